This design comes from an exercise in tuning for small area, a short achievable clock period and few clock cycles per item on the open sky130 flow, not from production work. At most, simulation tests tie the RTL to the original design; equivalence was not proved. Runs are listed by start time; runs that overlapped did not see each other's results, and the first one shown may already differ from the original design. Some runs may be left out. An edit can pass the tests and still lose a function that they never use. For runs 6 and 13, only the layout was checked, not whether the RTL still works.

==> flow/config.mk <==
export PLATFORM = sky130hd
export DESIGN_NAME = drive_to_relative_point
export DESIGN_NICKNAME = drive_to_relative_point
export VERILOG_FILES = /design/flow/design.v
export SDC_FILE = /design/flow/constraint.sdc
export NUM_CORES = 4
export LEC_CHECK = 0
export CAP_MARGIN = 20
export CORE_MARGIN = 2
export CORE_UTILIZATION = 40
export SLEW_MARGIN = 20
==> flow/constraint.sdc <==
create_clock -name core_clock -period 11.0 [get_ports {i_clk}]
set_input_delay 2.2000 -clock core_clock [delete_from_list [all_inputs] [get_ports {i_clk}]]
set_output_delay 2.2000 -clock core_clock [all_outputs]
set_load 0.01 [all_outputs]
==> flow/design.v <==
`timescale 1ns / 1ps
package dtrp_pkg;
    localparam int MAG_W   = 31;
    localparam int SPEED_W = 15;
    localparam int ROOT_W  = 32;
    localparam int RAD_W   = 2 * ROOT_W;
    localparam int NUM_W   = MAG_W + SPEED_W;
    localparam int QUOT_W  = 16;
    localparam int OUT_W   = 16;
    localparam int CIDX_W  = 3;
    localparam int CDAT_W  = 32;
    typedef enum logic [1:0] {
        ACT_START  = 2'd0,
        ACT_UPDATE = 2'd1,
        ACT_TICK   = 2'd2
    } t_action;
    localparam logic [1:0] CAUSE_NONE    = 2'd0;
    localparam logic [1:0] CAUSE_REACHED = 2'd1;
    localparam logic [1:0] CAUSE_TIMEOUT = 2'd2;
    localparam logic [CIDX_W-1:0] REG_OFFSET_X   = 3'd0;
    localparam logic [CIDX_W-1:0] REG_OFFSET_Y   = 3'd1;
    localparam logic [CIDX_W-1:0] REG_TGT_HDG    = 3'd2;
    localparam logic [CIDX_W-1:0] REG_SPEED      = 3'd3;
    localparam logic [CIDX_W-1:0] REG_THRESHOLD  = 3'd4;
    localparam logic [CIDX_W-1:0] REG_TIMEOUT    = 3'd5;
    localparam logic [CIDX_W-1:0] REG_STOP       = 3'd6;
endpackage
`timescale 1ns / 1ps
import dtrp_pkg::*;
module dtrp_sqrt (
    input  logic              i_clk,
    input  logic              i_rst_n,
    input  logic              i_start,
    input  logic [RAD_W-1:0]  i_radicand,
    output logic              o_busy,
    output logic [ROOT_W-1:0] o_root
);
    localparam int REM_W = ROOT_W + 2;
    localparam int CNT_W = $clog2(ROOT_W + 1);
    logic [RAD_W-1:0]  r_rad;
    logic [REM_W-1:0]  r_rem;
    logic [ROOT_W-1:0] r_root;
    logic [CNT_W-1:0]  r_cnt;
    logic              r_busy;
    logic [REM_W+1:0]  trial;
    logic [REM_W+1:0]  cand;
    logic              ge;
    assign trial = {r_rem, r_rad[RAD_W-1 -: 2]};
    assign cand  = {2'b00, r_root, 2'b01};
    assign ge    = (trial >= cand);
    always_ff @(posedge i_clk) begin
        if (!i_rst_n) begin
            r_busy <= 1'b0;
            r_cnt  <= '0;
        end else if (i_start) begin
            r_busy <= 1'b1;
            r_cnt  <= CNT_W'(ROOT_W);
            r_rad  <= i_radicand;
            r_rem  <= '0;
            r_root <= '0;
        end else if (r_busy) begin
            r_rad  <= {r_rad[RAD_W-3:0], 2'b00};
            r_rem  <= ge ? REM_W'(trial - cand) : REM_W'(trial);
            r_root <= {r_root[ROOT_W-2:0], ge};
            r_cnt  <= r_cnt - 1'b1;
            if (r_cnt == CNT_W'(1)) begin
                r_busy <= 1'b0;
            end
        end
    end
    assign o_busy = r_busy;
    assign o_root = r_root;
endmodule
`timescale 1ns / 1ps
import dtrp_pkg::*;
module dtrp_div (
    input  logic              i_clk,
    input  logic              i_rst_n,
    input  logic              i_start,
    input  logic [NUM_W-1:0]  i_num,
    input  logic [ROOT_W-1:0] i_den,
    output logic              o_busy,
    output logic [QUOT_W-1:0] o_quot
);
    localparam int CNT_W = $clog2(QUOT_W + 1);
    logic [ROOT_W-1:0] r_rem;
    logic [ROOT_W-1:0] r_den;
    logic [QUOT_W-1:0] r_lo;
    logic [QUOT_W-1:0] r_quot;
    logic [CNT_W-1:0]  r_cnt;
    logic              r_busy;
    logic [ROOT_W:0]   trial;
    logic              ge;
    assign trial = {r_rem, r_lo[QUOT_W-1]};
    assign ge    = (trial >= {1'b0, r_den});
    always_ff @(posedge i_clk) begin
        if (!i_rst_n) begin
            r_busy <= 1'b0;
            r_cnt  <= '0;
        end else if (i_start) begin
            r_busy <= 1'b1;
            r_cnt  <= CNT_W'(QUOT_W);
            r_rem  <= ROOT_W'(i_num[NUM_W-1:QUOT_W]);
            r_lo   <= i_num[QUOT_W-1:0];
            r_den  <= i_den;
            r_quot <= '0;
        end else if (r_busy) begin
            r_rem  <= ge ? ROOT_W'(trial - {1'b0, r_den}) : ROOT_W'(trial);
            r_lo   <= {r_lo[QUOT_W-2:0], 1'b0};
            r_quot <= {r_quot[QUOT_W-2:0], ge};
            r_cnt  <= r_cnt - 1'b1;
            if (r_cnt == CNT_W'(1)) begin
                r_busy <= 1'b0;
            end
        end
    end
    assign o_busy = r_busy;
    assign o_quot = r_quot;
endmodule
`timescale 1ns / 1ps
import dtrp_pkg::*;
module dtrp_rot #(
    parameter int VEL_FRAC_BITS = 15
) (
    input  logic             i_clk,
    input  logic             i_rst_n,
    input  logic             i_start,
    input  logic [31:0]      i_err_mag,
    input  logic             i_err_neg,
    output logic             o_busy,
    output logic [OUT_W-1:0] o_vel_rot
);
    localparam int NW    = 12 + VEL_FRAC_BITS;
    localparam int VW    = VEL_FRAC_BITS + 2;
    localparam int CNT_W = $clog2(NW + 1);
    localparam logic [VW-1:0] RMAX = VW'(3) << (VEL_FRAC_BITS - 2);
    logic [NW-1:0]    r_num;
    logic [NW-1:0]    r_quo;
    logic [2:0]       r_rem;
    logic [CNT_W-1:0] r_cnt;
    logic             r_busy;
    logic             r_big;
    logic             r_neg;
    logic [3:0]       trial;
    logic             ge;
    logic [VW-1:0]    vr;
    logic [VW-1:0]    mag;
    logic [31:0]      mag32;
    logic [31:0]      sgn32;
    assign trial = {r_rem, r_num[NW-1]};
    assign ge    = (trial >= 4'd5);
    always_ff @(posedge i_clk) begin
        if (!i_rst_n) begin
            r_busy <= 1'b0;
            r_cnt  <= '0;
        end else if (i_start) begin
            r_busy <= 1'b1;
            r_cnt  <= CNT_W'(NW);
            r_num  <= {i_err_mag[11:0], {VEL_FRAC_BITS{1'b0}}};
            r_quo  <= '0;
            r_rem  <= '0;
            r_big  <= (i_err_mag[31:12] != '0);
            r_neg  <= i_err_neg;
        end else if (r_busy) begin
            r_rem <= ge ? 3'(trial - 4'd5) : 3'(trial);
            r_quo <= {r_quo[NW-2:0], ge};
            r_num <= {r_num[NW-2:0], 1'b0};
            r_cnt <= r_cnt - 1'b1;
            if (r_cnt == CNT_W'(1)) begin
                r_busy <= 1'b0;
            end
        end
    end
    assign vr    = r_quo[NW-1:10];
    assign mag   = (r_big || (vr > RMAX)) ? RMAX : vr;
    assign mag32 = 32'(mag);
    assign sgn32 = r_neg ? (32'd0 - mag32) : mag32;
    assign o_busy    = r_busy;
    assign o_vel_rot = sgn32[OUT_W-1:0];
endmodule
`timescale 1ns / 1ps
import dtrp_pkg::*;
module drive_to_relative_point #(
    parameter int POS_WIDTH     = 32,
    parameter int VEL_FRAC_BITS = 15
) (
    input  logic                 i_clk,
    input  logic                 i_rst_n,
    input  logic                 i_cfg_we,
    input  logic [CIDX_W-1:0]    i_cfg_idx,
    input  logic [CDAT_W-1:0]    i_cfg_wdata,
    input  logic                 i_in_valid,
    output logic                 o_in_ready,
    input  logic [1:0]           i_action,
    input  logic [POS_WIDTH-1:0] i_pos_x,
    input  logic [POS_WIDTH-1:0] i_pos_y,
    input  logic [31:0]          i_yaw,
    output logic                 o_out_valid,
    input  logic                 i_out_ready,
    output logic [OUT_W-1:0]     o_vel_x,
    output logic [OUT_W-1:0]     o_vel_y,
    output logic [OUT_W-1:0]     o_vel_rot,
    output logic                 o_finished,
    output logic [1:0]           o_finish_cause,
    output logic                 o_stop_drive
);
    localparam int SW = ((POS_WIDTH > 32) ? POS_WIDTH : 32) + 1;
    localparam int DW = POS_WIDTH + 1;
    localparam int MW = (DW > 32) ? DW : 32;
    localparam logic [SW-1:0] PMAX = SW'({(POS_WIDTH-1){1'b1}});
    localparam logic [SW-1:0] PMIN = ~PMAX;
    typedef enum logic [3:0] {
        S_IDLE, S_EXEC, S_NORM, S_SQX, S_SQY, S_ROOT_GO, S_ROOT_WAIT,
        S_MULX, S_DIVX, S_MULY, S_DIVY, S_FIN, S_PUT
    } t_state;
    t_state r_state;
    logic [31:0]          r_off_x, r_off_y, r_tgt_hdg;
    logic [SPEED_W-1:0]   r_speed;
    logic [15:0]          r_thresh;
    logic [23:0]          r_tmo;
    logic                 r_stop;
    logic [POS_WIDTH-1:0] r_goal_x, r_goal_y;
    logic                 r_reached, r_running;
    logic [23:0]          r_ticks;
    logic [1:0]           r_act;
    logic [POS_WIDTH-1:0] r_px, r_py;
    logic [31:0]          r_yaw;
    logic [MW-1:0]        r_ax, r_ay;
    logic                 r_dx_neg, r_dy_neg, r_shifted;
    logic [RAD_W-1:0]     r_sum, r_sq;
    logic [ROOT_W-1:0]    r_root;
    logic [NUM_W-1:0]     r_prod;
    logic                 r_div_go;
    logic [OUT_W-1:0]     r_vx, r_vy;
    logic                 r_fin, r_sdrv;
    logic [1:0]           r_cause;
    logic                 r_out_valid;
    logic [OUT_W-1:0]     r_o_vx, r_o_vy, r_o_vrot;
    logic                 r_o_fin, r_o_sdrv;
    logic [1:0]           r_o_cause;
    logic [SW-1:0]        sum_x, sum_y;
    logic [DW-1:0]        dx, dy, ax_d, ay_d;
    logic [32:0]          err, err_mag;
    logic [23:0]          n_ticks;
    logic [MAG_W-1:0]     ax31, ay31, mul_a, mul_b;
    logic [2*MAG_W-1:0]   mul_p;
    logic                 sqrt_start, sqrt_busy, div_busy, rot_start, rot_busy;
    logic [ROOT_W-1:0]    root;
    logic [QUOT_W-1:0]    quot;
    logic [OUT_W-1:0]     vel_rot, q_neg;
    logic                 wide;
    always_ff @(posedge i_clk) begin
        if (!i_rst_n) begin
            r_off_x   <= '0;
            r_off_y   <= '0;
            r_tgt_hdg <= '0;
            r_speed   <= '0;
            r_thresh  <= 16'd256;
            r_tmo     <= '0;
            r_stop    <= 1'b0;
        end else if (i_cfg_we) begin
            case (i_cfg_idx)
                REG_OFFSET_X:  r_off_x   <= i_cfg_wdata;
                REG_OFFSET_Y:  r_off_y   <= i_cfg_wdata;
                REG_TGT_HDG:   r_tgt_hdg <= i_cfg_wdata;
                REG_SPEED:     r_speed   <= i_cfg_wdata[SPEED_W-1:0];
                REG_THRESHOLD: r_thresh  <= i_cfg_wdata[15:0];
                REG_TIMEOUT:   r_tmo     <= i_cfg_wdata[23:0];
                REG_STOP:      r_stop    <= i_cfg_wdata[0];
                default: ;
            endcase
        end
    end
    assign sum_x = SW'($signed(r_px)) + SW'($signed(r_off_x));
    assign sum_y = SW'($signed(r_py)) + SW'($signed(r_off_y));
    assign dx    = DW'($signed(r_goal_x)) - DW'($signed(r_px));
    assign dy    = DW'($signed(r_goal_y)) - DW'($signed(r_py));
    assign ax_d  = dx[DW-1] ? (DW'(0) - dx) : dx;
    assign ay_d  = dy[DW-1] ? (DW'(0) - dy) : dy;
    assign err   = 33'($signed(r_tgt_hdg)) - 33'($signed(r_yaw));
    assign err_mag = err[32] ? (33'd0 - err) : err;
    assign n_ticks = (r_ticks != '1) ? (r_ticks + 24'd1) : r_ticks;
    assign ax31 = r_ax[MAG_W-1:0];
    assign ay31 = r_ay[MAG_W-1:0];
    assign wide = ((r_ax | r_ay) >> MAG_W) != '0;
    always_comb begin
        mul_a = ax31;
        mul_b = ax31;
        case (r_state)
            S_SQY:  begin mul_a = ay31; mul_b = ay31; end
            S_MULX: begin mul_a = ax31; mul_b = MAG_W'(r_speed); end
            S_MULY: begin mul_a = ay31; mul_b = MAG_W'(r_speed); end
            default: ;
        endcase
    end
    assign mul_p = mul_a * mul_b;
    assign sqrt_start = (r_state == S_ROOT_GO);
    assign rot_start  = (r_state == S_EXEC) && (r_act == ACT_UPDATE) && r_running;
    assign q_neg      = OUT_W'(0) - quot;
    dtrp_sqrt u_sqrt (
        .i_clk      (i_clk),
        .i_rst_n    (i_rst_n),
        .i_start    (sqrt_start),
        .i_radicand (r_sum + r_sq),
        .o_busy     (sqrt_busy),
        .o_root     (root)
    );
    dtrp_div u_div (
        .i_clk   (i_clk),
        .i_rst_n (i_rst_n),
        .i_start (r_div_go),
        .i_num   (r_prod),
        .i_den   (r_root),
        .o_busy  (div_busy),
        .o_quot  (quot)
    );
    dtrp_rot #(
        .VEL_FRAC_BITS (VEL_FRAC_BITS)
    ) u_rot (
        .i_clk     (i_clk),
        .i_rst_n   (i_rst_n),
        .i_start   (rot_start),
        .i_err_mag (err_mag[31:0]),
        .i_err_neg (err[32]),
        .o_busy    (rot_busy),
        .o_vel_rot (vel_rot)
    );
    always_ff @(posedge i_clk) begin
        if (!i_rst_n) begin
            r_state     <= S_IDLE;
            r_goal_x    <= '0;
            r_goal_y    <= '0;
            r_reached   <= 1'b0;
            r_running   <= 1'b0;
            r_ticks     <= '0;
            r_out_valid <= 1'b0;
            r_div_go    <= 1'b0;
        end else begin
            r_div_go <= 1'b0;
            if (r_out_valid && i_out_ready) begin
                r_out_valid <= 1'b0;
            end
            case (r_state)
                S_IDLE: begin
                    if (i_in_valid) begin
                        r_act   <= i_action;
                        r_px    <= i_pos_x;
                        r_py    <= i_pos_y;
                        r_yaw   <= i_yaw;
                        r_state <= S_EXEC;
                    end
                end
                S_EXEC: begin
                    r_vx    <= '0;
                    r_vy    <= '0;
                    r_fin   <= 1'b0;
                    r_cause <= CAUSE_NONE;
                    r_sdrv  <= 1'b0;
                    r_state <= S_PUT;
                    case (r_act)
                        ACT_START: begin
                            if ($signed(sum_x) > $signed(PMAX)) begin
                                r_goal_x <= PMAX[POS_WIDTH-1:0];
                            end else if ($signed(sum_x) < $signed(PMIN)) begin
                                r_goal_x <= PMIN[POS_WIDTH-1:0];
                            end else begin
                                r_goal_x <= sum_x[POS_WIDTH-1:0];
                            end
                            if ($signed(sum_y) > $signed(PMAX)) begin
                                r_goal_y <= PMAX[POS_WIDTH-1:0];
                            end else if ($signed(sum_y) < $signed(PMIN)) begin
                                r_goal_y <= PMIN[POS_WIDTH-1:0];
                            end else begin
                                r_goal_y <= sum_y[POS_WIDTH-1:0];
                            end
                            r_reached <= 1'b0;
                            r_ticks   <= '0;
                            r_running <= 1'b1;
                        end
                        ACT_UPDATE: begin
                            if (r_running) begin
                                r_ax      <= MW'(ax_d);
                                r_ay      <= MW'(ay_d);
                                r_dx_neg  <= dx[DW-1];
                                r_dy_neg  <= dy[DW-1];
                                r_shifted <= 1'b0;
                                r_state   <= S_NORM;
                            end
                        end
                        ACT_TICK: begin
                            if (r_running) begin
                                r_ticks <= n_ticks;
                                if ((r_tmo != '0) && (n_ticks >= r_tmo)) begin
                                    r_fin     <= 1'b1;
                                    r_cause   <= CAUSE_TIMEOUT;
                                    r_sdrv    <= r_stop;
                                    r_running <= 1'b0;
                                end
                            end
                        end
                        default: ;
                    endcase
                end
                S_NORM: begin
                    if (wide) begin
                        r_ax      <= r_ax >> 1;
                        r_ay      <= r_ay >> 1;
                        r_shifted <= 1'b1;
                    end else begin
                        r_state <= S_SQX;
                    end
                end
                S_SQX: begin
                    r_sum   <= RAD_W'(mul_p);
                    r_state <= S_SQY;
                end
                S_SQY: begin
                    r_sq    <= RAD_W'(mul_p);
                    r_state <= S_ROOT_GO;
                end
                S_ROOT_GO: begin
                    r_state <= S_ROOT_WAIT;
                end
                S_ROOT_WAIT: begin
                    if (!sqrt_busy) begin
                        r_root  <= root;
                        r_state <= (root == '0) ? S_FIN : S_MULX;
                    end
                end
                S_MULX: begin
                    r_prod   <= mul_p[NUM_W-1:0];
                    r_div_go <= 1'b1;
                    r_state  <= S_DIVX;
                end
                S_DIVX: begin
                    if (!r_div_go && !div_busy) begin
                        r_vx    <= r_dx_neg ? q_neg : quot;
                        r_state <= S_MULY;
                    end
                end
                S_MULY: begin
                    r_prod   <= mul_p[NUM_W-1:0];
                    r_div_go <= 1'b1;
                    r_state  <= S_DIVY;
                end
                S_DIVY: begin
                    if (!r_div_go && !div_busy) begin
                        r_vy    <= r_dy_neg ? q_neg : quot;
                        r_state <= S_FIN;
                    end
                end
                S_FIN: begin
                    if (!rot_busy) begin
                        if (r_reached || (!r_shifted && (r_root <= ROOT_W'(r_thresh)))) begin
                            r_reached <= 1'b1;
                            r_fin     <= 1'b1;
                            r_cause   <= CAUSE_REACHED;
                            r_sdrv    <= r_stop;
                            r_running <= 1'b0;
                        end
                        r_state <= S_PUT;
                    end
                end
                S_PUT: begin
                    if (!r_out_valid || i_out_ready) begin
                        r_out_valid <= 1'b1;
                        r_o_vx      <= r_vx;
                        r_o_vy      <= r_vy;
                        r_o_vrot    <= (r_act == ACT_UPDATE && r_running) ||
                                       (r_act == ACT_UPDATE && r_cause == CAUSE_REACHED)
                                       ? vel_rot : '0;
                        r_o_fin     <= r_fin;
                        r_o_cause   <= r_cause;
                        r_o_sdrv    <= r_sdrv;
                        r_state     <= S_IDLE;
                    end
                end
                default: r_state <= S_IDLE;
            endcase
        end
    end
    assign o_in_ready     = (r_state == S_IDLE);
    assign o_out_valid    = r_out_valid;
    assign o_vel_x        = r_o_vx;
    assign o_vel_y        = r_o_vy;
    assign o_vel_rot      = r_o_vrot;
    assign o_finished     = r_o_fin;
    assign o_finish_cause = r_o_cause;
    assign o_stop_drive   = r_o_sdrv;
endmodule
==> flow/run.sh <==
#!/bin/bash
# synth_recipe.tcl (not shown) runs the flow's synth.tcl, then flattens the netlist and writes it again
# the make line also repeats each setting of config.mk as NAME=value (left out here)
make -C /OpenROAD-flow-scripts/flow DESIGN_CONFIG=/design/flow/config.mk WORK_HOME=/design/flow/orfs CLKGATE_MAP_FILE= SYNTH_SCRIPT=/design/flow/synth_recipe.tcl finish
==> results of run 1 <==
-- worst max-delay path: cells and delay by family (launching register included) --
family	cells	cell delay (ns)
AOI/OAI and AO/OA	14	3.88
adders and majority gates	9	4.30
buffers and inverters	7	0.98
DFF	1	0.69
and+or+nand+nor	2	0.30
-- repair_timing --
item,in CTS,in global routing
setup buffers,0,2
gates resized for setup,0,1
endpoints found under the setup margin,0,6
-- flip-flops by register name, indices dropped and copies added (netlist names), 33 cells and up --
| name | flops |
|---|---|
| r_prod | 46 |
| r_ax | 33 |
| r_sq | 62 |
| r_ay | 33 |
| u_sqrt.r_rad | 64 |
| u_sqrt.r_rem | 34 |
| r_sum | 62 |
-- layout by cell type, fill, tap and decap left out, drive strengths merged, types with 50 or more instances in the layout --
cell type      Yosys  final
inv             1204   1207
nand2           1184   1184
fa               844    844
nor2             816    816
edfxtp           727    727
ha               597    597
a21oi            473    473
o21ai            412    412
dfxtp            267    267
xnor2            264    264
a21o             221    221
clkdlybuf4s50      0    190
a21boi           185    185
buf               34    167
xor2             162    162
clkbuf           360    130
mux2             106    106
nand3            105    105
nor2b            103    103
nor3             101    101
and2              79     79
a31oi             73     73
o21a              72     72
mux2i             71     71
nand2b            70     70
nor4              52     52
and3              50     50
-- final cells by class --
cell class	count	share of cell area, %
diodes	3	0.00779
clock buffers	130	2.94
clock inverters	70	0.839
inverters	1208	4.70
multi-input cells	6611	56.3
flip-flops and latches	994	28.2
well taps	2854	3.70
repair buffers	357	3.35
-- path summary, 6_finish.rpt --
kind,end,slack [ns],cells after the start
worst max-delay path,r_sum[59],0.53,32
worst min-delay path,r_o_fin,0.42,0
worst max register to register,r_sum[59],0.53,32
worst min register to register,r_o_fin,0.42,0
-- metrics by stage --
stage | worst slack [ns] | cells | hold slack (ns)
final | 0.528 | 12200 | 0.416
after global routing | 0.0239 | 12200 | 0.425
after CTS | 0.410 | 12200 | 0.421
after detailed placement | 0.446 | 12000 | 0.406
after global placement | 0.610 | 12000 | 0.406
after floorplan | 1.13 | 9207 | 0.400
-- cell families after synthesis --
| family | Yosys count | synth area share, % |
|---|---|---|
| AO/OA/AOI/OAI | 1795 | 13.3 |
| XOR/XNOR | 426 | 4.28 |
| multiplexers | 177 | 2.18 |
| AND/OR/NAND/NOR | 2766 | 14.2 |
| flip-flops | 994 | 31.2 |
| adder cells (fa/ha/maj) | 1447 | 28.0 |
| buffers and inverters | 1602 | 6.92 |
-- routing by layer --
metal / vias to the layer above / track usage [%] / wire [microns]
met5: - / 0 / 13
met4: 2 / 9.24 / 12000
met3: 499 / 3.22 / 17400
met2: 2326 / 37.6 / 119000
met1: 33100 / 31.8 / 114000
li1: 31000 / - / -
==> metrics.md, run 1 <==
| Metric | Value |
|---|---|
| Vias in the first global route | 67100 |
| Clock sinks | a little under 1000 |
| Synth Cell Area | slightly below 90000 sq um |
| CTS Buf Count | ~110 |
| Ys flop type | edfxtp_1 |
| Synth cell types | roughly 110 |
| Crit path launch type | flip-flop |
| WL final | roughly 260000 microns |
| Max clock buf depth | 3 |
| Fillers | 20900 |
| Critical-path top delay cell | dfxtp_1 |
| RSZ-0062 raised after global routing | no |
| Synthesized area per cell | 9.47 sq um |
| Yosys top cell area share | between 20% and 30% |
| Worst r2r src | r_state[3] |
| Crit path max fanout | 19 |
| Cells after Synth | slightly above 9000 |
| Vias per inst | between 5 and 6 |
| Max_slew headroom | between 20% and 30% |
| H-tree depth | 3 |
| Synth cell count leaders | 1204 x inv_1, 1183 x nand2_1, 844 x fa_1 |
| Die W | 471 microns |
| Hold crit path type | reg2reg |
| Synth top area cells | edfxtp_1 25%, fa_1 19%, ha_1 8.6%, dfxtp_1 6.1%, inv_1 5.2% |
| Slew Limit Fails | 0 |
| Max Cap Viol | 0 |
| Placed Area | just over 90000 sq um |
| Max frequency | roughly 0.095 GHz |
| Layout Nets | between 10000 and 15000 |
| Register bit total from synthesis | 994 |
| Most numerous cell in the Yosys netlist | inv_1 |
| Clock transition at the registers of the reported paths | approximately 0.06 ns |
| Hold_sp | r_fin |
| Core Util, Final | about 44% |
| GRT Residual Overflow | 0 |
| Skew-Pair Late Insertion Delay | 0.78 ns |
| Area of the multi-input gates | ~54000 sq um |
| Asr flop ratio synth | 0% |
| Seq/Total Area, Yosys | between 30 and 40% |
| Core area | roughly 220000 sq um |
| Min cycle time layout | around 10 ns |
| Total nets after synthesis | approximately 11000 |
| Area growth, synth to finish | 10.5% |
| CP peak stage delay | roughly 0.7 ns |
| Initial core utilization | 40.2% |
| Final Setup Violations | 0 |
| Status | no timing/DRC/antenna violations |
| Routability-driven placement congestion ratio | approximately 0.98 |
| Syn. warnings | 4 |
| Req. time, crit path | ~11 ns |
| Crit. End Element | flip-flop |
| Core Rows | around 170 |
| Clk_skew | around 0.038 ns |
| ANT nets after route | 0 |
| Largest net degree at the start of global routing | between 90 and 100 |
| DRT iter0 DRCs | around 6100 |
| I/O pins | 192 |
| DRC | 0 |
| CTS tree | built |
| Port-buffer cells | approximately 190 |
| Share of cells above drive strength 1 | between 5 and 6% |
| CTS Root Cell | clkbuf_16 |
| Setup TNS | 0 ns |
| GRT Overall Usage | 23.4% |
| Antenna violations before repair | 2 |
| Most frequent CP cell | fa_1 |
| Via count | approximately 67000 |
| Synth area leader | edfxtp_1 |
| Post-synth EDFFs | just over 700 |
| Crit Path Class | reg2reg |
| Final instance area | 96400 sq um |
| Pre-antenna DRT Iters | 8 |
| Total die area | roughly 220000 sq um |
| First-pass GRT wire length | 402000 microns |
| WL per Instance | between 20 and 25 microns |
| CP arrival | ~11 ns |
| Final Hold Fails | 0 |
| Die height | ~470 microns |
| Worst setup startpoint | r_state[3] |
| Worst Tran Pin Value | roughly 1.1 ns |
| Cts hold-fix bufs | 0 |
| Seq. cell area | roughly 27000 sq um |
| DP Wirelength | between 200000 and 250000 microns |
| Post-route clock period utilization | between 90% and 100% |
Testbench counts, summed over its fixed seeds: cycles 315,172, items 6,400.
Power of run 1 is not shown: default switching activity piles up to over one toggle a cycle in this logic, so the estimate is an artifact.
==> run 2: changes to the inputs <==
==> flow/design.v (replaced) <==
`timescale 1ns / 1ps
package dtrp_pkg;
    localparam int MAG_W   = 31;
    localparam int SPEED_W = 15;
    localparam int ROOT_W  = 32;
    localparam int RAD_W   = 2 * ROOT_W;
    localparam int NUM_W   = MAG_W + SPEED_W;
    localparam int QUOT_W  = 16;
    localparam int OUT_W   = 16;
    localparam int CIDX_W  = 3;
    localparam int CDAT_W  = 32;
    typedef enum logic [1:0] {
        ACT_START  = 2'd0,
        ACT_UPDATE = 2'd1,
        ACT_TICK   = 2'd2
    } t_action;
    localparam logic [1:0] CAUSE_NONE    = 2'd0;
    localparam logic [1:0] CAUSE_REACHED = 2'd1;
    localparam logic [1:0] CAUSE_TIMEOUT = 2'd2;
    localparam logic [CIDX_W-1:0] REG_OFFSET_X   = 3'd0;
    localparam logic [CIDX_W-1:0] REG_OFFSET_Y   = 3'd1;
    localparam logic [CIDX_W-1:0] REG_TGT_HDG    = 3'd2;
    localparam logic [CIDX_W-1:0] REG_SPEED      = 3'd3;
    localparam logic [CIDX_W-1:0] REG_THRESHOLD  = 3'd4;
    localparam logic [CIDX_W-1:0] REG_TIMEOUT    = 3'd5;
    localparam logic [CIDX_W-1:0] REG_STOP       = 3'd6;
endpackage
`timescale 1ns / 1ps
import dtrp_pkg::*;
module dtrp_sqrt (
    input  logic [32:0] i_e,
    input  logic [31:0] i_r,
    input  logic [30:0] i_x,
    input  logic [30:0] i_y,
    input  logic        i_bx,
    input  logic        i_by,
    output logic [32:0] o_e,
    output logic [31:0] o_r
);
    logic [37:0] t, k3, d1, d2, d3;
    logic [32:0] rp1;
    assign t  = {3'b000, i_e, 2'b00}
              + (i_bx ? {5'b0, i_x, 2'b01} : 38'd0)
              + (i_by ? {5'b0, i_y, 2'b01} : 38'd0);
    assign k3 = {3'b000, i_r, 3'b000} + {4'b0000, i_r, 2'b00} + 38'd9;
    assign d1 = t - {4'b0000, i_r, 2'b01};
    assign d2 = t - {3'b000, i_r, 3'b100};
    assign d3 = t - k3;
    assign rp1 = {1'b0, i_r} + 33'd1;
    always_comb begin
        if (!d3[37]) begin
            o_e = d3[32:0];
            o_r = {rp1[30:0], 1'b1};
        end else if (!d2[37]) begin
            o_e = d2[32:0];
            o_r = {rp1[30:0], 1'b0};
        end else if (!d1[37]) begin
            o_e = d1[32:0];
            o_r = {i_r[30:0], 1'b1};
        end else begin
            o_e = t[32:0];
            o_r = {i_r[30:0], 1'b0};
        end
    end
endmodule
`timescale 1ns / 1ps
import dtrp_pkg::*;
module dtrp_div (
    input  logic [31:0] i_rem,
    input  logic [30:0] i_a,
    input  logic [31:0] i_r,
    input  logic        i_bit,
    output logic [31:0] o_rem,
    output logic [1:0]  o_qd
);
    logic [34:0] t, d1, d2;
    assign t  = {2'b00, i_rem, 1'b0} + (i_bit ? {4'b0000, i_a} : 35'd0);
    assign d1 = t - {3'b000, i_r};
    assign d2 = t - {2'b00, i_r, 1'b0};
    always_comb begin
        if (!d2[34]) begin
            o_rem = d2[31:0];
            o_qd  = 2'd2;
        end else if (!d1[34]) begin
            o_rem = d1[31:0];
            o_qd  = 2'd1;
        end else begin
            o_rem = t[31:0];
            o_qd  = 2'd0;
        end
    end
endmodule
`timescale 1ns / 1ps
import dtrp_pkg::*;
module dtrp_rot (
    input  logic [32:0]      i_mag,
    input  logic             i_neg,
    output logic [OUT_W-1:0] o_vel_rot
);
    logic [11:0] m12;
    logic [9:0]  q5;
    logic [2:0]  r5;
    logic [4:0]  frac;
    logic [14:0] v;
    logic        big;
    assign m12  = i_mag[11:0];
    assign q5   = 10'(m12 / 12'd5);
    assign r5   = 3'(m12 % 12'd5);
    assign big  = (i_mag >= 33'd3840);
    always_comb begin
        case (r5)
            3'd1:    frac = 5'd6;
            3'd2:    frac = 5'd12;
            3'd3:    frac = 5'd19;
            3'd4:    frac = 5'd25;
            default: frac = 5'd0;
        endcase
    end
    assign v = big ? 15'd24576 : {q5, frac};
    assign o_vel_rot = i_neg ? (16'd0 - {1'b0, v}) : {1'b0, v};
endmodule
`timescale 1ns / 1ps
import dtrp_pkg::*;
module drive_to_relative_point #(
    parameter int POS_WIDTH     = 32,
    parameter int VEL_FRAC_BITS = 15
) (
    input  logic                 i_clk,
    input  logic                 i_rst_n,
    input  logic                 i_cfg_we,
    input  logic [CIDX_W-1:0]    i_cfg_idx,
    input  logic [CDAT_W-1:0]    i_cfg_wdata,
    input  logic                 i_in_valid,
    output logic                 o_in_ready,
    input  logic [1:0]           i_action,
    input  logic [POS_WIDTH-1:0] i_pos_x,
    input  logic [POS_WIDTH-1:0] i_pos_y,
    input  logic [31:0]          i_yaw,
    output logic                 o_out_valid,
    input  logic                 i_out_ready,
    output logic [OUT_W-1:0]     o_vel_x,
    output logic [OUT_W-1:0]     o_vel_y,
    output logic [OUT_W-1:0]     o_vel_rot,
    output logic                 o_finished,
    output logic [1:0]           o_finish_cause,
    output logic                 o_stop_drive
);
    localparam int QD = 4;      
    localparam int QA = 2;      
    typedef enum logic [2:0] {
        S_IDLE, S_CLAMP, S_ABS, S_LZ, S_SQ, S_END
    } t_front;
    typedef enum logic [1:0] {
        D_EMPTY, D_BUSY, D_DONE
    } t_div;
    logic [31:0]        r_off_x, r_off_y, r_tgt_hdg;
    logic [SPEED_W-1:0] r_speed;
    logic [15:0]        r_thresh;
    logic [23:0]        r_tmo;
    logic               r_stop;
    logic [31:0]        r_goal_x, r_goal_y;
    logic               r_running;
    logic [23:0]        r_ticks;
    t_front             s_state;
    logic               r_in_ready;
    logic [32:0]        r_dx, r_dy, r_err;
    logic               r_xneg, r_yneg, r_eneg, r_shift;
    logic [30:0]        r_x, r_y;
    logic [32:0]        r_e;
    logic [31:0]        r_r;
    logic [4:0]         r_ptr;
    logic               r_bx, r_by;
    t_div               d_state;
    logic [30:0]        d_ax, d_ay;
    logic [31:0]        d_r, d_remx, d_remy;
    logic [SPEED_W-1:0] d_qx, d_qy;
    logic               d_xneg, d_yneg;
    logic [OUT_W-1:0]   d_rot;
    logic [3:0]         d_j;
    logic               d_bit;
    logic [4:0]         q_mem [QD];
    logic [QA-1:0]      q_wr, q_rd;
    logic [QA:0]        q_cnt;
    logic               r_out_valid;
    logic [OUT_W-1:0]   r_o_vx, r_o_vy, r_o_vrot;
    logic               r_o_fin, r_o_sdrv;
    logic [1:0]         r_o_cause;
    always_ff @(posedge i_clk) begin
        if (!i_rst_n) begin
            r_off_x   <= '0;
            r_off_y   <= '0;
            r_tgt_hdg <= '0;
            r_speed   <= '0;
            r_thresh  <= 16'd256;
            r_tmo     <= '0;
            r_stop    <= 1'b0;
        end else if (i_cfg_we) begin
            case (i_cfg_idx)
                REG_OFFSET_X:  r_off_x   <= i_cfg_wdata;
                REG_OFFSET_Y:  r_off_y   <= i_cfg_wdata;
                REG_TGT_HDG:   r_tgt_hdg <= i_cfg_wdata;
                REG_SPEED:     r_speed   <= i_cfg_wdata[SPEED_W-1:0];
                REG_THRESHOLD: r_thresh  <= i_cfg_wdata[15:0];
                REG_TIMEOUT:   r_tmo     <= i_cfg_wdata[23:0];
                REG_STOP:      r_stop    <= i_cfg_wdata[0];
                default: ;
            endcase
        end
    end
    logic        accept;
    logic [32:0] sum_x, sum_y, dif_x, dif_y, err;
    logic [23:0] n_ticks;
    logic        tmo_hit;
    logic [31:0] ax32, ay32;
    logic        wide;
    logic [30:0] nz;
    logic [4:0]  lead;
    logic        lead_bx, lead_by;
    logic [32:0] e_n;
    logic [31:0] r_n;
    logic [4:0]  ptr_m1;
    logic [OUT_W-1:0] rot;
    logic        reached;
    logic        q_push, q_pop, pop_upd, d_free, q_room;
    logic [4:0]  q_in;
    logic [4:0]  q_head;
    logic        head_ok, can_load;
    t_front      s_next;
    logic [3:0]  spd_lead;
    assign accept  = i_in_valid && r_in_ready;
    assign sum_x   = 33'($signed(i_pos_x)) + 33'($signed(r_off_x));
    assign sum_y   = 33'($signed(i_pos_y)) + 33'($signed(r_off_y));
    assign dif_x   = 33'($signed(r_goal_x)) - 33'($signed(i_pos_x));
    assign dif_y   = 33'($signed(r_goal_y)) - 33'($signed(i_pos_y));
    assign err     = 33'($signed(r_tgt_hdg)) - 33'($signed(i_yaw));
    assign n_ticks = (r_ticks != '1) ? (r_ticks + 24'd1) : r_ticks;
    assign tmo_hit = (r_tmo != '0) && (n_ticks >= r_tmo);
    assign ax32 = r_dx[32] ? 32'(33'd0 - r_dx) : r_dx[31:0];
    assign ay32 = r_dy[32] ? 32'(33'd0 - r_dy) : r_dy[31:0];
    assign wide = ax32[31] | ay32[31];
    assign nz = r_dx[30:0] | r_dy[30:0];
    always_comb begin
        lead = '0;
        for (int i = 0; i < 31; i++) begin
            if (nz[i]) lead = 5'(i);
        end
    end
    assign lead_bx = r_dx[lead];
    assign lead_by = r_dy[lead];
    assign ptr_m1  = r_ptr - 5'd1;
    dtrp_sqrt u_sqrt (
        .i_e  (r_e),
        .i_r  (r_r),
        .i_x  (r_x),
        .i_y  (r_y),
        .i_bx (r_bx),
        .i_by (r_by),
        .o_e  (e_n),
        .o_r  (r_n)
    );
    dtrp_rot u_rot (
        .i_mag     (r_err),
        .i_neg     (r_eneg),
        .o_vel_rot (rot)
    );
    assign reached = !r_shift && (r_r <= {16'd0, r_thresh});
    always_comb begin
        spd_lead = '0;
        for (int i = 0; i < SPEED_W; i++) begin
            if (r_speed[i]) spd_lead = 4'(i);
        end
    end
    assign q_head   = q_mem[q_rd];
    assign can_load = !r_out_valid || i_out_ready;
    assign head_ok  = (q_cnt != '0) && (!q_head[4] || (d_state == D_DONE));
    assign q_pop    = can_load && head_ok;
    assign pop_upd  = q_pop && q_head[4];
    assign d_free   = (d_state == D_EMPTY) || pop_upd;
    assign q_room   = (q_cnt != (QA+1)'(QD));
    always_comb begin
        q_push = 1'b0;
        q_in   = 5'b0;
        s_next = s_state;
        case (s_state)
            S_IDLE: begin
                if (accept) begin
                    case (i_action)
                        ACT_START: begin
                            q_push = 1'b1;
                            s_next = S_CLAMP;
                        end
                        ACT_UPDATE: begin
                            if (r_running) s_next = S_ABS;
                            else           q_push = 1'b1;
                        end
                        ACT_TICK: begin
                            q_push = 1'b1;
                            if (r_running && tmo_hit)
                                q_in = {1'b0, 1'b1, CAUSE_TIMEOUT, r_stop};
                        end
                        default: q_push = 1'b1;
                    endcase
                end
            end
            S_CLAMP: s_next = S_IDLE;
            S_ABS:   s_next = S_LZ;
            S_LZ:    s_next = (nz == '0) ? S_END : S_SQ;
            S_SQ:    if (r_ptr == '0) s_next = S_END;
            S_END: begin
                if (d_free && q_room) begin
                    q_push = 1'b1;
                    q_in   = reached ? {1'b1, 1'b1, CAUSE_REACHED, r_stop}
                                     : {1'b1, 1'b0, CAUSE_NONE, 1'b0};
                    s_next = S_IDLE;
                end
            end
            default: s_next = S_IDLE;
        endcase
    end
    always_ff @(posedge i_clk) begin
        if (!i_rst_n) begin
            s_state    <= S_IDLE;
            r_in_ready <= 1'b1;
            r_goal_x   <= '0;
            r_goal_y   <= '0;
            r_running  <= 1'b0;
            r_ticks    <= '0;
        end else begin
            s_state    <= s_next;
            r_in_ready <= (s_next == S_IDLE) &&
                          ((q_cnt + (QA+1)'(q_push) - (QA+1)'(q_pop)) != (QA+1)'(QD));
            if (accept) begin
                case (i_action)
                    ACT_START: begin
                        r_ticks   <= '0;
                        r_running <= 1'b1;
                    end
                    ACT_TICK: begin
                        if (r_running) begin
                            r_ticks <= n_ticks;
                            if (tmo_hit) r_running <= 1'b0;
                        end
                    end
                    default: ;
                endcase
            end
            if (s_state == S_CLAMP) begin
                r_goal_x <= (r_dx[32:31] == 2'b01) ? 32'h7FFF_FFFF :
                            (r_dx[32:31] == 2'b10) ? 32'h8000_0000 : r_dx[31:0];
                r_goal_y <= (r_dy[32:31] == 2'b01) ? 32'h7FFF_FFFF :
                            (r_dy[32:31] == 2'b10) ? 32'h8000_0000 : r_dy[31:0];
            end
            if (s_state == S_END && s_next == S_IDLE && reached) begin
                r_running <= 1'b0;
            end
        end
    end
    always_ff @(posedge i_clk) begin
        case (s_state)
            S_IDLE: begin
                r_dx  <= (i_action == ACT_START) ? sum_x : dif_x;
                r_dy  <= (i_action == ACT_START) ? sum_y : dif_y;
                r_err <= err;
            end
            S_ABS: begin
                r_dx    <= {2'b00, wide ? ax32[31:1] : ax32[30:0]};
                r_dy    <= {2'b00, wide ? ay32[31:1] : ay32[30:0]};
                r_xneg  <= r_dx[32];
                r_yneg  <= r_dy[32];
                r_shift <= wide;
                r_err   <= r_err[32] ? (33'd0 - r_err) : r_err;
                r_eneg  <= r_err[32];
                r_x     <= '0;
                r_y     <= '0;
                r_e     <= '0;
                r_r     <= '0;
            end
            S_LZ: begin
                r_ptr <= lead;
                r_bx  <= lead_bx;
                r_by  <= lead_by;
                r_err <= {17'd0, rot};
            end
            S_SQ: begin
                r_e   <= e_n;
                r_r   <= r_n;
                r_x   <= {r_x[29:0], r_bx};
                r_y   <= {r_y[29:0], r_by};
                r_ptr <= ptr_m1;
                r_bx  <= r_dx[ptr_m1];
                r_by  <= r_dy[ptr_m1];
            end
            default: ;
        endcase
    end
    logic [31:0] remx_n, remy_n;
    logic [1:0]  qdx, qdy;
    logic [3:0]  j_m1;
    logic        handoff;
    assign handoff = (s_state == S_END) && (s_next == S_IDLE);
    assign j_m1    = d_j - 4'd1;
    dtrp_div u_divx (
        .i_rem (d_remx),
        .i_a   (d_ax),
        .i_r   (d_r),
        .i_bit (d_bit),
        .o_rem (remx_n),
        .o_qd  (qdx)
    );
    dtrp_div u_divy (
        .i_rem (d_remy),
        .i_a   (d_ay),
        .i_r   (d_r),
        .i_bit (d_bit),
        .o_rem (remy_n),
        .o_qd  (qdy)
    );
    always_ff @(posedge i_clk) begin
        if (!i_rst_n) begin
            d_state <= D_EMPTY;
        end else if (handoff) begin
            d_state <= ((r_r == '0) || (r_speed == '0)) ? D_DONE : D_BUSY;
        end else if (pop_upd) begin
            d_state <= D_EMPTY;
        end else if (d_state == D_BUSY && d_j == '0) begin
            d_state <= D_DONE;
        end
    end
    always_ff @(posedge i_clk) begin
        if (handoff) begin
            d_ax   <= r_x;
            d_ay   <= r_y;
            d_r    <= r_r;
            d_remx <= '0;
            d_remy <= '0;
            d_qx   <= '0;
            d_qy   <= '0;
            d_xneg <= r_xneg;
            d_yneg <= r_yneg;
            d_rot  <= r_err[OUT_W-1:0];
            d_j    <= spd_lead;
            d_bit  <= 1'b1;
        end else if (d_state == D_BUSY) begin
            d_remx <= remx_n;
            d_remy <= remy_n;
            d_qx   <= {SPEED_W'(d_qx + SPEED_W'(qdx[1])), qdx[0]};
            d_qy   <= {SPEED_W'(d_qy + SPEED_W'(qdy[1])), qdy[0]};
            d_j    <= j_m1;
            d_bit  <= r_speed[j_m1];
        end
    end
    always_ff @(posedge i_clk) begin
        if (!i_rst_n) begin
            q_wr  <= '0;
            q_rd  <= '0;
            q_cnt <= '0;
        end else begin
            if (q_push) begin
                q_mem[q_wr] <= q_in;
                q_wr        <= q_wr + 1'b1;
            end
            if (q_pop) q_rd <= q_rd + 1'b1;
            q_cnt <= q_cnt + (QA+1)'(q_push) - (QA+1)'(q_pop);
        end
    end
    logic [OUT_W-1:0] vx, vy;
    assign vx = d_xneg ? (OUT_W'(0) - OUT_W'(d_qx)) : OUT_W'(d_qx);
    assign vy = d_yneg ? (OUT_W'(0) - OUT_W'(d_qy)) : OUT_W'(d_qy);
    always_ff @(posedge i_clk) begin
        if (!i_rst_n) begin
            r_out_valid <= 1'b0;
        end else if (can_load) begin
            r_out_valid <= head_ok;
        end
    end
    always_ff @(posedge i_clk) begin
        if (q_pop) begin
            r_o_vx    <= q_head[4] ? vx    : '0;
            r_o_vy    <= q_head[4] ? vy    : '0;
            r_o_vrot  <= q_head[4] ? d_rot : '0;
            r_o_fin   <= q_head[3];
            r_o_cause <= q_head[2:1];
            r_o_sdrv  <= q_head[0];
        end
    end
    assign o_in_ready     = r_in_ready;
    assign o_out_valid    = r_out_valid;
    assign o_vel_x        = r_o_vx;
    assign o_vel_y        = r_o_vy;
    assign o_vel_rot      = r_o_vrot;
    assign o_finished     = r_o_fin;
    assign o_finish_cause = r_o_cause;
    assign o_stop_drive   = r_o_sdrv;
endmodule
==> run 2 against run 1 <==
  * Largest cell class unchanged
  * Final cell count down 17%
  * First-iteration DRC count down 17%
  * Setup slack better by 1.8 ns
  * Critical path type unchanged
  * Hold slack better by 0.025 ns
  * Synthesized cell count down 14%
  * Non-clock buffer count down 107
  * Final area down 25%
  * Global-route usage down 0.11 points
==> metrics.md, run 2 <==
| Metric | Value |
|---|---|
| CP peak stage delay | 0.67 ns |
| Most common cell after layout, fill and taps aside | nand2_1 |
| Largest net degree at the start of global routing | about 120 |
| Port-buffer cells | around 190 |
| Syn. warnings | 4 |
| Flop-to-flop setup slack | 2.34 ns |
| Post-route clock period utilization | about four fifths |
| Slew Limit Fails | 0 |
| Synth cell count leaders | 915 x nand2_1, 627 x ha_1, 617 x a21oi_1 |
| Cells after Synth | around 8000 |
| Antenna violations before repair | 16 |
| First-pass GRT wire length | ~310000 microns |
| Max Cap Viol | 0 |
| GRT Residual Overflow | 0 |
| I/O pins | ~190 |
| Max frequency | 0.115 GHz |
| Hold crit path type | reg2reg |
| Final Setup Violations | 0 |
| Setup TNS | 0 ns |
| Depth of the most critical reg-to-reg path | 33 |
| Post-CTS Setup Bufs | 0 |
| Core Rows | about 150 |
| Die height | between 400 and 500 microns |
| Most frequent CP cell | a21oi_1 |
| Routability-driven placement congestion ratio | approximately 0.91 |
| Seq/Total Area, Yosys | 30.4% |
| CTS tree | built |
| Pre-antenna DRT Iters | 6 |
| Worst Tran Pin Value | ~1.2 ns |
| Req. time, crit path | roughly 11 ns |
| ANT nets after route | 0 |
| Clock sinks | ~780 |
| R2R Path End | r_r[31] |
| Hold Path End | d_ax[23] |
| Min cycle time layout | 8.66 ns |
| Synth top area cells | edfxtp_1 20%, ha_1 12%, dfxtp_1 11%, nand2_1 5.3%, xnor2_1 4.7% |
| DP Wirelength | 149000 microns |
| CTS Root Cell | clkbuf_16 |
| Total die area | 166000 sq um |
| CTS Buf Count | 93 |
| Skew-Pair Late Insertion Delay | 0.73 ns |
| Post-synth EDFFs | around 430 |
| CTS-repair resized insts | 0 |
| H-tree depth | 3 |
| Synth cell types | approximately 100 |
| Crit. End Element | flip-flop |
| Die W | between 400 and 500 microns |
| Ys flop type | edfxtp_1 |
| Hold_sp | r_x[23] |
| Register bit total from synthesis | between 700 and 800 |
| RSZ-0062 raised after global routing | no |
| Most frequent cells in the layout | 913 x nand2_1, 627 x ha_1, 616 x a21oi_1 |
| Area growth, synth to finish | 10.8% |
| Worst Hold Slack | ~0.44 ns |
| Asr flop ratio synth | 0% |
| Seq. cell area | roughly 20000 sq um |
| PnR worst setup slack | ~2.3 ns |
| Crit Path Class | reg2reg |
| Total nets after synthesis | between 8000 and 9000 |
| Layout Nets | a little under 9000 |
| Cts hold-fix bufs | 0 |
| Hold depth | 0 |
| Yosys top cell area share | ~20% |
| Initial core utilization | approximately two fifths |
| Area of the multi-input gates | 41900 sq um |
| Max_slew headroom | approximately 17% |
| Status | no timing/DRC/antenna violations |
| Max clock buf depth | 3 |
| Final Hold Fails | 0 |
| CP arrival | a little over 9 ns |
| Vias per inst | ~5.6 |
| Crit path max fanout | 14 |
| Share of cells above drive strength 1 | between 4 and 5% |
| DRC | 0 |
| Critical-path top delay cell | nor4b_1 |
| Fillers | between 15000 and 20000 |
| Worst setup startpoint | r_r[1] |
| Setup slack after placement | between 2 and 2.5 ns |
| Worst r2r src | r_r[1] |
| Most numerous cell in the Yosys netlist | nand2_1 |
| Synth Cell Area | 65200 sq um |
| Clk_skew | 0.0616 ns |
| WL per Instance | a little under 20 microns |
| Synthesized area per cell | slightly above 8 sq um |
| GRT Overall Usage | 23.3% |
| Synth area leader | edfxtp_1 |
| DRT iter0 DRCs | roughly 5000 |
| Vias in the first global route | between 50000 and 60000 |
| Crit path launch type | flip-flop |
| Core area | about 160000 sq um |
| Via count | between 50000 and 60000 |
| WL final | ~200000 microns |
| Clock transition at the registers of the reported paths | 0.06 ns |
[run 2: cell count changes after synthesis, sizes merged, moves of 146 or more]
| cell | change |
|---|---|
| fa | -796 |
| a21oi | +146 |
| nand2 | -266 |
| nor2 | -231 |
| inv | -602 |
| o21ai | +189 |
| edfxtp | -302 |
[run 2: area by class of cell]
class                           count  area share [%]
Multi-Input combinational cell   6204            57.9
Tap cell                         2175            3.77
Clock inverter                     59           0.987
Sequential cell                   777            27.4
Antenna cell                        7          0.0242
Timing Repair Buffer              250            3.27
Clock buffer                      115            3.48
Inverter                          604            3.14
[run 2: layer usage]
metal | vias to the layer above | GRT usage, % | routed length (microns)
met3 | 296 | 2.87 | 11000
li1 | 28300 | - | -
met5 | - | 0 | 13
met4 | 2 | 8.15 | 6720
met2 | 1581 | 36.5 | 86900
met1 | 27300 | 32.8 | 94600
[run 2: cells by family (layout without fill, tap and decap cells)]
kind of cell	after synthesis	after routing	synth area share, %
other	0	7	0
buffers and inverters	964	1028	5.62
AND/OR/NAND/NOR	2527	2527	18.2
adder cells (fa/ha/maj)	676	676	13.5
flip-flops	777	777	30.4
multiplexers	92	92	1.67
XOR/XNOR	591	591	8.00
AO/OA/AOI/OAI	2318	2318	22.6
[run 2: worst max path at each step]
stage                         end  slack [ns]  cells after the start
after floorplan           d_ax[0]        2.47                      9
after global placement    r_r[30]        2.58                     37
after detailed placement  r_r[31]        2.46                     33
after CTS                 r_r[31]        2.45                     33
after global routing      r_r[31]        1.60                     33
final                     r_r[31]        2.34                     33
[run 2: worst max-delay path: cells and delay by family (launching register included)]
kind	cells	cell delay [ns]
and+or+nand+nor	7	2.08
adders and majority gates	4	1.40
buffers and inverters	2	0.10
AOI/OAI and AO/OA	20	4.29
DFF	1	0.53
[run 2: per-stage QoR]
step	util [%]	std cells	area, sq um
2_1_floorplan	-	7945	65200
3_3_place_gp	42.5	10000	69000
3_5_place_dp	42.5	10000	69000
4_1_cts	44.5	10200	72200
5_1_grt	44.5	10200	72200
6_report	44.5	10200	72300
Testbench counts for the RTL of run 2, summed over its fixed seeds: cycles 73,608, items 6,400.
Power of run 2 is not shown: the default activity estimate is doubtful for this run.
==> run 3: changes to the inputs <==
--- a/flow/design.v
+++ b/flow/design.v
@@ -32,2 +32,3 @@
     input  logic [31:0] i_r,
+    input  logic [33:0] i_r3,
     input  logic [30:0] i_x,
@@ -37,13 +38,18 @@
     output logic [32:0] o_e,
-    output logic [31:0] o_r
+    output logic [31:0] o_r,
+    output logic [33:0] o_r3
 );
-    logic [37:0] t, k3, d1, d2, d3;
+    logic [37:0] ea, xa, ya, s, c;
+    logic [37:0] t, d1, d2, d3;
     logic [32:0] rp1;
-    assign t  = {3'b000, i_e, 2'b00}
-              + (i_bx ? {5'b0, i_x, 2'b01} : 38'd0)
-              + (i_by ? {5'b0, i_y, 2'b01} : 38'd0);
-    assign k3 = {3'b000, i_r, 3'b000} + {4'b0000, i_r, 2'b00} + 38'd9;
-    assign d1 = t - {4'b0000, i_r, 2'b01};
-    assign d2 = t - {3'b000, i_r, 3'b100};
-    assign d3 = t - k3;
+    logic [1:0]  dig;
+    assign ea = {3'b000, i_e, 2'b00};
+    assign xa = i_bx ? {5'b0, i_x, 2'b01} : 38'd0;
+    assign ya = i_by ? {5'b0, i_y, 2'b01} : 38'd0;
+    assign s  = ea ^ xa ^ ya;
+    assign c  = {((ea & xa) | (ea & ya) | (xa & ya)), 1'b0};
+    assign t  = s + c;
+    assign d1 = s + c - {4'b0000, i_r, 2'b01};
+    assign d2 = s + c - {3'b000, i_r, 3'b100};
+    assign d3 = s + c - {2'b00, i_r3, 2'b01} - 38'd8;
     assign rp1 = {1'b0, i_r} + 33'd1;
@@ -53,2 +59,3 @@
             o_r = {rp1[30:0], 1'b1};
+            dig = 2'd3;
         end else if (!d2[37]) begin
@@ -56,2 +63,3 @@
             o_r = {rp1[30:0], 1'b0};
+            dig = 2'd2;
         end else if (!d1[37]) begin
@@ -59,2 +67,3 @@
             o_r = {i_r[30:0], 1'b1};
+            dig = 2'd1;
         end else begin
@@ -62,4 +71,6 @@
             o_r = {i_r[30:0], 1'b0};
+            dig = 2'd0;
         end
     end
+    assign o_r3 = {i_r3[32:0], 1'b0} + {31'd0, dig, 1'b0} + {32'd0, dig};
 endmodule
@@ -75,6 +86,8 @@
 );
-    logic [34:0] t, d1, d2;
-    assign t  = {2'b00, i_rem, 1'b0} + (i_bit ? {4'b0000, i_a} : 35'd0);
-    assign d1 = t - {3'b000, i_r};
-    assign d2 = t - {2'b00, i_r, 1'b0};
+    logic [34:0] ra, aa, t, d1, d2;
+    assign ra = {2'b00, i_rem, 1'b0};
+    assign aa = i_bit ? {4'b0000, i_a} : 35'd0;
+    assign t  = ra + aa;
+    assign d1 = ra + aa - {3'b000, i_r};
+    assign d2 = ra + aa - {2'b00, i_r, 1'b0};
     always_comb begin
@@ -94,4 +107,26 @@
 import dtrp_pkg::*;
+module dtrp_rot_step (
+    input  logic [2:0] i_rem,
+    input  logic [1:0] i_bits,
+    output logic [2:0] o_rem,
+    output logic [1:0] o_q
+);
+    logic [4:0] v;
+    assign v = {i_rem, i_bits};
+    always_comb begin
+        if (v >= 5'd15) begin
+            o_q = 2'd3; o_rem = 3'(v - 5'd15);
+        end else if (v >= 5'd10) begin
+            o_q = 2'd2; o_rem = 3'(v - 5'd10);
+        end else if (v >= 5'd5) begin
+            o_q = 2'd1; o_rem = 3'(v - 5'd5);
+        end else begin
+            o_q = 2'd0; o_rem = v[2:0];
+        end
+    end
+endmodule
 module dtrp_rot (
-    input  logic [32:0]      i_mag,
+    input  logic [9:0]       i_q5,
+    input  logic [2:0]       i_r5,
+    input  logic             i_big,
     input  logic             i_neg,
@@ -99,14 +134,6 @@
 );
-    logic [11:0] m12;
-    logic [9:0]  q5;
-    logic [2:0]  r5;
     logic [4:0]  frac;
     logic [14:0] v;
-    logic        big;
-    assign m12  = i_mag[11:0];
-    assign q5   = 10'(m12 / 12'd5);
-    assign r5   = 3'(m12 % 12'd5);
-    assign big  = (i_mag >= 33'd3840);
     always_comb begin
-        case (r5)
+        case (i_r5)
             3'd1:    frac = 5'd6;
@@ -118,3 +145,3 @@
     end
-    assign v = big ? 15'd24576 : {q5, frac};
+    assign v = i_big ? 15'd24576 : {i_q5, frac};
     assign o_vel_rot = i_neg ? (16'd0 - {1'b0, v}) : {1'b0, v};
@@ -152,5 +179,2 @@
     } t_front;
-    typedef enum logic [1:0] {
-        D_EMPTY, D_BUSY, D_DONE
-    } t_div;
     logic [31:0]        r_off_x, r_off_y, r_tgt_hdg;
@@ -166,3 +190,3 @@
     logic [32:0]        r_dx, r_dy, r_err;
-    logic               r_xneg, r_yneg, r_eneg, r_shift;
+    logic               r_xneg, r_yneg, r_eneg, r_shift, r_big;
     logic [30:0]        r_x, r_y;
@@ -170,5 +194,6 @@
     logic [31:0]        r_r;
+    logic [33:0]        r_r3;
     logic [4:0]         r_ptr;
     logic               r_bx, r_by;
-    t_div               d_state;
+    logic               d_valid, d_run;
     logic [30:0]        d_ax, d_ay;
@@ -177,5 +202,8 @@
     logic               d_xneg, d_yneg;
-    logic [OUT_W-1:0]   d_rot;
     logic [3:0]         d_j;
     logic               d_bit;
+    logic [11:0]        d_e;
+    logic [2:0]         d_r5;
+    logic [2:0]         d_rcnt;
+    logic               d_big, d_eneg;
     logic [4:0]         q_mem [QD];
@@ -209,4 +237,5 @@
     end
-    logic        accept;
-    logic [32:0] sum_x, sum_y, dif_x, dif_y, err;
+    logic        accept, is_start;
+    logic [31:0] op_x, op_y;
+    logic [32:0] sum_x, sum_y, err, err_abs;
     logic [23:0] n_ticks;
@@ -220,6 +249,6 @@
     logic [31:0] r_n;
+    logic [33:0] r3_n;
     logic [4:0]  ptr_m1;
-    logic [OUT_W-1:0] rot;
     logic        reached;
-    logic        q_push, q_pop, pop_upd, d_free, q_room;
+    logic        q_push, q_pop, pop_upd, d_free, d_done, q_room, handoff;
     logic [4:0]  q_in;
@@ -229,13 +258,19 @@
     logic [3:0]  spd_lead;
-    assign accept  = i_in_valid && r_in_ready;
-    assign sum_x   = 33'($signed(i_pos_x)) + 33'($signed(r_off_x));
-    assign sum_y   = 33'($signed(i_pos_y)) + 33'($signed(r_off_y));
-    assign dif_x   = 33'($signed(r_goal_x)) - 33'($signed(i_pos_x));
-    assign dif_y   = 33'($signed(r_goal_y)) - 33'($signed(i_pos_y));
-    assign err     = 33'($signed(r_tgt_hdg)) - 33'($signed(i_yaw));
-    assign n_ticks = (r_ticks != '1) ? (r_ticks + 24'd1) : r_ticks;
-    assign tmo_hit = (r_tmo != '0) && (n_ticks >= r_tmo);
-    assign ax32 = r_dx[32] ? 32'(33'd0 - r_dx) : r_dx[31:0];
-    assign ay32 = r_dy[32] ? 32'(33'd0 - r_dy) : r_dy[31:0];
-    assign wide = ax32[31] | ay32[31];
+    assign accept   = i_in_valid && r_in_ready;
+    assign is_start = (i_action == ACT_START);
+    assign op_x     = is_start ? r_off_x : r_goal_x;
+    assign op_y     = is_start ? r_off_y : r_goal_y;
+    assign sum_x    = 33'($signed(op_x))
+                    + 33'($signed(is_start ? i_pos_x : ~i_pos_x))
+                    + 33'(!is_start);
+    assign sum_y    = 33'($signed(op_y))
+                    + 33'($signed(is_start ? i_pos_y : ~i_pos_y))
+                    + 33'(!is_start);
+    assign err      = 33'($signed(r_tgt_hdg)) - 33'($signed(i_yaw));
+    assign n_ticks  = (r_ticks != '1) ? (r_ticks + 24'd1) : r_ticks;
+    assign tmo_hit  = (r_tmo != '0) && (n_ticks >= r_tmo);
+    assign ax32    = r_dx[32] ? 32'(33'd0 - r_dx) : r_dx[31:0];
+    assign ay32    = r_dy[32] ? 32'(33'd0 - r_dy) : r_dy[31:0];
+    assign wide    = ax32[31] | ay32[31];
+    assign err_abs = r_err[32] ? (33'd0 - r_err) : r_err;
     assign nz = r_dx[30:0] | r_dy[30:0];
@@ -253,2 +288,3 @@
         .i_r  (r_r),
+        .i_r3 (r_r3),
         .i_x  (r_x),
@@ -258,8 +294,4 @@
         .o_e  (e_n),
-        .o_r  (r_n)
-    );
-    dtrp_rot u_rot (
-        .i_mag     (r_err),
-        .i_neg     (r_eneg),
-        .o_vel_rot (rot)
+        .o_r  (r_n),
+        .o_r3 (r3_n)
     );
@@ -273,8 +305,11 @@
     assign q_head   = q_mem[q_rd];
+    assign d_done   = d_valid && !d_run && (d_rcnt == '0);
     assign can_load = !r_out_valid || i_out_ready;
-    assign head_ok  = (q_cnt != '0) && (!q_head[4] || (d_state == D_DONE));
+    assign head_ok  = (q_cnt != '0) && (!q_head[4] || d_done);
     assign q_pop    = can_load && head_ok;
     assign pop_upd  = q_pop && q_head[4];
-    assign d_free   = (d_state == D_EMPTY) || pop_upd;
+    assign d_free   = !d_valid || (d_done && !r_out_valid &&
+                                   (q_cnt != '0) && q_head[4]);
     assign q_room   = (q_cnt != (QA+1)'(QD));
+    assign handoff  = (s_state == S_END) && d_free && q_room;
     always_comb begin
@@ -309,3 +344,3 @@
             S_END: begin
-                if (d_free && q_room) begin
+                if (handoff) begin
                     q_push = 1'b1;
@@ -352,3 +387,3 @@
             end
-            if (s_state == S_END && s_next == S_IDLE && reached) begin
+            if (handoff && reached) begin
                 r_running <= 1'b0;
@@ -360,4 +395,4 @@
             S_IDLE: begin
-                r_dx  <= (i_action == ACT_START) ? sum_x : dif_x;
-                r_dy  <= (i_action == ACT_START) ? sum_y : dif_y;
+                r_dx  <= sum_x;
+                r_dy  <= sum_y;
                 r_err <= err;
@@ -370,3 +405,3 @@
                 r_shift <= wide;
-                r_err   <= r_err[32] ? (33'd0 - r_err) : r_err;
+                r_err   <= err_abs;
                 r_eneg  <= r_err[32];
@@ -376,2 +411,3 @@
                 r_r     <= '0;
+                r_r3    <= '0;
             end
@@ -381,3 +417,3 @@
                 r_by  <= lead_by;
-                r_err <= {17'd0, rot};
+                r_big <= (r_err >= 33'd3840);
             end
@@ -386,2 +422,3 @@
                 r_r   <= r_n;
+                r_r3  <= r3_n;
                 r_x   <= {r_x[29:0], r_bx};
@@ -398,5 +435,5 @@
     logic [3:0]  j_m1;
-    logic        handoff;
-    assign handoff = (s_state == S_END) && (s_next == S_IDLE);
-    assign j_m1    = d_j - 4'd1;
+    logic [2:0]  r5_n;
+    logic [1:0]  q5_n;
+    assign j_m1 = d_j - 4'd1;
     dtrp_div u_divx (
@@ -417,11 +454,21 @@
     );
+    dtrp_rot_step u_rot_step (
+        .i_rem  (d_r5),
+        .i_bits (d_e[11:10]),
+        .o_rem  (r5_n),
+        .o_q    (q5_n)
+    );
     always_ff @(posedge i_clk) begin
         if (!i_rst_n) begin
-            d_state <= D_EMPTY;
+            d_valid <= 1'b0;
+            d_run   <= 1'b0;
+            d_rcnt  <= '0;
         end else if (handoff) begin
-            d_state <= ((r_r == '0) || (r_speed == '0)) ? D_DONE : D_BUSY;
-        end else if (pop_upd) begin
-            d_state <= D_EMPTY;
-        end else if (d_state == D_BUSY && d_j == '0) begin
-            d_state <= D_DONE;
+            d_valid <= 1'b1;
+            d_run   <= (r_r != '0) && (r_speed != '0);
+            d_rcnt  <= 3'd6;
+        end else begin
+            if (pop_upd) d_valid <= 1'b0;
+            if (d_run && d_j == '0) d_run <= 1'b0;
+            if (d_rcnt != '0) d_rcnt <= d_rcnt - 3'd1;
         end
@@ -439,12 +486,21 @@
             d_yneg <= r_yneg;
-            d_rot  <= r_err[OUT_W-1:0];
             d_j    <= spd_lead;
             d_bit  <= 1'b1;
-        end else if (d_state == D_BUSY) begin
-            d_remx <= remx_n;
-            d_remy <= remy_n;
-            d_qx   <= {SPEED_W'(d_qx + SPEED_W'(qdx[1])), qdx[0]};
-            d_qy   <= {SPEED_W'(d_qy + SPEED_W'(qdy[1])), qdy[0]};
-            d_j    <= j_m1;
-            d_bit  <= r_speed[j_m1];
+            d_e    <= r_err[11:0];
+            d_r5   <= '0;
+            d_big  <= r_big;
+            d_eneg <= r_eneg;
+        end else begin
+            if (d_run) begin
+                d_remx <= remx_n;
+                d_remy <= remy_n;
+                d_qx   <= {SPEED_W'(d_qx + SPEED_W'(qdx[1])), qdx[0]};
+                d_qy   <= {SPEED_W'(d_qy + SPEED_W'(qdy[1])), qdy[0]};
+                d_j    <= j_m1;
+                d_bit  <= r_speed[j_m1];
+            end
+            if (d_rcnt != '0) begin
+                d_e  <= {d_e[9:0], q5_n};
+                d_r5 <= r5_n;
+            end
         end
@@ -465,5 +521,12 @@
     end
-    logic [OUT_W-1:0] vx, vy;
+    logic [OUT_W-1:0] vx, vy, vrot;
     assign vx = d_xneg ? (OUT_W'(0) - OUT_W'(d_qx)) : OUT_W'(d_qx);
     assign vy = d_yneg ? (OUT_W'(0) - OUT_W'(d_qy)) : OUT_W'(d_qy);
+    dtrp_rot u_rot (
+        .i_q5      (d_e[9:0]),
+        .i_r5      (d_r5),
+        .i_big     (d_big),
+        .i_neg     (d_eneg),
+        .o_vel_rot (vrot)
+    );
     always_ff @(posedge i_clk) begin
@@ -477,5 +540,5 @@
         if (q_pop) begin
-            r_o_vx    <= q_head[4] ? vx    : '0;
-            r_o_vy    <= q_head[4] ? vy    : '0;
-            r_o_vrot  <= q_head[4] ? d_rot : '0;
+            r_o_vx    <= q_head[4] ? vx   : '0;
+            r_o_vy    <= q_head[4] ? vy   : '0;
+            r_o_vrot  <= q_head[4] ? vrot : '0;
             r_o_fin   <= q_head[3];
==> run 3 against run 2 <==
  * Critical path depth up 6
  * Utilization increased by 0.39 points
  * Clock-buffer cell count increased by 4
  * Final area is 5.3% lower
  * Final cell count fell by 8.3%
  * Hold slack improved by 0.0079 ns
  * First-iteration DRC count is 18% lower
  * Sequential cell count increased by 38
  * Maximum frequency down 11%
  * Largest cell class unchanged
==> metrics.md, run 3 <==
| Metric | Value |
|---|---|
| Via count | ~52000 |
| Setup TNS | 0 ns |
| DP Wirelength | around 140000 microns |
| H-tree depth | 3 |
| Synthesized area per cell | roughly 8.5 sq um |
| Port-buffer cells | ~190 |
| Share of cells above drive strength 1 | under 10% |
| R2R Path End | r_r3[20] |
| CTS Root Cell | clkbuf_16 |
| Synth top area cells | edfxtp_1 22%, dfxtp_1 12%, ha_1 10%, nand2_1 5.6%, xnor2_1 5.4% |
| Yosys top cell area share | approximately 22% |
| Crit Path Class | reg2reg |
| Ys flop type | edfxtp_1 |
| CP arrival | 10.26 ns |
| Initial core utilization | roughly two fifths |
| Post-CTS Setup Bufs | 0 |
| Post-route clock period utilization | between 80% and 90% |
| Critical-path top delay cell | a2111oi_0 |
| Asr flop ratio synth | 0% |
| Syn. warnings | 5 |
| Most frequent cells in the layout | 911 x nand2_1, 580 x a21oi_1, 553 x nor2_1 |
| ANT nets after route | 0 |
| Max clock buf depth | 3 |
| First-pass GRT wire length | ~280000 microns |
| Crit path launch type | flip-flop |
| Die W | just under 400 microns |
| Depth of the most critical reg-to-reg path | 39 |
| CTS tree | built |
| Core Util, Final | around 45% |
| DRC | 0 |
| Synth cell count leaders | 917 x nand2_1, 581 x a21oi_1, 560 x nor2_1 |
| RSZ-0062 raised after global routing | no |
| Layout Nets | around 7900 |
| Core area | about 150000 sq um |
| Worst r2r src | r_bx |
| Skew-Pair Late Insertion Delay | 0.73 ns |
| Reg with most FFs | r_r3 |
| Final Setup Violations | 0 |
| Worst setup startpoint | r_bx |
| Req. time, crit path | around 12 ns |
| Worst Tran Pin Value | ~1.1 ns |
| Clock transition at the registers of the reported paths | ~0.060 ns |
| Routability-driven placement congestion ratio | just over 0.9 |
| GRT Residual Overflow | 0 |
| Status | no timing/DRC/antenna violations |
| Antenna violations before repair | 9 |
| Max Cap Viol | 0 |
| Area growth, synth to finish | 11.4% |
| Clock sinks | a little over 800 |
| Most common cell after layout, fill and taps aside | nand2_1 |
| WL per Instance | approximately 19 microns |
| Wire length on met1 | ~85000 microns |
| Fillers | ~15000 |
| Core Rows | between 100 and 150 |
| Max frequency | roughly 0.10 GHz |
| Vias per inst | around 5.6 |
| CTS Buf Count | 94 |
| Total nets after synthesis | 7907 |
| Die height | between 300 and 400 microns |
| I/O pins | around 190 |
| Max_slew headroom | between 20% and 30% |
| Synth area leader | edfxtp_1 |
| Flop-to-flop setup slack | 1.31 ns |
| Max FFs per register | 34 |
| DRT iter0 DRCs | 4115 |
| Pre-antenna DRT Iters | 6 |
| Highest Signal Layer | met5 |
| CP peak stage delay | ~0.84 ns |
| Seq/Total Area, Yosys | roughly 34% |
| Total die area | about 160000 sq um |
| CTS-repair resized insts | 0 |
| Clk_skew | ~0.085 ns |
| Met3 WL post-DR | around 11000 microns |
| Post-synth EDFFs | between 400 and 500 |
| Vias in the first global route | a little under 50000 |
| Synth Cell Area | around 60000 sq um |
| Synth cell types | 93 |
| CP Capture Point | r_r3[20] |
| Crit. End Element | flip-flop |
| Met2 Wirelength | ~77000 microns |
| Crit path max fanout | 30 |
| Slew Limit Fails | 0 |
| Hold crit path type | reg2reg |
| Min cycle time layout | around 9.7 ns |
| Register bit total from synthesis | 815 |
| Cts hold-fix bufs | 0 |
| Most numerous cell in the Yosys netlist | nand2_1 |
| Largest net degree at the start of global routing | 88 |
| WL final | about 180000 microns |
| GRT Overall Usage | around 22% |
| Final Hold Fails | 0 |
| Cells after Synth | just over 7000 |
==> run 3: cells by family (layout without fill, tap and decap cells) <==
logic type                 Yosys count  in the layout  synth area share, %
adders and majority gates          566            566                 12.1
DFF                                815            815                 34.0
other                                0              3                    0
buffers and inverters              767            870                 4.82
muxes                              157            157                 2.99
AOI/OAI and AO/OA                 1855           1855                 18.8
xor gates and xnor gates           623            623                 8.88
and+or+nand+nor                   2424           2424                 18.4
==> run 3: through the flow <==
step	hold slack [ns]	cells	setup slack [ns]	cell area (sq um)
6_report	0.449	9343	1.31	68400
5_1_grt	0.465	9341	0.459	68400
4_1_cts	0.452	9340	1.40	68400
3_5_place_dp	0.438	9165	1.40	65200
3_3_place_gp	0.419	9165	1.63	65200
2_1_floorplan	0.400	7207	2.57	61400
==> run 3: final cells by class <==
cell class                 instances  area [sq um]  area share (%)
clock inverter                    56           618           0.903
multi-input combinational       5625         37700            55.1
inverter                         442          1670            2.44
antenna                            3          7.51          0.0110
tap                             2030          2540            3.71
sequential                       815         20900            30.5
timing repair buffer             253          2380            3.47
clock buffer                     119          2580            3.77
==> run 3: metal layers <==
| layer | track usage, % | vias to the layer above |
|---|---|---|
| li1 | - | 25800 |
| met3 | 3.11 | 230 |
| met4 | 5.92 | 8 |
| met5 | 0 | - |
| met1 | 32.3 | 24900 |
| met2 | 34.4 | 1419 |
==> run 3: worst min path at each step <==
stage | start | endpoint | slack [ns] | cells past startpoint
after floorplan | r_big | d_big | 0.40 | 0
after global placement | r_eneg | d_eneg | 0.42 | 0
after detailed placement | r_big | d_big | 0.44 | 0
after CTS | r_goal_x[8] | r_goal_x[8] | 0.45 | 2
after global routing | r_eneg | d_eneg | 0.47 | 0
final | r_goal_y[3] | r_goal_y[3] | 0.45 | 2
==> run 3: critical path: cells and delay by family, from the launching register on <==
kind / cells / cell delay (ns)
DFF: 1 / 0.40
xor gates and xnor gates: 1 / 0.39
buffers and inverters: 8 / 1.17
and+or+nand+nor: 9 / 1.51
adders and majority gates: 6 / 2.20
AOI/OAI and AO/OA: 15 / 3.88
Testbench counts for the RTL of run 3, summed over its fixed seeds: cycles 73,608, items 6,400.
Power of run 3 is not shown: the default activity estimate is doubtful for this run.
==> run 4: changes to the inputs <==
--- a/flow/config.mk
+++ b/flow/config.mk
@@ -10,2 +10,3 @@
 export CORE_UTILIZATION = 40
+export SETUP_SLACK_MARGIN = 3.5
 export SLEW_MARGIN = 20
==> run 4 against run 3 <==
  * Still clean on timing, DRC and antenna
  * Via count increased by 1.2%
  * Wire length up 2.5%
  * Setup slack better by 2.1 ns
  * Register-to-register slack better by 2.1 ns
  * Sequential cell count did not move
  * Synthesized area did not move
  * Global-route usage rose by 0.41 points
  * Critical path type unchanged
  * Largest cell class unchanged
==> metrics.md, run 4 <==
| Metric | Value |
|---|---|
| Synth area leader | edfxtp_1 |
| Pre-antenna DRT Iters | 6 |
| Seq. cell area | approximately 21000 sq um |
| Total nets after synthesis | between 7000 and 8000 |
| Crit Path Class | reg2reg |
| Max FFs per register | 34 |
| Core Rows | 143 |
| Slew Limit Fails | 0 |
| Max clock buf depth | 3 |
| GRT Residual Overflow | 0 |
| Ys flop type | edfxtp_1 |
| CTS Buf Count | 95 |
| Most frequent CP cell | a21o_1 |
| Hold Path End | d_eneg |
| Die height | between 300 and 400 microns |
| R2R Path End | r_r3[26] |
| Skew-Pair Late Insertion Delay | roughly 0.7 ns |
| Status | no timing/DRC/antenna violations |
| Core Util, Final | 45.9% |
| Min cycle time layout | approximately 7.6 ns |
| DRT iter0 DRCs | between 4000 and 5000 |
| ANT nets after route | 0 |
| Initial core utilization | 40.3% |
| Antenna violations before repair | 16 |
| WL final | around 180000 microns |
| PnR worst setup slack | ~3.4 ns |
| Area growth, synth to finish | 13.7% |
| Synthesized area per cell | ~8.5 sq um |
| Cells after Synth | about 7200 |
| Most common cell after layout, fill and taps aside | nand2_1 |
| Asr flop ratio synth | 0% |
| DRC | 0 |
| Hold crit path type | reg2reg |
| Worst r2r src | r_by |
| Die W | slightly below 400 microns |
| Vias per inst | 5.63 |
| Setup slack after placement | approximately 1.5 ns |
| Mux share of post-synthesis cell area | 2.99% |
| CTS tree | built |
| I/O pins | 192 |
| Most frequent cells in the layout | 906 x nand2_1, 570 x a21oi_1, 548 x nor2_1 |
| Crit path launch type | flip-flop |
| Layout Nets | ~8000 |
| Post-synthesis compound-gate area fraction | 18.8% |
| Simple-Gate Fraction of Synth Area | about 18% |
| H-tree depth | 3 |
| CTS Root Cell | clkbuf_16 |
| Setup TNS | 0 ns |
| Final Setup Violations | 0 |
| Fillers | 14500 |
| Crit path max fanout | 7 |
| Yosys top cell area share | between 20% and 30% |
| Cells after DPL | 9166 |
| Synth top area cells | edfxtp_1 22%, dfxtp_1 12%, ha_1 10%, nand2_1 5.6%, xnor2_1 5.4% |
| Cts hold-fix bufs | 0 |
| Synth cell count leaders | 917 x nand2_1, 581 x a21oi_1, 560 x nor2_1 |
| DP Wirelength | 136000 microns |
| Crit. End Element | flip-flop |
| CP peak stage delay | ~0.48 ns |
| Register bit total from synthesis | ~820 |
| Clock transition at the registers of the reported paths | ~0.06 ns |
| Post-route clock period utilization | roughly 69% |
| Req. time, crit path | roughly 11 ns |
| Most numerous cell in the Yosys netlist | nand2_1 |
| Finished Layout Cells | roughly 9400 |
| Via count | ~53000 |
| Synth cell types | 93 |
| Routability-driven placement congestion ratio | approximately 0.94 |
| Seq/Total Area, Yosys | between 30% and 40% |
| Largest net degree at the start of global routing | roughly 100 |
| Max Cap Viol | 0 |
| RSZ-0062 raised after global routing | yes |
| Syn. warnings | 5 |
| Core area | ~150000 sq um |
| Area of the multi-input gates | between 30000 and 40000 sq um |
| Adder-cell share of the synthesized area | about an eighth |
| Depth of the most critical reg-to-reg path | 38 |
| GRT Overall Usage | between 20 and 25% |
| Share of cells above drive strength 1 | around 7.6% |
| Max_slew headroom | 25.3% |
| Worst Tran Pin Value | 1.12 ns |
| XOR/XNOR Fraction of Synth Area | about 8.9% |
| Port-buffer cells | 191 |
| Hold depth | 0 |
| CP arrival | 8.04 ns |
| Clk_skew | 0.0566 ns |
| Post-synth EDFFs | between 400 and 500 |
| Flop-to-flop setup slack | 3.41 ns |
| Largest family of logic cells by synthesized area | compound AO/OA/AOI/OAI gates |
| Total die area | about 160000 sq um |
| Synth Cell Area | 61400 sq um |
| WL per Instance | approximately 20 microns |
| Final Hold Fails | 0 |
| Hold_sp | r_eneg |
| Critical-path top delay cell | fa_2 |
| Max frequency | about 0.13 GHz |
| Reg with most FFs | r_r3 |
| First-pass GRT wire length | around 290000 microns |
| Clock sinks | a little over 800 |
| Vias in the first global route | approximately 50000 |
[run 4: metrics by stage]
step | instance area (sq um) | hold WS [ns]
floorplan | 61500 | 0.400
global placement | 65200 | 0.404
detailed placement | 65200 | 0.406
CTS | 69400 | 0.423
global route | 69900 | 0.428
finish | 69900 | 0.424
[run 4: per-layer routing]
metal  share of wire (%)  routed length [microns]  vias up  global-route usage, %
li1                    -                        -    25900                      -
met1                  48                    87800    25300                   33.0
met2                  43                    79300     1479                   35.1
met3                 6.0                    11000      251                   2.86
met4                 2.5                     4630       14                   6.21
met5               0.050                       92        -                      0
[run 4: critical path, delay by kind of cell (launching register included)]
family | cells | cell delay (ns)
DFF | 1 | 0.46
adders and majority gates | 6 | 1.81
xor gates and xnor gates | 2 | 0.38
and+or+nand+nor | 9 | 1.23
AOI/OAI and AO/OA | 14 | 2.70
buffers and inverters | 7 | 0.72
[run 4: what timing repair did]
item	CTS	global route
gates resized for setup	100	63
endpoints found under the setup margin	95	46
hold endpoints to repair	0	0
pin swaps	38	53
setup buffers	26	20
cloned	3	2
[run 4: how the worst max path moves through the flow]
stage | start | to | slack [ns] | cells after the start
2_1_floorplan | r_bx | r_r3[8] | 3.51 | 41
3_5_place_dp | r_bx | r_r3[20] | 1.46 | 38
5_1_grt | r_bx | r_r3[26] | 3.13 | 38
6_report | r_by | r_r3[26] | 3.41 | 38
4_1_cts | r_by | r_r3[26] | 3.46 | 39
3_3_place_gp | r_bx | r_r3[16] | 1.73 | 37
[run 4: final cells by class]
cell class / instances / area share [%]
repair buffers: 305 / 4.22
clock buffers: 128 / 4.03
flip-flops and latches: 815 / 29.9
well taps: 2030 / 3.64
diodes: 3 / 0.0107
clock inverters: 51 / 0.829
inverters: 442 / 2.39
multi-input cells: 5625 / 55.0
[run 4: logic make-up (layout without fill, tap and decap cells)]
logic type / after synthesis / in the layout
AOI/OAI and AO/OA: 1855 / 1855
and+or+nand+nor: 2424 / 2424
adders and majority gates: 566 / 566
other: 0 / 3
xor gates and xnor gates: 623 / 623
DFF: 815 / 815
muxes: 157 / 157
buffers and inverters: 767 / 926
Power of run 4 is not shown: the default activity estimate is doubtful for this run.
==> run 5: changes to the inputs <==
--- a/flow/design.v
+++ b/flow/design.v
@@ -41,6 +41,7 @@
 );
-    logic [37:0] ea, xa, ya, s, c;
+    logic [37:0] ea, xa, ya, s, c, k1, k2, k3;
+    logic [37:0] s1, c1, s2, c2, s3, c3;
     logic [37:0] t, d1, d2, d3;
     logic [32:0] rp1;
-    logic [1:0]  dig;
+    logic [33:0] r3z, r3a, r3b, r3c;
     assign ea = {3'b000, i_e, 2'b00};
@@ -49,28 +50,41 @@
     assign s  = ea ^ xa ^ ya;
-    assign c  = {((ea & xa) | (ea & ya) | (xa & ya)), 1'b0};
+    assign c  = {((ea[36:0] & xa[36:0]) | (ea[36:0] & ya[36:0])
+                | (xa[36:0] & ya[36:0])), 1'b0};
+    assign k1 = ~{4'b0000, i_r, 2'b01};
+    assign k2 = ~{3'b000, i_r, 3'b100};
+    assign k3 = ~{2'b00, i_r3, 2'b01};
+    assign s1 = s ^ c ^ k1;
+    assign c1 = {((s[36:0] & c[36:0]) | (s[36:0] & k1[36:0]) | (c[36:0] & k1[36:0])), 1'b1};
+    assign s2 = s ^ c ^ k2;
+    assign c2 = {((s[36:0] & c[36:0]) | (s[36:0] & k2[36:0]) | (c[36:0] & k2[36:0])), 1'b1};
+    assign s3 = s ^ c ^ k3;
+    assign c3 = {((s[36:0] & c[36:0]) | (s[36:0] & k3[36:0]) | (c[36:0] & k3[36:0])), 1'b1};
     assign t  = s + c;
-    assign d1 = s + c - {4'b0000, i_r, 2'b01};
-    assign d2 = s + c - {3'b000, i_r, 3'b100};
-    assign d3 = s + c - {2'b00, i_r3, 2'b01} - 38'd8;
+    assign d1 = s1 + c1;
+    assign d2 = s2 + c2;
+    assign d3 = s3 + c3;
     assign rp1 = {1'b0, i_r} + 33'd1;
+    assign r3z = {i_r3[32:0], 1'b0} - 34'd2;
+    assign r3a = {i_r3[32:0], 1'b0} + 34'd1;
+    assign r3b = {i_r3[32:0], 1'b0} + 34'd4;
+    assign r3c = {i_r3[32:0], 1'b0} + 34'd7;
     always_comb begin
         if (!d3[37]) begin
-            o_e = d3[32:0];
-            o_r = {rp1[30:0], 1'b1};
-            dig = 2'd3;
+            o_e  = d3[32:0];
+            o_r  = {rp1[30:0], 1'b1};
+            o_r3 = r3c;
         end else if (!d2[37]) begin
-            o_e = d2[32:0];
-            o_r = {rp1[30:0], 1'b0};
-            dig = 2'd2;
+            o_e  = d2[32:0];
+            o_r  = {rp1[30:0], 1'b0};
+            o_r3 = r3b;
         end else if (!d1[37]) begin
-            o_e = d1[32:0];
-            o_r = {i_r[30:0], 1'b1};
-            dig = 2'd1;
+            o_e  = d1[32:0];
+            o_r  = {i_r[30:0], 1'b1};
+            o_r3 = r3a;
         end else begin
-            o_e = t[32:0];
-            o_r = {i_r[30:0], 1'b0};
-            dig = 2'd0;
+            o_e  = t[32:0];
+            o_r  = {i_r[30:0], 1'b0};
+            o_r3 = r3z;
         end
     end
-    assign o_r3 = {i_r3[32:0], 1'b0} + {31'd0, dig, 1'b0} + {32'd0, dig};
 endmodule
@@ -86,8 +100,14 @@
 );
-    logic [34:0] ra, aa, t, d1, d2;
+    logic [34:0] ra, aa, t, d1, d2, k1, k2, s1, c1, s2, c2;
     assign ra = {2'b00, i_rem, 1'b0};
     assign aa = i_bit ? {4'b0000, i_a} : 35'd0;
+    assign k1 = ~{3'b000, i_r};
+    assign k2 = ~{2'b00, i_r, 1'b0};
+    assign s1 = ra ^ aa ^ k1;
+    assign c1 = {((ra[33:0] & aa[33:0]) | (ra[33:0] & k1[33:0]) | (aa[33:0] & k1[33:0])), 1'b1};
+    assign s2 = ra ^ aa ^ k2;
+    assign c2 = {((ra[33:0] & aa[33:0]) | (ra[33:0] & k2[33:0]) | (aa[33:0] & k2[33:0])), 1'b1};
     assign t  = ra + aa;
-    assign d1 = ra + aa - {3'b000, i_r};
-    assign d2 = ra + aa - {2'b00, i_r, 1'b0};
+    assign d1 = s1 + c1;
+    assign d2 = s2 + c2;
     always_comb begin
@@ -411,3 +431,3 @@
                 r_r     <= '0;
-                r_r3    <= '0;
+                r_r3    <= 34'd2;
             end
--- a/flow/config.mk
+++ b/flow/config.mk
@@ -10,3 +10,3 @@
 export CORE_UTILIZATION = 40
-export SETUP_SLACK_MARGIN = 3.5
+export SETUP_SLACK_MARGIN = 5
 export SLEW_MARGIN = 20
==> run 5 against run 4 <==
  * Hold slack got worse by 0.00060 ns
  * Sequential share of layout area decreased by 2.8 points
  * Final cell count increased by 13%
  * Critical path depth decreased by 21
  * Synthesized cell count increased by 14%
  * Die area increased by 12%
  * Utilization decreased by 0.92 points
  * Via count increased by 13%
  * Largest cell class unchanged
  * Highest routed layer unchanged
==> metrics.md, run 5 <==
| Metric | Value |
|---|---|
| Status | no timing/DRC/antenna violations |
| Worst r2r src | r_by |
| Cells after Synth | about 8200 |
| Seq/Total Area, Yosys | between 30% and 40% |
| Vias in the first global route | 57000 |
| DP Wirelength | approximately 160000 microns |
| Core Util, Final | between 40 and 50% |
| Post-synth EDFFs | 457 |
| Req. time, crit path | 11.52 ns |
| Synth Cell Area | 69100 sq um |
| Die W | about 420 microns |
| CTS Root Cell | clkbuf_16 |
| WL per Instance | around 20 microns |
| Max_slew headroom | about a fifth |
| ANT nets after route | 0 |
| CP Capture Point | r_dy[30] |
| Synth area leader | edfxtp_1 |
| Syn. warnings | 5 |
| Slew Limit Fails | 0 |
| DRT iter0 DRCs | between 4000 and 5000 |
| RSZ-0062 raised after global routing | yes |
| Max Cap Viol | 0 |
| Post-route clock period utilization | 52.9% |
| Hold crit path type | reg2reg |
| Die height | around 420 microns |
| Adder-cell share of the synthesized area | between 10% and 20% |
| Via count | roughly 60000 |
| Synthesized area per cell | approximately 8.4 sq um |
| H-tree depth | 3 |
| I/O pins | around 190 |
| Core Rows | 152 |
| Reg with most FFs | r_r3 |
| Most numerous cell in the Yosys netlist | nand2_1 |
| Depth of the most critical reg-to-reg path | 19 |
| Area of the multi-input gates | 44300 sq um |
| XOR/XNOR Fraction of Synth Area | between 7 and 8% |
| Yosys top cell area share | around 20% |
| Placed Area | ~73000 sq um |
| Skew-Pair Late Insertion Delay | 0.76 ns |
| Clock transition at the registers of the reported paths | 0.06 ns |
| Routability-driven placement congestion ratio | 0.961 |
| WL final | about 220000 microns |
| Seq. cell area | roughly 21000 sq um |
| Port-buffer cells | 191 |
| Mux share of post-synthesis cell area | 2.50% |
| Crit. End Element | flip-flop |
| Total nets after synthesis | around 9100 |
| Initial core utilization | roughly two fifths |
| DRC | 0 |
| Antenna violations before repair | 8 |
| Cts hold-fix bufs | 0 |
| Simple-Gate Fraction of Synth Area | between 10% and 20% |
| Final Setup Violations | 0 |
| Total die area | roughly 180000 sq um |
| Crit Path Class | in2reg |
| Crit path max fanout | 8 |
| First-pass GRT wire length | about 340000 microns |
| Max clock buf depth | 3 |
| Synth cell count leaders | 894 x nand2_1, 789 x inv_1, 730 x a21oi_1 |
| Clk_skew | between 0.06 and 0.07 ns |
| Clock sinks | slightly above 800 |
| Core area | between 150000 and 200000 sq um |
| Final instance area | between 70000 and 80000 sq um |
| Vias per inst | approximately 5.6 |
| Final Hold Fails | 0 |
| Asr flop ratio synth | 0% |
| Setup TNS | 0 ns |
| Pre-antenna DRT Iters | 6 |
| Most frequent cells in the layout | 889 x nand2_1, 786 x inv_1, 725 x a21oi_1 |
| Area growth, synth to finish | 11.7% |
| Layout Nets | 9115 |
| Synth top area cells | edfxtp_1 20%, dfxtp_1 10%, ha_1 9.0%, fa_1 7.4%, a21oi_1 5.3% |
| Most common cell after layout, fill and taps aside | nand2_1 |
| Worst Tran Pin Value | ~1.2 ns |
| CTS tree | built |
| Fillers | roughly 17000 |
| Share of cells above drive strength 1 | 5.68% |
| Max frequency | ~0.17 GHz |
| Worst setup startpoint | i_action[0] |
| CP arrival | roughly 6.3 ns |
| CTS Buf Count | 94 |
| Ys flop type | edfxtp_1 |
| Crit path launch type | input port |
| Max FFs per register | 34 |
| Synth cell types | just over 90 |
| GRT Residual Overflow | 0 |
| Min cycle time layout | 5.82 ns |
| GRT Overall Usage | 24.4% |
| Register bit total from synthesis | between 800 and 900 |
| Flop-to-flop setup slack | roughly 5.2 ns |
| Largest net degree at the start of global routing | 91 |
| Post-synthesis compound-gate area fraction | between 15 and 20% |
| Largest family of logic cells by synthesized area | compound AO/OA/AOI/OAI gates |
| R2R Path End | r_r3[14] |
==> run 5: area by class of cell <==
| type | instances | area share (%) |
|---|---|---|
| multi-input combinational | 6244 | 57.3 |
| sequential | 815 | 27.1 |
| inverter | 792 | 3.87 |
| tap | 2310 | 3.74 |
| timing repair buffer | 276 | 3.50 |
| clock buffer | 114 | 3.43 |
| clock inverter | 62 | 1.05 |
| antenna | 3 | 0.00972 |
==> run 5: cell families after synthesis <==
kind of cell / Yosys count
xor+xnor: 628
flops: 815
buf+inv: 1179
compound gates: 2166
fa+ha+maj: 754
mux: 154
simple gates: 2540
==> run 5: stage by stage <==
step | instances | setup slack, ns | hold WS, ns
global route | 10600 | 4.90 | 0.444
detailed placement | 10400 | 2.95 | 0.411
global placement | 10400 | 3.01 | 0.406
CTS | 10600 | 4.96 | 0.426
finish | 10600 | 5.18 | 0.424
floorplan | 8236 | 5.01 | 0.400
==> run 5: what timing repair did <==
item	4_1_cts	5_1_grt
resized for setup	29	56
gates cloned	2	1
endpoints found under the setup margin	105	76
pin swaps	2	13
setup buffers	4	10
==> run 5: worst min-delay path by stage <==
stage           from  endpoint  slack [ns]  cells past startpoint
6_report       r_big     d_big        0.42                      0
5_1_grt        r_big     d_big        0.44                      0
4_1_cts        r_big     d_big        0.43                      0
3_5_place_dp   r_big     d_big        0.41                      0
3_3_place_gp   r_big     d_big        0.41                      0
2_1_floorplan  r_big     d_big        0.40                      0
==> run 5: worst max-delay path, cell delays in order <==
cell and delay, ns:
clkdlybuf4s50_1 0.49, buf_8 0.19, or2_4 0.18, buf_12 0.14, mux2_2 0.37, fa_2 0.43, a211oi_2 0.28, o21bai_1 0.11
nor3b_1 0.17, o31a_1 0.35, o22ai_4 0.19, a21oi_2 0.13, o31ai_4 0.28, a21oi_1 0.10, o21a_1 0.18, or3_1 0.31
a31o_2 0.24
==> run 5: layer usage <==
layer	share of wire [%]	global-route usage, %	up-vias
met3	6.4	3.00	325
met5	0.0037	0	-
met2	44	38.1	1935
met4	3.2	7.97	2
met1	46	34.8	28700
li1	-	-	28800
Testbench counts for the RTL of run 5, summed over its fixed seeds: cycles 73,608, items 6,400.
Power of run 5 is not shown: the default activity estimate is doubtful for this run.
==> run 6: changes to the inputs <==
--- a/flow/design.v
+++ b/flow/design.v
@@ -30,5 +30,4 @@
 module dtrp_sqrt (
-    input  logic [32:0] i_e,
+    input  logic [33:0] i_e,
     input  logic [31:0] i_r,
-    input  logic [33:0] i_r3,
     input  logic [30:0] i_x,
@@ -37,12 +36,10 @@
     input  logic        i_by,
-    output logic [32:0] o_e,
-    output logic [31:0] o_r,
-    output logic [33:0] o_r3
+    output logic [33:0] o_e,
+    output logic [31:0] o_r
 );
-    logic [37:0] ea, xa, ya, s, c, k1, k2, k3;
-    logic [37:0] s1, c1, s2, c2, s3, c3;
-    logic [37:0] t, d1, d2, d3;
+    logic [37:0] ea, xa, ya, s, c, k1, k2;
+    logic [37:0] s1, c1, s2, c2;
+    logic [37:0] t, d1, d2;
     logic [32:0] rp1;
-    logic [33:0] r3z, r3a, r3b, r3c;
-    assign ea = {3'b000, i_e, 2'b00};
+    assign ea = {2'b00, i_e, 2'b00};
     assign xa = i_bx ? {5'b0, i_x, 2'b01} : 38'd0;
@@ -52,5 +49,4 @@
                 | (xa[36:0] & ya[36:0])), 1'b0};
-    assign k1 = ~{4'b0000, i_r, 2'b01};
-    assign k2 = ~{3'b000, i_r, 3'b100};
-    assign k3 = ~{2'b00, i_r3, 2'b01};
+    assign k1 = ~{2'b00, i_r, 4'b0100};
+    assign k2 = ~{1'b0, i_r, 5'b10000};
     assign s1 = s ^ c ^ k1;
@@ -59,30 +55,16 @@
     assign c2 = {((s[36:0] & c[36:0]) | (s[36:0] & k2[36:0]) | (c[36:0] & k2[36:0])), 1'b1};
-    assign s3 = s ^ c ^ k3;
-    assign c3 = {((s[36:0] & c[36:0]) | (s[36:0] & k3[36:0]) | (c[36:0] & k3[36:0])), 1'b1};
-    assign t  = s + c;
-    assign d1 = s1 + c1;
-    assign d2 = s2 + c2;
-    assign d3 = s3 + c3;
+    assign t   = s + c;
+    assign d1  = s1 + c1;
+    assign d2  = s2 + c2;
     assign rp1 = {1'b0, i_r} + 33'd1;
-    assign r3z = {i_r3[32:0], 1'b0} - 34'd2;
-    assign r3a = {i_r3[32:0], 1'b0} + 34'd1;
-    assign r3b = {i_r3[32:0], 1'b0} + 34'd4;
-    assign r3c = {i_r3[32:0], 1'b0} + 34'd7;
     always_comb begin
-        if (!d3[37]) begin
-            o_e  = d3[32:0];
-            o_r  = {rp1[30:0], 1'b1};
-            o_r3 = r3c;
-        end else if (!d2[37]) begin
-            o_e  = d2[32:0];
-            o_r  = {rp1[30:0], 1'b0};
-            o_r3 = r3b;
+        if (!d2[37]) begin
+            o_e = d2[33:0];
+            o_r = {rp1[30:0], 1'b0};
         end else if (!d1[37]) begin
-            o_e  = d1[32:0];
-            o_r  = {i_r[30:0], 1'b1};
-            o_r3 = r3a;
+            o_e = d1[33:0];
+            o_r = {i_r[30:0], 1'b1};
         end else begin
-            o_e  = t[32:0];
-            o_r  = {i_r[30:0], 1'b0};
-            o_r3 = r3z;
+            o_e = t[33:0];
+            o_r = {i_r[30:0], 1'b0};
         end
@@ -212,5 +194,4 @@
     logic [30:0]        r_x, r_y;
-    logic [32:0]        r_e;
+    logic [33:0]        r_e;
     logic [31:0]        r_r;
-    logic [33:0]        r_r3;
     logic [4:0]         r_ptr;
@@ -267,6 +248,6 @@
     logic        lead_bx, lead_by;
-    logic [32:0] e_n;
+    logic [33:0] e_n;
     logic [31:0] r_n;
-    logic [33:0] r3_n;
-    logic [4:0]  ptr_m1;
+    logic [4:0]  ptr_m1, ptr_m2;
+    logic        nxt_bx, nxt_by;
     logic        reached;
@@ -302,5 +283,8 @@
     end
-    assign lead_bx = r_dx[lead];
-    assign lead_by = r_dy[lead];
+    assign lead_bx = (lead != '0) && r_dx[lead - 5'd1];
+    assign lead_by = (lead != '0) && r_dy[lead - 5'd1];
     assign ptr_m1  = r_ptr - 5'd1;
+    assign ptr_m2  = r_ptr - 5'd2;
+    assign nxt_bx  = (r_ptr > 5'd1) && r_dx[ptr_m2];
+    assign nxt_by  = (r_ptr > 5'd1) && r_dy[ptr_m2];
     dtrp_sqrt u_sqrt (
@@ -308,3 +292,2 @@
         .i_r  (r_r),
-        .i_r3 (r_r3),
         .i_x  (r_x),
@@ -314,4 +297,3 @@
         .o_e  (e_n),
-        .o_r  (r_n),
-        .o_r3 (r3_n)
+        .o_r  (r_n)
     );
@@ -427,9 +409,8 @@
                 r_eneg  <= r_err[32];
-                r_x     <= '0;
-                r_y     <= '0;
-                r_e     <= '0;
                 r_r     <= '0;
-                r_r3    <= 34'd2;
             end
             S_LZ: begin
+                r_x   <= {30'd0, r_dx[lead]};
+                r_y   <= {30'd0, r_dy[lead]};
+                r_e   <= {33'd0, r_dx[lead]} + {33'd0, r_dy[lead]};
                 r_ptr <= lead;
@@ -442,3 +423,2 @@
                 r_r   <= r_n;
-                r_r3  <= r3_n;
                 r_x   <= {r_x[29:0], r_bx};
@@ -446,4 +426,4 @@
                 r_ptr <= ptr_m1;
-                r_bx  <= r_dx[ptr_m1];
-                r_by  <= r_dy[ptr_m1];
+                r_bx  <= nxt_bx;
+                r_by  <= nxt_by;
             end
@@ -497,4 +477,4 @@
         if (handoff) begin
-            d_ax   <= r_x;
-            d_ay   <= r_y;
+            d_ax   <= r_dx[30:0];
+            d_ay   <= r_dy[30:0];
             d_r    <= r_r;
==> flow/flow/run.sh (new file) <==
#!/bin/bash
set -euo pipefail
MARGIN=7
sed "s/SETUP_SLACK_MARGIN=[0-9.-]*/SETUP_SLACK_MARGIN=${MARGIN}/" standard.sh > standard_margin.sh
grep -q "SETUP_SLACK_MARGIN=${MARGIN} " standard_margin.sh
bash standard_margin.sh > standard.log 2>&1
==> flow/standard.sh (new file) <==
#!/bin/bash
# synth_recipe.tcl (not shown) runs the flow's synth.tcl, then flattens the netlist and writes it again
# the make line also repeats each setting of config.mk as NAME=value (left out here)
make -C /OpenROAD-flow-scripts/flow DESIGN_CONFIG=/design/flow/config.mk WORK_HOME=/design/flow/orfs CLKGATE_MAP_FILE= SYNTH_SCRIPT=/design/flow/synth_recipe.tcl "${@:-finish}"
removed: flow/run.sh
==> run 6 against run 5 <==
  * Setup slack improved by 0.61 ns
  * Utilization increased by 6.7 points
  * Largest cell class unchanged
  * Maximum frequency increased by 12%
  * Non-clock buffer count increased by 534
  * Synthesized area decreased by 4.8%
  * Hold slack got worse by 0.0037 ns
  * Synthesized cell count decreased by 6.9%
  * Sequential cell count decreased by 32
  * Still clean on timing, DRC and antenna
  * Via count increased by 0.32%
  * Clock skew decreased by 0.022 ns
  * Sequential share of layout area decreased by 3.4 points
==> metrics.md, run 6 <==
| Metric | Value |
|---|---|
| Status | no timing/DRC/antenna violations |
| Register bit total from synthesis | roughly 780 |
| Post-synthesis compound-gate area fraction | about 20% |
| Setup slack after placement | between 3 and 4 ns |
| Post-synth EDFFs | 425 |
| WL per Instance | approximately 22 microns |
| Crit path max fanout | 7 |
| Crit path launch type | flip-flop |
| Crit-path cells | buf_6, buf_12, and2_1, fa_2, fa_1, ha_4, nor2_4, nand3b_1, a41o_1, a211oi_4, o31ai_2, buf_4, a2111oi_4, nor2_4, o41ai_4, buf_6, buf_12, buf_4, nor3_2, a2111oi_0 |
| First-pass GRT wire length | 347000 microns |
| Synth cell types | around 110 |
| CTS tree | built |
| Share of cells above drive strength 1 | between 20% and 30% |
| Cells after Synth | 7664 |
| CP bufs+invs | 6 |
| Synth cell count leaders | 895 x nand2_1, 724 x inv_1, 528 x a21oi_1 |
| Via count | 60000 |
| Worst Tran Pin Value | about 1.1 ns |
| Port-buffer cells | about 190 |
| Setup TNS | 0 ns |
| Max_slew headroom | between 20% and 30% |
| Antenna violations before repair | 8 |
| Clock sinks | about 780 |
| Yosys top cell area share | 19.4% |
| I/O pins | approximately 190 |
| XOR/XNOR Fraction of Synth Area | between 7 and 8% |
| GRT Residual Overflow | 0 |
| Die W | just over 400 microns |
| Max Cap Viol | 0 |
| Largest net degree at the start of global routing | approximately 100 |
| Most numerous cell in the Yosys netlist | nand2_1 |
| Largest family of logic cells by synthesized area | compound AO/OA/AOI/OAI gates |
| H-tree depth | 3 |
| Area growth, synth to finish | 27.9% |
| Routability-driven placement congestion ratio | ~0.94 |
| Max frequency | approximately 0.19 GHz |
| Top cell family by delay on the critical path | compound AO/OA/AOI/OAI gates |
| Crit Path Class | reg2reg |
| Synth Cell Area | 65800 sq um |
| Vias per inst | around 5.7 |
| Core area | between 150000 and 200000 sq um |
| Post-route clock period utilization | between 40% and 50% |
| PnR worst setup slack | 5.79 ns |
| Cts hold-fix bufs | 0 |
| GRT Overall Usage | a little over a quarter |
| Adder-cell share of the synthesized area | 15.7% |
| Mux share of post-synthesis cell area | ~3.7% |
| Clk_skew | roughly 0.043 ns |
| Clock transition at the registers of the reported paths | 0.06 ns |
| Cells after DPL | roughly 9800 |
| Final Hold Fails | 0 |
| Max FFs per register | 34 |
| ANT nets after route | 0 |
| Core Util, Final | between 50% and 60% |
| Reg with most FFs | r_e |
| Req. time, crit path | 11.46 ns |
| DP Wirelength | approximately 160000 microns |
| DRT iter0 DRCs | between 4000 and 5000 |
| CTS Root Cell | clkbuf_16 |
| Layout Nets | around 9000 |
| Min cycle time layout | 5.21 ns |
| Most common cell after layout, fill and taps aside | nand2_1 |
| CP peak stage delay | ~0.6 ns |
| Synthesized area per cell | around 8.6 sq um |
| DRC | 0 |
| Asr flop ratio synth | 0% |
| Simple-Gate Fraction of Synth Area | between 15 and 20% |
| Total die area | about 170000 sq um |
| Final Setup Violations | 0 |
| Crit. End Element | flip-flop |
| Syn. warnings | 5 |
| Initial core utilization | 40.4% |
| Pre-antenna DRT Iters | 6 |
| Die height | approximately 410 microns |
| Critical-path top delay cell | fa_2 |
| Slew Limit Fails | 0 |
| Flop-to-flop setup slack | just under 6 ns |
| Core Rows | roughly 150 |
| Synth top area cells | edfxtp_1 19%, dfxtp_1 11%, ha_1 8.9%, fa_1 6.7%, nand2_1 5.1% |
| Seq/Total Area, Yosys | around 30% |
| Total nets after synthesis | around 8500 |
| Most frequent cells in the layout | 839 x nand2_1, 674 x inv_1, 461 x nor2_1 |
| CP arrival | ~5.7 ns |
| Ys flop type | edfxtp_1 |
| Hold crit path type | reg2reg |
| Finished Layout Cells | 10500 |
| Synth area leader | edfxtp_1 |
| Skew-Pair Late Insertion Delay | about 0.73 ns |
| Vias in the first global route | a little under 60000 |
| CTS Buf Count | 96 |
| RSZ-0062 raised after global routing | yes |
| WL final | about 230000 microns |
| Max clock buf depth | 3 |
## run 6: cell types whose count changed after synthesis, moves of 46 or more
cell	change
a21oi_1	-202
nor2_1	-179
clkbuf_1	-54
a21boi_0	+170
inv_1	-65
xnor2_1	-46
## run 6: worst paths after layout
kind | start | endpoint | depth (start not counted)
setup / recovery | r_bx | r_e[2] | 20
hold / removal | r_eneg | d_eneg | 0
setup reg to reg | r_bx | r_e[2] | 20
hold reg to reg | r_eneg | d_eneg | 0
## run 6: metal layers
layer,vias up,track usage [%],part of all wire [%]
met3,514,3.29,7.3
met1,29200,35.3,42
met4,6,12.0,5.2
li1,28100,-,-
met5,-,0,0.016
met2,2235,42.6,45
## run 6: layout make-up
type,instances,area (sq um)
multi-input cells,5790,47000
clock inverters,63,642
well taps,2175,2720
flip-flops and latches,783,20000
repair buffers,810,8460
diodes,2,5.00
fillers,14800,78900
inverters,731,2790
clock buffers,119,2630
## run 6: cell families (layout without fill, tap and decap cells)
kind of cell / Yosys count / in the layout
XOR/XNOR: 540 / 540
AO/OA/AOI/OAI: 2044 / 2044
other: 0 / 2
flip-flops: 783 / 783
adder cells (fa/ha/maj): 691 / 691
multiplexers: 185 / 185
AND/OR/NAND/NOR: 2327 / 2330
buffers and inverters: 1094 / 1723
## run 6: what timing repair did
item | CTS | global route
endpoints found under the setup margin | 273 | 330
gates resized for setup | 771 | 359
gates cloned | 31 | 8
setup buffers | 359 | 132
pin swaps | 373 | 260
## run 6: per-stage QoR
step / hold slack [ns] / area, sq um
finish: 0.420 / 84200
CTS: 0.420 / 81400
floorplan: 0.400 / 67400
global placement: 0.405 / 71100
global route: 0.429 / 84200
detailed placement: 0.405 / 71100
Power of run 6 is not shown: the default activity estimate is doubtful for this run.
==> run 7: changes to the inputs <==
--- a/flow/design.v
+++ b/flow/design.v
@@ -30,3 +30,4 @@
 module dtrp_sqrt (
-    input  logic [33:0] i_e,
+    input  logic [35:0] i_s,
+    input  logic        i_f,
     input  logic [31:0] i_r,
@@ -36,34 +37,30 @@
     input  logic        i_by,
-    output logic [33:0] o_e,
-    output logic [31:0] o_r
+    output logic [35:0] o_s,
+    output logic        o_f,
+    output logic [31:0] o_r,
+    output logic        o_c1
 );
-    logic [37:0] ea, xa, ya, s, c, k1, k2;
-    logic [37:0] s1, c1, s2, c2;
-    logic [37:0] t, d1, d2;
+    logic [39:0] ea, xa, ya, k1, k2, d1, d2;
     logic [32:0] rp1;
-    assign ea = {2'b00, i_e, 2'b00};
-    assign xa = i_bx ? {5'b0, i_x, 2'b01} : 38'd0;
-    assign ya = i_by ? {5'b0, i_y, 2'b01} : 38'd0;
-    assign s  = ea ^ xa ^ ya;
-    assign c  = {((ea[36:0] & xa[36:0]) | (ea[36:0] & ya[36:0])
-                | (xa[36:0] & ya[36:0])), 1'b0};
-    assign k1 = ~{2'b00, i_r, 4'b0100};
-    assign k2 = ~{1'b0, i_r, 5'b10000};
-    assign s1 = s ^ c ^ k1;
-    assign c1 = {((s[36:0] & c[36:0]) | (s[36:0] & k1[36:0]) | (c[36:0] & k1[36:0])), 1'b1};
-    assign s2 = s ^ c ^ k2;
-    assign c2 = {((s[36:0] & c[36:0]) | (s[36:0] & k2[36:0]) | (c[36:0] & k2[36:0])), 1'b1};
-    assign t   = s + c;
-    assign d1  = s1 + c1;
-    assign d2  = s2 + c2;
+    assign ea = {{2{i_s[35]}}, i_s, 2'b00};
+    assign xa = i_bx ? {7'b0, i_x, 2'b01} : 40'd0;
+    assign ya = i_by ? {7'b0, i_y, 2'b01} : 40'd0;
+    assign k1 = i_f ? {4'b0000, i_r, 4'b1100} : (40'd0 - {4'b0000, i_r, 4'b0100});
+    assign k2 = i_f ? 40'd0 : (40'd0 - {3'b000, i_r, 5'b10000});
+    assign d1  = ea + xa + ya + k1;
+    assign d2  = ea + xa + ya + k2;
     assign rp1 = {1'b0, i_r} + 33'd1;
+    assign o_c1 = !d1[39];
     always_comb begin
-        if (!d2[37]) begin
-            o_e = d2[33:0];
+        if (!d2[39]) begin
+            o_s = d2[35:0];
+            o_f = 1'b0;
             o_r = {rp1[30:0], 1'b0};
-        end else if (!d1[37]) begin
-            o_e = d1[33:0];
+        end else if (!d1[39]) begin
+            o_s = d1[35:0];
+            o_f = 1'b0;
             o_r = {i_r[30:0], 1'b1};
         end else begin
-            o_e = t[33:0];
+            o_s = d1[35:0];
+            o_f = 1'b1;
             o_r = {i_r[30:0], 1'b0};
@@ -75,3 +72,4 @@
 module dtrp_div (
-    input  logic [31:0] i_rem,
+    input  logic [32:0] i_s,
+    input  logic        i_f,
     input  logic [30:0] i_a,
@@ -79,27 +77,26 @@
     input  logic        i_bit,
-    output logic [31:0] o_rem,
+    output logic [32:0] o_s,
+    output logic        o_f,
     output logic [1:0]  o_qd
 );
-    logic [34:0] ra, aa, t, d1, d2, k1, k2, s1, c1, s2, c2;
-    assign ra = {2'b00, i_rem, 1'b0};
-    assign aa = i_bit ? {4'b0000, i_a} : 35'd0;
-    assign k1 = ~{3'b000, i_r};
-    assign k2 = ~{2'b00, i_r, 1'b0};
-    assign s1 = ra ^ aa ^ k1;
-    assign c1 = {((ra[33:0] & aa[33:0]) | (ra[33:0] & k1[33:0]) | (aa[33:0] & k1[33:0])), 1'b1};
-    assign s2 = ra ^ aa ^ k2;
-    assign c2 = {((ra[33:0] & aa[33:0]) | (ra[33:0] & k2[33:0]) | (aa[33:0] & k2[33:0])), 1'b1};
-    assign t  = ra + aa;
-    assign d1 = s1 + c1;
-    assign d2 = s2 + c2;
+    logic [35:0] sa, aa, k1, k2, d1, d2;
+    assign sa = {{2{i_s[32]}}, i_s, 1'b0};
+    assign aa = i_bit ? {5'b0, i_a} : 36'd0;
+    assign k1 = i_f ? {4'b0000, i_r} : (36'd0 - {4'b0000, i_r});
+    assign k2 = i_f ? 36'd0 : (36'd0 - {3'b000, i_r, 1'b0});
+    assign d1 = sa + aa + k1;
+    assign d2 = sa + aa + k2;
     always_comb begin
-        if (!d2[34]) begin
-            o_rem = d2[31:0];
-            o_qd  = 2'd2;
-        end else if (!d1[34]) begin
-            o_rem = d1[31:0];
-            o_qd  = 2'd1;
+        if (!d2[35]) begin
+            o_s  = d2[32:0];
+            o_f  = 1'b0;
+            o_qd = 2'd2;
+        end else if (!d1[35]) begin
+            o_s  = d1[32:0];
+            o_f  = 1'b0;
+            o_qd = 2'd1;
         end else begin
-            o_rem = t[31:0];
-            o_qd  = 2'd0;
+            o_s  = d1[32:0];
+            o_f  = 1'b1;
+            o_qd = 2'd0;
         end
@@ -176,4 +173,4 @@
 );
-    localparam int QD = 4;      
-    localparam int QA = 2;      
+    localparam int QD = 8;      
+    localparam int QA = 3;      
     typedef enum logic [2:0] {
@@ -194,5 +191,8 @@
     logic [30:0]        r_x, r_y;
-    logic [33:0]        r_e;
+    logic [35:0]        r_e;
+    logic               r_ef;
     logic [31:0]        r_r;
     logic [4:0]         r_ptr;
+    logic               r_pend;
+    logic [QA-1:0]      r_pend_idx;
     logic               r_bx, r_by;
@@ -200,3 +200,5 @@
     logic [30:0]        d_ax, d_ay;
-    logic [31:0]        d_r, d_remx, d_remy;
+    logic [31:0]        d_r;
+    logic [32:0]        d_remx, d_remy;
+    logic               d_fx, d_fy;
     logic [SPEED_W-1:0] d_qx, d_qy;
@@ -209,3 +211,3 @@
     logic               d_big, d_eneg;
-    logic [4:0]         q_mem [QD];
+    logic [3:0]         q_mem [QD];
     logic [QA-1:0]      q_wr, q_rd;
@@ -240,3 +242,5 @@
     logic [31:0] op_x, op_y;
-    logic [32:0] sum_x, sum_y, err, err_abs;
+    logic [32:0] sum_x, sum_y, err;
+    logic [11:0] err_lo;
+    logic        err_big;
     logic [23:0] n_ticks;
@@ -248,10 +252,14 @@
     logic        lead_bx, lead_by;
-    logic [33:0] e_n;
+    logic [1:0]  lead_x2, lead_y2, lead_r;
+    logic [4:0]  lead_m, lead_e;
+    logic [35:0] e_n;
+    logic        ef_n;
     logic [31:0] r_n;
+    logic        c1_n;
     logic [4:0]  ptr_m1, ptr_m2;
     logic        nxt_bx, nxt_by;
-    logic        reached;
+    logic        reach_d, running_eff, sq_last, direct;
     logic        q_push, q_pop, pop_upd, d_free, d_done, q_room, handoff;
-    logic [4:0]  q_in;
-    logic [4:0]  q_head;
+    logic [3:0]  q_in;
+    logic [3:0]  q_head;
     logic        head_ok, can_load;
@@ -275,3 +283,5 @@
     assign wide    = ax32[31] | ay32[31];
-    assign err_abs = r_err[32] ? (33'd0 - r_err) : r_err;
+    assign err_lo  = r_err[32] ? (12'd0 - r_err[11:0]) : r_err[11:0];
+    assign err_big = r_err[32] ? ($signed(r_err) <= -33'sd3840)
+                               : (r_err >= 33'd3840);
     assign nz = r_dx[30:0] | r_dy[30:0];
@@ -283,4 +293,10 @@
     end
-    assign lead_bx = (lead != '0) && r_dx[lead - 5'd1];
-    assign lead_by = (lead != '0) && r_dy[lead - 5'd1];
+    assign lead_x2 = {r_dx[lead], (lead != '0) && r_dx[lead - 5'd1]};
+    assign lead_y2 = {r_dy[lead], (lead != '0) && r_dy[lead - 5'd1]};
+    assign lead_m  = {3'd0, lead_x2} * {3'd0, lead_x2}
+                   + {3'd0, lead_y2} * {3'd0, lead_y2};
+    assign lead_r  = (lead_m >= 5'd16) ? 2'd2 : (lead_m >= 5'd4) ? 2'd1 : 2'd0;
+    assign lead_e  = lead_m - {1'b0, lead_r, 2'b00} * {3'd0, lead_r};
+    assign lead_bx = (lead > 5'd1) && r_dx[lead - 5'd2];
+    assign lead_by = (lead > 5'd1) && r_dy[lead - 5'd2];
     assign ptr_m1  = r_ptr - 5'd1;
@@ -290,3 +306,4 @@
     dtrp_sqrt u_sqrt (
-        .i_e  (r_e),
+        .i_s  (r_e),
+        .i_f  (r_ef),
         .i_r  (r_r),
@@ -296,6 +313,9 @@
         .i_by (r_by),
-        .o_e  (e_n),
-        .o_r  (r_n)
+        .o_s  (e_n),
+        .o_f  (ef_n),
+        .o_r  (r_n),
+        .o_c1 (c1_n)
     );
-    assign reached = !r_shift && (r_r <= {16'd0, r_thresh});
+    assign reach_d     = r_pend && !r_shift && (d_r <= {16'd0, r_thresh});
+    assign running_eff = r_running && !reach_d;
     always_comb begin
@@ -309,12 +329,14 @@
     assign can_load = !r_out_valid || i_out_ready;
-    assign head_ok  = (q_cnt != '0) && (!q_head[4] || d_done);
+    assign head_ok  = (q_cnt != '0) && (!q_head[3] || d_done);
     assign q_pop    = can_load && head_ok;
-    assign pop_upd  = q_pop && q_head[4];
+    assign pop_upd  = q_pop && q_head[3];
     assign d_free   = !d_valid || (d_done && !r_out_valid &&
-                                   (q_cnt != '0) && q_head[4]);
+                                   (q_cnt != '0) && q_head[3]);
     assign q_room   = (q_cnt != (QA+1)'(QD));
-    assign handoff  = (s_state == S_END) && d_free && q_room;
+    assign sq_last  = (s_state == S_SQ) && (r_ptr == '0);
+    assign direct   = sq_last && d_free && q_room;
+    assign handoff  = ((s_state == S_END) || sq_last) && d_free && q_room;
     always_comb begin
         q_push = 1'b0;
-        q_in   = 5'b0;
+        q_in   = 4'b0;
         s_next = s_state;
@@ -329,3 +351,3 @@
                         ACT_UPDATE: begin
-                            if (r_running) s_next = S_ABS;
+                            if (running_eff) s_next = S_ABS;
                             else           q_push = 1'b1;
@@ -334,4 +356,4 @@
                             q_push = 1'b1;
-                            if (r_running && tmo_hit)
-                                q_in = {1'b0, 1'b1, CAUSE_TIMEOUT, r_stop};
+                            if (running_eff && tmo_hit)
+                                q_in = {1'b0, CAUSE_TIMEOUT, r_stop};
                         end
@@ -343,4 +365,12 @@
             S_ABS:   s_next = S_LZ;
-            S_LZ:    s_next = (nz == '0) ? S_END : S_SQ;
-            S_SQ:    if (r_ptr == '0) s_next = S_END;
+            S_LZ:    s_next = (lead == '0) ? S_END : S_SQ;
+            S_SQ: begin
+                if (direct) begin
+                    q_push = 1'b1;
+                    q_in   = {1'b1, CAUSE_NONE, 1'b0};
+                    s_next = S_IDLE;
+                end else if (r_ptr == '0) begin
+                    s_next = S_END;
+                end
+            end
             S_END: begin
@@ -348,4 +378,3 @@
                     q_push = 1'b1;
-                    q_in   = reached ? {1'b1, 1'b1, CAUSE_REACHED, r_stop}
-                                     : {1'b1, 1'b0, CAUSE_NONE, 1'b0};
+                    q_in   = {1'b1, CAUSE_NONE, 1'b0};
                     s_next = S_IDLE;
@@ -360,2 +389,3 @@
             r_in_ready <= 1'b1;
+            r_pend     <= 1'b0;
             r_goal_x   <= '0;
@@ -368,2 +398,5 @@
                           ((q_cnt + (QA+1)'(q_push) - (QA+1)'(q_pop)) != (QA+1)'(QD));
+            r_pend <= handoff;
+            if (handoff) r_pend_idx <= q_wr;
+            if (reach_d) r_running <= 1'b0;
             if (accept) begin
@@ -375,3 +408,3 @@
                     ACT_TICK: begin
-                        if (r_running) begin
+                        if (running_eff) begin
                             r_ticks <= n_ticks;
@@ -389,5 +422,2 @@
             end
-            if (handoff && reached) begin
-                r_running <= 1'b0;
-            end
         end
@@ -407,23 +437,11 @@
                 r_shift <= wide;
-                r_err   <= err_abs;
+                r_err   <= {21'd0, err_lo};
                 r_eneg  <= r_err[32];
-                r_r     <= '0;
+                r_big   <= err_big;
             end
             S_LZ: begin
-                r_x   <= {30'd0, r_dx[lead]};
-                r_y   <= {30'd0, r_dy[lead]};
-                r_e   <= {33'd0, r_dx[lead]} + {33'd0, r_dy[lead]};
-                r_ptr <= lead;
-                r_bx  <= lead_bx;
-                r_by  <= lead_by;
-                r_big <= (r_err >= 33'd3840);
+                r_r   <= (lead == '0) ? {31'd0, (nz != '0)} : {30'd0, lead_r};
             end
             S_SQ: begin
-                r_e   <= e_n;
                 r_r   <= r_n;
-                r_x   <= {r_x[29:0], r_bx};
-                r_y   <= {r_y[29:0], r_by};
-                r_ptr <= ptr_m1;
-                r_bx  <= nxt_bx;
-                r_by  <= nxt_by;
             end
@@ -432,10 +450,36 @@
     end
-    logic [31:0] remx_n, remy_n;
+    always_ff @(posedge i_clk) begin
+        if (s_state == S_LZ) begin
+            r_x   <= {29'd0, lead_x2};
+            r_y   <= {29'd0, lead_y2};
+            r_e   <= {31'd0, lead_e};
+            r_ef  <= 1'b0;
+            r_ptr <= lead - 5'd1;
+            r_bx  <= lead_bx;
+            r_by  <= lead_by;
+        end else begin
+            r_e   <= e_n;
+            r_ef  <= ef_n;
+            r_x   <= {r_x[29:0], r_bx};
+            r_y   <= {r_y[29:0], r_by};
+            r_ptr <= ptr_m1;
+            r_bx  <= nxt_bx;
+            r_by  <= nxt_by;
+        end
+    end
+    logic [32:0] remx_n, remy_n;
+    logic        fx_n, fy_n;
     logic [1:0]  qdx, qdy;
     logic [3:0]  j_m1;
+    logic [15:0] spd16;
+    logic [SPEED_W-2:0] qx_inc, qy_inc;
     logic [2:0]  r5_n;
     logic [1:0]  q5_n;
-    assign j_m1 = d_j - 4'd1;
+    assign j_m1  = d_j - 4'd1;
+    assign qx_inc = d_qx[SPEED_W-2:0] + 14'd1;
+    assign qy_inc = d_qy[SPEED_W-2:0] + 14'd1;
+    assign spd16 = {1'b0, r_speed};
     dtrp_div u_divx (
-        .i_rem (d_remx),
+        .i_s   (d_remx),
+        .i_f   (d_fx),
         .i_a   (d_ax),
@@ -443,3 +487,4 @@
         .i_bit (d_bit),
-        .o_rem (remx_n),
+        .o_s   (remx_n),
+        .o_f   (fx_n),
         .o_qd  (qdx)
@@ -447,3 +492,4 @@
     dtrp_div u_divy (
-        .i_rem (d_remy),
+        .i_s   (d_remy),
+        .i_f   (d_fy),
         .i_a   (d_ay),
@@ -451,3 +497,4 @@
         .i_bit (d_bit),
-        .o_rem (remy_n),
+        .o_s   (remy_n),
+        .o_f   (fy_n),
         .o_qd  (qdy)
@@ -467,3 +514,3 @@
             d_valid <= 1'b1;
-            d_run   <= (r_r != '0) && (r_speed != '0);
+            d_run   <= (direct || (r_r != '0)) && (r_speed != '0);
             d_rcnt  <= 3'd6;
@@ -479,5 +526,3 @@
             d_ay   <= r_dy[30:0];
-            d_r    <= r_r;
-            d_remx <= '0;
-            d_remy <= '0;
+            d_r    <= direct ? {r_r[30:0], c1_n} : r_r;
             d_qx   <= '0;
@@ -486,4 +531,2 @@
             d_yneg <= r_yneg;
-            d_j    <= spd_lead;
-            d_bit  <= 1'b1;
             d_e    <= r_err[11:0];
@@ -494,8 +537,4 @@
             if (d_run) begin
-                d_remx <= remx_n;
-                d_remy <= remy_n;
-                d_qx   <= {SPEED_W'(d_qx + SPEED_W'(qdx[1])), qdx[0]};
-                d_qy   <= {SPEED_W'(d_qy + SPEED_W'(qdy[1])), qdy[0]};
-                d_j    <= j_m1;
-                d_bit  <= r_speed[j_m1];
+                d_qx   <= {qdx[1] ? qx_inc : d_qx[SPEED_W-2:0], qdx[0]};
+                d_qy   <= {qdy[1] ? qy_inc : d_qy[SPEED_W-2:0], qdy[0]};
             end
@@ -508,2 +547,19 @@
     always_ff @(posedge i_clk) begin
+        if (handoff) begin
+            d_remx <= '0;
+            d_remy <= '0;
+            d_fx   <= 1'b0;
+            d_fy   <= 1'b0;
+            d_j    <= spd_lead;
+            d_bit  <= 1'b1;
+        end else begin
+            d_remx <= remx_n;
+            d_remy <= remy_n;
+            d_fx   <= fx_n;
+            d_fy   <= fy_n;
+            d_j    <= j_m1;
+            d_bit  <= spd16[j_m1];
+        end
+    end
+    always_ff @(posedge i_clk) begin
         if (!i_rst_n) begin
@@ -517,2 +573,5 @@
             end
+            if (reach_d) begin
+                q_mem[r_pend_idx] <= {1'b1, CAUSE_REACHED, r_stop};
+            end
             if (q_pop) q_rd <= q_rd + 1'b1;
@@ -540,6 +599,6 @@
         if (q_pop) begin
-            r_o_vx    <= q_head[4] ? vx   : '0;
-            r_o_vy    <= q_head[4] ? vy   : '0;
-            r_o_vrot  <= q_head[4] ? vrot : '0;
-            r_o_fin   <= q_head[3];
+            r_o_vx    <= q_head[3] ? vx   : '0;
+            r_o_vy    <= q_head[3] ? vy   : '0;
+            r_o_vrot  <= q_head[3] ? vrot : '0;
+            r_o_fin   <= |q_head[2:1];
             r_o_cause <= q_head[2:1];
==> flow/run.sh (new file) <==
#!/bin/bash
# synth_recipe.tcl (not shown) runs the flow's synth.tcl, then flattens the netlist and writes it again
# the make line also repeats each setting of config.mk as NAME=value (left out here)
make -C /OpenROAD-flow-scripts/flow DESIGN_CONFIG=/design/flow/config.mk WORK_HOME=/design/flow/orfs CLKGATE_MAP_FILE= SYNTH_SCRIPT=/design/flow/synth_recipe.tcl finish
removed: flow/flow/run.sh
removed: flow/standard.sh
==> run 7 against run 6 <==
  * Still clean on timing, DRC and antenna
  * Setup slack lost 1.1 ns
  * Clock skew is essentially flat
  * Die area shrank 3.4%
  * Global-route usage shrank 1.6 points
  * Final cell count shrank 5.3%
  * Register-to-register slack lost 1.1 ns
  * Hold slack gained 0.012 ns
  * Wire length shrank 9.0%
  * Critical endpoint is now r_r[24]
==> metrics.md, run 7 <==
| Metric | Value |
|---|---|
| CTS Buf Count | 93 |
| CTS Root Cell | clkbuf_16 |
| Initial core utilization | between 40% and 50% |
| Yosys top cell area share | between 10% and 20% |
| Cells after Synth | 7610 |
| Max_slew headroom | ~29% |
| ANT nets after route | 0 |
| Max Cap Viol | 0 |
| Die W | between 400 and 500 microns |
| Max frequency | approximately 0.16 GHz |
| Hold_sp | r_y[26] |
| Crit path max fanout | 6 |
| Flop-to-flop setup slack | 4.64 ns |
| Antenna violations before repair | 10 |
| Post-route clock period utilization | between 50 and 60% |
| Seq/Total Area, Yosys | between 30% and 40% |
| Worst Hold Slack | 0.432 ns |
| Synthesized area per cell | between 8 and 9 sq um |
| Most common cell after layout, fill and taps aside | nand2_1 |
| CP arrival | about 7 ns |
| Port-buffer cells | roughly 190 |
| Most frequent cells in the layout | 930 x nand2_1, 599 x nor2_1, 512 x a21oi_1 |
| Largest net degree at the start of global routing | 200 |
| Cts hold-fix bufs | 0 |
| Area of the multi-input gates | 43200 sq um |
| Highest Signal Layer | met5 |
| Placed Area | roughly 67000 sq um |
| Skew-Pair Late Insertion Delay | about 0.73 ns |
| Final Setup Violations | 0 |
| Synth cell types | 102 |
| Adder-cell share of the synthesized area | 11.4% |
| Clock sinks | 810 |
| H-tree depth | 3 |
| Area growth, synth to finish | 16.4% |
| Ys flop type | dfxtp_1 |
| Clk_skew | about 0.044 ns |
| Max clock buf depth | 3 |
| Syn. warnings | 5 |
| Total die area | ~160000 sq um |
| Hold Path End | r_y[27] |
| Total nets after synthesis | between 8000 and 9000 |
| Synth top area cells | dfxtp_1 16%, edfxtp_1 15%, ha_1 10%, nand2_1 5.7%, xnor2_1 5.0% |
| Critical-path top delay cell | fa_1 |
| XOR/XNOR Fraction of Synth Area | a little under 9% |
| Crit Path Class | reg2reg |
| Largest family of logic cells by synthesized area | simple AND/OR/NAND/NOR gates |
| DP Wirelength | 149000 microns |
| Post-synth EDFFs | slightly above 300 |
| Slew Limit Fails | 0 |
| Synth Cell Area | 63600 sq um |
| Synth cell count leaders | 959 x nand2_1, 614 x nor2_1, 549 x a21oi_1 |
| CP peak stage delay | between 0.4 and 0.5 ns |
| I/O pins | about 190 |
| Via count | 57200 |
| Crit path launch type | flip-flop |
| Vias in the first global route | ~54000 |
| Req. time, crit path | approximately 12 ns |
| Min cycle time layout | 6.36 ns |
| Cells after DPL | roughly 9500 |
| GRT Residual Overflow | 0 |
| Fillers | 15200 |
| Worst Tran Pin Value | approximately 1.1 ns |
| Met2 Wirelength | roughly 95000 microns |
| Reg with most FFs | r_e |
| Final Hold Fails | 0 |
| Register bit total from synthesis | 810 |
| Post-synthesis compound-gate area fraction | around 20% |
| Wire length on met1 | about 94000 microns |
| Vias per inst | between 5 and 6 |
| Most numerous cell in the Yosys netlist | nand2_1 |
| Synth area leader | dfxtp_1 |
| Max FFs per register | 36 |
| Layout Nets | ~8500 |
| Status | no timing/DRC/antenna violations |
| Asr flop ratio synth | 0% |
| Worst r2r src | r_bx |
| WL per Instance | approximately 21 microns |
| First-pass GRT wire length | 317000 microns |
| Seq. cell area | about 19000 sq um |
| Core area | around 160000 sq um |
| WL final | approximately 210000 microns |
| Setup TNS | 0 ns |
| Depth of the most critical reg-to-reg path | 28 |
| Core Rows | 146 |
| Mux share of post-synthesis cell area | a little over 5% |
| DRC | 0 |
| Simple-Gate Fraction of Synth Area | approximately 20% |
| Pre-antenna DRT Iters | 6 |
| Share of cells above drive strength 1 | between 10% and 20% |
| DRT iter0 DRCs | 5161 |
| Routability-driven placement congestion ratio | between 0.9 and 1 |
| Hold depth | 1 |
| Die height | approximately 400 microns |
| Finished Layout Cells | slightly below 10000 |
| CTS tree | built |
| Most frequent CP cell | a31oi_4 |
| Crit. End Element | flip-flop |
| R2R Path End | r_r[24] |
| Met3 WL post-DR | 13800 microns |
| RSZ-0062 raised after global routing | yes |
| Hold crit path type | reg2reg |
| GRT Overall Usage | between 20% and 30% |
| Final instance area | roughly 74000 sq um |
| Clock transition at the registers of the reported paths | roughly 0.060 ns |
-- run 7: cell types whose count changed in the layout (fill, tap and decap cells not counted), moves of 76 or more --
| cell | change |
|---|---|
| and2_1 | +82 |
| buf_4 | -215 |
| buf_6 | -76 |
| dfxtp_1 | +151 |
| edfxtp_1 | -116 |
| fa_1 | -163 |
| ha_1 | +152 |
| ha_4 | -102 |
| inv_1 | -395 |
| nand2_1 | +91 |
| nor2_1 | +138 |
| o21ai_0 | +143 |
-- run 7: layout make-up --
type | count | area share, %
Multi-Input combinational cell | 6111 | 58.4
Sequential cell | 810 | 26.1
Timing Repair Buffer | 457 | 6.25
Tap cell | 2072 | 3.50
Clock buffer | 121 | 3.50
Inverter | 286 | 1.47
Clock inverter | 54 | 0.771
Antenna cell | 8 | 0.0270
-- run 7: cell families (layout without fill, tap and decap cells) --
logic type	after synthesis	count (layout)
AOI/OAI and AO/OA	2012	2014
xor gates and xnor gates	635	635
buffers and inverters	692	918
muxes	236	236
adders and majority gates	553	553
and+or+nand+nor	2672	2673
other	0	8
DFF	810	810
-- run 7: worst max-delay path, delay by kind of cell, from the launching register on --
family                   cells  cell delay, ns
AO/OA/AOI/OAI               16            3.01
XOR/XNOR                     1            0.21
adder cells (fa/ha/maj)      4            1.31
buffers and inverters        2            0.26
flip-flops                   1            0.37
AND/OR/NAND/NOR              5            1.09
-- run 7: per-layer routing --
metal	vias up	global-route usage, %
met1	27400	34.1
met4	4	8.91
met2	1978	39.7
li1	27500	-
met3	394	3.52
met5	-	0
-- run 7: worst max path at each step --
stage                     cells after the start   startpoint        to  slack (ns)
after detailed placement                     27         r_by   r_r[16]        3.16
final                                        28         r_bx   r_r[24]        4.64
after global routing                         28         r_bx   r_r[24]        4.43
after floorplan                              17  i_action[1]  r_dx[30]        4.70
after CTS                                    27         r_by   r_r[10]        4.76
after global placement                       27         r_by   r_r[12]        3.28
-- run 7: through the flow --
step | util, % | setup slack [ns]
after floorplan | - | 4.70
after global placement | 42.5 | 3.28
after detailed placement | 42.5 | 3.16
after CTS | 45.9 | 4.76
after global routing | 46.8 | 4.43
final | 46.8 | 4.64
-- run 7: timing repair --
action | 4_1_cts | 5_1_grt
cloned | 16 | 5
setup endpoints to repair | 198 | 170
resized for setup | 224 | 155
pin swaps | 81 | 96
setup buffers | 102 | 75
Testbench counts for the RTL of run 7, summed over its fixed seeds: cycles 67,409, items 6,400.
Power of run 7 is not shown: the default activity estimate is doubtful for this run.
==> run 8: changes to the inputs <==
--- a/flow/design.v
+++ b/flow/design.v
@@ -33,6 +33,3 @@
     input  logic [31:0] i_r,
-    input  logic [30:0] i_x,
-    input  logic [30:0] i_y,
-    input  logic        i_bx,
-    input  logic        i_by,
+    input  logic [34:0] i_dxy,
     output logic [35:0] o_s,
@@ -42,11 +39,10 @@
 );
-    logic [39:0] ea, xa, ya, k1, k2, d1, d2;
+    logic [39:0] ea, xy, k1, k2, d1, d2;
     logic [32:0] rp1;
     assign ea = {{2{i_s[35]}}, i_s, 2'b00};
-    assign xa = i_bx ? {7'b0, i_x, 2'b01} : 40'd0;
-    assign ya = i_by ? {7'b0, i_y, 2'b01} : 40'd0;
+    assign xy = {5'b0, i_dxy};
     assign k1 = i_f ? {4'b0000, i_r, 4'b1100} : (40'd0 - {4'b0000, i_r, 4'b0100});
     assign k2 = i_f ? 40'd0 : (40'd0 - {3'b000, i_r, 5'b10000});
-    assign d1  = ea + xa + ya + k1;
-    assign d2  = ea + xa + ya + k2;
+    assign d1  = ea + xy + k1;
+    assign d2  = ea + xy + k2;
     assign rp1 = {1'b0, i_r} + 33'd1;
@@ -198,2 +194,3 @@
     logic               r_bx, r_by;
+    logic [34:0]        r_dxy;
     logic               d_valid, d_run;
@@ -260,2 +257,4 @@
     logic        nxt_bx, nxt_by;
+    logic [30:0] x_n, y_n;
+    logic [34:0] dxy_n, dxy_lead;
     logic        reach_d, running_eff, sq_last, direct;
@@ -305,2 +304,8 @@
     assign nxt_by  = (r_ptr > 5'd1) && r_dy[ptr_m2];
+    assign x_n      = {r_x[29:0], r_bx};
+    assign y_n      = {r_y[29:0], r_by};
+    assign dxy_n    = (nxt_bx ? {2'b00, x_n, 2'b01} : 35'd0)
+                    + (nxt_by ? {2'b00, y_n, 2'b01} : 35'd0);
+    assign dxy_lead = (lead_bx ? {29'd0, lead_x2, 2'b01} : 35'd0)
+                    + (lead_by ? {29'd0, lead_y2, 2'b01} : 35'd0);
     dtrp_sqrt u_sqrt (
@@ -309,6 +314,3 @@
         .i_r  (r_r),
-        .i_x  (r_x),
-        .i_y  (r_y),
-        .i_bx (r_bx),
-        .i_by (r_by),
+        .i_dxy (r_dxy),
         .o_s  (e_n),
@@ -459,2 +461,3 @@
             r_by  <= lead_by;
+            r_dxy <= dxy_lead;
         end else begin
@@ -462,4 +465,4 @@
             r_ef  <= ef_n;
-            r_x   <= {r_x[29:0], r_bx};
-            r_y   <= {r_y[29:0], r_by};
+            r_x   <= x_n;
+            r_y   <= y_n;
             r_ptr <= ptr_m1;
@@ -467,2 +470,3 @@
             r_by  <= nxt_by;
+            r_dxy <= dxy_n;
         end
==> run 8 against run 7 <==
  * Sequential share of layout area up 1.1 points
  * Critical path depth up 1
  * Wire length down 2.7%
  * Final cell count up 1.0%
  * Clock skew up 0.035 ns
  * Utilization down 0.31 points
  * Via count about the same
  * Non-clock buffer count down 38
  * Hold slack worse by 0.010 ns
  * Critical path type unchanged
==> metrics.md, run 8 <==
| Metric | Value |
|---|---|
| DRT iter0 DRCs | between 5000 and 6000 |
| ANT nets after route | 0 |
| GRT Residual Overflow | 0 |
| H-tree depth | 3 |
| Skew-Pair Late Insertion Delay | 0.77 ns |
| WL per Instance | approximately 20 microns |
| Cells after Synth | 7728 |
| CP arrival | 6.54 ns |
| Port-buffer cells | around 190 |
| Post-route clock period utilization | about 54% |
| Synthesized area per cell | 8.20 sq um |
| Hold crit path type | reg2reg |
| Depth of the most critical reg-to-reg path | 29 |
| Max Cap Viol | 0 |
| Crit. End Element | flip-flop |
| R2R Path End | d_remy[20] |
| Largest family of logic cells by synthesized area | simple AND/OR/NAND/NOR gates |
| Ys flop type | dfxtp_1 |
| CP peak stage delay | 0.38 ns |
| Clk_skew | between 0.07 and 0.08 ns |
| Total nets after synthesis | around 8400 |
| Synth area leader | dfxtp_1 |
| Yosys top cell area share | 16.8% |
| Synth cell count leaders | 877 x nand2_1, 821 x nor2_1, 756 x a21oi_1 |
| Synth top area cells | dfxtp_1 17%, edfxtp_1 15%, ha_1 11%, a21oi_1 6.0%, xnor2_1 5.5% |
| XOR/XNOR Fraction of Synth Area | under 10% |
| CTS Root Cell | clkbuf_16 |
| Mux share of post-synthesis cell area | under 10% |
| Routability-driven placement congestion ratio | between 0.9 and 1 |
| Reg with most FFs | r_e |
| Placed Area | 67100 sq um |
| Max clock buf depth | 3 |
| Hold Path End | r_e[0] |
| Die height | 402 microns |
| Status | no timing/DRC/antenna violations |
| Clock transition at the registers of the reported paths | 0.06 ns |
| CTS Buf Count | 101 |
| Slew Limit Fails | 0 |
| Largest net degree at the start of global routing | between 100 and 150 |
| Most common cell after layout, fill and taps aside | nand2_1 |
| Hold_sp | r_dxy[0] |
| Post-synth EDFFs | approximately 310 |
| Vias in the first global route | about 53000 |
| Most numerous cell in the Yosys netlist | nand2_1 |
| Worst Tran Pin Value | roughly 1.0 ns |
| Most frequent cells in the layout | 873 x nand2_1, 811 x nor2_1, 722 x a21oi_1 |
| I/O pins | approximately 190 |
| Biggest regs | r_e: 36 flops, r_dxy: 34 flops |
| Initial core utilization | between 40% and 50% |
| Antenna violations before repair | 11 |
| Synth cell types | 87 |
| Area of the multi-input gates | 42100 sq um |
| Vias per inst | between 5 and 6 |
| Flop-to-flop setup slack | just over 5 ns |
| Seq. cell area | about 20000 sq um |
| Via count | roughly 57000 |
| Synth Cell Area | 63300 sq um |
| Share of cells above drive strength 1 | 9.90% |
| Final Setup Violations | 0 |
| Post-synthesis compound-gate area fraction | between 10% and 20% |
| Crit Path Class | reg2reg |
| Final Hold Fails | 0 |
| Worst Hold Slack | 0.422 ns |
| RSZ-0062 raised after global routing | yes |
| DP Wirelength | approximately 150000 microns |
| Clock sinks | around 840 |
| Register bit total from synthesis | between 800 and 900 |
| Simple-Gate Fraction of Synth Area | roughly a fifth |
| Asr flop ratio synth | 0% |
| Hold depth | 2 |
| Critical-path top delay cell | o32a_1 |
| CTS tree | built |
| Core Rows | between 100 and 150 |
| Crit path max fanout | 14 |
| Max FFs per register | 36 |
| Die W | 402 microns |
| DRC | 0 |
| Seq/Total Area, Yosys | 31.5% |
| Pre-antenna DRT Iters | 7 |
| Max frequency | 0.169 GHz |
| Max_slew headroom | between 30% and 40% |
| Core area | 158000 sq um |
| Syn. warnings | 5 |
| Fillers | between 15000 and 20000 |
| Min cycle time layout | around 6 ns |
| Area growth, synth to finish | 15.8% |
| WL final | about 200000 microns |
| Req. time, crit path | about 12 ns |
| GRT Overall Usage | ~24% |
| Layout Nets | between 8000 and 9000 |
| Total die area | approximately 160000 sq um |
| Setup TNS | 0 ns |
| Final instance area | 73400 sq um |
| First-pass GRT wire length | between 300000 and 400000 microns |
| Worst r2r src | d_bit |
| Crit path launch type | flip-flop |
| Adder-cell share of the synthesized area | 11.2% |
run 8: layout make-up:
type / instances / area share (%)
antenna: 7 / 0.0239
clock buffer: 130 / 3.69
clock inverter: 61 / 1.11
inverter: 287 / 1.50
multi-input combinational: 6202 / 57.4
sequential: 842 / 27.2
tap: 2072 / 3.53
timing repair buffer: 419 / 5.54
run 8: metrics by stage:
step / instances / util [%] / setup WS (ns)
detailed placement: 9676 / 42.5 / 3.28
global placement: 9675 / 42.5 / 3.35
finish: 10000 / 46.5 / 5.07
CTS: 9919 / 45.4 / 4.93
global route: 10000 / 46.5 / 4.86
floorplan: 7728 / - / 4.85
run 8: timing repair:
item,4_1_cts,5_1_grt
endpoints found under the setup margin,213,181
setup buffers,46,86
resized for setup,127,166
pin swaps,41,93
gates cloned,6,8
hold buffers,0,0
run 8: how the worst max path moves through the flow:
| stage | start | to | slack (ns) |
|---|---|---|---|
| after detailed placement | i_action[1] | r_dy[31] | 3.28 |
| after global placement | i_action[1] | r_dy[31] | 3.35 |
| after floorplan | i_action[1] | r_dx[32] | 4.85 |
| final | d_bit | d_remy[20] | 5.07 |
| after CTS | r_e[0] | d_r[0] | 4.93 |
| after global routing | d_bit | d_fy | 4.86 |
run 8: kinds of logic (layout without fill, tap and decap cells):
family | count (synthesis) | in the layout
AO/OA/AOI/OAI | 2027 | 2027
XOR/XNOR | 688 | 688
adder cells (fa/ha/maj) | 558 | 558
buffers and inverters | 687 | 897
flip-flops | 842 | 842
multiplexers | 210 | 210
other | 0 | 7
AND/OR/NAND/NOR | 2716 | 2719
run 8: worst max-delay path: cells and delay by family (launching register included):
kind	cells	cell delay [ns]
buffers and inverters	4	0.64
AO/OA/AOI/OAI	14	3.22
adder cells (fa/ha/maj)	2	0.52
XOR/XNOR	2	0.39
AND/OR/NAND/NOR	7	0.62
flip-flops	1	0.37
run 8: per-layer routing:
metal	GRT usage, %	part of all wire, %
met3	3.61	6.9
met4	9.02	3.8
met1	33.4	45
met5	0	0.0078
met2	38.3	45
Testbench counts for the RTL of run 8, summed over its fixed seeds: cycles 67,409, items 6,400.
Power of run 8 is not shown: the default activity estimate is doubtful for this run.
==> run 9: changes to the inputs <==
==> flow/flow/run.sh (new file) <==
#!/bin/bash
set -euo pipefail
MARGIN=7
sed "s/SETUP_SLACK_MARGIN=[0-9.-]*/SETUP_SLACK_MARGIN=${MARGIN}/" standard.sh > standard_margin.sh
grep -q "SETUP_SLACK_MARGIN=${MARGIN} " standard_margin.sh
bash standard_margin.sh > standard.log 2>&1
==> flow/standard.sh (new file) <==
#!/bin/bash
# synth_recipe.tcl (not shown) runs the flow's synth.tcl, then flattens the netlist and writes it again
# the make line also repeats each setting of config.mk as NAME=value (left out here)
make -C /OpenROAD-flow-scripts/flow DESIGN_CONFIG=/design/flow/config.mk WORK_HOME=/design/flow/orfs CLKGATE_MAP_FILE= SYNTH_SCRIPT=/design/flow/synth_recipe.tcl "${@:-finish}"
removed: flow/run.sh
==> run 9 against run 8 <==
  * Non-clock buffer count grew 438
  * Highest routed layer unchanged
  * Wire length rose by 11%
  * Critical endpoint is now d_remy[28]
  * Synthesized area unchanged
  * First-iteration DRC count grew 17%
  * Via count is 5.7% higher
  * Global-route usage is 2.7 points higher
  * Clock skew down 0.0086 ns
==> metrics.md, run 9 <==
| Metric | Value |
|---|---|
| Final Setup Violations | 0 |
| Die height | roughly 400 microns |
| CP peak stage delay | 0.46 ns |
| Yosys top cell area share | 16.8% |
| Max Cap Viol | 0 |
| Most frequent cells in the layout | 822 x nand2_1, 729 x nor2_1, 616 x a21oi_1 |
| Met2 Wirelength | roughly 100000 microns |
| WL final | about 230000 microns |
| Ys flop type | dfxtp_1 |
| Synth cell count leaders | 877 x nand2_1, 821 x nor2_1, 756 x a21oi_1 |
| Top cell family by delay on the critical path | compound AO/OA/AOI/OAI gates |
| Layout Nets | 9002 |
| Core area | around 160000 sq um |
| Post-synth EDFFs | ~300 |
| Seq/Total Area, Yosys | 31.5% |
| Die W | about 400 microns |
| Clock sinks | between 800 and 900 |
| Area growth, synth to finish | 31.4% |
| Depth of the most critical reg-to-reg path | 28 |
| Cell depth of the worst setup path | 28 |
| CTS Buf Count | 100 |
| Core Rows | 146 |
| Skew-Pair Late Insertion Delay | around 0.77 ns |
| Seq. cell area | 20000 sq um |
| Synth top area cells | dfxtp_1 17%, edfxtp_1 15%, ha_1 11%, a21oi_1 6.0%, xnor2_1 5.5% |
| Vias per inst | 5.77 |
| RSZ-0062 raised after global routing | yes |
| H-tree depth | 3 |
| DRT iter0 DRCs | about 5900 |
| Antenna violations before repair | 8 |
| Synth area leader | dfxtp_1 |
| Initial core utilization | around two fifths |
| Most common cell after layout, fill and taps aside | nand2_1 |
| Worst r2r src | d_bit |
| Slew Limit Fails | 0 |
| First-pass GRT wire length | roughly 340000 microns |
| Max clock buf depth | 3 |
| Final Hold Fails | 0 |
| Biggest regs | r_e: 36 flops, r_dxy: 34 flops |
| Vias in the first global route | approximately 58000 |
| Post-route clock period utilization | between 50 and 60% |
| Via count | between 60000 and 70000 |
| Crit. End Element | flip-flop |
| Most numerous cell in the Yosys netlist | nand2_1 |
| Syn. warnings | 5 |
| GRT Residual Overflow | 0 |
| Largest net degree at the start of global routing | about 110 |
| Pre-antenna DRT Iters | 6 |
| Met3 WL post-DR | ~18000 microns |
| GRT Overall Usage | between 20 and 30% |
| CTS Root Cell | clkbuf_16 |
| Port-buffer cells | ~190 |
| Worst setup startpoint | d_bit |
| Wire length on met1 | around 98000 microns |
| CTS tree | built |
| Total die area | around 160000 sq um |
| Synth cell types | 87 |
| CP bufs+invs | 4 |
| Max FFs per register | 36 |
| Max_slew headroom | 11.1% |
| ANT nets after route | 0 |
| Crit Path Class | reg2reg |
| Reg with most FFs | r_e |
| Clock transition at the registers of the reported paths | ~0.070 ns |
| Synthesized area per cell | between 8 and 9 sq um |
| Clk_skew | 0.0701 ns |
| Area of the multi-input gates | ~47000 sq um |
| Crit path launch type | flip-flop |
| Setup TNS | 0 ns |
| Worst Tran Pin Value | around 1.3 ns |
| Status | no timing/DRC/antenna violations |
| Flop-to-flop setup slack | ~5.0 ns |
| Cells after Synth | 7728 |
| Register bit total from synthesis | approximately 840 |
| Crit path max fanout | 5 |
| Cts hold-fix bufs | 0 |
| Fillers | 14300 |
| Synth Cell Area | approximately 63000 sq um |
| Critical-path top delay cell | or4_1 |
| DRC | 0 |
| WL per Instance | around 22 microns |
| CP Capture Point | d_remy[28] |
| Asr flop ratio synth | 0% |
| R2R Path End | d_remy[28] |
| Req. time, crit path | around 12 ns |
| I/O pins | roughly 190 |
| Share of cells above drive strength 1 | between 20 and 25% |
| Hold crit path type | reg2reg |
| Highest Signal Layer | met5 |
| Max frequency | ~0.17 GHz |
| Min cycle time layout | a little under 6 ns |
| CP arrival | ~6.6 ns |
| Total nets after synthesis | about 8400 |
| Routability-driven placement congestion ratio | 0.931 |
| DP Wirelength | about 150000 microns |
[run 9: cell type report]
| type | count | share of cell area, % |
|---|---|---|
| timing repair buffer | 857 | 10.9 |
| tap | 2072 | 3.11 |
| inverter | 287 | 1.39 |
| clock buffer | 128 | 3.37 |
| antenna | 1 | 0.00301 |
| sequential | 842 | 24.0 |
| timing repair inverter | 6 | 0.113 |
| clock inverter | 61 | 1.03 |
| multi-input combinational | 6212 | 56.1 |
[run 9: worst min path at each step]
stage,from,to,slack [ns],depth (start not counted)
finish,r_big,d_big,0.42,0
global route,r_eneg,d_eneg,0.44,0
CTS,r_big,d_big,0.43,0
detailed placement,r_big,d_big,0.41,0
global placement,r_big,d_big,0.40,0
floorplan,r_dxy[0],r_e[0],0.40,2
[run 9: worst register-to-register path: cells and delay by family, from the launching register on]
kind                       cells  cell delay (ns)
AOI/OAI and AO/OA             14             3.07
and+or+nand+nor                6             0.98
buffers and inverters          4             0.64
adders and majority gates      2             0.50
DFF                            1             0.36
xor gates and xnor gates       2             0.32
[run 9: logic make-up (layout without fill, tap and decap cells)]
family                     Yosys count  count (layout)  share of synthesized area, %
and+or+nand+nor                   2716            2726                          19.7
buffers and inverters              687            1339                          4.13
DFF                                842             842                          31.5
xor gates and xnor gates           688             688                          9.51
other                                0               1                             0
AOI/OAI and AO/OA                 2027            2030                          19.6
adders and majority gates          558             558                          11.2
muxes                              210             210                          4.37
[run 9: through the flow]
stage / utilization [%] / hold slack [ns] / instances / setup WS (ns) / cell area (sq um)
2_1_floorplan: - / 0.399 / 7728 / 5.24 / 65700
3_3_place_gp: 43.5 / 0.404 / 9653 / 3.61 / 68600
3_5_place_dp: 43.5 / 0.410 / 9653 / 3.62 / 68600
4_1_cts: 50.8 / 0.426 / 10300 / 5.09 / 80200
5_1_grt: 52.7 / 0.440 / 10500 / 4.84 / 83200
6_report: 52.7 / 0.424 / 10500 / 5.04 / 83200
[run 9: timing repair]
item | in CTS | in global routing
resized for setup | 812 | 353
setup buffers | 415 | 140
gates cloned | 63 | 4
endpoints found under the setup margin | 452 | 398
pin swaps | 347 | 280
[run 9: per-layer routing]
metal  up-vias  GRT usage (%)
met2      2366           41.7
met4         8           12.3
met5         -              0
met1     28900           36.5
met3       564           4.69
li1      28600              -
Power of run 9 is not shown: the default activity estimate is doubtful for this run.
==> run 10: changes to the inputs <==
--- a/flow/design.v
+++ b/flow/design.v
@@ -39,3 +39,3 @@
 );
-    logic [39:0] ea, xy, k1, k2, d1, d2;
+    logic [39:0] ea, xy, k1, k2, d1, d2, s1, c1, s2, c2;
     logic [32:0] rp1;
@@ -45,4 +45,8 @@
     assign k2 = i_f ? 40'd0 : (40'd0 - {3'b000, i_r, 5'b10000});
-    assign d1  = ea + xy + k1;
-    assign d2  = ea + xy + k2;
+    assign s1  = ea ^ xy ^ k1;
+    assign c1  = {((ea[38:0] & xy[38:0]) | (ea[38:0] & k1[38:0]) | (xy[38:0] & k1[38:0])), 1'b0};
+    assign s2  = ea ^ xy ^ k2;
+    assign c2  = {((ea[38:0] & xy[38:0]) | (ea[38:0] & k2[38:0]) | (xy[38:0] & k2[38:0])), 1'b0};
+    assign d1  = s1 + c1;
+    assign d2  = s2 + c2;
     assign rp1 = {1'b0, i_r} + 33'd1;
@@ -77,3 +81,3 @@
 );
-    logic [35:0] sa, aa, k1, k2, d1, d2;
+    logic [35:0] sa, aa, k1, k2, d1, d2, s1, c1, s2, c2;
     assign sa = {{2{i_s[32]}}, i_s, 1'b0};
@@ -82,4 +86,8 @@
     assign k2 = i_f ? 36'd0 : (36'd0 - {3'b000, i_r, 1'b0});
-    assign d1 = sa + aa + k1;
-    assign d2 = sa + aa + k2;
+    assign s1 = sa ^ aa ^ k1;
+    assign c1 = {((sa[34:0] & aa[34:0]) | (sa[34:0] & k1[34:0]) | (aa[34:0] & k1[34:0])), 1'b0};
+    assign s2 = sa ^ aa ^ k2;
+    assign c2 = {((sa[34:0] & aa[34:0]) | (sa[34:0] & k2[34:0]) | (aa[34:0] & k2[34:0])), 1'b0};
+    assign d1 = s1 + c1;
+    assign d2 = s2 + c2;
     always_comb begin
==> flow/run.sh (new file) <==
#!/bin/bash
# synth_recipe.tcl (not shown) runs the flow's synth.tcl, then flattens the netlist and writes it again
# the make line also repeats each setting of config.mk as NAME=value (left out here)
make -C /OpenROAD-flow-scripts/flow DESIGN_CONFIG=/design/flow/config.mk WORK_HOME=/design/flow/orfs CLKGATE_MAP_FILE= SYNTH_SCRIPT=/design/flow/synth_recipe.tcl finish
removed: flow/flow/run.sh
removed: flow/standard.sh
==> run 10 against run 9 <==
  * Non-clock buffer count is 438 lower
  * Wire length is 12% lower
  * Synthesized cell count hardly changed
  * Clock-buffer cell count is 16 higher
  * Setup slack better by 0.10 ns
  * Final cell count is 3.5% lower
  * Critical endpoint is now d_remx[6]
  * Largest cell class unchanged
==> metrics.md, run 10 <==
| Metric | Value |
|---|---|
| Port-buffer cells | around 190 |
| Flop-to-flop setup slack | between 5 and 6 ns |
| Cts hold-fix bufs | 0 |
| Synth area leader | dfxtp_1 |
| Area growth, synth to finish | 14.5% |
| Layout Nets | between 8000 and 9000 |
| Crit path launch type | flip-flop |
| Share of cells above drive strength 1 | about 8.5% |
| Synth cell count leaders | 1061 x nand2_1, 706 x a21oi_1, 642 x inv_1 |
| GRT Residual Overflow | 0 |
| Most numerous cell in the Yosys netlist | nand2_1 |
| Seq. cell area | ~20000 sq um |
| Die W | roughly 410 microns |
| Antenna violations before repair | 3 |
| Vias in the first global route | approximately 53000 |
| PnR worst setup slack | 5.14 ns |
| Max_slew headroom | between 20% and 30% |
| Crit path max fanout | 19 |
| Crit Path Class | reg2reg |
| CP arrival | between 6 and 7 ns |
| Register bit total from synthesis | around 840 |
| Clock sinks | around 840 |
| DRT iter0 DRCs | 4601 |
| Core area | around 160000 sq um |
| CTS Buf Count | between 100 and 150 |
| Synth cell types | between 100 and 150 |
| Routability-driven placement congestion ratio | just over 0.9 |
| Worst r2r src | d_r[0] |
| Syn. warnings | 5 |
| Max Cap Viol | 0 |
| Worst Tran Pin Value | 1.16 ns |
| GRT Overall Usage | 23.7% |
| Hold depth | 0 |
| Max FFs per register | 36 |
| Final Setup Violations | 0 |
| Synthesized area per cell | 8.36 sq um |
| Depth of the most critical reg-to-reg path | 24 |
| Area of the multi-input gates | approximately 42000 sq um |
| Post-route clock period utilization | 53.3% |
| Most common cell after layout, fill and taps aside | nand2_1 |
| Setup slack after placement | 3.43 ns |
| DP Wirelength | ~150000 microns |
| Cells after Synth | approximately 7700 |
| Initial core utilization | between 40 and 50% |
| CTS Root Cell | clkbuf_16 |
| WL per Instance | roughly 20 microns |
| Largest net degree at the start of global routing | approximately 110 |
| Clock transition at the registers of the reported paths | roughly 0.06 ns |
| R2R Path End | d_remx[6] |
| Most frequent cells in the layout | 1055 x nand2_1, 701 x a21oi_1, 637 x inv_1 |
| Vias per inst | 5.53 |
| Req. time, crit path | about 12 ns |
| Max clock buf depth | 3 |
| Yosys top cell area share | between 10% and 20% |
| Slew Limit Fails | 0 |
| Core Rows | about 150 |
| Clk_skew | approximately 0.092 ns |
| First-pass GRT wire length | ~310000 microns |
| Seq/Total Area, Yosys | 30.9% |
| Biggest regs | r_e: 36 flops, r_dxy: 34 flops |
| Via count | 55800 |
| WL final | ~200000 microns |
| Fillers | ~16000 |
| Max frequency | between 0.15 and 0.2 GHz |
| CTS tree | built |
| Asr flop ratio synth | 0% |
| Hold_sp | r_big |
| Synth top area cells | dfxtp_1 17%, edfxtp_1 14%, ha_1 9.2%, nand2_1 6.2%, fa_1 6.0% |
| Status | no timing/DRC/antenna violations |
| Setup TNS | 0 ns |
| Final Hold Fails | 0 |
| Post-synth EDFFs | around 300 |
| RSZ-0062 raised after global routing | yes |
| Ant diodes | 0 |
| Ys flop type | dfxtp_1 |
| H-tree depth | 3 |
| DRC | 0 |
| Hold Path End | d_big |
| I/O pins | between 150 and 200 |
| Die height | ~410 microns |
| Total die area | 165000 sq um |
| Synth Cell Area | 64600 sq um |
| Worst setup startpoint | d_r[0] |
| Pre-antenna DRT Iters | 6 |
| Crit. End Element | flip-flop |
| Reg with most FFs | r_e |
| Skew-Pair Late Insertion Delay | 0.77 ns |
| ANT nets after route | 0 |
| Min cycle time layout | about 6 ns |
| Hold crit path type | reg2reg |
| Total nets after synthesis | 8530 |
==> run 10: changes by cell type in the layout (fill, tap and decap cells not counted), sizes merged, moves of 68 or more <==
cell   change
buf      -439
xor2     -120
inv      +352
o21ai     -71
fa       +178
ha        -68
nand2    +185
nor2     -256
==> run 10: kinds of logic after synthesis <==
family | synth area share [%]
AOI/OAI and AO/OA | 17.3
adders and majority gates | 15.2
xor gates and xnor gates | 7.81
and+or+nand+nor | 18.6
buffers and inverters | 6.32
DFF | 30.9
muxes | 3.86
==> run 10: worst max-delay path: stages, from the launching register on <==
cell,delay (ns)
edfxtp_1,0.48
buf_4,0.18
or3_4,0.34
or3_4,0.38
nor3_4,0.22
nand2b_1,0.16
nor2_2,0.16
xor2_1,0.24
nor2_1,0.13
fa_1,0.52
ha_2,0.22
or3_1,0.31
o22a_1,0.26
a41oi_4,0.33
o2111ai_2,0.22
a2111oi_4,0.38
buf_4,0.19
nor3_4,0.05
buf_4,0.15
o21ai_4,0.14
buf_12,0.16
buf_16,0.17
a211oi_2,0.06
a21oi_1,0.14
nor2_1,0.05
==> run 10: worst max path at each step <==
stage	endpoint	slack [ns]	cells after the start
2_1_floorplan	r_dy[30]	4.76	19
3_3_place_gp	r_dy[30]	3.45	16
3_5_place_dp	r_dy[30]	3.43	16
4_1_cts	d_remx[7]	4.88	22
5_1_grt	d_remx[30]	4.90	21
6_report	d_remx[6]	5.14	24
==> run 10: metal layers <==
metal	vias to the layer above	share of wire [%]	track usage [%]
met5	-	0	0
met4	0	3.5	8.52
met3	348	6.5	3.56
met2	1777	44	36.6
met1	26800	46	33.4
li1	26900	-	-
==> run 10: what timing repair did <==
item,4_1_cts,5_1_grt
cloned,1,3
gates resized for setup,71,112
pin swaps,8,26
setup endpoints to repair,135,150
setup buffers,62,91
==> run 10: final cells by class <==
cell class	count	area share [%]
well taps	2160	3.66
flip-flops and latches	842	27.0
multi-input cells	5837	56.1
clock inverters	45	0.712
repair buffers	419	5.19
clock buffers	144	3.93
inverters	647	3.35
repair inverters	1	0.0152
==> run 10: stage by stage <==
stage               util, %  cells  cell area (sq um)  hold WS, ns
finish                 46.1  10100              73900        0.417
global route           46.1  10100              73900        0.428
CTS                    45.2  10000              72500        0.416
detailed placement     42.5   9749              68200        0.405
global placement       42.5   9749              68200        0.403
floorplan                 -   7724              64600        0.399
Testbench counts for the RTL of run 10, summed over its fixed seeds: cycles 67,409, items 6,400.
Power of run 10 is not shown: the default activity estimate is doubtful for this run.
==> run 11: changes to the inputs <==
--- a/flow/design.v
+++ b/flow/design.v
@@ -43,8 +43,8 @@
     assign xy = {5'b0, i_dxy};
-    assign k1 = i_f ? {4'b0000, i_r, 4'b1100} : (40'd0 - {4'b0000, i_r, 4'b0100});
-    assign k2 = i_f ? 40'd0 : (40'd0 - {3'b000, i_r, 5'b10000});
+    assign k1 = i_f ? {4'b0000, i_r, 4'b1100} : ~{4'b0000, i_r, 4'b0100};
+    assign k2 = i_f ? 40'd0 : ~{3'b000, i_r, 5'b10000};
     assign s1  = ea ^ xy ^ k1;
-    assign c1  = {((ea[38:0] & xy[38:0]) | (ea[38:0] & k1[38:0]) | (xy[38:0] & k1[38:0])), 1'b0};
+    assign c1  = {((ea[38:0] & xy[38:0]) | (ea[38:0] & k1[38:0]) | (xy[38:0] & k1[38:0])), !i_f};
     assign s2  = ea ^ xy ^ k2;
-    assign c2  = {((ea[38:0] & xy[38:0]) | (ea[38:0] & k2[38:0]) | (xy[38:0] & k2[38:0])), 1'b0};
+    assign c2  = {((ea[38:0] & xy[38:0]) | (ea[38:0] & k2[38:0]) | (xy[38:0] & k2[38:0])), !i_f};
     assign d1  = s1 + c1;
@@ -84,8 +84,8 @@
     assign aa = i_bit ? {5'b0, i_a} : 36'd0;
-    assign k1 = i_f ? {4'b0000, i_r} : (36'd0 - {4'b0000, i_r});
-    assign k2 = i_f ? 36'd0 : (36'd0 - {3'b000, i_r, 1'b0});
+    assign k1 = i_f ? {4'b0000, i_r} : ~{4'b0000, i_r};
+    assign k2 = i_f ? 36'd0 : ~{3'b000, i_r, 1'b0};
     assign s1 = sa ^ aa ^ k1;
-    assign c1 = {((sa[34:0] & aa[34:0]) | (sa[34:0] & k1[34:0]) | (aa[34:0] & k1[34:0])), 1'b0};
+    assign c1 = {((sa[34:0] & aa[34:0]) | (sa[34:0] & k1[34:0]) | (aa[34:0] & k1[34:0])), !i_f};
     assign s2 = sa ^ aa ^ k2;
-    assign c2 = {((sa[34:0] & aa[34:0]) | (sa[34:0] & k2[34:0]) | (aa[34:0] & k2[34:0])), 1'b0};
+    assign c2 = {((sa[34:0] & aa[34:0]) | (sa[34:0] & k2[34:0]) | (aa[34:0] & k2[34:0])), !i_f};
     assign d1 = s1 + c1;
==> run 11 against run 10 <==
  * Synthesized area is 1.4% lower
  * Sequential cell count stayed put
  * Critical path type unchanged
  * Sequential share of layout area is 0.57 points higher
  * First-iteration DRC count is 4.8% lower
  * Clock skew is 0.014 ns lower
  * Die area is 1.4% lower
==> metrics.md, run 11 <==
| Metric | Value |
|---|---|
| Status | no timing/DRC/antenna violations |
| DRC | 0 |
| Final Setup Violations | 0 |
| Most frequent CP cell | ha_1 |
| Max_slew headroom | 23.8% |
| First-pass GRT wire length | around 300000 microns |
| CTS tree | built |
| CP peak stage delay | 0.57 ns |
| H-tree depth | 3 |
| Seq/Total Area, Yosys | a little under a third |
| Fillers | between 15000 and 20000 |
| Crit-path cells | or4_4, a311o_1, a311oi_1, nor4_2, o311ai_4, buf_12, inv_2, ha_1, inv_1, a31oi_2, xnor2_2, buf_4, mux2i_1, mux2i_2, nor3b_2, fa_1, ha_1, fa_1, nor2_1, ha_1, ha_1, a21oi_1 |
| Pre-antenna DRT Iters | 6 |
| Initial core utilization | around 40% |
| WL final | between 150000 and 200000 microns |
| Total die area | 162000 sq um |
| Setup TNS | 0 ns |
| Syn. warnings | 5 |
| Clock transition at the registers of the reported paths | approximately 0.06 ns |
| Clk_skew | between 0.07 and 0.08 ns |
| GRT Residual Overflow | 0 |
| Min cycle time layout | around 5.9 ns |
| Die W | between 400 and 500 microns |
| Synth Cell Area | 63600 sq um |
| CTS Buf Count | just over 100 |
| DP Wirelength | between 100000 and 150000 microns |
| Crit Path Class | reg2reg |
| Post-route clock period utilization | between 50% and 60% |
| Cells after Synth | around 7600 |
| Ys flop type | dfxtp_1 |
| Biggest regs | r_e: 36 flops, r_dxy: 34 flops |
| Share of cells above drive strength 1 | under 10% |
| Asr flop ratio synth | 0% |
| Core Rows | between 100 and 150 |
| RSZ-0062 raised after global routing | yes |
| Skew-Pair Late Insertion Delay | 0.77 ns |
| I/O pins | between 150 and 200 |
| Final Hold Fails | 0 |
| CTS Root Cell | clkbuf_16 |
| Most frequent cells in the layout | 1020 x nand2_1, 665 x nor2_1, 646 x a21oi_1 |
| ANT nets after route | 0 |
| Largest net degree at the start of global routing | 79 |
| Area growth, synth to finish | 13.8% |
| Port-buffer cells | approximately 190 |
| Max clock buf depth | 3 |
| Max frequency | 0.170 GHz |
| Max Cap Viol | 0 |
| Cts hold-fix bufs | 0 |
| GRT Overall Usage | a little under a quarter |
| Vias in the first global route | 52100 |
| Via count | about 55000 |
| Synth area leader | dfxtp_1 |
| Req. time, crit path | about 12 ns |
| Clock sinks | 842 |
| Post-synth EDFFs | a little over 300 |
| Vias per inst | around 5.5 |
| Register bit total from synthesis | approximately 840 |
| Die height | a little over 400 microns |
| CP arrival | between 6 and 7 ns |
| DRT iter0 DRCs | ~4400 |
| WL per Instance | roughly 20 microns |
| Max FFs per register | 36 |
| Antenna violations before repair | 3 |
| Yosys top cell area share | between 10% and 20% |
| Synth top area cells | dfxtp_1 17%, edfxtp_1 15%, ha_1 11%, fa_1 6.1%, nand2_1 6.0% |
| Crit. End Element | flip-flop |
| Core area | 158000 sq um |
| Most common cell after layout, fill and taps aside | nand2_1 |
| Flop-to-flop setup slack | between 5 and 6 ns |
| Most numerous cell in the Yosys netlist | nand2_1 |
| Reg with most FFs | r_e |
| Total nets after synthesis | 8470 |
| Critical-path top delay cell | or4_4 |
| Crit path max fanout | 16 |
| Synth cell count leaders | 1021 x nand2_1, 669 x nor2_1, 651 x a21oi_1 |
| Routability-driven placement congestion ratio | just over 0.9 |
| Worst Tran Pin Value | between 1 and 1.5 ns |
| Slew Limit Fails | 0 |
| Layout Nets | between 8000 and 9000 |
| Synth cell types | 96 |
| Crit path launch type | flip-flop |
| Hold crit path type | reg2reg |
| Synthesized area per cell | between 8 and 9 sq um |
-- run 11: cell types whose count changed after synthesis, moves of 40 or more --
cell     delta
nor2_1    +105
xnor2_1   -104
ha_1       +71
mux2i_1    -58
a21oi_1    -55
xor2_1     +54
nand2_1    -40
-- run 11: area by class of cell --
cell class                 instances  area (sq um)  share of cell area (%)
antenna                            3          7.51                  0.0104
clock buffer                     138          2850                    3.93
clock inverter                    54           706                   0.974
inverter                         641          2420                    3.34
multi-input combinational       5739         40200                    55.5
sequential                       842         20000                    27.6
tap                             2072          2590                    3.58
timing repair buffer             405          3670                    5.06
-- run 11: what timing repair did --
action	CTS	global route
resized for setup	28	38
setup buffers	33	100
cloned	2	3
setup endpoints to repair	88	104
pin swaps	5	10
-- run 11: critical path, delay by kind of cell, from the launching register on --
| kind | cells | cell delay (ns) |
|---|---|---|
| AOI/OAI and AO/OA | 5 | 1.15 |
| xor gates and xnor gates | 1 | 0.30 |
| adders and majority gates | 6 | 1.70 |
| buffers and inverters | 4 | 0.65 |
| DFF | 1 | 0.54 |
| muxes | 2 | 0.37 |
| and+or+nand+nor | 4 | 1.09 |
-- run 11: cell families (layout without fill, tap and decap cells) --
family                   Yosys count  after routing  synth area share (%)
multiplexers                     141            141                  3.25
buffers and inverters           1015           1238                  6.05
AND/OR/NAND/NOR                 2581           2584                  18.5
other                              0              3                     0
AO/OA/AOI/OAI                   1756           1756                  16.9
adder cells (fa/ha/maj)          739            739                  16.8
flip-flops                       842            842                  31.3
XOR/XNOR                         519            519                  7.15
-- run 11: path summary, 6_finish.rpt --
check | start | to | cells after the start
worst max-delay path | r_dy[10] | r_e[3] | 22
worst min-delay path | r_big | d_big | 0
worst max register to register | r_dy[10] | r_e[3] | 22
worst min register to register | r_big | d_big | 0
-- run 11: metrics by stage --
step / hold WS (ns) / setup WS (ns) / area [sq um] / std cells / utilization, %
2_1_floorplan: 0.400 / 4.80 / 63700 / 7593 / -
3_3_place_gp: 0.410 / 3.47 / 67400 / 9560 / 42.6
3_5_place_dp: 0.414 / 3.27 / 67400 / 9560 / 42.6
4_1_cts: 0.428 / 4.90 / 71400 / 9787 / 45.1
5_1_grt: 0.448 / 4.91 / 72400 / 9891 / 45.8
6_report: 0.427 / 5.12 / 72400 / 9894 / 45.8
-- run 11: layer usage --
| layer | vias up | share of wire, % | global-route usage (%) |
|---|---|---|---|
| met5 | - | 0 | 0 |
| met4 | 0 | 3.7 | 8.53 |
| met3 | 344 | 6.5 | 3.10 |
| met2 | 1765 | 44 | 36.5 |
| met1 | 26100 | 45 | 32.3 |
| li1 | 26400 | - | - |
Testbench counts for the RTL of run 11, summed over its fixed seeds: cycles 67,409, items 6,400.
Power of run 11 is not shown: the default activity estimate is doubtful for this run.
==> run 12: changes to the inputs <==
==> flow/flow/run.sh (new file) <==
#!/bin/bash
set -euo pipefail
MARGIN=7
sed "s/SETUP_SLACK_MARGIN=[0-9.-]*/SETUP_SLACK_MARGIN=${MARGIN}/" standard.sh > standard_margin.sh
grep -q "SETUP_SLACK_MARGIN=${MARGIN} " standard_margin.sh
bash standard_margin.sh > standard.log 2>&1
==> flow/standard.sh (new file) <==
#!/bin/bash
# synth_recipe.tcl (not shown) runs the flow's synth.tcl, then flattens the netlist and writes it again
# the make line also repeats each setting of config.mk as NAME=value (left out here)
make -C /OpenROAD-flow-scripts/flow DESIGN_CONFIG=/design/flow/config.mk WORK_HOME=/design/flow/orfs CLKGATE_MAP_FILE= SYNTH_SCRIPT=/design/flow/synth_recipe.tcl "${@:-finish}"
removed: flow/run.sh
==> run 12 against run 11 <==
  * Non-clock buffer count is 444 higher
  * Final area is 16% higher
  * Sequential share of layout area is 3.7 points lower
  * Critical endpoint unchanged
  * Largest cell class unchanged
==> metrics.md, run 12 <==
| Metric | Value |
|---|---|
| Depth of the most critical reg-to-reg path | 24 |
| Met2 Wirelength | around 100000 microns |
| Worst r2r src | r_dy[17] |
| ANT nets after route | 0 |
| Area growth, synth to finish | 31.8% |
| Initial core utilization | about two fifths |
| Synth cell count leaders | 1021 x nand2_1, 669 x nor2_1, 651 x a21oi_1 |
| Ys flop type | dfxtp_1 |
| Pre-antenna DRT Iters | 6 |
| DP Wirelength | ~150000 microns |
| Largest net degree at the start of global routing | approximately 100 |
| Biggest regs | r_e: 36 flops, r_dxy: 34 flops |
| Cells after DPL | roughly 9600 |
| CTS Buf Count | ~100 |
| CP arrival | 6.21 ns |
| Max frequency | approximately 0.18 GHz |
| Fillers | ~14000 |
| Post-synth EDFFs | between 300 and 400 |
| Worst Hold Slack | 0.423 ns |
| Core area | roughly 160000 sq um |
| Via count | roughly 59000 |
| Vias per inst | roughly 5.7 |
| Port-buffer cells | roughly 190 |
| Reg with most FFs | r_e |
| Status | no timing/DRC/antenna violations |
| Met3 WL post-DR | a little under 20000 microns |
| Cells after Synth | between 7000 and 8000 |
| DRT iter0 DRCs | approximately 5500 |
| Area of the multi-input gates | roughly 46000 sq um |
| Max Cap Viol | 0 |
| Flop-to-flop setup slack | around 5.5 ns |
| Crit Path Class | reg2reg |
| CP Capture Point | r_e[3] |
| Core Rows | roughly 150 |
| Setup TNS | 0 ns |
| Finished Layout Cells | approximately 10000 |
| Cts hold-fix bufs | 0 |
| Vias in the first global route | between 50000 and 60000 |
| Crit path launch type | flip-flop |
| GRT Overall Usage | between 20% and 30% |
| Post-route clock period utilization | between 50% and 60% |
| Register bit total from synthesis | around 840 |
| Seq. cell area | 20000 sq um |
| Total die area | around 160000 sq um |
| Hold crit path type | reg2reg |
| H-tree depth | 3 |
| RSZ-0062 raised after global routing | yes |
| Most numerous cell in the Yosys netlist | nand2_1 |
| Max FFs per register | 36 |
| Core Util, Final | between 50% and 60% |
| Synth Cell Area | 63600 sq um |
| Clock sinks | 842 |
| Skew-Pair Late Insertion Delay | slightly below 0.8 ns |
| Synth top area cells | dfxtp_1 17%, edfxtp_1 15%, ha_1 11%, fa_1 6.1%, nand2_1 6.0% |
| Total nets after synthesis | about 8500 |
| Most common cell after layout, fill and taps aside | nand2_1 |
| First-pass GRT wire length | around 340000 microns |
| Final Setup Violations | 0 |
| Share of cells above drive strength 1 | 22.3% |
| Antenna violations before repair | 16 |
| Crit path max fanout | 6 |
| GRT Residual Overflow | 0 |
| Routability-driven placement congestion ratio | 0.948 |
| Asr flop ratio synth | 0% |
| Crit. End Element | flip-flop |
| Final Hold Fails | 0 |
| Synth cell types | 96 |
| WL final | about 230000 microns |
| Worst Tran Pin Value | 1.21 ns |
| DRC | 0 |
| Max clock buf depth | 3 |
| Clock transition at the registers of the reported paths | approximately 0.060 ns |
| Syn. warnings | 5 |
| Die height | 403 microns |
| Worst setup startpoint | r_dy[17] |
| Highest Signal Layer | met5 |
| CTS Root Cell | clkbuf_16 |
| Req. time, crit path | approximately 12 ns |
| Synth area leader | dfxtp_1 |
| Min cycle time layout | roughly 5.5 ns |
| Most frequent cells in the layout | 965 x nand2_1, 598 x inv_1, 597 x nor2_1 |
| Seq/Total Area, Yosys | a little under a third |
| Synthesized area per cell | ~8.4 sq um |
| Yosys top cell area share | 16.8% |
| Layout Nets | roughly 9100 |
| Slew Limit Fails | 0 |
| Max_slew headroom | between 10% and 20% |
| CTS tree | built |
| Die W | roughly 400 microns |
| Wire length on met1 | around 96000 microns |
| WL per Instance | 22.4 microns |
| I/O pins | 192 |
| R2R Path End | r_e[3] |
| Clk_skew | 0.0468 ns |
-- run 12: cell counts after synthesis --
No cell type changed its count.
-- run 12: through the flow --
stage,setup slack [ns],area (sq um)
after detailed placement,3.13,69500
after global routing,5.39,83900
after CTS,5.56,80600
after global placement,3.27,69500
after floorplan,5.25,66300
final,5.46,83900
-- run 12: worst min-delay path by stage --
stage | from | to | slack (ns) | cells after the start
floorplan | r_big | d_big | 0.40 | 0
global placement | r_big | d_big | 0.41 | 0
detailed placement | r_eneg | d_eneg | 0.41 | 0
CTS | r_big | d_big | 0.43 | 0
global route | r_big | d_big | 0.44 | 0
finish | r_big | d_big | 0.42 | 0
-- run 12: cells by family (layout without fill, tap and decap cells) --
logic type,Yosys count,in the layout,share of synthesized area [%]
AO/OA/AOI/OAI,1756,1756,16.9
XOR/XNOR,519,519,7.15
adder cells (fa/ha/maj),739,739,16.8
buffers and inverters,1015,1680,6.05
flip-flops,842,842,31.3
multiplexers,141,141,3.25
other,0,8,0
AND/OR/NAND/NOR,2581,2588,18.5
-- run 12: cell type report --
cell class                 instances  share of cell area [%]
clock buffer                     139                    3.49
tap                             2072                    3.09
antenna                            8                  0.0239
multi-input combinational       5743                    55.0
timing repair inverter             2                  0.0239
sequential                       842                    23.8
timing repair buffer             849                    10.8
clock inverter                    49                   0.681
inverter                         641                    2.98
-- run 12: per-layer routing --
metal	track usage, %	vias to the layer above
met1	36.0	28800
met3	5.75	590
met2	42.6	2386
met4	11.8	16
li1	-	27400
met5	0	-
-- run 12: critical path: stages, from the launching register on --
cell      delay (ns)
edfxtp_1        0.49
buf_6           0.18
or4_4           0.52
or3_4           0.37
a311oi_4        0.26
nor4_4          0.08
o311ai_4        0.27
buf_6           0.16
buf_16          0.13
inv_16          0.04
buf_4           0.14
nand2_1         0.06
and3_1          0.17
a311o_1         0.12
a21oi_1         0.06
o41a_2          0.49
buf_4           0.17
buf_4           0.15
fa_1            0.45
ha_2            0.19
fa_2            0.37
nor2_4          0.16
ha_4            0.15
ha_4            0.19
a21oi_2         0.11
-- run 12: repair_timing --
item                                   in CTS  in global routing
resized for setup                         749                419
endpoints found under the hold margin       0                  0
setup buffers                             399                137
gates cloned                               44                 12
pin swaps                                 301                346
setup endpoints to repair                 420                317
Power of run 12 is not shown: the default activity estimate is doubtful for this run.
==> run 13: changes to the inputs <==
--- a/flow/design.v
+++ b/flow/design.v
@@ -180,3 +180,3 @@
     typedef enum logic [2:0] {
-        S_IDLE, S_CLAMP, S_ABS, S_LZ, S_SQ, S_END
+        S_IDLE, S_DIF, S_ABS, S_LZ, S_SQ, S_END
     } t_front;
@@ -193,2 +193,3 @@
     logic [32:0]        r_dx, r_dy, r_err;
+    logic               r_start;
     logic               r_xneg, r_yneg, r_eneg, r_shift, r_big;
@@ -201,3 +202,3 @@
     logic [QA-1:0]      r_pend_idx;
-    logic               r_bx, r_by;
+    logic               r_bx, r_by, r_nbx, r_nby;
     logic [34:0]        r_dxy;
@@ -263,3 +264,4 @@
     logic        c1_n;
-    logic [4:0]  ptr_m1, ptr_m2;
+    logic [4:0]  ptr_m1, ptr_m2, ptr_m3;
+    logic        lead_nbx, lead_nby;
     logic        nxt_bx, nxt_by;
@@ -276,11 +278,11 @@
     assign is_start = (i_action == ACT_START);
-    assign op_x     = is_start ? r_off_x : r_goal_x;
-    assign op_y     = is_start ? r_off_y : r_goal_y;
+    assign op_x     = r_start ? r_off_x : r_goal_x;
+    assign op_y     = r_start ? r_off_y : r_goal_y;
     assign sum_x    = 33'($signed(op_x))
-                    + 33'($signed(is_start ? i_pos_x : ~i_pos_x))
-                    + 33'(!is_start);
+                    + (r_start ? r_dx : ~r_dx)
+                    + 33'(!r_start);
     assign sum_y    = 33'($signed(op_y))
-                    + 33'($signed(is_start ? i_pos_y : ~i_pos_y))
-                    + 33'(!is_start);
-    assign err      = 33'($signed(r_tgt_hdg)) - 33'($signed(i_yaw));
+                    + (r_start ? r_dy : ~r_dy)
+                    + 33'(!r_start);
+    assign err      = 33'($signed(r_tgt_hdg)) - r_err;
     assign n_ticks  = (r_ticks != '1) ? (r_ticks + 24'd1) : r_ticks;
@@ -310,8 +312,11 @@
     assign ptr_m2  = r_ptr - 5'd2;
-    assign nxt_bx  = (r_ptr > 5'd1) && r_dx[ptr_m2];
-    assign nxt_by  = (r_ptr > 5'd1) && r_dy[ptr_m2];
+    assign ptr_m3  = r_ptr - 5'd3;
+    assign nxt_bx  = (r_ptr > 5'd2) && r_dx[ptr_m3];
+    assign nxt_by  = (r_ptr > 5'd2) && r_dy[ptr_m3];
+    assign lead_nbx = (lead > 5'd2) && r_dx[lead - 5'd3];
+    assign lead_nby = (lead > 5'd2) && r_dy[lead - 5'd3];
     assign x_n      = {r_x[29:0], r_bx};
     assign y_n      = {r_y[29:0], r_by};
-    assign dxy_n    = (nxt_bx ? {2'b00, x_n, 2'b01} : 35'd0)
-                    + (nxt_by ? {2'b00, y_n, 2'b01} : 35'd0);
+    assign dxy_n    = (r_nbx ? {2'b00, x_n, 2'b01} : 35'd0)
+                    + (r_nby ? {2'b00, y_n, 2'b01} : 35'd0);
     assign dxy_lead = (lead_bx ? {29'd0, lead_x2, 2'b01} : 35'd0)
@@ -358,6 +363,6 @@
                             q_push = 1'b1;
-                            s_next = S_CLAMP;
+                            s_next = S_DIF;
                         end
                         ACT_UPDATE: begin
-                            if (running_eff) s_next = S_ABS;
+                            if (running_eff) s_next = S_DIF;
                             else           q_push = 1'b1;
@@ -373,3 +378,3 @@
             end
-            S_CLAMP: s_next = S_IDLE;
+            S_DIF:   s_next = r_start ? S_IDLE : S_ABS;
             S_ABS:   s_next = S_LZ;
@@ -426,7 +431,7 @@
             end
-            if (s_state == S_CLAMP) begin
-                r_goal_x <= (r_dx[32:31] == 2'b01) ? 32'h7FFF_FFFF :
-                            (r_dx[32:31] == 2'b10) ? 32'h8000_0000 : r_dx[31:0];
-                r_goal_y <= (r_dy[32:31] == 2'b01) ? 32'h7FFF_FFFF :
-                            (r_dy[32:31] == 2'b10) ? 32'h8000_0000 : r_dy[31:0];
+            if (s_state == S_DIF && r_start) begin
+                r_goal_x <= (sum_x[32:31] == 2'b01) ? 32'h7FFF_FFFF :
+                            (sum_x[32:31] == 2'b10) ? 32'h8000_0000 : sum_x[31:0];
+                r_goal_y <= (sum_y[32:31] == 2'b01) ? 32'h7FFF_FFFF :
+                            (sum_y[32:31] == 2'b10) ? 32'h8000_0000 : sum_y[31:0];
             end
@@ -437,2 +442,8 @@
             S_IDLE: begin
+                r_start <= is_start;
+                r_dx    <= {i_pos_x[31], i_pos_x};
+                r_dy    <= {i_pos_y[31], i_pos_y};
+                r_err   <= {i_yaw[31], i_yaw};
+            end
+            S_DIF: begin
                 r_dx  <= sum_x;
@@ -469,2 +480,4 @@
             r_by  <= lead_by;
+            r_nbx <= lead_nbx;
+            r_nby <= lead_nby;
             r_dxy <= dxy_lead;
@@ -476,4 +489,6 @@
             r_ptr <= ptr_m1;
-            r_bx  <= nxt_bx;
-            r_by  <= nxt_by;
+            r_bx  <= r_nbx;
+            r_by  <= r_nby;
+            r_nbx <= nxt_bx;
+            r_nby <= nxt_by;
             r_dxy <= dxy_n;
==> flow/run.sh (new file) <==
#!/bin/bash
# synth_recipe.tcl (not shown) runs the flow's synth.tcl, then flattens the netlist and writes it again
# the make line also repeats each setting of config.mk as NAME=value (left out here)
make -C /OpenROAD-flow-scripts/flow DESIGN_CONFIG=/design/flow/config.mk WORK_HOME=/design/flow/orfs CLKGATE_MAP_FILE= SYNTH_SCRIPT=/design/flow/synth_recipe.tcl finish
removed: flow/flow/run.sh
removed: flow/standard.sh
==> run 13 against run 12 <==
  * Still clean
  * Setup slack lost 0.30 ns
  * Synthesized area grew 4.4%
  * Critical path depth is the same
  * Clock skew grew 0.026 ns
  * Non-clock buffer count shrank 520
  * Sequential cell count grew 3
  * Die area grew 4.4%
  * Maximum frequency shrank 5.1%
  * Global-route usage shrank 2.5 points
  * First-iteration DRC count shrank 11%
  * Utilization shrank 7.8 points
  * Synthesized cell count grew 2.0%
  * Critical endpoint is now r_e[4]
  * Largest cell class unchanged
==> metrics.md, run 13 <==
| Metric | Value |
|---|---|
| Status | no timing/DRC/antenna violations |
| Fillers | 16000 |
| Crit. End Element | flip-flop |
| ANT nets after route | 0 |
| CTS Root Cell | clkbuf_16 |
| Core area | approximately 160000 sq um |
| Final Setup Violations | 0 |
| Final Hold Fails | 0 |
| Biggest regs | r_e: 36 flops, r_dxy: 34 flops |
| Crit path launch type | flip-flop |
| Share of cells above drive strength 1 | between 7 and 8% |
| Total nets after synthesis | roughly 8600 |
| DRC | 0 |
| Die W | between 400 and 500 microns |
| Synthesized area per cell | ~8.6 sq um |
| Asr flop ratio synth | 0% |
| Max_slew headroom | between 20% and 30% |
| GRT Overall Usage | between 20% and 30% |
| Via count | ~57000 |
| Pre-antenna DRT Iters | 8 |
| Most common cell after layout, fill and taps aside | nand2_1 |
| Cells after Synth | roughly 7700 |
| Ys flop type | dfxtp_1 |
| CTS Buf Count | 102 |
| GRT Residual Overflow | 0 |
| Depth of the most critical reg-to-reg path | 24 |
| Antenna violations before repair | 10 |
| Placed Area | 70500 sq um |
| Most frequent cells in the layout | 904 x nand2_1, 672 x inv_1, 564 x nor2_1 |
| First-pass GRT wire length | around 330000 microns |
| WL per Instance | between 20 and 25 microns |
| Largest net degree at the start of global routing | between 150 and 200 |
| Area growth, synth to finish | 12.4% |
| Post-route clock period utilization | roughly 53% |
| H-tree depth | 3 |
| Seq/Total Area, Yosys | between 30% and 40% |
| DRT iter0 DRCs | 4857 |
| Max frequency | 0.171 GHz |
| Crit path max fanout | 17 |
| Total die area | ~170000 sq um |
| Req. time, crit path | about 12 ns |
| CP Capture Point | r_e[4] |
| CP arrival | between 6 and 7 ns |
| Crit Path Class | reg2reg |
| Skew-Pair Late Insertion Delay | around 0.77 ns |
| Clk_skew | between 0.07 and 0.08 ns |
| DP Wirelength | ~160000 microns |
| Layout Nets | ~8700 |
| Initial core utilization | about 40% |
| R2R Path End | r_e[4] |
| RSZ-0062 raised after global routing | yes |
| Core Rows | around 150 |
| Synth top area cells | dfxtp_1 16%, edfxtp_1 14%, ha_1 10%, fa_1 5.8%, nand2_1 5.1% |
| Max clock buf depth | 3 |
| Slew Limit Fails | 0 |
| Reg with most FFs | r_e |
| Worst Hold Slack | roughly 0.44 ns |
| Seq. cell area | about 20000 sq um |
| Max FFs per register | 36 |
| Vias per inst | 5.65 |
| Worst Tran Pin Value | about 1.2 ns |
| Final instance area | 74700 sq um |
| Most frequent CP cell | ha_1 |
| I/O pins | between 150 and 200 |
| Worst r2r src | r_dx[12] |
| Setup TNS | 0 ns |
| CP peak stage delay | roughly 0.73 ns |
| Most numerous cell in the Yosys netlist | nand2_1 |
| Die height | around 410 microns |
| Post-synth EDFFs | 310 |
| Cts hold-fix bufs | 0 |
| Flop-to-flop setup slack | approximately 5.2 ns |
| Routability-driven placement congestion ratio | 0.944 |
| Crit-path cells | or4_1, o211ai_1, a21oi_2, o21ai_4, clkinvlp_4, buf_4, ha_4, xor2_4, buf_12, mux2i_1, mux2i_1, mux2_2, a211o_1, a22o_4, nand2b_1, fa_1, inv_1, ha_1, fa_1, nor2_2, ha_1, ha_1, nor2_1, a21oi_1 |
| Syn. warnings | 5 |
| Area of the multi-input gates | between 40000 and 50000 sq um |
| Port-buffer cells | between 150 and 200 |
| Min cycle time layout | just under 6 ns |
| Clock sinks | between 800 and 900 |
| Critical-path top delay cell | edfxtp_1 |
| Yosys top cell area share | around 16% |
| Vias in the first global route | approximately 55000 |
| Synth cell types | between 90 and 100 |
| Clock transition at the registers of the reported paths | 0.06 ns |
| Max Cap Viol | 0 |
| CTS tree | built |
| Worst setup startpoint | r_dx[12] |
| Hold crit path type | reg2reg |
| Synth cell count leaders | 904 x nand2_1, 676 x inv_1, 569 x nor2_1 |
| Synth area leader | dfxtp_1 |
| Register bit total from synthesis | about 850 |
| WL final | around 210000 microns |
| Synth Cell Area | around 66000 sq um |
==> run 13: cell types whose count changed in the layout (fill, tap and decap cells not counted), sizes merged, moves of 19 or more <==
cell,change
nand3,+37
a21oi,-169
nor2,-102
o22ai,+19
inv,+34
a21boi,+172
nand2,-118
buf,-510
xor2,-47
clkdlybuf4s50,+27
mux2,+58
a22oi,+31
xnor2,+66
==> run 13: worst min-delay path by stage <==
stage                   end  cells past startpoint  startpoint
global placement    r_x[27]                      1     r_x[26]
global route        r_x[20]                      1     r_x[19]
CTS                 r_x[20]                      1     r_x[19]
finish              r_y[13]                      1     r_y[12]
floorplan             d_big                      0       r_big
detailed placement  r_x[21]                      1     r_x[20]
==> run 13: area by class of cell <==
| type | instances | area share (%) |
|---|---|---|
| Clock buffer | 141 | 4.05 |
| Timing Repair inverter | 1 | 0.00670 |
| Multi-Input combinational cell | 5816 | 57.1 |
| Timing Repair Buffer | 329 | 4.06 |
| Clock inverter | 51 | 0.839 |
| Antenna cell | 3 | 0.0100 |
| Inverter | 680 | 3.44 |
| Tap cell | 2189 | 3.67 |
| Sequential cell | 845 | 26.8 |
==> run 13: layer usage <==
metal,part of all wire (%),GRT usage [%],up-vias
met5,0.022,0,-
met4,4.7,11.4,6
met3,7.4,4.52,417
met2,44,38.1,1926
met1,44,33.2,27200
li1,-,-,27200
==> run 13: timing repair <==
item / in CTS / in global routing
gates resized for setup: 21 / 30
setup buffers: 9 / 30
pin swaps: 3 / 4
gates cloned: 1 / 0
endpoints found under the setup margin: 38 / 111
==> run 13: stage by stage <==
| step | utilization (%) | cells | setup WS [ns] |
|---|---|---|---|
| final | 45.3 | 10100 | 5.16 |
| after global routing | 45.3 | 10100 | 4.92 |
| after CTS | 45.0 | 10000 | 4.96 |
| after detailed placement | 42.7 | 9820 | 4.03 |
| after global placement | 42.7 | 9819 | 4.11 |
| after floorplan | - | 7743 | 5.06 |
==> run 13: cells by family after synthesis <==
kind of cell,after synthesis,synth area share [%]
compound gates,1934,18.9
simple gates,2377,16.7
xor+xnor,538,7.10
buf+inv,1082,6.25
mux,215,4.66
flops,845,30.1
fa+ha+maj,752,16.3
==> run 13: worst max-delay path: cells and delay by family (launching register included) <==
kind / cells / cell delay (ns)
mux: 3 / 0.54
buf+inv: 4 / 0.69
simple gates: 4 / 0.88
compound gates: 6 / 1.25
flops: 1 / 0.73
xor+xnor: 1 / 0.21
fa+ha+maj: 6 / 1.30
Power of run 13 is not shown: the default activity estimate is doubtful for this run.
==> run 14: changes to the inputs <==
==> flow/design.v: back to that of run 11 <==
--- a/flow/config.mk
+++ b/flow/config.mk
@@ -9,3 +9,3 @@
 export CORE_MARGIN = 2
-export CORE_UTILIZATION = 40
+export CORE_UTILIZATION = 60
 export SETUP_SLACK_MARGIN = 5
==> run 14 against run 13 <==
  * Non-clock buffer count is 58 higher
  * Sequential share of layout area is 1.2 points higher
  * Utilization is 22 points higher
  * Synthesized area is 4.3% lower
  * Register-to-register slack worse by 0.06 ns
  * Synthesized cell count is 1.9% lower
  * Via count is 2.0% lower
  * Sequential cell count is 3 lower
  * Die area is 36% lower
==> metrics.md, run 14 <==
| Metric | Value |
|---|---|
| First-pass GRT wire length | about 300000 microns |
| Routing usage on met3 | 5.69% |
| Crit Path Class | reg2reg |
| Reg with most FFs | r_e |
| Die W | 330 microns |
| ANT nets after route | 0 |
| Req. time, crit path | about 12 ns |
| Crit path launch type | flip-flop |
| Fillers | a little under 9000 |
| Crit. End Element | flip-flop |
| Seq/Total Area, Yosys | 31.3% |
| WL final | approximately 190000 microns |
| GRT Overall Usage | approximately 35% |
| Port-buffer cells | approximately 190 |
| Post-synth EDFFs | between 300 and 400 |
| Initial core utilization | 60.5% |
| Placed Area | between 60000 and 70000 sq um |
| GR peak layer | met2 |
| Crit path max fanout | 15 |
| Cts hold-fix bufs | 0 |
| CTS Buf Count | between 90 and 100 |
| Core Rows | 119 |
| Grt met1 use | about half |
| Synth top area cells | dfxtp_1 17%, edfxtp_1 15%, ha_1 11%, fa_1 6.1%, nand2_1 6.0% |
| Synth cell types | 96 |
| DP Wirelength | 141000 microns |
| Clock transition at the registers of the reported paths | approximately 0.07 ns |
| Via count | ~56000 |
| Status | no timing/DRC/antenna violations |
| Routability-driven placement congestion ratio | 0.953 |
| Synth cell count leaders | 1021 x nand2_1, 669 x nor2_1, 651 x a21oi_1 |
| Biggest regs | r_e: 36 flops, r_dxy: 34 flops |
| Pre-antenna DRT Iters | 6 |
| Hold crit path type | reg2reg |
| Area growth, synth to finish | 12.1% |
| Asr flop ratio synth | 0% |
| Final Setup Violations | 0 |
| Antenna violations before repair | 5 |
| Ys flop type | dfxtp_1 |
| Skew-Pair Late Insertion Delay | 0.70 ns |
| Vias per inst | between 6 and 7 |
| DRT iter0 DRCs | roughly 5500 |
| Most frequent cells in the layout | 1020 x nand2_1, 664 x nor2_1, 644 x a21oi_1 |
| Max_slew headroom | 25.6% |
| I/O pins | 192 |
| M2 GR Usage | 54.2% |
| Setup TNS | 0 ns |
| PnR worst setup slack | a little over 5 ns |
| Slew Limit Fails | 0 |
| Core area | about 110000 sq um |
| WL per Instance | between 20 and 25 microns |
| CP arrival | roughly 6.5 ns |
| Area of the multi-input gates | 40300 sq um |
| Synth Cell Area | approximately 64000 sq um |
| Syn. warnings | 5 |
| CTS tree | built |
| Post-route clock period utilization | 53.6% |
| Layout Nets | about 8600 |
| Vias in the first global route | roughly 52000 |
| Setup slack after placement | 3.12 ns |
| Clock sinks | 842 |
| Largest net degree at the start of global routing | 117 |
| Max clock buf depth | 3 |
| Max frequency | around 0.17 GHz |
| Cells after Synth | around 7600 |
| Synth area leader | dfxtp_1 |
| Synthesized area per cell | 8.38 sq um |
| Worst Tran Pin Value | ~1.1 ns |
| Final instance area | 71300 sq um |
| Most numerous cell in the Yosys netlist | nand2_1 |
| CTS Root Cell | clkbuf_16 |
| Total die area | 109000 sq um |
| DRC | 0 |
| Share of cells above drive strength 1 | ~7.2% |
| H-tree depth | 3 |
| Yosys top cell area share | between 10% and 20% |
| RSZ-0062 raised after global routing | yes |
| Clk_skew | 0.0258 ns |
| Seq. cell area | 20000 sq um |
| Max Cap Viol | 0 |
| Die height | between 300 and 400 microns |
| Most common cell after layout, fill and taps aside | nand2_1 |
| Final Hold Fails | 0 |
| Total nets after synthesis | 8470 |
| Min cycle time layout | ~6 ns |
| Max FFs per register | 36 |
| GRT Residual Overflow | 0 |
| Register bit total from synthesis | 842 |
-- run 14: changes by cell type in the layout (fill, tap and decap cells not counted), sizes merged, moves of 37 or more --
cell,change
a21boi,-172
a21oi,+169
nand2,+118
nor2,+102
xnor2,-66
mux2,-58
buf,+55
xor2,+47
nand3,-37
-- run 14: logic make-up after synthesis --
| kind of cell | Yosys count | share of synthesized area [%] |
|---|---|---|
| AO/OA/AOI/OAI | 1756 | 16.9 |
| XOR/XNOR | 519 | 7.15 |
| adder cells (fa/ha/maj) | 739 | 16.8 |
| buffers and inverters | 1015 | 6.05 |
| flip-flops | 842 | 31.3 |
| multiplexers | 141 | 3.25 |
| AND/OR/NAND/NOR | 2581 | 18.5 |
-- run 14: timing repair --
action                                  in CTS  in global routing
setup buffers                                6                 97
pin swaps                                    2                  6
gates resized for setup                     31                 49
cloned                                       1                  3
endpoints found under the setup margin      41                 94
-- run 14: path summary, 6_finish.rpt --
| path | from | end | slack [ns] | depth (start not counted) |
|---|---|---|---|---|
| hold / removal | r_eneg | d_eneg | 0.42 | 0 |
| setup reg to reg | r_dy[17] | r_e[3] | 5.11 | 20 |
| hold reg to reg | r_eneg | d_eneg | 0.42 | 0 |
| setup / recovery | r_dy[17] | r_e[3] | 5.11 | 20 |
-- run 14: worst max-delay path: stages (launching register included) --
cell      delay, ns
edfxtp_1       0.36
buf_4          0.22
or4_1          0.54
a211oi_1       0.31
nand3_1        0.22
a41oi_4        0.37
o21ai_4        0.17
nand2_8        0.21
ha_2           0.27
xnor2_4        0.19
mux4_2         0.54
mux2i_1        0.23
mux2i_4        0.16
nor3b_4        0.25
fa_1           0.45
ha_1           0.23
fa_1           0.42
nor2_2         0.16
ha_1           0.16
ha_1           0.23
a21oi_1        0.12
-- run 14: cell type report --
class	instances	area share [%]
tap	1391	2.44
clock inverter	54	0.974
inverter	641	3.40
multi-input combinational	5738	56.4
clock buffer	128	3.84
sequential	842	28.0
antenna	4	0.0140
timing repair buffer	387	4.91
-- run 14: per-stage QoR --
step           hold WS, ns  util, %  instances
6_report             0.421     67.8       9185
5_1_grt              0.442     67.7       9181
4_1_cts              0.421     66.8       9081
3_5_place_dp         0.407     63.4       8892
3_3_place_gp         0.404     63.4       8892
2_1_floorplan        0.400        -       7593
-- run 14: metal layers --
metal	vias up	share of wire [%]
met5	-	0.021
met1	26400	43
met4	6	4.1
li1	26400	-
met2	2275	45
met3	498	8.1
Testbench counts for the RTL of run 14, summed over its fixed seeds: cycles 67,409, items 6,400.
Power of run 14 is not shown: the default activity estimate is doubtful for this run.
==> run 15: changes to the inputs <==
--- a/flow/config.mk
+++ b/flow/config.mk
@@ -7,5 +7,6 @@
 export LEC_CHECK = 0
+export ABC_AREA = 1
 export CAP_MARGIN = 20
 export CORE_MARGIN = 2
-export CORE_UTILIZATION = 60
+export CORE_UTILIZATION = 40
 export SETUP_SLACK_MARGIN = 5
==> run 15 against run 14 <==
  * Hold slack worse by 0.013 ns
  * Sequential share of layout area is 0.10 points higher
  * First-iteration DRC count is 22% lower
  * Clock-buffer cell count is 13 higher
  * Final area is 0.38% lower
  * Wire length is 2.0% higher
  * Critical path type is now in2reg
==> metrics.md, run 15 <==
| Metric | Value |
|---|---|
| Status | no timing/DRC/antenna violations |
| Synth top area cells | dfxtp_1 17%, edfxtp_1 15%, ha_1 11%, nand2_1 8.7%, inv_1 7.1% |
| Crit path launch type | input port |
| Vias in the first global route | roughly 54000 |
| Total die area | around 160000 sq um |
| CP arrival | about 6.3 ns |
| Most numerous cell in the Yosys netlist | nand2_1 |
| Max frequency | approximately 0.17 GHz |
| H-tree depth | 3 |
| Via count | roughly 56000 |
| Synth area leader | dfxtp_1 |
| Max clock buf depth | 3 |
| Hold crit path type | reg2reg |
| Port-buffer cells | between 150 and 200 |
| First-pass GRT wire length | a little over 300000 microns |
| CP peak stage delay | around 0.38 ns |
| Seq/Total Area, Yosys | 31.9% |
| Syn. warnings | 5 |
| Critical-path top delay cell | fa_1 |
| GRT Overall Usage | approximately a quarter |
| Most frequent cells in the layout | 1436 x nand2_1, 1167 x inv_1, 855 x nor2_1 |
| Crit path max fanout | 33 |
| Die height | roughly 400 microns |
| Clock transition at the registers of the reported paths | 0.06 ns |
| WL final | roughly 200000 microns |
| Max FFs per register | 36 |
| Crit. End Element | flip-flop |
| Cells after Synth | between 8000 and 9000 |
| Routability-driven placement congestion ratio | between 0.9 and 1 |
| Synth cell count leaders | 1444 x nand2_1, 1180 x inv_1, 864 x nor2_1 |
| Most frequent CP cell | nand2_1 |
| Antenna violations before repair | 6 |
| Yosys top cell area share | around 17% |
| Depth of the most critical reg-to-reg path | 36 |
| ANT nets after route | 0 |
| GRT Residual Overflow | 0 |
| Setup TNS | 0 ns |
| Largest net degree at the start of global routing | about 150 |
| Slew Limit Fails | 0 |
| Biggest regs | r_e: 36 flops, r_dxy: 34 flops |
| CTS tree | built |
| Max_slew headroom | 17.5% |
| Core Rows | ~150 |
| Share of cells above drive strength 1 | under 10% |
| Synth cell types | 70 |
| Most common cell after layout, fill and taps aside | nand2_1 |
| Initial core utilization | 40.1% |
| Clk_skew | about 0.1 ns |
| Skew-Pair Late Insertion Delay | around 0.8 ns |
| Max Cap Viol | 0 |
| DP Wirelength | roughly 150000 microns |
| Req. time, crit path | between 10 and 15 ns |
| Pre-antenna DRT Iters | 6 |
| Synth Cell Area | 62600 sq um |
| Core area | approximately 160000 sq um |
| DRC | 0 |
| Synthesized area per cell | roughly 7.5 sq um |
| Post-synth EDFFs | slightly above 300 |
| Reg with most FFs | r_e |
| Asr flop ratio synth | 0% |
| Die W | between 300 and 400 microns |
| Total nets after synthesis | 9214 |
| Crit Path Class | in2reg |
| Post-route clock period utilization | 52.7% |
| RSZ-0062 raised after global routing | yes |
| Hold depth | 2 |
| Final Setup Violations | 0 |
| Clock sinks | roughly 840 |
| Worst Tran Pin Value | between 1 and 1.5 ns |
| Layout Nets | slightly above 9000 |
| DRT iter0 DRCs | ~4300 |
| Register bit total from synthesis | between 800 and 900 |
| WL per Instance | 18.6 microns |
| Ys flop type | dfxtp_1 |
| I/O pins | 192 |
| Flop-to-flop setup slack | ~5.4 ns |
| CTS Root Cell | clkbuf_16 |
| Fillers | 15500 |
| Vias per inst | 5.34 |
| Area growth, synth to finish | 13.6% |
| CTS Buf Count | approximately 100 |
| Cts hold-fix bufs | 0 |
| Min cycle time layout | slightly below 6 ns |
| Final Hold Fails | 0 |
-- run 15: cell count changes after synthesis, sizes merged, moves of 163 or more --
cell / previous run / this run
nand2: 1022 / 1450
nand3: 121 / 412
and2: 164 / 1
inv: 639 / 1191
nor2: 670 / 872
o21ai: 416 / 744
-- run 15: cells by family (layout without fill, tap and decap cells) --
family | after synthesis | count (layout) | synth area share, %
AOI/OAI and AO/OA | 1833 | 1834 | 16.1
xor gates and xnor gates | 409 | 409 | 5.75
adders and majority gates | 739 | 739 | 17.1
buffers and inverters | 1518 | 1690 | 9.37
DFF | 842 | 842 | 31.9
muxes | 2 | 2 | 0.0320
other | 0 | 1 | 0
and+or+nand+nor | 2994 | 2995 | 19.8
-- run 15: critical path: cells and delay by family --
kind | cells | cell delay, ns
AOI/OAI and AO/OA | 11 | 1.46
and+or+nand+nor | 12 | 1.20
buffers and inverters | 7 | 0.95
adders and majority gates | 1 | 0.38
-- run 15: through the flow --
| step | setup WS, ns | util, % | hold slack, ns | instances | instance area (sq um) |
|---|---|---|---|---|---|
| detailed placement | 2.60 | 42.5 | 0.413 | 10300 | 66200 |
| CTS | 4.94 | 45.2 | 0.422 | 10500 | 70500 |
| global placement | 2.69 | 42.5 | 0.407 | 10300 | 66200 |
| finish | 5.20 | 45.6 | 0.408 | 10600 | 71100 |
| floorplan | 5.01 | - | 0.400 | 8337 | 62600 |
| global route | 4.96 | 45.6 | 0.429 | 10600 | 71100 |
-- run 15: final timing paths --
kind | startpoint | endpoint
worst max register to register | r_dy[2] | r_e[2]
worst min-delay path | r_x[2] | r_x[3]
worst min register to register | r_x[2] | r_x[3]
worst max-delay path | i_action[0] | r_dx[32]
-- run 15: per-layer routing --
layer	vias to the layer above	global-route usage, %	part of all wire [%]
met5	-	0	0.028
met4	8	8.16	3.5
met3	390	3.25	6.0
met2	1664	39.9	45
met1	26700	32.4	45
li1	27700	-	-
-- run 15: timing repair --
action / in CTS / in global routing
resized for setup: 47 / 96
endpoints found under the setup margin: 80 / 142
cloned: 7 / 8
setup buffers: 26 / 17
pin swaps: 4 / 7
-- run 15: area by class of cell --
class	instances	area, sq um	share of cell area [%]
antenna	1	2.50	0.00352
clock buffer	141	3040	4.27
clock inverter	51	696	0.979
inverter	1197	4540	6.38
multi-input combinational	5979	37100	52.2
sequential	842	20000	28.1
tap	2058	2570	3.62
timing repair buffer	298	3120	4.39
timing repair inverter	3	20.0	0.0282
Power of run 15 is not shown: the default activity estimate is doubtful for this run.
==> run 16: changes to the inputs <==
--- a/flow/config.mk
+++ b/flow/config.mk
@@ -10,3 +10,3 @@
 export CORE_MARGIN = 2
-export CORE_UTILIZATION = 40
+export CORE_UTILIZATION = 60
 export SETUP_SLACK_MARGIN = 5
==> run 16 against run 15 <==
  * Still clean on timing, DRC and antenna
  * Critical path depth increased by 1
  * Sequential share of layout area grew 0.55 points
  * Hold slack improved by 0.025 ns
  * First-iteration DRC count is 22% higher
  * Synthesized area did not move
  * Clock-buffer cell count fell by 15
  * Via count rose by 0.62%
  * Clock skew decreased by 0.078 ns
  * Synthesized cell count is the same
  * Global-route usage increased by 10 points
  * Register-to-register slack worse by 0.02 ns
  * Non-clock buffer count rose by 9
  * Critical endpoint unchanged
==> metrics.md, run 16 <==
| Metric | Value |
|---|---|
| Max clock buf depth | 3 |
| Ys flop type | dfxtp_1 |
| WL per Instance | around 19 microns |
| Hold_sp | r_x[27] |
| GRT Residual Overflow | 0 |
| Min cycle time layout | approximately 5.7 ns |
| Seq/Total Area, Yosys | approximately a third |
| Met3 WL post-DR | ~15000 microns |
| Worst r2r src | r_dx[2] |
| Reg with most FFs | r_e |
| Syn. warnings | 5 |
| Worst Tran Pin Value | around 1.1 ns |
| Die height | about 330 microns |
| Crit Path Class | in2reg |
| Ant diodes | 0 |
| Clock sinks | 842 |
| Port-buffer cells | between 150 and 200 |
| Synth Cell Area | between 60000 and 70000 sq um |
| Clock transition at the registers of the reported paths | about 0.060 ns |
| DRT iter0 DRCs | approximately 5200 |
| Met2 Wirelength | ~85000 microns |
| Core area | 103000 sq um |
| CTS Buf Count | slightly below 100 |
| Post-route clock period utilization | 51.7% |
| Pre-antenna DRT Iters | 6 |
| Vias in the first global route | 54200 |
| Synth cell count leaders | 1444 x nand2_1, 1180 x inv_1, 864 x nor2_1 |
| Synth cell types | 70 |
| Vias per inst | between 5 and 6 |
| Slew Limit Fails | 0 |
| Final Hold Fails | 0 |
| Total die area | 107000 sq um |
| Share of cells above drive strength 1 | under 10% |
| PnR worst setup slack | around 5.3 ns |
| Synth area leader | dfxtp_1 |
| Routability-driven placement congestion ratio | between 1 and 1.5 |
| Skew-Pair Late Insertion Delay | roughly 0.7 ns |
| Biggest regs | r_e: 36 flops, r_dxy: 34 flops |
| Crit path max fanout | 8 |
| Setup TNS | 0 ns |
| Via count | between 50000 and 60000 |
| Highest Signal Layer | met5 |
| Max_slew headroom | 25.6% |
| Yosys top cell area share | approximately 17% |
| CP arrival | approximately 6.1 ns |
| Core Rows | ~120 |
| Final Setup Violations | 0 |
| Most frequent cells in the layout | 1439 x nand2_1, 1167 x inv_1, 853 x nor2_1 |
| Total nets after synthesis | about 9200 |
| First-pass GRT wire length | between 200000 and 300000 microns |
| Max Cap Viol | 0 |
| Hold depth | 2 |
| Wire length on met1 | about 80000 microns |
| Max frequency | about 0.18 GHz |
| Placed Area | 65400 sq um |
| Max FFs per register | 36 |
| DRC | 0 |
| Fillers | 9018 |
| Crit path launch type | input port |
| Layout Nets | around 9300 |
| CTS tree | built |
| Most frequent CP cell | nand2_1 |
| Final instance area | ~70000 sq um |
| Crit. End Element | flip-flop |
| Status | no timing/DRC/antenna violations |
| Clk_skew | 0.0195 ns |
| Cells after Synth | about 8300 |
| Most numerous cell in the Yosys netlist | nand2_1 |
| Register bit total from synthesis | about 840 |
| Critical-path top delay cell | fa_1 |
| Area growth, synth to finish | 11.4% |
| Setup slack after placement | around 2.7 ns |
| DP Wirelength | about 140000 microns |
| CTS Root Cell | clkbuf_16 |
| Req. time, crit path | between 10 and 15 ns |
| Antenna violations before repair | 7 |
| Largest net degree at the start of global routing | between 150 and 200 |
| Synth top area cells | dfxtp_1 17%, edfxtp_1 15%, ha_1 11%, nand2_1 8.7%, inv_1 7.1% |
| RSZ-0062 raised after global routing | yes |
| GRT Overall Usage | between 30 and 40% |
| I/O pins | about 190 |
| CP peak stage delay | approximately 0.38 ns |
| WL final | 187000 microns |
| Die W | ~330 microns |
| ANT nets after route | 0 |
| H-tree depth | 3 |
| Post-synth EDFFs | 309 |
| Cts hold-fix bufs | 0 |
| Depth of the most critical reg-to-reg path | 36 |
| Worst setup startpoint | i_action[0] |
| Asr flop ratio synth | 0% |
| Hold crit path type | reg2reg |
| Most common cell after layout, fill and taps aside | nand2_1 |
| Initial core utilization | about three fifths |
| Synthesized area per cell | approximately 7.5 sq um |
run 16: cell counts after synthesis:
No cell type changed its count.
run 16: timing repair:
| item | in CTS | in global routing |
|---|---|---|
| pin swaps | 3 | 8 |
| resized for setup | 47 | 84 |
| setup endpoints to repair | 120 | 145 |
| setup buffers | 26 | 22 |
| gates cloned | 4 | 6 |
run 16: final timing paths:
kind	slack, ns	to
worst min-delay path	0.43	r_x[28]
worst max register to register	5.37	r_e[2]
worst min register to register	0.43	r_x[28]
worst max-delay path	5.31	r_dx[32]
run 16: critical path: cells and delay by family:
| family | cells | cell delay [ns] |
|---|---|---|
| buf+inv | 6 | 0.69 |
| compound gates | 11 | 1.38 |
| mux | 1 | 0.23 |
| simple gates | 13 | 1.26 |
| fa+ha+maj | 1 | 0.38 |
run 16: metrics by stage:
step / instances / utilization, % / hold WS, ns
3_5_place_dp: 9644 / 63.2 / 0.417
3_3_place_gp: 9644 / 63.2 / 0.408
6_report: 9888 / 67.3 / 0.433
4_1_cts: 9857 / 66.8 / 0.436
5_1_grt: 9888 / 67.3 / 0.453
2_1_floorplan: 8337 / - / 0.400
run 16: logic make-up after synthesis:
logic type,count (synthesis),share of synthesized area (%)
fa+ha+maj,739,17.1
compound gates,1833,16.1
xor+xnor,409,5.75
buf+inv,1518,9.37
mux,2,0.0320
flops,842,31.9
simple gates,2994,19.8
run 16: cell type report:
cell class | instances | area (sq um) | share of cell area, %
clock buffer | 126 | 2670 | 3.83
clock inverter | 57 | 562 | 0.806
inverter | 1197 | 4540 | 6.51
multi-input combinational | 5978 | 37100 | 53.2
sequential | 842 | 20000 | 28.6
tap | 1380 | 1730 | 2.48
timing repair buffer | 307 | 3160 | 4.53
timing repair inverter | 1 | 7.51 | 0.0108
run 16: metal layers:
metal,track usage (%),vias up
li1,-,27700
met1,46.3,26600
met2,56.1,2120
met3,5.88,426
met4,12.4,4
met5,0,-
Power of run 16 is not shown: the default activity estimate is doubtful for this run.
==> run 17: changes to the inputs <==
--- a/flow/config.mk
+++ b/flow/config.mk
@@ -11,2 +11,3 @@
 export CORE_UTILIZATION = 60
+export PLACE_DENSITY = 0.7
 export SETUP_SLACK_MARGIN = 5
==> run 17 against run 16 <==
  * Still clean
  * Hold slack worse by 0.0098 ns
  * Clock skew is 0.0099 ns higher
  * Synthesized area did not move
  * Final cell count down 0.14%
  * Synthesized cell count unchanged
  * Setup slack got worse by 0.067 ns
  * First-iteration DRC count up 6.4%
  * Wire length up 1.4%
  * Maximum frequency down 1.2%
  * Final area about the same
  * Critical endpoint is now r_e[2]
==> metrics.md, run 17 <==
| Metric | Value |
|---|---|
| Status | no timing/DRC/antenna violations |
| Max_slew headroom | between 20% and 30% |
| H-tree depth | 3 |
| Synth cell count leaders | 1444 x nand2_1, 1180 x inv_1, 864 x nor2_1 |
| Most frequent CP cell | nand3_1 |
| Synth top area cells | dfxtp_1 17%, edfxtp_1 15%, ha_1 11%, nand2_1 8.7%, inv_1 7.1% |
| Mux share of post-synthesis cell area | less than 1% |
| Max clock buf depth | 3 |
| Adder-cell share of the synthesized area | between 15 and 20% |
| DRC | 0 |
| DRT iter0 DRCs | 5552 |
| Synth cell types | 70 |
| XOR/XNOR Fraction of Synth Area | 5.75% |
| Core area | approximately 100000 sq um |
| Max FFs per register | 36 |
| Crit path launch type | flip-flop |
| DP Wirelength | ~140000 microns |
| Ys flop type | dfxtp_1 |
| Worst Tran Pin Value | between 1 and 1.5 ns |
| Initial core utilization | approximately three fifths |
| Post-route clock period utilization | 52.3% |
| Yosys top cell area share | ~17% |
| GRT Overall Usage | between 30% and 40% |
| Via count | around 57000 |
| CP arrival | around 6.4 ns |
| Crit. End Element | flip-flop |
| RSZ-0062 raised after global routing | no |
| Worst r2r src | r_dx[2] |
| Cells after DPL | 9640 |
| CTS Root Cell | clkbuf_16 |
| Final instance area | 69700 sq um |
| Synthesized area per cell | about 7.5 sq um |
| Finished Layout Cells | around 9900 |
| Hold_sp | r_eneg |
| Ant diodes | 0 |
| Pre-antenna DRT Iters | 6 |
| Clk_skew | ~0.029 ns |
| CP peak stage delay | about 0.5 ns |
| Core Util, Final | about two thirds |
| Clock sinks | 842 |
| Most frequent cells in the layout | 1439 x nand2_1, 1170 x inv_1, 853 x nor2_1 |
| Skew-Pair Late Insertion Delay | 0.71 ns |
| Simple-Gate Fraction of Synth Area | 19.8% |
| I/O pins | roughly 190 |
| Asr flop ratio synth | 0% |
| WL final | between 150000 and 200000 microns |
| CTS Buf Count | 98 |
| Max frequency | between 0.15 and 0.2 GHz |
| Largest net degree at the start of global routing | between 150 and 200 |
| Most numerous cell in the Yosys netlist | nand2_1 |
| ANT nets after route | 0 |
| Seq/Total Area, Yosys | a little under a third |
| Die W | 327 microns |
| Slew Limit Fails | 0 |
| Post-synthesis compound-gate area fraction | approximately 16% |
| Total die area | 107000 sq um |
| Total nets after synthesis | ~9200 |
| Req. time, crit path | 11.65 ns |
| Cells after Synth | roughly 8300 |
| CTS tree | built |
| Placed Area | between 60000 and 70000 sq um |
| Area growth, synth to finish | 11.3% |
| Hold crit path type | reg2reg |
| Reg with most FFs | r_e |
| WL per Instance | between 15 and 20 microns |
| Synth Cell Area | ~63000 sq um |
| First-pass GRT wire length | ~300000 microns |
| Vias in the first global route | 54000 |
| Post-synth EDFFs | between 300 and 400 |
| Fillers | just over 9000 |
| Crit Path Class | reg2reg |
| Biggest regs | r_e: 36 flops, r_dxy: 34 flops |
| Most common cell after layout, fill and taps aside | nand2_1 |
| Die height | between 300 and 400 microns |
| Register bit total from synthesis | approximately 840 |
| Max Cap Viol | 0 |
| Clock transition at the registers of the reported paths | about 0.060 ns |
| Antenna violations before repair | 5 |
| Crit path max fanout | 37 |
| Syn. warnings | 5 |
| Share of cells above drive strength 1 | about 5% |
| Synth area leader | dfxtp_1 |
| Setup TNS | 0 ns |
| Routability-driven placement congestion ratio | approximately 1.0 |
| Cts hold-fix bufs | 0 |
| Port-buffer cells | about 190 |
| Layout Nets | a little over 9000 |
| Worst setup startpoint | r_dx[2] |
| Core Rows | 118 |
| Vias per inst | about 5.8 |
| Final Setup Violations | 0 |
| Min cycle time layout | around 5.8 ns |
| GRT Residual Overflow | 0 |
| Largest family of logic cells by synthesized area | simple AND/OR/NAND/NOR gates |
| Critical-path top delay cell | edfxtp_1 |
| Final Hold Fails | 0 |
-- run 17: metrics by stage --
stage	hold slack, ns	setup slack [ns]
4_1_cts	0.425	4.99
5_1_grt	0.436	4.94
2_1_floorplan	0.400	5.01
6_report	0.423	5.24
3_3_place_gp	0.408	3.03
3_5_place_dp	0.412	2.96
-- run 17: cell type report --
type / instances / area [sq um] / share of cell area (%)
repair inverters: 1 / 5.00 / 0.00718
clock inverters: 65 / 709 / 1.02
inverters: 1197 / 4520 / 6.49
repair buffers: 292 / 3030 / 4.34
clock buffers: 120 / 2670 / 3.83
flip-flops and latches: 842 / 20000 / 28.7
well taps: 1380 / 1730 / 2.48
multi-input cells: 5977 / 37000 / 53.2
-- run 17: kinds of logic after synthesis --
family,after synthesis
XOR/XNOR,409
AND/OR/NAND/NOR,2994
adder cells (fa/ha/maj),739
flip-flops,842
buffers and inverters,1518
multiplexers,2
AO/OA/AOI/OAI,1833
-- run 17: per-layer routing --
layer	global-route usage [%]	vias to the layer above	part of all wire [%]
li1	-	27600	-
met1	47.9	26700	43
met2	56.3	2250	45
met3	5.07	429	8.1
met4	12.9	6	4.0
met5	0	-	0.023
-- run 17: critical path, delay by kind of cell (launching register included) --
kind | cells | cell delay, ns
xor+xnor | 1 | 0.22
flops | 1 | 0.49
buf+inv | 5 | 1.04
fa+ha+maj | 5 | 1.45
simple gates | 25 | 2.47
-- run 17: worst paths after layout --
| kind | end | slack (ns) | cells after the start |
|---|---|---|---|
| worst max-delay path | r_e[2] | 5.24 | 36 |
| worst min-delay path | d_eneg | 0.42 | 0 |
| worst max register to register | r_e[2] | 5.24 | 36 |
| worst min register to register | d_eneg | 0.42 | 0 |
-- run 17: timing repair --
action | CTS | global route
cloned | 4 | 6
pin swaps | 4 | 6
setup endpoints to repair | 113 | 146
setup buffers | 22 | 17
gates resized for setup | 40 | 84
Power of run 17 is not shown: the default activity estimate is doubtful for this run.
==> run 18: changes to the inputs <==
--- a/flow/design.v
+++ b/flow/design.v
@@ -264,3 +264,4 @@
     logic [4:0]  ptr_m1, ptr_m2;
-    logic        nxt_bx, nxt_by;
+    logic        nxt_bx, nxt_by, sel_bx, sel_by;
+    logic [4:0]  sel_i;
     logic [30:0] x_n, y_n;
@@ -306,8 +307,11 @@
     assign lead_e  = lead_m - {1'b0, lead_r, 2'b00} * {3'd0, lead_r};
-    assign lead_bx = (lead > 5'd1) && r_dx[lead - 5'd2];
-    assign lead_by = (lead > 5'd1) && r_dy[lead - 5'd2];
+    assign sel_i   = (s_state == S_LZ) ? (lead - 5'd2) : ptr_m2;
+    assign sel_bx  = r_dx[sel_i];
+    assign sel_by  = r_dy[sel_i];
+    assign lead_bx = (lead > 5'd1) && sel_bx;
+    assign lead_by = (lead > 5'd1) && sel_by;
     assign ptr_m1  = r_ptr - 5'd1;
     assign ptr_m2  = r_ptr - 5'd2;
-    assign nxt_bx  = (r_ptr > 5'd1) && r_dx[ptr_m2];
-    assign nxt_by  = (r_ptr > 5'd1) && r_dy[ptr_m2];
+    assign nxt_bx  = (r_ptr > 5'd1) && sel_bx;
+    assign nxt_by  = (r_ptr > 5'd1) && sel_by;
     assign x_n      = {r_x[29:0], r_bx};
--- a/flow/config.mk
+++ b/flow/config.mk
@@ -11,3 +11,2 @@
 export CORE_UTILIZATION = 60
-export PLACE_DENSITY = 0.7
 export SETUP_SLACK_MARGIN = 5
==> run 18 against run 17 <==
  * Clock skew is 0.012 ns higher
  * Non-clock buffer count increased by 109
  * Still clean
  * Critical path type unchanged
  * Largest cell class unchanged
  * Final cell count is 1.6% lower
  * Register-to-register slack worse by 1.0 ns
==> metrics.md, run 18 <==
| Metric | Value |
|---|---|
| Register bit total from synthesis | 842 |
| Die W | 324 microns |
| Initial core utilization | about three fifths |
| Synth area leader | dfxtp_1 |
| Synth cell types | 74 |
| DRT iter0 DRCs | ~5500 |
| GRT Overall Usage | roughly a third |
| Seq/Total Area, Yosys | between 30% and 40% |
| Post-synth EDFFs | around 310 |
| Post-synthesis compound-gate area fraction | approximately 17% |
| Top cell family by delay on the critical path | simple AND/OR/NAND/NOR gates |
| Setup TNS | 0 ns |
| GRT Residual Overflow | 0 |
| Crit path max fanout | 17 |
| Most common cell after layout, fill and taps aside | nand2_1 |
| Synth Cell Area | approximately 61000 sq um |
| Max clock buf depth | 3 |
| Die height | ~320 microns |
| Simple-Gate Fraction of Synth Area | between 10% and 20% |
| Vias per inst | between 5 and 6 |
| Final Hold Fails | 0 |
| Crit Path Class | reg2reg |
| Area of the multi-input gates | ~37000 sq um |
| WL per Instance | about 19 microns |
| Most numerous cell in the Yosys netlist | nand2_1 |
| Max_slew headroom | 23.3% |
| Critical-path top delay cell | edfxtp_1 |
| Via count | about 56000 |
| Clk_skew | around 0.04 ns |
| Cells after Synth | 8055 |
| Core area | 102000 sq um |
| ANT nets after route | 0 |
| Total nets after synthesis | approximately 8900 |
| Pre-antenna DRT Iters | 7 |
| Crit path launch type | flip-flop |
| Max FFs per register | 36 |
| Largest net degree at the start of global routing | between 90 and 100 |
| CTS tree | built |
| Seq. cell area | between 15000 and 20000 sq um |
| CTS Buf Count | 97 |
| H-tree depth | 3 |
| CP bufs+invs | 10 |
| Layout Nets | approximately 9000 |
| Most frequent cells in the layout | 1246 x nand2_1, 1119 x inv_1, 835 x nor2_1 |
| Clock transition at the registers of the reported paths | around 0.060 ns |
| Max Cap Viol | 0 |
| Share of cells above drive strength 1 | between 7 and 8% |
| Routability-driven placement congestion ratio | around 0.98 |
| Reg with most FFs | r_e |
| Synth top area cells | dfxtp_1 17%, edfxtp_1 15%, ha_1 11%, nand2_1 7.8%, inv_1 6.9% |
| Area growth, synth to finish | 14.5% |
| XOR/XNOR Fraction of Synth Area | about 5.5% |
| Adder-cell share of the synthesized area | approximately 17% |
| Slew Limit Fails | 0 |
| CP arrival | approximately 7.4 ns |
| Post-route clock period utilization | roughly three fifths |
| Biggest regs | r_e: 36 flops, r_dxy: 34 flops |
| Core Rows | 117 |
| Most frequent CP cell | nand3_1 |
| Antenna violations before repair | 6 |
| Yosys top cell area share | between 15 and 20% |
| Max frequency | around 0.15 GHz |
| Total die area | roughly 100000 sq um |
| RSZ-0062 raised after global routing | yes |
| WL final | roughly 190000 microns |
| Syn. warnings | 5 |
| Worst Tran Pin Value | 1.15 ns |
| Clock sinks | 842 |
| Fillers | about 8700 |
| Min cycle time layout | slightly below 7 ns |
| First-pass GRT wire length | ~290000 microns |
| DRC | 0 |
| Mux share of post-synthesis cell area | less than 1% |
| Ys flop type | dfxtp_1 |
| Cts hold-fix bufs | 0 |
| Req. time, crit path | around 12 ns |
| Largest family of logic cells by synthesized area | simple AND/OR/NAND/NOR gates |
| Port-buffer cells | between 150 and 200 |
| Final Setup Violations | 0 |
| CP peak stage delay | roughly 0.45 ns |
| Skew-Pair Late Insertion Delay | 0.72 ns |
| DP Wirelength | around 140000 microns |
| Crit. End Element | flip-flop |
| Synthesized area per cell | 7.62 sq um |
| CTS Root Cell | clkbuf_16 |
| Asr flop ratio synth | 0% |
| Synth cell count leaders | 1281 x nand2_1, 1133 x inv_1, 850 x nor2_1 |
| Status | no timing/DRC/antenna violations |
| Vias in the first global route | about 53000 |
| Hold crit path type | reg2reg |
| I/O pins | roughly 190 |
[run 18: cell count changes in the layout (fill, tap and decap cells not counted), moves of 24 or more]
cell      before   now
nand2_2        8    32
a211oi_1      40    67
nand3_1      407   263
o21ai_0      649   675
nand2_1     1439  1246
nand3_2        5    52
o211ai_1      51    80
inv_1       1170  1119
xor2_1       248   210
nor2_2        10    39
buf_4         76   171
[run 18: repair_timing]
item / in CTS / in global routing
setup buffers: 83 / 58
pin swaps: 39 / 79
setup endpoints to repair: 84 / 140
gates resized for setup: 120 / 129
gates cloned: 16 / 4
hold endpoints to repair: 0 / 0
[run 18: final timing paths]
path,startpoint,to,slack [ns],cells after the start
hold / removal,r_eneg,d_eneg,0.43,0
setup reg to reg,r_dx[2],r_dxy[28],4.23,54
hold reg to reg,r_eneg,d_eneg,0.43,0
setup / recovery,r_dx[2],r_dxy[28],4.23,54
[run 18: per-stage QoR]
step / cell area (sq um) / hold slack (ns) / worst slack, ns / instances / utilization (%)
detailed placement: 64300 / 0.408 / 2.81 / 9363 / 63.3
floorplan: 61500 / 0.400 / 4.90 / 8055 / -
CTS: 69200 / 0.427 / 4.76 / 9645 / 68.1
finish: 70300 / 0.428 / 4.23 / 9713 / 69.2
global placement: 64300 / 0.407 / 2.85 / 9363 / 63.3
global route: 70300 / 0.440 / 3.78 / 9710 / 69.2
[run 18: final cells by class]
cell class	count	share of cell area, %
multi-input cells	5757	52.4
well taps	1368	2.43
inverters	1157	6.27
clock buffers	137	4.01
repair inverters	1	0.0160
diodes	4	0.0142
clock inverters	46	0.900
repair buffers	401	5.62
flip-flops and latches	842	28.4
[run 18: logic make-up (layout without fill, tap and decap cells)]
family,count (synthesis),count (layout)
buf+inv,1465,1742
simple gates,2727,2736
other cells,0,4
fa+ha+maj,736,736
compound gates,1901,1901
mux,2,2
xor+xnor,382,382
flops,842,842
[run 18: routing by layer]
| metal | vias to the layer above | global-route usage (%) | part of all wire, % |
|---|---|---|---|
| li1 | 27100 | - | - |
| met5 | - | 0 | 0.029 |
| met3 | 402 | 6.86 | 9.0 |
| met2 | 2275 | 54.9 | 45 |
| met1 | 26300 | 47.2 | 42 |
| met4 | 8 | 13.4 | 3.8 |
Testbench counts for the RTL of run 18, summed over its fixed seeds: cycles 67,409, items 6,400.
Power of run 18 is not shown: the default activity estimate is doubtful for this run.
==> run 19: changes to the inputs <==
--- a/flow/design.v
+++ b/flow/design.v
@@ -264,4 +264,3 @@
     logic [4:0]  ptr_m1, ptr_m2;
-    logic        nxt_bx, nxt_by, sel_bx, sel_by;
-    logic [4:0]  sel_i;
+    logic        nxt_bx, nxt_by;
     logic [30:0] x_n, y_n;
@@ -307,11 +306,8 @@
     assign lead_e  = lead_m - {1'b0, lead_r, 2'b00} * {3'd0, lead_r};
-    assign sel_i   = (s_state == S_LZ) ? (lead - 5'd2) : ptr_m2;
-    assign sel_bx  = r_dx[sel_i];
-    assign sel_by  = r_dy[sel_i];
-    assign lead_bx = (lead > 5'd1) && sel_bx;
-    assign lead_by = (lead > 5'd1) && sel_by;
+    assign lead_bx = (lead > 5'd1) && r_dx[lead - 5'd2];
+    assign lead_by = (lead > 5'd1) && r_dy[lead - 5'd2];
     assign ptr_m1  = r_ptr - 5'd1;
     assign ptr_m2  = r_ptr - 5'd2;
-    assign nxt_bx  = (r_ptr > 5'd1) && sel_bx;
-    assign nxt_by  = (r_ptr > 5'd1) && sel_by;
+    assign nxt_bx  = (r_ptr > 5'd1) && r_dx[ptr_m2];
+    assign nxt_by  = (r_ptr > 5'd1) && r_dy[ptr_m2];
     assign x_n      = {r_x[29:0], r_bx};
--- a/flow/config.mk
+++ b/flow/config.mk
@@ -8,3 +8,3 @@
 export ABC_AREA = 1
-export CAP_MARGIN = 20
+export CAP_MARGIN = 10
 export CORE_MARGIN = 2
@@ -12,2 +12,2 @@
 export SETUP_SLACK_MARGIN = 5
-export SLEW_MARGIN = 20
+export SLEW_MARGIN = 10
==> run 19 against run 18 <==
  * Highest routed layer unchanged
  * Still clean
  * Utilization shrank 1.9 points
  * Register-to-register slack better by 1.1 ns
  * Final area down 0.95%
  * Clock skew shrank 0.019 ns
  * Via count up 1.3%
  * Die area rose by 1.9%
  * Final cell count up 1.8%
==> metrics.md, run 19 <==
| Metric | Value |
|---|---|
| Synth Cell Area | ~63000 sq um |
| Most frequent CP cell | nand2_1 |
| First-pass GRT wire length | between 200000 and 300000 microns |
| Max clock buf depth | 3 |
| Routability-driven placement congestion ratio | 1.02 |
| RSZ-0062 raised after global routing | yes |
| Clock sinks | ~840 |
| Hold crit path type | reg2reg |
| WL per Instance | 19.0 microns |
| Core area | just over 100000 sq um |
| Post-synth EDFFs | between 300 and 400 |
| Vias per inst | approximately 5.7 |
| Antenna violations before repair | 7 |
| Hold Path End | r_x[28] |
| Skew-Pair Late Insertion Delay | 0.70 ns |
| Min cycle time layout | about 5.7 ns |
| Post-route clock period utilization | approximately half |
| Yosys top cell area share | 17.1% |
| Die height | about 330 microns |
| Reg with most FFs | r_e |
| Setup TNS | 0 ns |
| Most numerous cell in the Yosys netlist | nand2_1 |
| Slew Limit Fails | 0 |
| R2R Path End | r_e[2] |
| Most common cell after layout, fill and taps aside | nand2_1 |
| Top cell family by delay on the critical path | compound AO/OA/AOI/OAI gates |
| Status | no timing/DRC/antenna violations |
| Max_slew headroom | 19.5% |
| Seq/Total Area, Yosys | about a third |
| Ys flop type | dfxtp_1 |
| DP Wirelength | approximately 140000 microns |
| Clock transition at the registers of the reported paths | ~0.060 ns |
| CTS tree | built |
| CTS Buf Count | 97 |
| Critical-path top delay cell | fa_1 |
| Die W | about 330 microns |
| Worst Hold Slack | 0.433 ns |
| H-tree depth | 3 |
| Synth cell count leaders | 1444 x nand2_1, 1180 x inv_1, 864 x nor2_1 |
| CP arrival | between 6 and 7 ns |
| GRT Residual Overflow | 0 |
| Max FFs per register | 36 |
| Req. time, crit path | 11.45 ns |
| Area growth, synth to finish | 11.3% |
| Cts hold-fix bufs | 0 |
| Share of cells above drive strength 1 | 5.02% |
| Core Util, Final | slightly below 70% |
| Depth of the most critical reg-to-reg path | 36 |
| CTS Root Cell | clkbuf_16 |
| Total nets after synthesis | between 9000 and 10000 |
| DRT iter0 DRCs | roughly 5300 |
| Biggest regs | r_e: 36 flops, r_dxy: 34 flops |
| Cells after DPL | 9644 |
| I/O pins | 192 |
| Crit Path Class | in2reg |
| Final Setup Violations | 0 |
| Synthesized area per cell | between 7 and 8 sq um |
| Via count | roughly 57000 |
| Cells after Synth | 8337 |
| Crit path launch type | input port |
| Asr flop ratio synth | 0% |
| Largest net degree at the start of global routing | roughly 170 |
| Max frequency | 0.175 GHz |
| Layout Nets | a little over 9000 |
| Core Rows | ~120 |
| Synth top area cells | dfxtp_1 17%, edfxtp_1 15%, ha_1 11%, nand2_1 8.7%, inv_1 7.1% |
| Worst r2r src | r_dy[2] |
| GRT Overall Usage | 34.5% |
| DRC | 0 |
| Crit path max fanout | 8 |
| Hold_sp | r_x[27] |
| Register bit total from synthesis | 842 |
| Synth cell types | 70 |
| Clk_skew | around 0.022 ns |
| Synth area leader | dfxtp_1 |
| CP bufs+invs | 6 |
| CP peak stage delay | between 0.3 and 0.4 ns |
| Total die area | approximately 110000 sq um |
| Hold depth | 2 |
| Pre-antenna DRT Iters | 6 |
| Initial core utilization | between 60% and 70% |
| Vias in the first global route | around 54000 |
| Syn. warnings | 5 |
| Most frequent cells in the layout | 1439 x nand2_1, 1169 x inv_1, 853 x nor2_1 |
| Crit. End Element | flip-flop |
| Flop-to-flop setup slack | 5.35 ns |
| ANT nets after route | 0 |
| Port-buffer cells | approximately 190 |
| WL final | between 150000 and 200000 microns |
| Final Hold Fails | 0 |
| Finished Layout Cells | between 9000 and 10000 |
| Max Cap Viol | 0 |
| Worst Tran Pin Value | between 1 and 1.5 ns |
-- run 19: cell count changes in the layout (fill, tap and decap cells not counted), moves of 26 or more --
cell	delta
o211ai_1	-29
nand3_1	+146
a211oi_1	-27
buf_4	-84
o21ai_0	-26
xor2_1	+38
nand3_2	-49
inv_1	+50
nor2_2	-29
nand2_1	+193
-- run 19: cell families (layout without fill, tap and decap cells) --
kind of cell    count (synthesis)  count (layout)  synth area share [%]
buf+inv                      1518            1686                  9.37
simple gates                 2994            2995                  19.8
flops                         842             842                  31.9
fa+ha+maj                     739             739                  17.1
mux                             2               2                0.0320
compound gates               1833            1833                  16.1
xor+xnor                      409             409                  5.75
other cells                     0               1                     0
-- run 19: timing repair --
action                                  in CTS  in global routing
pin swaps                                    3                  8
cloned                                       4                  6
gates resized for setup                     47                 84
setup buffers                               26                 22
hold endpoints to repair                     0                  0
endpoints found under the setup margin     120                141
-- run 19: worst min-delay path: cells and delay by family, from the launching register on --
kind / cells / cell delay (ns)
and+or+nand+nor: 1 / 0.04
DFF: 1 / 0.29
buffers and inverters: 1 / 0.06
-- run 19: cell type report --
cell class / count / area (sq um)
Fill cell: 9017 / 33800
Timing Repair inverter: 1 / 7.51
Tap cell: 1380 / 1730
Clock inverter: 57 / 562
Multi-Input combinational cell: 5978 / 37100
Clock buffer: 126 / 2670
Timing Repair Buffer: 305 / 3140
Inverter: 1197 / 4540
Antenna cell: 1 / 2.50
Sequential cell: 842 / 20000
-- run 19: how the worst max path moves through the flow --
stage	start	end	cells after the start
detailed placement	i_action[1]	r_dy[32]	28
global placement	i_action[1]	r_dy[32]	28
CTS	r_dx[2]	r_e[3]	36
finish	i_action[0]	r_dx[32]	32
floorplan	i_action[1]	r_dy[32]	29
global route	r_ptr[1]	r_dxy[29]	32
-- run 19: per-stage QoR --
stage | setup slack (ns) | instance area [sq um]
floorplan | 5.01 | 62600
finish | 5.29 | 69700
CTS | 5.00 | 69100
detailed placement | 2.66 | 65400
global route | 4.99 | 69700
global placement | 2.75 | 65400
-- run 19: routing by layer --
metal,vias up,GRT usage [%],part of all wire [%]
li1,27700,-,-
met1,26600,46.3,43
met2,2097,56.1,45
met3,439,5.88,7.9
met4,4,12.4,3.9
met5,-,0,0.014
Testbench counts for the RTL of run 19, summed over its fixed seeds: cycles 67,409, items 6,400.
Power of run 19 is not shown: the default activity estimate is doubtful for this run.
==> run 20: changes to the inputs <==
--- a/flow/config.mk
+++ b/flow/config.mk
@@ -8,6 +8,7 @@
 export ABC_AREA = 1
-export CAP_MARGIN = 10
+export CAP_MARGIN = 20
 export CORE_MARGIN = 2
-export CORE_UTILIZATION = 60
+export CORE_UTILIZATION = 65
+export PLACE_DENSITY = 0.7
 export SETUP_SLACK_MARGIN = 5
-export SLEW_MARGIN = 10
+export SLEW_MARGIN = 20
==> run 20 against run 19 <==
  * Still clean on timing, DRC and antenna
  * Synthesized cell count is the same
  * First-iteration DRC count grew 16%
  * Sequential cell count is the same
  * Critical path depth shrank 7
  * Global-route usage grew 3.0 points
  * Wire length grew 0.31%
  * Clock skew grew 0.0097 ns
  * Sequential share of layout area grew 0.087 points
  * Critical endpoint is now r_dx[29]
  * Largest cell class unchanged
  * Highest routed layer unchanged
==> metrics.md, run 20 <==
| Metric | Value |
|---|---|
| Most frequent cells in the layout | 1438 x nand2_1, 1166 x inv_1, 853 x nor2_1 |
| DRT iter0 DRCs | 6120 |
| Max clock buf depth | 3 |
| Antenna violations before repair | 8 |
| Routability-driven placement congestion ratio | 0.985 |
| Area growth, synth to finish | 11.0% |
| Synth area leader | dfxtp_1 |
| Syn. warnings | 5 |
| Worst r2r src | r_dx[2] |
| Die height | 314 microns |
| Final Hold Fails | 0 |
| Req. time, crit path | around 11 ns |
| CTS Root Cell | clkbuf_16 |
| Crit path launch type | input port |
| Max_slew headroom | 21.8% |
| Biggest regs | r_e: 36 flops, r_dxy: 34 flops |
| Total die area | ~100000 sq um |
| Hold_sp | r_eneg |
| Most common cell after layout, fill and taps aside | nand2_1 |
| Synth cell count leaders | 1444 x nand2_1, 1180 x inv_1, 864 x nor2_1 |
| Yosys top cell area share | between 10% and 20% |
| Share of cells above drive strength 1 | under 10% |
| Register bit total from synthesis | 842 |
| Reg with most FFs | r_e |
| Vias in the first global route | between 50000 and 60000 |
| WL per Instance | between 15 and 20 microns |
| Post-route clock period utilization | between 50% and 60% |
| Setup TNS | 0 ns |
| Synth Cell Area | ~63000 sq um |
| Hold crit path type | reg2reg |
| Layout Nets | around 9300 |
| ANT nets after route | 0 |
| Via count | roughly 58000 |
| Crit path max fanout | 32 |
| Post-synth EDFFs | ~310 |
| Most numerous cell in the Yosys netlist | nand2_1 |
| Worst setup startpoint | i_action[0] |
| Clock sinks | approximately 840 |
| Core Rows | roughly 110 |
| CTS Buf Count | between 90 and 100 |
| Final Setup Violations | 0 |
| Vias per inst | approximately 6 |
| Min cycle time layout | 5.73 ns |
| Skew-Pair Late Insertion Delay | 0.71 ns |
| Largest net degree at the start of global routing | between 150 and 200 |
| Pre-antenna DRT Iters | 7 |
| Max FFs per register | 36 |
| CP arrival | slightly above 6 ns |
| Cells after Synth | ~8300 |
| Seq/Total Area, Yosys | a little under a third |
| Max Cap Viol | 0 |
| H-tree depth | 3 |
| Status | no timing/DRC/antenna violations |
| Ys flop type | dfxtp_1 |
| Clock transition at the registers of the reported paths | 0.06 ns |
| Total nets after synthesis | slightly above 9000 |
| Asr flop ratio synth | 0% |
| GRT Overall Usage | a little under two fifths |
| CTS tree | built |
| Initial core utilization | 65.8% |
| GRT Residual Overflow | 0 |
| I/O pins | between 150 and 200 |
| Clk_skew | 0.0318 ns |
| WL final | around 190000 microns |
| RSZ-0062 raised after global routing | yes |
| First-pass GRT wire length | ~300000 microns |
| Port-buffer cells | around 190 |
| Cts hold-fix bufs | 0 |
| Synthesized area per cell | around 7.5 sq um |
| Crit. End Element | flip-flop |
| Slew Limit Fails | 0 |
| DP Wirelength | roughly 140000 microns |
| DRC | 0 |
| Crit Path Class | in2reg |
| Synth cell types | 70 |
| Worst Tran Pin Value | 1.16 ns |
| Core Util, Final | between 70 and 80% |
| Die W | 314 microns |
| Synth top area cells | dfxtp_1 17%, edfxtp_1 15%, ha_1 11%, nand2_1 8.7%, inv_1 7.1% |
| Max frequency | 0.175 GHz |
| Core area | roughly 95000 sq um |
-- run 20: cell counts after synthesis --
Identical to the previous run, type by type.
-- run 20: kinds of logic (layout without fill, tap and decap cells) --
family / count (synthesis) / count (layout) / synth area share (%)
AO/OA/AOI/OAI: 1833 / 1833 / 16.1
XOR/XNOR: 409 / 409 / 5.75
adder cells (fa/ha/maj): 739 / 739 / 17.1
buffers and inverters: 1518 / 1686 / 9.37
flip-flops: 842 / 842 / 31.9
multiplexers: 2 / 2 / 0.0320
other: 0 / 1 / 0
AND/OR/NAND/NOR: 2994 / 2995 / 19.8
-- run 20: cell type report --
cell class              count  area (sq um)
diodes                      1          2.50
clock buffers             133          2710
clock inverters            46           493
fillers                  7669         25700
inverters                1197          4530
multi-input cells        5978         37000
flip-flops and latches    842         20000
well taps                1265          1580
repair buffers            309          3140
repair inverters            1          7.51
-- run 20: worst max-delay path, cell delays in order --
cell	delay, ns
clkbuf_2	0.14
nor2_4	0.16
buf_12	0.15
inv_2	0.11
buf_16	0.20
nand2_1	0.07
nand2_1	0.05
ha_1	0.33
nand2_1	0.06
o21ai_1	0.21
inv_1	0.06
o21ai_1	0.20
inv_2	0.06
o21ai_1	0.23
a21boi_1	0.15
o21ai_1	0.27
a21boi_1	0.15
o21ai_1	0.23
a21boi_1	0.22
o21ai_1	0.28
a31oi_1	0.17
o21ai_1	0.24
nand2_1	0.09
nand2_1	0.07
o21ai_1	0.07
-- run 20: metrics by stage --
step	setup slack [ns]	cell area, sq um	hold slack [ns]	instances
after floorplan	5.01	62600	0.400	8337
after global placement	3.02	65200	0.404	9525
after detailed placement	2.86	65200	0.408	9525
after CTS	4.89	68800	0.423	9728
after global routing	4.95	69500	0.431	9771
final	5.27	69500	0.422	9772
-- run 20: worst paths after layout --
check        slack, ns  endpoint  cells after the start
max               5.27  r_dx[29]                     25
min               0.42    d_eneg                      0
max reg2reg       5.34    r_e[2]                     36
min reg2reg       0.42    d_eneg                      0
-- run 20: repair_timing --
item / 4_1_cts / 5_1_grt
setup buffers: 20 / 37
gates resized for setup: 37 / 87
setup endpoints to repair: 120 / 143
pin swaps: 4 / 6
hold endpoints to repair: 0 / 0
gates cloned: 4 / 5
-- run 20: layer usage --
metal  track usage, %  wire length (microns)  vias up
li1                 -                      -    27600
met1             48.7                  76700    27100
met2             60.6                  84500     2574
met3             7.39                  16800      591
met4             17.1                  10100       12
met5                0                     70        -
Power of run 20 is not shown: the default activity estimate is doubtful for this run.
==> run 21: changes to the inputs <==
--- a/flow/config.mk
+++ b/flow/config.mk
@@ -8,7 +8,6 @@
 export ABC_AREA = 1
-export CAP_MARGIN = 20
+export CAP_MARGIN = 10
 export CORE_MARGIN = 2
-export CORE_UTILIZATION = 65
-export PLACE_DENSITY = 0.7
+export CORE_UTILIZATION = 55
 export SETUP_SLACK_MARGIN = 5
-export SLEW_MARGIN = 20
+export SLEW_MARGIN = 10
==> run 21 against run 20 <==
  * Non-clock buffer count rose by 10
  * Synthesized cell count unchanged
  * Synthesized area stayed put
  * Highest routed layer is now met4
  * Clock-buffer cell count increased by 6
  * Final area increased by 0.88%
  * Largest cell class unchanged
  * Hold slack worse by 0.0012 ns
  * Final cell count increased by 2.6%
  * Clock skew rose by 0.0041 ns
  * Setup slack improved by 0.076 ns
==> metrics.md, run 21 <==
| Metric | Value |
|---|---|
| Fillers | 10400 |
| Post-route clock period utilization | about 50% |
| Most numerous cell in the Yosys netlist | nand2_1 |
| Mux share of post-synthesis cell area | less than 1% |
| Skew-Pair Late Insertion Delay | a little over 0.7 ns |
| Vias in the first global route | approximately 54000 |
| Most frequent cells in the layout | 1436 x nand2_1, 1166 x inv_1, 853 x nor2_1 |
| Setup TNS | 0 ns |
| Ys flop type | dfxtp_1 |
| Vias per inst | approximately 5.6 |
| Final Hold Fails | 0 |
| CP Capture Point | r_e[2] |
| Syn. warnings | 5 |
| Antenna violations before repair | 0 |
| Max FFs per register | 36 |
| Worst r2r src | r_dx[4] |
| Core Rows | about 120 |
| GRT Overall Usage | 32.2% |
| Die W | roughly 340 microns |
| DP Wirelength | about 140000 microns |
| Cells after Synth | ~8300 |
| Worst Hold Slack | about 0.42 ns |
| Via count | 56400 |
| XOR/XNOR Fraction of Synth Area | approximately 5.7% |
| Depth of the most critical reg-to-reg path | 36 |
| Synth top area cells | dfxtp_1 17%, edfxtp_1 15%, ha_1 11%, nand2_1 8.7%, inv_1 7.1% |
| Clock sinks | 842 |
| Most frequent CP cell | nand3_1 |
| CP peak stage delay | 0.44 ns |
| First-pass GRT wire length | 299000 microns |
| I/O pins | 192 |
| Min cycle time layout | 5.65 ns |
| DRT iter0 DRCs | 4601 |
| Total die area | about 120000 sq um |
| Post-synth EDFFs | around 310 |
| Yosys top cell area share | between 10% and 20% |
| Adder-cell share of the synthesized area | approximately 17% |
| CTS Root Cell | clkbuf_16 |
| Synth Cell Area | 62600 sq um |
| Simple-Gate Fraction of Synth Area | 19.8% |
| Post-synthesis compound-gate area fraction | ~16% |
| Register bit total from synthesis | 842 |
| Crit path launch type | flip-flop |
| Max clock buf depth | 3 |
| Largest net degree at the start of global routing | between 80 and 90 |
| Ant diodes | 0 |
| Synth cell types | 70 |
| WL final | roughly 190000 microns |
| Status | no timing/DRC/antenna violations |
| Area growth, synth to finish | 12.0% |
| Routability-driven placement congestion ratio | 0.980 |
| CTS Buf Count | ~100 |
| Max_slew headroom | between 20% and 30% |
| Max Cap Viol | 0 |
| Synth area leader | dfxtp_1 |
| Total nets after synthesis | 9214 |
| Core area | around 110000 sq um |
| Share of cells above drive strength 1 | ~5.3% |
| Seq/Total Area, Yosys | 31.9% |
| Slew Limit Fails | 0 |
| Asr flop ratio synth | 0% |
| Clock transition at the registers of the reported paths | roughly 0.06 ns |
| RSZ-0062 raised after global routing | no |
| H-tree depth | 3 |
| Req. time, crit path | roughly 12 ns |
| Pre-antenna DRT Iters | 6 |
| R2R Path End | r_e[2] |
| Crit Path Class | reg2reg |
| Crit. End Element | flip-flop |
| Synth cell count leaders | 1444 x nand2_1, 1180 x inv_1, 864 x nor2_1 |
| Synthesized area per cell | 7.51 sq um |
| Die height | 341 microns |
| Reg with most FFs | r_e |
| Layout Nets | a little over 9000 |
| GRT Residual Overflow | 0 |
| Critical-path top delay cell | edfxtp_1 |
| ANT nets after route | 0 |
| Most common cell after layout, fill and taps aside | nand2_1 |
| Worst Tran Pin Value | between 1 and 1.5 ns |
| CP arrival | 6.30 ns |
| Clk_skew | roughly 0.036 ns |
| WL per Instance | roughly 19 microns |
| DRC | 0 |
| Biggest regs | r_e: 36 flops, r_dxy: 34 flops |
| Port-buffer cells | 191 |
| Initial core utilization | a little under three fifths |
| Worst setup startpoint | r_dx[4] |
| Largest family of logic cells by synthesized area | simple AND/OR/NAND/NOR gates |
| CTS tree | built |
| Max frequency | 0.177 GHz |
| Crit path max fanout | 34 |
| Flop-to-flop setup slack | approximately 5.3 ns |
| Final Setup Violations | 0 |
| Hold crit path type | reg2reg |
## run 21: cell counts after synthesis
Identical to the previous run, type by type.
## run 21: what timing repair did
action                                  CTS  global route
setup buffers                            22            39
pin swaps                                 4             7
hold buffers                              0             0
endpoints found under the setup margin  102           173
cloned                                    4             4
gates resized for setup                  42            82
## run 21: cells by family after synthesis
| logic type | after synthesis |
|---|---|
| DFF | 842 |
| and+or+nand+nor | 2994 |
| buffers and inverters | 1518 |
| xor gates and xnor gates | 409 |
| adders and majority gates | 739 |
| AOI/OAI and AO/OA | 1833 |
| muxes | 2 |
## run 21: layout make-up
class / instances / area [sq um] / share of cell area [%]
Multi-Input combinational cell: 5977 / 37000 / 52.9
Sequential cell: 842 / 20000 / 28.5
Inverter: 1197 / 4540 / 6.48
Timing Repair Buffer: 319 / 3140 / 4.49
Clock buffer: 139 / 2900 / 4.13
Tap cell: 1500 / 1880 / 2.68
Clock inverter: 48 / 598 / 0.854
Timing Repair inverter: 3 / 17.5 / 0.0250
## run 21: worst min path at each step
stage                       start      end  slack [ns]  cells after the start
after global placement      r_big    d_big        0.42                      0
after global routing       r_eneg   d_eneg        0.44                      0
after floorplan             r_big    d_big        0.40                      0
final                      r_y[6]   r_y[7]        0.42                      2
after CTS                  r_y[6]   r_y[7]        0.42                      2
after detailed placement  r_y[26]  r_y[27]        0.43                      2
## run 21: worst max-delay path, delay by kind of cell, from the launching register on
kind	cells	cell delay (ns)
adder cells (fa/ha/maj)	5	1.51
buffers and inverters	5	0.93
flip-flops	1	0.44
AND/OR/NAND/NOR	26	2.67
## run 21: metrics by stage
stage / utilization (%) / instance area [sq um] / worst slack (ns) / instances
finish: 62.2 / 70100 / 5.35 / 10000
global route: 62.2 / 70100 / 4.99 / 10000
CTS: 61.7 / 69500 / 5.01 / 9982
detailed placement: 58.2 / 65600 / 3.42 / 9769
global placement: 58.2 / 65500 / 3.49 / 9769
floorplan: - / 62600 / 5.01 / 8337
## run 21: metal layers
metal	track usage, %	share of wire [%]
met1	43.9	45
met2	52.5	45
met3	4.13	6.3
met4	11.8	3.9
met5	0	0
Power of run 21 is not shown: the default activity estimate is doubtful for this run.
==> run 22: changes to the inputs <==
--- a/flow/config.mk
+++ b/flow/config.mk
@@ -8,6 +8,6 @@
 export ABC_AREA = 1
-export CAP_MARGIN = 10
+export CAP_MARGIN = 5
 export CORE_MARGIN = 2
-export CORE_UTILIZATION = 55
+export CORE_UTILIZATION = 60
 export SETUP_SLACK_MARGIN = 5
-export SLEW_MARGIN = 10
+export SLEW_MARGIN = 5
==> run 22 against run 21 <==
  * Still clean on timing, DRC and antenna
  * Sequential share of layout area increased by 0.18 points
  * Die area decreased by 8.2%
  * Synthesized area is the same
  * Hold slack improved by 0.012 ns
==> metrics.md, run 22 <==
| Metric | Value |
|---|---|
| Vias per inst | between 5 and 6 |
| DRT iter0 DRCs | ~5300 |
| Crit Path Class | in2reg |
| M2 GR Usage | between 50% and 60% |
| Pre-antenna DRT Iters | 8 |
| Post-route clock period utilization | around half |
| Status | no timing/DRC/antenna violations |
| Slew Limit Fails | 0 |
| Largest family of logic cells by synthesized area | simple AND/OR/NAND/NOR gates |
| Final Hold Fails | 0 |
| Share of cells above drive strength 1 | 5.01% |
| ANT nets after route | 0 |
| CP peak stage delay | between 0.3 and 0.4 ns |
| Post-synth EDFFs | between 300 and 400 |
| Synth cell types | 70 |
| Via count | 56700 |
| Max Cap Viol | 0 |
| Mux share of post-synthesis cell area | less than 1% |
| GR peak layer | met2 |
| Core Rows | around 120 |
| Most common cell after layout, fill and taps aside | nand2_1 |
| Max frequency | between 0.15 and 0.2 GHz |
| Area growth, synth to finish | 11.3% |
| DRC | 0 |
| Req. time, crit path | between 10 and 15 ns |
| Cells after Synth | around 8300 |
| Synth top area cells | dfxtp_1 17%, edfxtp_1 15%, ha_1 11%, nand2_1 8.7%, inv_1 7.1% |
| CTS tree | built |
| Crit path launch type | input port |
| First-pass GRT wire length | around 300000 microns |
| Total nets after synthesis | roughly 9200 |
| Routability-driven placement congestion ratio | between 1 and 1.5 |
| Grt met1 use | a little under half |
| DP Wirelength | between 100000 and 150000 microns |
| Seq/Total Area, Yosys | a little under a third |
| Adder-cell share of the synthesized area | 17.1% |
| Layout Nets | a little over 9000 |
| RSZ-0062 raised after global routing | yes |
| Clk_skew | ~0.020 ns |
| I/O pins | roughly 190 |
| CP arrival | ~6.1 ns |
| Synth area leader | dfxtp_1 |
| Biggest regs | r_e: 36 flops, r_dxy: 34 flops |
| Syn. warnings | 5 |
| Clock transition at the registers of the reported paths | about 0.06 ns |
| Reg with most FFs | r_e |
| Critical-path top delay cell | fa_1 |
| Die height | around 330 microns |
| GRT Residual Overflow | 0 |
| Synth Cell Area | roughly 63000 sq um |
| XOR/XNOR Fraction of Synth Area | 5.75% |
| Largest net degree at the start of global routing | about 170 |
| Max FFs per register | 36 |
| Setup TNS | 0 ns |
| Max_slew headroom | between 15 and 20% |
| Port-buffer cells | approximately 190 |
| Simple-Gate Fraction of Synth Area | between 10% and 20% |
| Crit path max fanout | 8 |
| GRT Overall Usage | 34.5% |
| Most frequent cells in the layout | 1439 x nand2_1, 1169 x inv_1, 853 x nor2_1 |
| Clock sinks | 842 |
| Most frequent CP cell | nand2_1 |
| Synthesized area per cell | about 7.5 sq um |
| Worst Tran Pin Value | approximately 1.2 ns |
| Antenna violations before repair | 7 |
| Initial core utilization | around 60% |
| Cts hold-fix bufs | 0 |
| Most numerous cell in the Yosys netlist | nand2_1 |
| Total die area | ~110000 sq um |
| CTS Root Cell | clkbuf_16 |
| Routing usage on met3 | approximately 5.9% |
| Worst Hold Slack | around 0.43 ns |
| Hold crit path type | reg2reg |
| Post-synthesis compound-gate area fraction | 16.1% |
| Skew-Pair Late Insertion Delay | about 0.70 ns |
| Crit. End Element | flip-flop |
| Register bit total from synthesis | roughly 840 |
| Synth cell count leaders | 1444 x nand2_1, 1180 x inv_1, 864 x nor2_1 |
| Die W | between 300 and 400 microns |
| WL per Instance | 19.0 microns |
| Min cycle time layout | 5.69 ns |
| Vias in the first global route | approximately 54000 |
| Max clock buf depth | 3 |
| Yosys top cell area share | 17.1% |
| CTS Buf Count | 97 |
| H-tree depth | 3 |
| Asr flop ratio synth | 0% |
| Final Setup Violations | 0 |
| Ys flop type | dfxtp_1 |
| Core area | roughly 100000 sq um |
| WL final | 187000 microns |
## run 22: logic make-up (layout without fill, tap and decap cells)
kind of cell | Yosys count | in the layout
mux | 2 | 2
compound gates | 1833 | 1833
buf+inv | 1518 | 1685
other cells | 0 | 1
simple gates | 2994 | 2995
fa+ha+maj | 739 | 739
flops | 842 | 842
xor+xnor | 409 | 409
## run 22: repair_timing
action | in CTS | in global routing
setup buffers | 26 | 22
cloned | 4 | 6
resized for setup | 47 | 84
endpoints found under the setup margin | 120 | 141
pin swaps | 3 | 8
## run 22: final cells by class
class	count	area, sq um
well taps	1380	1730
fillers	9025	33900
flip-flops and latches	842	20000
repair inverters	1	7.51
repair buffers	304	3110
inverters	1197	4540
multi-input cells	5978	37100
clock inverters	57	562
clock buffers	126	2670
diodes	1	2.50
## run 22: routing by layer
metal  wire, microns  share of wire (%)  up-vias
met5              27              0.014        -
met3           14200                7.6      417
met4            7260                3.9        4
li1                -                  -    27700
met2           85500                 46     2011
met1           80400                 43    26600
## run 22: worst paths after layout
check,endpoint,from,cells after the start,slack [ns]
setup / recovery,r_dx[32],i_action[0],32,5.31
hold / removal,r_x[28],r_x[27],2,0.43
setup reg to reg,r_e[2],r_dx[2],36,5.32
hold reg to reg,r_x[28],r_x[27],2,0.43
## run 22: stage by stage
stage	utilization (%)	worst slack, ns	instances	area, sq um
after floorplan	-	5.01	8337	62600
after global placement	63.2	2.75	9644	65400
after detailed placement	63.2	2.66	9644	65400
after CTS	66.8	5.00	9857	69100
after global routing	67.3	4.99	9885	69600
final	67.3	5.31	9886	69600
## run 22: worst max-delay path: cells and delay by family
| kind | cells | cell delay, ns |
|---|---|---|
| AOI/OAI and AO/OA | 11 | 1.39 |
| and+or+nand+nor | 13 | 1.26 |
| buffers and inverters | 6 | 0.68 |
| adders and majority gates | 1 | 0.38 |
| muxes | 1 | 0.23 |
Power of run 22 is not shown: the default activity estimate is doubtful for this run.

==> port drivers added, routing unchanged <==
In the flow no input, the clock included, has a driving cell. The finished layouts below were timed again as built, in two steps. Step 1 (the two cells are an assumption about what drives the block):
set clk [get_ports {i_clk}]
set_driving_cell -lib_cell sky130_fd_sc_hd__clkbuf_16 $clk
set_driving_cell -lib_cell sky130_fd_sc_hd__buf_2 [delete_from_list [all_inputs] $clk]
Step 2 times the ports against the registers' clock, not the clock port: input delays grow and output delays shrink by t, the midpoint of the rising clock arrivals with the driver on. Three values: ideal ports, drivers, drivers and shift; two values: the first two.
| run | t (ns) | setup slack, ns | worst hold slack (ns) | worst setup path after step 2 |
|---|---|---|---|---|
| run 1 | 0.849 | 0.528 / 0.528 / 0.528 | 0.416 / 0.416 / 0.416 | register to register |
| run 2 | 0.791 | 2.338 / 2.338 / 2.338 | 0.441 / 0.441 / 0.441 | register to register |
| run 3 | 0.776 | 1.308 / 1.308 / 1.308 | 0.449 / 0.449 / 0.449 | register to register |
| run 4 | 0.786 | 3.413 / 3.413 / 3.141 | 0.424 / 0.424 / 0.424 | input to register |
| run 5 | 0.820 | 5.178 / 5.215 / 4.418 | 0.424 / 0.424 / 0.424 | input to register |
| run 6 | 0.794 | 5.787 / 5.787 / 5.232 | 0.420 / 0.420 / 0.420 | input to register |
| run 7 | 0.798 | 4.639 / 4.639 / 4.439 | 0.432 / 0.432 / 0.432 | input to register |
| run 8 | 0.815 | 5.071 / 5.071 / 4.364 | 0.422 / 0.422 / 0.422 | input to register |
| run 9 | 0.821 | 5.035 / 5.035 / 4.910 | 0.424 / 0.424 / 0.424 | input to register |
| run 10 | 0.815 | 5.138 / 5.138 / 4.371 | 0.417 / 0.417 / 0.417 | input to register |
| run 11 | 0.805 | 5.116 / 5.116 / 4.408 | 0.427 / 0.427 / 0.427 | input to register |
| run 12 | 0.835 | 5.461 / 5.461 / 5.044 | 0.423 / 0.423 / 0.423 | input to register |
| run 13 | 0.816 | 5.163 / 5.163 / 5.163 | 0.437 / 0.437 / 0.437 | register to register |
| run 14 | 0.766 | 5.108 / 5.108 / 4.458 | 0.421 / 0.421 / 0.421 | input to register |
| run 15 | 0.811 | 5.199 / 5.233 / 4.422 | 0.408 / 0.408 / 0.408 | input to register |
| run 16 | 0.762 | 5.309 / 5.347 / 4.585 | 0.433 / 0.433 / 0.433 | input to register |
| run 17 | 0.768 | 5.242 / 5.242 / 4.524 | 0.423 / 0.423 / 0.423 | input to register |
| run 18 | 0.774 | 4.227 / 4.227 / 4.227 | 0.428 / 0.428 / 0.428 | register to register |
| run 19 | 0.764 | 5.291 / 5.331 / 4.567 | 0.433 / 0.433 / 0.433 | input to register |
| run 20 | 0.779 | 5.272 / 5.330 / 4.551 | 0.422 / 0.422 / 0.422 | input to register |
| run 21 | 0.772 | 5.348 / 5.348 / 4.602 | 0.420 / 0.420 / 0.420 | input to register |
| run 22 | 0.762 | 5.307 / 5.321 / 4.584 | 0.432 / 0.432 / 0.432 | input to register |
After both steps every run listed still meets setup and hold. For run 15, which loses most, drivers alone change the setup slack by +0.034 ns; drivers and shift together by -0.777 ns.
